This is an optimization exercise on Yosys and OpenROAD, whose aim is small area, a short achievable clock period and few clock cycles, not a production implementation.
Only simulation tests tie the RTL to the original design; equivalence was not proved.
Order is by start time. A run may have started before the one above it ended, and the first run may already hold edits.
Some runs may be left out. An edit can pass the tests and still lose a function that they never use.
Power figures rest on the tool's default switching activity, not on a simulated workload.

==> design.v <==
package matrix_pkg;
  localparam logic [2:0] OP_INIT        = 3'd0;
  localparam logic [2:0] OP_WRITE       = 3'd1;
  localparam logic [2:0] OP_SHIFT_UP    = 3'd2;
  localparam logic [2:0] OP_SHIFT_DOWN  = 3'd3;
  localparam logic [2:0] OP_SHIFT_LEFT  = 3'd4;
  localparam logic [2:0] OP_SHIFT_RIGHT = 3'd5;
  localparam logic [2:0] OP_TRANSPOSE   = 3'd6;
  localparam logic [2:0] OP_READ        = 3'd7;
endpackage
module cmd_queue
(
  input  logic                      clk,
  input  logic                      rstnn,
  input  logic                      i_push,
  input  logic [(3 + 2 * 2 + 16)-1:0]         i_cmd,
  input  logic                      i_pop,
  output logic                      o_empty,
  output logic [(3 + 2 * 2 + 16)-1:0]         o_cmd,
  output logic                      o_credit
);
  localparam int DEPTH = 4;
  localparam int PTR_W = $clog2(DEPTH);
  localparam int CNT_W = $clog2(DEPTH + 1);
  logic [(3 + 2 * 2 + 16)-1:0] mem [0:DEPTH-1];
  logic [PTR_W-1:0]  wr_ptr;
  logic [PTR_W-1:0]  rd_ptr;
  logic [CNT_W-1:0]  count;
  logic              full;
  logic              do_pop;
  assign o_empty = (count == '0);
  assign full    = (count == CNT_W'(DEPTH));
  assign do_pop  = i_pop && !o_empty;
  assign o_cmd   = mem[rd_ptr];
  always_ff @(posedge clk)
  begin
    if (i_push)
    begin
      mem[wr_ptr] <= i_cmd;
    end
  end
  always_ff @(posedge clk or negedge rstnn)
  begin
    if (!rstnn)
    begin
      wr_ptr   <= '0;
      rd_ptr   <= '0;
      count    <= '0;
      o_credit <= 1'b0;
    end
    else
    begin
      if (i_push)
        wr_ptr <= (wr_ptr == PTR_W'(DEPTH - 1)) ? '0 : wr_ptr + 1'b1;
      if (do_pop)
        rd_ptr <= (rd_ptr == PTR_W'(DEPTH - 1)) ? '0 : rd_ptr + 1'b1;
      if (i_push && !do_pop)
        count <= count + 1'b1;
      else if (!i_push && do_pop)
        count <= count - 1'b1;
      o_credit <= do_pop;
    end
  end
endmodule
module credit_counter
(
  input  logic clk,
  input  logic rstnn,
  input  logic i_grant,
  input  logic i_spend,
  output logic o_has_credit
);
  localparam int MAX_CREDIT = 4;
  localparam int CNT_W      = $clog2(MAX_CREDIT + 1);
  logic [CNT_W-1:0] count;
  always_ff @(posedge clk or negedge rstnn)
  begin
    if (!rstnn)
    begin
      count <= '0;
    end
    else
    begin
      case ({i_grant, i_spend})
        2'b10:   count <= count + 1'b1;
        2'b01:   count <= count - 1'b1;
        default: count <= count;
      endcase
    end
  end
  assign o_has_credit = (count > CNT_W'(1)) || ((count == CNT_W'(1)) && !i_spend);
endmodule
module matrix_ctrl_fsm
(
  input  logic                 clk,
  input  logic                 rstnn,
  input  logic                 i_empty,
  input  logic [(3 + 2 * 2 + 16)-1:0]    i_cmd,
  output logic                 o_pop,
  input  logic                 i_has_credit,
  output logic                 o_row_valid,
  output logic [2-1:0]    o_row_index,
  output logic [(4 * 16)-1:0]    o_row_data,
  output logic                 o_arr_op_valid,
  output logic [3-1:0]     o_arr_op,
  output logic [2-1:0]    o_arr_row,
  output logic [2-1:0]    o_arr_col,
  output logic [16-1:0] o_arr_wdata,
  output logic [2-1:0]    o_arr_rd_row,
  input  logic [(4 * 16)-1:0]    i_arr_rd_data
);
  localparam logic [1:0] IDLE    = 2'd0;
  localparam logic [1:0] EXEC    = 2'd1;
  localparam logic [1:0] READOUT = 2'd2;
  localparam logic [2-1:0] LAST_ROW = 2'(4 - 1);
  localparam int DATA_LO = 0;
  localparam int COL_LO  = 16;
  localparam int ROW_LO  = 16 + 2;
  localparam int OP_LO   = 16 + 2 * 2;
  logic [1:0]           state;
  logic [(3 + 2 * 2 + 16)-1:0]    cmd_q;
  logic [2-1:0]    row_idx;
  logic                 row_issue;
  assign o_pop     = (state == IDLE) && !i_empty;
  assign row_issue = (state == READOUT) && i_has_credit;
  always_ff @(posedge clk or negedge rstnn)
  begin
    if (!rstnn)
    begin
      state   <= IDLE;
      row_idx <= '0;
    end
    else
    begin
      case (state)
        IDLE:
        begin
          if (o_pop)
          begin
            if (i_cmd[OP_LO +: 3] == matrix_pkg::OP_READ)
            begin
              state   <= READOUT;
              row_idx <= '0;
            end
            else
              state <= EXEC;
          end
        end
        EXEC:
          state <= IDLE;
        READOUT:
        begin
          if (row_issue)
          begin
            if (row_idx == LAST_ROW)
              state <= IDLE;
            else
              row_idx <= row_idx + 1'b1;
          end
        end
        default:
          state <= IDLE;
      endcase
    end
  end
  always_ff @(posedge clk)
  begin
    if (o_pop)
      cmd_q <= i_cmd;
  end
  assign o_arr_op_valid = (state == EXEC);
  assign o_arr_op       = cmd_q[OP_LO +: 3];
  assign o_arr_row      = cmd_q[ROW_LO +: 2];
  assign o_arr_col      = cmd_q[COL_LO +: 2];
  assign o_arr_wdata    = cmd_q[DATA_LO +: 16];
  assign o_arr_rd_row   = row_idx;
  always_ff @(posedge clk or negedge rstnn)
  begin
    if (!rstnn)
    begin
      o_row_valid <= 1'b0;
      o_row_index <= '0;
    end
    else
    begin
      o_row_valid <= row_issue;
      if (row_issue)
        o_row_index <= row_idx;
    end
  end
  always_ff @(posedge clk)
  begin
    if (row_issue)
      o_row_data <= i_arr_rd_data;
  end
endmodule
module matrix_array
(
  input  logic                 clk,
  input  logic                 rstnn,
  input  logic                 i_op_valid,
  input  logic [3-1:0]     i_op,
  input  logic [2-1:0]    i_row,
  input  logic [2-1:0]    i_col,
  input  logic [16-1:0] i_wdata,
  input  logic [2-1:0]    i_rd_row,
  output logic [(4 * 16)-1:0]    o_rd_data
);
  localparam int N = 4;
  localparam int W = 16;
  localparam logic [W-1:0] INIT_VALUE = W'(16'h0001);
  logic [N*N*W-1:0] data;
  logic [N*N*W-1:0] data_nxt;
  always_comb
  begin
    data_nxt = data;
    if (i_op_valid)
    begin
      case (i_op)
        matrix_pkg::OP_INIT:
        begin
          for (int r = 0; r < N; r++)
            for (int c = 0; c < N; c++)
              data_nxt[(r*N+c)*W +: W] = INIT_VALUE;
        end
        matrix_pkg::OP_WRITE:
        begin
          for (int r = 0; r < N; r++)
            for (int c = 0; c < N; c++)
              if (i_row == 2'(r) && i_col == 2'(c))
                data_nxt[(r*N+c)*W +: W] = i_wdata;
        end
        matrix_pkg::OP_SHIFT_UP:
        begin
          for (int r = 0; r < N; r++)
            for (int c = 0; c < N; c++)
              data_nxt[(r*N+c)*W +: W] = data[(((r+1)%N)*N+c)*W +: W];
        end
        matrix_pkg::OP_SHIFT_DOWN:
        begin
          for (int r = 0; r < N; r++)
            for (int c = 0; c < N; c++)
              data_nxt[(r*N+c)*W +: W] = data[(((r+N-1)%N)*N+c)*W +: W];
        end
        matrix_pkg::OP_SHIFT_LEFT:
        begin
          for (int r = 0; r < N; r++)
            for (int c = 0; c < N; c++)
              data_nxt[(r*N+c)*W +: W] = data[(r*N+(c+1)%N)*W +: W];
        end
        matrix_pkg::OP_SHIFT_RIGHT:
        begin
          for (int r = 0; r < N; r++)
            for (int c = 0; c < N; c++)
              data_nxt[(r*N+c)*W +: W] = data[(r*N+(c+N-1)%N)*W +: W];
        end
        matrix_pkg::OP_TRANSPOSE:
        begin
          for (int r = 0; r < N; r++)
            for (int c = 0; c < N; c++)
              data_nxt[(r*N+c)*W +: W] = data[(c*N+r)*W +: W];
        end
        default:
          data_nxt = data;
      endcase
    end
  end
  always_ff @(posedge clk or negedge rstnn)
  begin
    if (!rstnn)
    begin
      data <= '0;
    end
    else
    begin
      data <= data_nxt;
    end
  end
  always_comb
  begin
    o_rd_data = '0;
    for (int r = 0; r < N; r++)
      if (i_rd_row == 2'(r))
        o_rd_data = data[r*N*W +: N*W];
  end
endmodule
module matrix_reg_unit
(
  input  logic                    clk,
  input  logic                    rstnn,
  input  logic                    i_cmd_valid,
  input  logic [2:0]              i_cmd_op,
  input  logic [1:0]              i_cmd_row,
  input  logic [1:0]              i_cmd_col,
  input  logic [15:0]             i_cmd_data,
  output logic                    o_cmd_credit,
  input  logic                    i_row_credit,
  output logic                    o_row_valid,
  output logic [1:0]              o_row_index,
  output logic [63:0]             o_row_data
);
  logic [(3 + 2 * 2 + 16)-1:0] cmd_in;
  logic [(3 + 2 * 2 + 16)-1:0] cmd_head;
  logic queue_empty;
  logic cmd_pop;
  logic row_has_credit;
  assign cmd_in = {i_cmd_op, i_cmd_row, i_cmd_col, i_cmd_data};
  logic       arr_op_valid;
  logic [3-1:0]     arr_op;
  logic [2-1:0]    arr_row;
  logic [2-1:0]    arr_col;
  logic [16-1:0] arr_wdata;
  logic [2-1:0]    arr_rd_row;
  logic [(4 * 16)-1:0]    arr_rd_data;
  cmd_queue u_cmd_queue
  (
    .clk      (clk),
    .rstnn    (rstnn),
    .i_push   (i_cmd_valid),
    .i_cmd    (cmd_in),
    .i_pop    (cmd_pop),
    .o_empty  (queue_empty),
    .o_cmd    (cmd_head),
    .o_credit (o_cmd_credit)
  );
  credit_counter u_credit_counter
  (
    .clk          (clk),
    .rstnn        (rstnn),
    .i_grant      (i_row_credit),
    .i_spend      (o_row_valid),
    .o_has_credit (row_has_credit)
  );
  matrix_ctrl_fsm u_ctrl_fsm
  (
    .clk          (clk),
    .rstnn        (rstnn),
    .i_empty      (queue_empty),
    .i_cmd        (cmd_head),
    .o_pop        (cmd_pop),
    .i_has_credit (row_has_credit),
    .o_row_valid  (o_row_valid),
    .o_row_index  (o_row_index),
    .o_row_data     (o_row_data),
    .o_arr_op_valid (arr_op_valid),
    .o_arr_op       (arr_op),
    .o_arr_row      (arr_row),
    .o_arr_col      (arr_col),
    .o_arr_wdata    (arr_wdata),
    .o_arr_rd_row   (arr_rd_row),
    .i_arr_rd_data  (arr_rd_data)
  );
  matrix_array u_matrix_array
  (
    .clk   (clk),
    .rstnn (rstnn),
    .i_op_valid (arr_op_valid),
    .i_op       (arr_op),
    .i_row      (arr_row),
    .i_col      (arr_col),
    .i_wdata    (arr_wdata),
    .i_rd_row   (arr_rd_row),
    .o_rd_data  (arr_rd_data)
  );
endmodule
==> run.sh <==
#!/bin/bash
# synth_recipe.tcl (not shown) runs the flow's synth.tcl, then flattens the netlist and writes it again
# the make line also repeats each setting of config.mk as NAME=value (left out here)
make -C /OpenROAD-flow-scripts/flow DESIGN_CONFIG=/design/flow/config.mk WORK_HOME=/design/flow/orfs CLKGATE_MAP_FILE= SYNTH_SCRIPT=/design/flow/synth_recipe.tcl finish
==> config.mk <==
export PLATFORM = sky130hd
export DESIGN_NAME = matrix_reg_unit
export DESIGN_NICKNAME = matrix_reg_unit
export VERILOG_FILES = /design/flow/design.v
export SDC_FILE = /design/flow/constraint.sdc
export NUM_CORES = 4
export LEC_CHECK = 0
export CAP_MARGIN = 20
export CORE_MARGIN = 2
export CORE_UTILIZATION = 30
export SLEW_MARGIN = 20
==> constraint.sdc <==
create_clock -name core_clock -period 4.0 [get_ports {clk}]
set_input_delay 0.8000 -clock core_clock [delete_from_list [all_inputs] [get_ports {clk}]]
set_output_delay 0.8000 -clock core_clock [all_outputs]
set_load 0.01 [all_outputs]
==> run_summary.xml, run 1 <==
<?xml version="1.0" encoding="UTF-8"?>
<metrics>
  <group name="synthesis">
    <metric name="synth_edf_count" unit="">179</metric>
    <metric name="postSynth.topFlopCell" unit="">sky130_fd_sc_hd__dfrtp_1</metric>
    <metric name="yosys_warnings" unit="">4</metric>
    <metric name="synthTopCellsByArea" unit="">sky130_fd_sc_hd__dfrtp_1, sky130_fd_sc_hd__edfxtp_1, sky130_fd_sc_hd__a22oi_1</metric>
    <metric name="async_set_reset_flop_share_out_of_synthesis" unit="%">60.49</metric>
    <metric name="synthCells" unit="">2565</metric>
    <metric name="post-synth-top-area-fraction" unit="%">26.39</metric>
    <metric name="synth.net_count" unit="">2607</metric>
    <metric name="netlist.top_cell.by_area" unit="">sky130_fd_sc_hd__dfrtp_1</metric>
    <metric name="yosysUniqueCellTypes" unit="">72</metric>
    <metric name="synth_seq_cells" unit="">453</metric>
    <metric name="synth.yosys.seq_area_share" unit="%">47.07</metric>
    <metric name="avgSynthCellArea" unit="um^2">10.13</metric>
    <metric name="mappedNetlistArea" unit="um^2">25980</metric>
  </group>
  <group name="finish">
    <metric name="layout.cell_area.non_filler" unit="um^2">30000</metric>
    <metric name="drive_gt1_share" unit="%">10.50</metric>
    <metric name="area_delta_synth_final" unit="%">15.46</metric>
    <metric name="layout.filler_cells" unit="">8496</metric>
    <metric name="design.final.nets" unit="">2571</metric>
    <metric name="final-instance-count-excl-fill" unit="">3717</metric>
  </group>
  <group name="global_routing">
    <metric name="number_of_global_route_vias_before_repair" unit="">21640</metric>
    <metric name="grt_first_pass_wirelength" unit="um">140100</metric>
    <metric name="grt_usage" unit="%">19.94</metric>
    <metric name="antenna_found_initial" unit="">1</metric>
    <metric name="grt_overflow_total" unit="">0</metric>
    <metric name="grt_start_max_net_pins" unit="">106</metric>
  </group>
  <group name="detailed_routing">
    <metric name="post_drt_via_cell_ratio" unit="">6.239</metric>
    <metric name="antenna_left" unit="">0</metric>
    <metric name="vias" unit="">23190</metric>
    <metric name="routedWlPerCell" unit="um">24.79</metric>
    <metric name="firstDrtPassIters" unit="">8</metric>
    <metric name="detail_route.wirelength" unit="um">92130</metric>
    <metric name="drc" unit="">0</metric>
    <metric name="drt_iter0_drc" unit="">3553</metric>
  </group>
  <group name="floorplan">
    <metric name="core_box_area" unit="um^2">85550</metric>
    <metric name="placement_row_count" unit="">107</metric>
    <metric name="die_width" unit="um">298.3</metric>
    <metric name="die_y" unit="um">298.3</metric>
    <metric name="floorplan.initialDensity" unit="%">30.37</metric>
    <metric name="ios" unit="">95</metric>
    <metric name="dieArea" unit="um^2">88990</metric>
  </group>
  <group name="worst_setup_path">
    <metric name="cp-end-kind" unit="">flop</metric>
    <metric name="worst_ep_arrival_time" unit="ps">3560</metric>
    <metric name="worstSetupStartpointType" unit="">flop</metric>
    <metric name="reg2reg_setup_slack" unit="ps">960</metric>
    <metric name="crit_path_max_fanout" unit="">105</metric>
    <metric name="setup.worst_path.class" unit="">flop to flop</metric>
    <metric name="worstPathRequired" unit="ps">4530</metric>
  </group>
  <group name="timing">
    <metric name="rsz0062_at_grt" unit="">no</metric>
    <metric name="slew_violations" unit="">0</metric>
    <metric name="timing.final.hold_violations" unit="">0</metric>
    <metric name="setup_slack" unit="ps">962.4</metric>
    <metric name="worst_clock_skew" unit="ps">37.17</metric>
    <metric name="final.min_clock_period" unit="ps">3038</metric>
    <metric name="slew_headroom" unit="%">24.03</metric>
    <metric name="max_freq" unit="MHz">329.2</metric>
    <metric name="worst_pin_slew" unit="ps">1134</metric>
    <metric name="fin_tns_setup" unit="ps">0</metric>
    <metric name="final_min_period_over_clock_period" unit="%">75.94</metric>
    <metric name="report.final.setup_viol" unit="">0</metric>
  </group>
  <group name="cts">
    <metric name="cts_tree" unit="">built</metric>
    <metric name="post-cts-setup-buffer-count" unit="">0</metric>
    <metric name="numCtsBuffers" unit="">52</metric>
    <metric name="clock_path_buffers" unit="">3</metric>
    <metric name="cts_max_level" unit="">2</metric>
    <metric name="clk_root_buffer_cell" unit="">sky130_fd_sc_hd__clkbuf_16</metric>
    <metric name="postCtsHoldBufs" unit="">0</metric>
    <metric name="cts-resized-gates" unit="">0</metric>
    <metric name="cts_sinks" unit="">453</metric>
    <metric name="worst_skew_pair.late_latency" unit="ps">620</metric>
    <metric name="path_clk_slew" unit="ps">60</metric>
  </group>
  <group name="power_and_ir_drop">
    <metric name="p_leak" unit="nW">10.94</metric>
    <metric name="vdd_ir_drop_max" unit="mV">0.5379</metric>
    <metric name="p_per_area" unit="nW/um^2">856.8</metric>
  </group>
  <group name="status">
    <metric name="status" unit="">no timing/DRC/antenna violations</metric>
  </group>
  <group name="placed_design">
    <metric name="place.gp.congestion" unit="">0.8635</metric>
    <metric name="placed_cell_area" unit="um^2">28210</metric>
    <metric name="placed_cell_count" unit="">3619</metric>
    <metric name="hpwlAfterDp" unit="um">54200</metric>
    <metric name="post-place-ws" unit="ps">1011</metric>
    <metric name="io_buffers" unit="">94</metric>
  </group>
  <group name="min_path">
    <metric name="hold_class" unit="">input pin to asynchronous set/reset pin</metric>
  </group>
  <group name="flow_run">
    <metric name="maxCapViolCount" unit="">0</metric>
  </group>
</metrics>
layer usage:
layer | part of all wire (%) | routed length (um) | vias up | track usage (%)
met5 | 0 | 0 | - | 0
met3 | 8.7 | 8012 | 214 | 3.369
met2 | 45 | 41410 | 1344 | 30.01
met1 | 41 | 38170 | 11570 | 27.85
li1 | - | - | 10060 | -
met4 | 4.9 | 4531 | 0 | 9.452
critical path, stage by stage, from the launching register on:
cell                       delay [ps]
sky130_fd_sc_hd__edfxtp_1         830
sky130_fd_sc_hd__buf_4            410
sky130_fd_sc_hd__nor3b_4          620
sky130_fd_sc_hd__buf_12           490
sky130_fd_sc_hd__a22oi_1          160
sky130_fd_sc_hd__and3_1           240
sky130_fd_sc_hd__o21ai_0          130
synthesized netlist by cell type (67+ instances only):
cell and count:
sky130_fd_sc_hd__a21o_1 106, sky130_fd_sc_hd__a21oi_1 315, sky130_fd_sc_hd__a22o_1 80, sky130_fd_sc_hd__a22oi_1 422, sky130_fd_sc_hd__a31oi_1 109, sky130_fd_sc_hd__buf_2 118, sky130_fd_sc_hd__clkbuf_1 116, sky130_fd_sc_hd__dfrtp_1 274
sky130_fd_sc_hd__edfxtp_1 179, sky130_fd_sc_hd__nand2_1 226, sky130_fd_sc_hd__nand3b_1 67, sky130_fd_sc_hd__o21ai_0 96
power by group:
part / internal (mW) / total (mW) / leakage, nW / switching (mW)
logic: 4.41 / 11.8 / 4.85 / 7.37
registers: 6.47 / 8.86 / 5.22 / 2.39
clock network: 2.99 / 5.06 / 0.864 / 2.07
total: 13.9 / 25.7 / 10.9 / 11.8
final timing paths:
kind,cells after the start,to,from
worst min register to register,1,u_credit_counter.count[2]$_DFFE_PN0P_,u_credit_counter.count[2]$_DFFE_PN0P_
min in group core_clock,1,u_credit_counter.count[2]$_DFFE_PN0P_,u_credit_counter.count[2]$_DFFE_PN0P_
worst max register to register,6,u_matrix_array.data[184]$_DFFE_PN0P_,u_ctrl_fsm.cmd_q[21]$_DFFE_PP_
max in group asynchronous,2,u_matrix_array.data[160]$_DFFE_PN0P_,rstnn
worst min-delay path,1,u_matrix_array.data[219]$_DFFE_PN0P_,rstnn
worst max-delay path,6,u_matrix_array.data[184]$_DFFE_PN0P_,u_ctrl_fsm.cmd_q[21]$_DFFE_PP_
kinds of logic after synthesis:
group	count (synthesis)	synth area share [%]
AO/OA/AOI/OAI	1289	34.44
XOR/XNOR	6	0.2023
AND/OR/NAND/NOR	465	9.231
adder cells (fa/ha/maj)	15	0.7512
buffers and inverters	299	5.711
multiplexers	38	2.595
flip-flops	453	47.07
state kept, by name, summed over array words and instances, names as in the netlist:
signal / flops
u_matrix_array.data: 256
u_cmd_queue.mem: 92
u_ctrl_fsm.o_row_data: 64
u_ctrl_fsm.cmd_q: 23
u_cmd_queue.count: 3
u_credit_counter.count: 3
u_cmd_queue.rd_ptr: 2
u_cmd_queue.wr_ptr: 2
u_ctrl_fsm.o_row_index: 2
u_ctrl_fsm.row_idx: 2
u_ctrl_fsm.state: 2
u_cmd_queue.o_credit: 1
u_ctrl_fsm.o_row_valid: 1
per-stage QoR:
stage               total power [mW]  util [%]  hold slack, ps
CTS                            25.58     35.07           120.1
global placement               20.40     32.98           472.0
detailed placement             20.48     32.98           478.8
finish                         25.71     35.07           100.2
floorplan                      15.89         -           456.0
global route                   27.01     35.07           130.3
layout by cell type, fill, tap and decap left out, drive strengths merged, types with 80 or more instances in the layout:
master,n
a21o,106
a21oi,318
a22o,80
a22oi,422
a31oi,110
buf,100
clkdlybuf4s50,93
dfrtp,274
edfxtp,179
nand2,228
o21ai,102
area by class of cell:
type	count	area (um^2)	share of cell area (%)
inverters	16	61.31	0.2043
flip-flops and latches	453	12230	40.77
repair buffers	193	1989	6.631
clock inverters	31	354.1	1.180
clock buffers	66	1435	4.783
well taps	1144	1431	4.771
multi-input cells	1813	12500	41.65
diodes	1	2.502	0.008341
Testbench counts, summed over its fixed seeds: cycles 9,837.
==> run 2, diff against run 1 <==
==> design.v (replaced) <==
package matrix_pkg;
  localparam logic [2:0] OP_INIT        = 3'd0;
  localparam logic [2:0] OP_WRITE       = 3'd1;
  localparam logic [2:0] OP_SHIFT_UP    = 3'd2;
  localparam logic [2:0] OP_SHIFT_DOWN  = 3'd3;
  localparam logic [2:0] OP_SHIFT_LEFT  = 3'd4;
  localparam logic [2:0] OP_SHIFT_RIGHT = 3'd5;
  localparam logic [2:0] OP_TRANSPOSE   = 3'd6;
  localparam logic [2:0] OP_READ        = 3'd7;
endpackage
module matrix_reg_unit
(
  input  logic                    clk,
  input  logic                    rstnn,
  input  logic                    i_cmd_valid,
  input  logic [2:0]              i_cmd_op,
  input  logic [1:0]              i_cmd_row,
  input  logic [1:0]              i_cmd_col,
  input  logic [15:0]             i_cmd_data,
  output logic                    o_cmd_credit,
  input  logic                    i_row_credit,
  output logic                    o_row_valid,
  output logic [1:0]              o_row_index,
  output logic [63:0]             o_row_data
);
  localparam logic [2:0] OP_INIT        = 3'd0;
  localparam logic [2:0] OP_WRITE       = 3'd1;
  localparam logic [2:0] OP_SHIFT_UP    = 3'd2;
  localparam logic [2:0] OP_SHIFT_DOWN  = 3'd3;
  localparam logic [2:0] OP_SHIFT_LEFT  = 3'd4;
  localparam logic [2:0] OP_SHIFT_RIGHT = 3'd5;
  localparam logic [2:0] OP_TRANSPOSE   = 3'd6;
  localparam logic [2:0] OP_READ        = 3'd7;
  logic [22:0] q_mem [0:3];
  logic [1:0]  q_wr;
  logic [1:0]  q_rd;
  logic [2:0]  q_cnt;
  logic        exec;
  always_ff @(posedge clk)
  begin
    if (i_cmd_valid)
      q_mem[q_wr] <= {i_cmd_op, i_cmd_row, i_cmd_col, i_cmd_data};
  end
  always_ff @(posedge clk or negedge rstnn)
  begin
    if (!rstnn)
    begin
      q_wr         <= '0;
      q_rd         <= '0;
      q_cnt        <= '0;
      o_cmd_credit <= 1'b0;
    end
    else
    begin
      if (i_cmd_valid)
        q_wr <= q_wr + 1'b1;
      if (exec)
        q_rd <= q_rd + 1'b1;
      q_cnt        <= q_cnt + {2'b0, i_cmd_valid} - {2'b0, exec};
      o_cmd_credit <= exec;
    end
  end
  logic [22:0] head;
  logic        head_valid;
  logic [2:0]  h_op;
  logic [1:0]  h_row;
  logic [1:0]  h_col;
  logic [15:0] h_data;
  assign head       = q_mem[q_rd];
  assign head_valid = (q_cnt != 3'd0);
  assign h_op       = head[22:20];
  assign h_row      = head[19:18];
  assign h_col      = head[17:16];
  assign h_data     = head[15:0];
  logic       m_t;
  logic [1:0] m_a;
  logic [1:0] m_b;
  logic       rd_active;
  logic [1:0] rd_k;
  logic       r_t;
  logic [1:0] r_a;
  logic [1:0] r_b;
  logic [2:0] rc_cnt;
  logic       has_credit;
  assign has_credit = (rc_cnt != 3'd0);
  logic cap_cont;
  logic rd_busy_after;
  logic [1:0] next_k;
  assign cap_cont      = rd_active && has_credit;
  assign rd_busy_after = rd_active && !(cap_cont && (rd_k == 2'd3));
  assign next_k        = rd_k + {1'b0, cap_cont};
  logic [1:0] w_p;
  logic [1:0] w_q;
  logic [1:0] w_bank;
  logic [1:0] w_lr;
  assign w_p    = (m_t ? h_col : h_row) + m_a;
  assign w_q    = (m_t ? h_row : h_col) + m_b;
  assign w_bank = w_p + w_q;
  assign w_lr   = r_t ? (w_q - r_b) : (w_p - r_a);
  logic is_read;
  logic is_init;
  logic is_write;
  logic stall;
  assign is_read  = (h_op == OP_READ);
  assign is_init  = (h_op == OP_INIT);
  assign is_write = (h_op == OP_WRITE);
  assign stall = rd_busy_after && (is_read || is_init || (is_write && (w_lr >= next_k)));
  assign exec  = head_valid && !stall;
  logic cap_new;
  logic cap;
  assign cap_new = exec && is_read && !rd_active && has_credit;
  assign cap     = cap_cont || cap_new;
  always_ff @(posedge clk or negedge rstnn)
  begin
    if (!rstnn)
    begin
      m_t       <= 1'b0;
      m_a       <= '0;
      m_b       <= '0;
      rd_active <= 1'b0;
      rd_k      <= '0;
      r_t       <= 1'b0;
      r_a       <= '0;
      r_b       <= '0;
      rc_cnt    <= '0;
    end
    else
    begin
      rc_cnt <= rc_cnt + {2'b0, i_row_credit} - {2'b0, cap};
      if (exec)
      begin
        case (h_op)
          OP_SHIFT_UP:    if (m_t) m_b <= m_b + 2'd1; else m_a <= m_a + 2'd1;
          OP_SHIFT_DOWN:  if (m_t) m_b <= m_b - 2'd1; else m_a <= m_a - 2'd1;
          OP_SHIFT_LEFT:  if (m_t) m_a <= m_a + 2'd1; else m_b <= m_b + 2'd1;
          OP_SHIFT_RIGHT: if (m_t) m_a <= m_a - 2'd1; else m_b <= m_b - 2'd1;
          OP_TRANSPOSE:   m_t <= !m_t;
          default: ;
        endcase
      end
      if (exec && is_read)
      begin
        r_t       <= m_t;
        r_a       <= m_a;
        r_b       <= m_b;
        rd_active <= 1'b1;
        rd_k      <= cap_new ? 2'd1 : 2'd0;
      end
      else if (cap_cont)
      begin
        rd_k <= rd_k + 2'd1;
        if (rd_k == 2'd3)
          rd_active <= 1'b0;
      end
    end
  end
  logic [15:0] mem   [0:3][0:3];    
  logic [3:0]  valid [0:3];         
  logic        fill;
  always_ff @(posedge clk)
  begin
    for (int j = 0; j < 4; j++)
      for (int i = 0; i < 4; i++)
        if (exec && is_write && w_bank == 2'(j) && w_p == 2'(i))
          mem[j][i] <= h_data;
  end
  always_ff @(posedge clk or negedge rstnn)
  begin
    if (!rstnn)
    begin
      for (int j = 0; j < 4; j++)
        valid[j] <= '0;
      fill <= 1'b0;
    end
    else if (exec && is_init)
    begin
      for (int j = 0; j < 4; j++)
        valid[j] <= '0;
      fill <= 1'b1;
    end
    else if (exec && is_write)
    begin
      for (int j = 0; j < 4; j++)
        for (int i = 0; i < 4; i++)
          if (w_bank == 2'(j) && w_p == 2'(i))
            valid[j][i] <= 1'b1;
    end
  end
  logic       s_t;
  logic [1:0] s_a;
  logic [1:0] s_b;
  logic [1:0] s_k;
  logic [1:0] s_rot;
  assign s_t   = rd_active ? r_t : m_t;
  assign s_a   = rd_active ? r_a : m_a;
  assign s_b   = rd_active ? r_b : m_b;
  assign s_k   = rd_active ? rd_k : 2'd0;
  assign s_rot = s_k + s_a + s_b;
  logic [15:0] bank_out [0:3];
  always_comb
  begin
    for (int j = 0; j < 4; j++)
    begin
      logic [1:0] e;
      e = s_t ? (2'(j) - s_k - s_b) : (s_k + s_a);
      bank_out[j] = valid[j][e] ? mem[j][e] : {15'b0, fill};
    end
  end
  logic [63:0] row_nxt;
  always_comb
  begin
    for (int c = 0; c < 4; c++)
      row_nxt[c*16 +: 16] = bank_out[2'(c) + s_rot];
  end
  always_ff @(posedge clk or negedge rstnn)
  begin
    if (!rstnn)
      o_row_valid <= 1'b0;
    else
      o_row_valid <= cap;
  end
  always_ff @(posedge clk)
  begin
    o_row_index <= s_k;
    o_row_data  <= row_nxt;
  end
endmodule
==> run 2 against run 1 <==
Now fails the layout checks on setup timing. Global-route usage down 6.0 points. Largest cell class is now registers. Cell count down 44%. Critical path type unchanged. First-iteration DRC count down 80%. Worst hold slack better by 41 ps. Routed wire length down 52%. Synthesized cell count down 57%.
==> run_summary.xml, run 2 <==
<?xml version="1.0" encoding="UTF-8"?>
<metrics>
  <group name="worst_setup_path">
    <metric name="worst_ep_arrival_time" unit="ps">4450</metric>
    <metric name="timing.rr.start" unit="">q_rd[0]$_DFFE_PN0N_</metric>
    <metric name="worstPathRequired" unit="ps">4310</metric>
    <metric name="critical_path.reg2reg.endpoint" unit="">mem[15][1]$_DFFE_PP_</metric>
    <metric name="reg2reg_setup_slack" unit="ps">-140</metric>
    <metric name="worstSetupStartpointType" unit="">flop</metric>
    <metric name="crit_path_max_fanout" unit="">8</metric>
    <metric name="setup.worst_path.class" unit="">flop to flop</metric>
    <metric name="reg2reg_depth" unit="">18</metric>
    <metric name="cp-end-kind" unit="">flop</metric>
  </group>
  <group name="finish">
    <metric name="final-instance-count-excl-fill" unit="">2094</metric>
    <metric name="final_common_cell" unit="">sky130_fd_sc_hd__edfxtp_1</metric>
    <metric name="drive_gt1_share" unit="%">25.76</metric>
    <metric name="area_delta_synth_final" unit="%">25.21</metric>
    <metric name="layout.filler_cells" unit="">5512</metric>
    <metric name="largest_reg_flops" unit="">256</metric>
    <metric name="largestRegisters" unit="">mem x256, q_mem x92, o_row_data x64</metric>
    <metric name="design.final.nets" unit="">1321</metric>
    <metric name="diodes" unit="">0</metric>
    <metric name="mostFrequentLayoutCells" unit="">sky130_fd_sc_hd__edfxtp_1, sky130_fd_sc_hd__nand2_1, sky130_fd_sc_hd__clkdlybuf4s50_1</metric>
    <metric name="top_register" unit="">mem</metric>
  </group>
  <group name="detailed_routing">
    <metric name="drt_iter0_drc" unit="">711</metric>
    <metric name="routedWlPerCell" unit="um">21.17</metric>
    <metric name="firstDrtPassIters" unit="">5</metric>
    <metric name="post_drt_via_cell_ratio" unit="">4.827</metric>
    <metric name="detail_route.wirelength" unit="um">44320</metric>
    <metric name="drc" unit="">0</metric>
    <metric name="antenna_left" unit="">0</metric>
    <metric name="vias" unit="">10110</metric>
  </group>
  <group name="global_routing">
    <metric name="grt_usage" unit="%">13.92</metric>
    <metric name="grt_first_pass_wirelength" unit="um">65830</metric>
    <metric name="grt_start_max_net_pins" unit="">41</metric>
    <metric name="number_of_global_route_vias_before_repair" unit="">10450</metric>
    <metric name="antenna_found_initial" unit="">1</metric>
    <metric name="grt_overflow_total" unit="">0</metric>
  </group>
  <group name="synthesis">
    <metric name="yosysUniqueCellTypes" unit="">50</metric>
    <metric name="avgSynthCellArea" unit="um^2">16.57</metric>
    <metric name="synth.yosys.seq_area_share" unit="%">69.98</metric>
    <metric name="netlist.top_cell.by_area" unit="">sky130_fd_sc_hd__edfxtp_1</metric>
    <metric name="synth.top_cells.by_count" unit="">sky130_fd_sc_hd__edfxtp_1, sky130_fd_sc_hd__nand2_1, sky130_fd_sc_hd__mux2_2, sky130_fd_sc_hd__dfxtp_1, sky130_fd_sc_hd__mux2i_1</metric>
    <metric name="synthCells" unit="">1106</metric>
    <metric name="postSynth.topFlopCell" unit="">sky130_fd_sc_hd__edfxtp_1</metric>
    <metric name="async_set_reset_flop_share_out_of_synthesis" unit="%">9.211</metric>
    <metric name="synthMostInstantiatedCell" unit="">sky130_fd_sc_hd__edfxtp_1</metric>
    <metric name="synthTopCellsByArea" unit="">sky130_fd_sc_hd__edfxtp_1, sky130_fd_sc_hd__dfxtp_1, sky130_fd_sc_hd__mux4_2</metric>
    <metric name="synth.net_count" unit="">1156</metric>
    <metric name="post-synth-top-area-fraction" unit="%">57.03</metric>
    <metric name="synth_seq_cells" unit="">456</metric>
    <metric name="synth_edf_count" unit="">348</metric>
    <metric name="yosys_warnings" unit="">4</metric>
    <metric name="mappedNetlistArea" unit="um^2">18320</metric>
  </group>
  <group name="timing">
    <metric name="worst_clock_skew" unit="ps">32.22</metric>
    <metric name="max_freq" unit="MHz">241.7</metric>
    <metric name="slew_violations" unit="">0</metric>
    <metric name="worst_pin_slew" unit="ps">809.6</metric>
    <metric name="report.final.setup_viol" unit="">220</metric>
    <metric name="slew_headroom" unit="%">46.03</metric>
    <metric name="final_min_period_over_clock_period" unit="%">103.4</metric>
    <metric name="rsz0062_at_grt" unit="">yes</metric>
    <metric name="final.min_clock_period" unit="ps">4137</metric>
    <metric name="fin_tns_setup" unit="ps">-10230</metric>
    <metric name="timing.final.hold_violations" unit="">0</metric>
    <metric name="setup_slack" unit="ps">-136.9</metric>
  </group>
  <group name="floorplan">
    <metric name="ios" unit="">95</metric>
    <metric name="dieArea" unit="um^2">63070</metric>
    <metric name="core_box_area" unit="um^2">60360</metric>
    <metric name="die_y" unit="um">251.1</metric>
    <metric name="placement_row_count" unit="">90</metric>
    <metric name="floorplan.initialDensity" unit="%">30.36</metric>
    <metric name="die_width" unit="um">251.1</metric>
  </group>
  <group name="cts">
    <metric name="numCtsBuffers" unit="">49</metric>
    <metric name="cts_max_level" unit="">2</metric>
    <metric name="clk_root_buffer_cell" unit="">sky130_fd_sc_hd__clkbuf_16</metric>
    <metric name="cts_tree" unit="">built</metric>
    <metric name="clock_path_buffers" unit="">3</metric>
    <metric name="cts_sinks" unit="">456</metric>
    <metric name="path_clk_slew" unit="ps">60</metric>
    <metric name="postCtsHoldBufs" unit="">0</metric>
    <metric name="worst_skew_pair.late_latency" unit="ps">600</metric>
  </group>
  <group name="placed_design">
    <metric name="hpwlAfterDp" unit="um">29390</metric>
    <metric name="placed_cell_count" unit="">1993</metric>
    <metric name="place.gp.congestion" unit="">0.7891</metric>
    <metric name="post-place-ws" unit="ps">-211.3</metric>
    <metric name="io_buffers" unit="">94</metric>
  </group>
  <group name="flow_run">
    <metric name="maxCapViolCount" unit="">0</metric>
  </group>
  <group name="status">
    <metric name="status" unit="">complete, but fails checks</metric>
    <metric name="failed_checks" unit="">setup timing</metric>
  </group>
  <group name="min_path">
    <metric name="hold_class" unit="">input pin to asynchronous set/reset pin</metric>
  </group>
</metrics>
[run 2: cell types whose count changed after synthesis, sizes merged, moves of 106 or more]
cell	delta
nand2	-123
edfxtp	+169
buf	-148
a21oi	-282
a21o	-106
a31oi	-110
a22oi	-421
dfrtp	-232
[run 2: per-stage QoR]
stage | instance area, um^2 | hold slack [ps] | utilization [%]
after floorplan | 18520 | 458.9 | -
after global placement | 20890 | 468.6 | 34.61
after detailed placement | 20890 | 479.5 | 34.61
after CTS | 22680 | 139.0 | 37.58
after global routing | 22940 | 140.0 | 38.01
final | 22940 | 141.3 | 38.01
[run 2: cell families after synthesis]
| logic type | count (synthesis) | synth area share, % |
|---|---|---|
| XOR/XNOR | 40 | 2.151 |
| buffers and inverters | 76 | 1.919 |
| adder cells (fa/ha/maj) | 23 | 1.653 |
| AO/OA/AOI/OAI | 140 | 5.190 |
| flip-flops | 456 | 69.98 |
| AND/OR/NAND/NOR | 190 | 4.445 |
| multiplexers | 181 | 14.66 |
[run 2: what timing repair did]
item / in CTS / in global routing
setup endpoints to repair: 273 / 282
setup buffers: 1 / 3
gates cloned: 0 / 5
hold endpoints to repair: 0 / 0
pin swaps: 9 / 6
resized for setup: 10 / 25
[run 2: cell type report]
class                   count  area, um^2  share of cell area, %
clock buffers              63        1416                  6.174
clock inverters            29       324.1                  1.413
inverters                  18       70.07                 0.3054
multi-input cells         574        5478                  23.88
well taps                 782       978.4                  4.265
flip-flops and latches    456       12820                  55.90
repair buffers            172        1852                  8.072
[run 2: metal layers]
layer	track usage (%)	part of all wire, %	vias to the layer above	wire length, um
met1	18.17	43	5173	19100
li1	-	-	4567	-
met3	2.454	5.1	69	2278
met2	23.17	49	299	21770
met4	5.306	2.7	0	1177
met5	0	0	-	0
[run 2: worst max path at each step]
stage	from	to	slack (ps)	cells after the start
6_report	q_rd[0]$_DFFE_PN0N_	mem[15][1]$_DFFE_PP_	-140	18
5_1_grt	q_rd[0]$_DFFE_PN0N_	q_cnt[2]$_DFF_PN0_	-270	20
4_1_cts	q_rd[0]$_DFFE_PN0N_	q_cnt[2]$_DFF_PN0_	-100	20
3_5_place_dp	q_rd[0]$_DFFE_PN0N_	q_cnt[2]$_DFF_PN0_	-210	20
3_3_place_gp	q_rd[0]$_DFFE_PN0N_	q_cnt[2]$_DFF_PN0_	-190	20
2_1_floorplan	q_rd[0]$_DFFE_PN0N_	q_cnt[2]$_DFF_PN0_	-350	23
[run 2: worst max-delay path, stage by stage (launching register included)]
cell	delay, ps
sky130_fd_sc_hd__dfrtp_2	400
sky130_fd_sc_hd__mux4_2	520
sky130_fd_sc_hd__mux2_4	300
sky130_fd_sc_hd__ha_4	280
sky130_fd_sc_hd__inv_4	30
sky130_fd_sc_hd__ha_4	160
sky130_fd_sc_hd__xnor2_4	130
sky130_fd_sc_hd__xnor2_2	150
sky130_fd_sc_hd__xnor2_1	160
sky130_fd_sc_hd__a21oi_1	80
sky130_fd_sc_hd__ha_1	290
sky130_fd_sc_hd__a21oi_2	130
sky130_fd_sc_hd__buf_4	120
sky130_fd_sc_hd__o211ai_1	210
sky130_fd_sc_hd__inv_2	160
sky130_fd_sc_hd__nand3_4	120
sky130_fd_sc_hd__buf_6	170
sky130_fd_sc_hd__nor2_4	210
sky130_fd_sc_hd__clkbuf_16	220
Testbench counts for the RTL of run 2, summed over its fixed seeds: cycles 4,735.
Power of run 2 is not shown: the default activity estimate is doubtful for this run.
==> run 3, diff against run 2 <==
==> design.v (replaced) <==
package matrix_pkg;
  localparam logic [2:0] OP_INIT        = 3'd0;
  localparam logic [2:0] OP_WRITE       = 3'd1;
  localparam logic [2:0] OP_SHIFT_UP    = 3'd2;
  localparam logic [2:0] OP_SHIFT_DOWN  = 3'd3;
  localparam logic [2:0] OP_SHIFT_LEFT  = 3'd4;
  localparam logic [2:0] OP_SHIFT_RIGHT = 3'd5;
  localparam logic [2:0] OP_TRANSPOSE   = 3'd6;
  localparam logic [2:0] OP_READ        = 3'd7;
endpackage
module matrix_reg_unit
(
  input  logic                    clk,
  input  logic                    rstnn,
  input  logic                    i_cmd_valid,
  input  logic [2:0]              i_cmd_op,
  input  logic [1:0]              i_cmd_row,
  input  logic [1:0]              i_cmd_col,
  input  logic [15:0]             i_cmd_data,
  output logic                    o_cmd_credit,
  input  logic                    i_row_credit,
  output logic                    o_row_valid,
  output logic [1:0]              o_row_index,
  output logic [63:0]             o_row_data
);
  localparam logic [2:0] OP_INIT        = 3'd0;
  localparam logic [2:0] OP_WRITE       = 3'd1;
  localparam logic [2:0] OP_SHIFT_UP    = 3'd2;
  localparam logic [2:0] OP_SHIFT_DOWN  = 3'd3;
  localparam logic [2:0] OP_SHIFT_LEFT  = 3'd4;
  localparam logic [2:0] OP_SHIFT_RIGHT = 3'd5;
  localparam logic [2:0] OP_TRANSPOSE   = 3'd6;
  localparam logic [2:0] OP_READ        = 3'd7;
  logic [22:0] q_mem [0:2];
  logic [1:0]  q_wr;
  logic [1:0]  q_rd;
  logic [1:0]  q_cnt;
  logic        q_pop;
  logic        exec;
  always_ff @(posedge clk)
  begin
    if (i_cmd_valid)
      q_mem[q_wr] <= {i_cmd_op, i_cmd_row, i_cmd_col, i_cmd_data};
  end
  always_ff @(posedge clk or negedge rstnn)
  begin
    if (!rstnn)
    begin
      q_wr         <= '0;
      q_rd         <= '0;
      q_cnt        <= '0;
      o_cmd_credit <= 1'b0;
    end
    else
    begin
      if (i_cmd_valid)
        q_wr <= (q_wr == 2'd2) ? 2'd0 : q_wr + 2'd1;
      if (q_pop)
        q_rd <= (q_rd == 2'd2) ? 2'd0 : q_rd + 2'd1;
      q_cnt        <= q_cnt + {1'b0, i_cmd_valid} - {1'b0, q_pop};
      o_cmd_credit <= exec;
    end
  end
  logic [22:0] q_head;
  logic [2:0]  n_op;
  logic [1:0]  n_row;
  logic [1:0]  n_col;
  assign q_head = (q_rd == 2'd0) ? q_mem[0] : (q_rd == 2'd1) ? q_mem[1] : q_mem[2];
  assign n_op   = q_head[22:20];
  assign n_row  = q_head[19:18];
  assign n_col  = q_head[17:16];
  logic       m_t;
  logic [1:0] m_a;
  logic [1:0] m_b;
  logic        h_valid;
  logic [2:0]  h_op;
  logic        h_write;
  logic        h_read;
  logic        h_init;
  logic [1:0]  h_p;
  logic [1:0]  h_q;
  logic [15:0] h_data;
  logic       u_t;
  logic [1:0] u_a;
  logic [1:0] u_b;
  always_comb
  begin
    u_t = m_t;
    u_a = m_a;
    u_b = m_b;
    case (h_op)
      OP_SHIFT_UP:    if (m_t) u_b = m_b + 2'd1; else u_a = m_a + 2'd1;
      OP_SHIFT_DOWN:  if (m_t) u_b = m_b - 2'd1; else u_a = m_a - 2'd1;
      OP_SHIFT_LEFT:  if (m_t) u_a = m_a + 2'd1; else u_b = m_b + 2'd1;
      OP_SHIFT_RIGHT: if (m_t) u_a = m_a - 2'd1; else u_b = m_b - 2'd1;
      OP_TRANSPOSE:   u_t = !m_t;
      default: ;
    endcase
  end
  logic       rd_active;    
  logic       r_t;          
  logic [3:0] r_pend;       
  logic [3:0] r_cur;        
  logic [2:0] rc_cnt;       
  logic       has_credit;
  logic [1:0] sel_e [0:3];  
  logic [1:0] sel_rot;      
  logic [1:0] sel_k;        
  logic       cap_cont;
  logic       rd_last;
  logic       busy_after;
  logic [1:0] h_line;
  logic       conflict;
  logic       stall;
  logic       rd_exec;
  logic       cap_new;
  logic       cap;
  logic       wb_we;
  assign cap_cont   = rd_active && has_credit;
  assign rd_last    = (sel_k == 2'd3);
  assign busy_after = rd_active && !(cap_cont && rd_last);
  assign h_line     = r_t ? h_q : h_p;
  assign conflict   = r_pend[h_line] && !(cap_cont && r_cur[h_line]);
  assign stall   = (h_write && conflict) || ((h_read || h_init) && busy_after);
  assign exec    = h_valid && !stall;
  assign rd_exec = exec && h_read;
  assign cap_new = rd_exec && !rd_active && has_credit && !wb_we;
  assign cap     = cap_cont || cap_new;
  logic h_load;
  assign h_load = (!h_valid || exec) && (q_cnt != 2'd0);
  assign q_pop  = h_load;
  logic       nm_t;
  logic [1:0] nm_a;
  logic [1:0] nm_b;
  assign nm_t = exec ? u_t : m_t;
  assign nm_a = exec ? u_a : m_a;
  assign nm_b = exec ? u_b : m_b;
  always_ff @(posedge clk or negedge rstnn)
  begin
    if (!rstnn)
      h_valid <= 1'b0;
    else if (!h_valid || exec)
      h_valid <= (q_cnt != 2'd0);
  end
  always_ff @(posedge clk)
  begin
    if (h_load)
    begin
      h_op    <= n_op;
      h_write <= (n_op == OP_WRITE);
      h_read  <= (n_op == OP_READ);
      h_init  <= (n_op == OP_INIT);
      h_p     <= (nm_t ? n_col : n_row) + nm_a;
      h_q     <= (nm_t ? n_row : n_col) + nm_b;
      h_data  <= q_head[15:0];
    end
  end
  logic [1:0] m_line0;
  assign m_line0 = m_t ? m_b : m_a;
  function automatic logic [13:0] row_sel(input logic t, input logic [1:0] a,
                                          input logic [1:0] b, input logic [1:0] k);
    for (int j = 0; j < 4; j++)
      row_sel[j*2 +: 2] = t ? (2'(j) - k - b) : (k + a);
    row_sel[9:8]   = k + a + b;
    row_sel[11:10] = k;
    row_sel[13:12] = 2'd0;
  endfunction
  logic [13:0] sel_cur;
  logic [13:0] sel_inc;
  logic [13:0] sel_nxt;
  always_comb
  begin
    for (int j = 0; j < 4; j++)
    begin
      sel_cur[j*2 +: 2] = sel_e[j];
      sel_inc[j*2 +: 2] = r_t ? sel_e[j] - 2'd1 : sel_e[j] + 2'd1;
    end
    sel_cur[9:8]   = sel_rot;
    sel_cur[11:10] = sel_k;
    sel_cur[13:12] = 2'd0;
    sel_inc[9:8]   = sel_rot + 2'd1;
    sel_inc[11:10] = sel_k + 2'd1;
    sel_inc[13:12] = 2'd0;
    if (rd_exec)
      sel_nxt = row_sel(m_t, m_a, m_b, cap_new ? 2'd1 : 2'd0);
    else if (busy_after)
      sel_nxt = cap_cont ? sel_inc : sel_cur;
    else if (exec)
      sel_nxt = row_sel(u_t, u_a, u_b, 2'd0);
    else
      sel_nxt = row_sel(m_t, m_a, m_b, 2'd0);
  end
  logic [3:0] line0_oh;
  assign line0_oh = 4'b0001 << m_line0;
  logic [2:0] rc_nxt;
  assign rc_nxt = rc_cnt + {2'b0, i_row_credit} - {2'b0, cap};
  always_ff @(posedge clk or negedge rstnn)
  begin
    if (!rstnn)
    begin
      m_t        <= 1'b0;
      m_a        <= '0;
      m_b        <= '0;
      rd_active  <= 1'b0;
      r_t        <= 1'b0;
      r_pend     <= '0;
      r_cur      <= '0;
      rc_cnt     <= '0;
      has_credit <= 1'b0;
      for (int j = 0; j < 4; j++)
        sel_e[j] <= '0;
      sel_rot    <= '0;
      sel_k      <= '0;
    end
    else
    begin
      rc_cnt     <= rc_nxt;
      has_credit <= (rc_nxt != 3'd0);
      if (exec)
      begin
        m_t <= u_t;
        m_a <= u_a;
        m_b <= u_b;
      end
      if (rd_exec)
      begin
        rd_active <= 1'b1;
        r_t       <= m_t;
        r_pend    <= cap_new ? ~line0_oh : 4'b1111;
        r_cur     <= cap_new ? {line0_oh[2:0], line0_oh[3]} : line0_oh;
      end
      else if (cap_cont)
      begin
        if (rd_last)
          rd_active <= 1'b0;
        r_pend <= r_pend & ~r_cur;
        r_cur  <= {r_cur[2:0], r_cur[3]};
      end
      for (int j = 0; j < 4; j++)
        sel_e[j] <= sel_nxt[j*2 +: 2];
      sel_rot <= sel_nxt[9:8];
      sel_k   <= sel_nxt[11:10];
    end
  end
  logic [1:0]  wb_bank;
  logic [1:0]  wb_ent;
  logic [15:0] wb_data;
  always_ff @(posedge clk or negedge rstnn)
  begin
    if (!rstnn)
      wb_we <= 1'b0;
    else
      wb_we <= exec && h_write;
  end
  always_ff @(posedge clk)
  begin
    wb_bank <= h_p + h_q;
    wb_ent  <= h_p;
    wb_data <= h_data;
  end
  logic [15:0] mem   [0:3][0:3];    
  logic [3:0]  valid [0:3];         
  logic        fill;
  always_ff @(posedge clk)
  begin
    for (int j = 0; j < 4; j++)
      for (int i = 0; i < 4; i++)
        if (wb_we && wb_bank == 2'(j) && wb_ent == 2'(i))
          mem[j][i] <= wb_data;
  end
  always_ff @(posedge clk or negedge rstnn)
  begin
    if (!rstnn)
    begin
      for (int j = 0; j < 4; j++)
        valid[j] <= '0;
      fill <= 1'b0;
    end
    else if (exec && h_init)
    begin
      for (int j = 0; j < 4; j++)
        valid[j] <= '0;
      fill <= 1'b1;
    end
    else if (wb_we)
    begin
      for (int j = 0; j < 4; j++)
        for (int i = 0; i < 4; i++)
          if (wb_bank == 2'(j) && wb_ent == 2'(i))
            valid[j][i] <= 1'b1;
    end
  end
  logic [15:0] bank_out [0:3];
  always_comb
  begin
    for (int j = 0; j < 4; j++)
      bank_out[j] = valid[j][sel_e[j]] ? mem[j][sel_e[j]] : {15'b0, fill};
  end
  logic [63:0] row_nxt;
  always_comb
  begin
    for (int c = 0; c < 4; c++)
      row_nxt[c*16 +: 16] = bank_out[2'(c) + sel_rot];
  end
  always_ff @(posedge clk or negedge rstnn)
  begin
    if (!rstnn)
      o_row_valid <= 1'b0;
    else
      o_row_valid <= cap;
  end
  always_ff @(posedge clk)
  begin
    o_row_index <= sel_k;
    o_row_data  <= row_nxt;
  end
endmodule
==> run 3 against run 2 <==
The run now finishes clean. Register-to-register slack better by 630 ps. Count of clock-buffer cells in the layout increased by 2. First-iteration DRC count is 84% higher. Setup slack better by 630 ps. Via count increased by 14%. Fmax increased by 18%. Synthesized cell count up 16%. Sequential share of layout area is 2.0 points higher. Design area is 3.2% higher. Die area increased by 8.5%. Area after synthesis up 8.6%. Global-route usage is 0.71 points lower.
==> run_summary.xml, run 3 <==
<?xml version="1.0" encoding="UTF-8"?>
<metrics>
  <group name="detailed_routing">
    <metric name="drc" unit="">0</metric>
    <metric name="drt_iter0_drc" unit="">1306</metric>
    <metric name="detail_route.wirelength" unit="um">45850</metric>
    <metric name="antenna_left" unit="">0</metric>
    <metric name="post_drt_via_cell_ratio" unit="">5.002</metric>
    <metric name="routedWlPerCell" unit="um">19.95</metric>
    <metric name="vias" unit="">11500</metric>
    <metric name="firstDrtPassIters" unit="">11</metric>
  </group>
  <group name="synthesis">
    <metric name="synthTopCellsByArea" unit="">sky130_fd_sc_hd__edfxtp_1, sky130_fd_sc_hd__dfxtp_1, sky130_fd_sc_hd__dfrtp_1</metric>
    <metric name="postSynth.topFlopCell" unit="">sky130_fd_sc_hd__edfxtp_1</metric>
    <metric name="yosys_warnings" unit="">5</metric>
    <metric name="mappedNetlistArea" unit="um^2">19900</metric>
    <metric name="synth.yosys.seq_area_share" unit="%">68.90</metric>
    <metric name="post-synth-top-area-fraction" unit="%">52.96</metric>
    <metric name="synth.top_cells.by_count" unit="">sky130_fd_sc_hd__edfxtp_1, sky130_fd_sc_hd__mux2i_1, sky130_fd_sc_hd__nand2_1, sky130_fd_sc_hd__dfxtp_1, sky130_fd_sc_hd__a222oi_1</metric>
    <metric name="async_set_reset_flop_share_out_of_synthesis" unit="%">11.72</metric>
    <metric name="avgSynthCellArea" unit="um^2">15.51</metric>
    <metric name="synthMostInstantiatedCell" unit="">sky130_fd_sc_hd__edfxtp_1</metric>
    <metric name="synth_edf_count" unit="">351</metric>
    <metric name="synthCells" unit="">1283</metric>
    <metric name="synth_seq_cells" unit="">495</metric>
    <metric name="netlist.top_cell.by_area" unit="">sky130_fd_sc_hd__edfxtp_1</metric>
    <metric name="yosysUniqueCellTypes" unit="">65</metric>
    <metric name="synth.net_count" unit="">1334</metric>
  </group>
  <group name="finish">
    <metric name="mostFrequentLayoutCells" unit="">sky130_fd_sc_hd__edfxtp_1, sky130_fd_sc_hd__mux2i_1, sky130_fd_sc_hd__clkdlybuf4s50_1</metric>
    <metric name="largest_reg_flops" unit="">256</metric>
    <metric name="top_register" unit="">mem</metric>
    <metric name="layout.core_utilization" unit="%">36.00</metric>
    <metric name="diodes" unit="">0</metric>
    <metric name="final-instance-count-excl-fill" unit="">2298</metric>
    <metric name="design.final.nets" unit="">1444</metric>
    <metric name="largestRegisters" unit="">mem x256, q_mem x69, o_row_data x64</metric>
    <metric name="drive_gt1_share" unit="%">14.23</metric>
    <metric name="area_delta_synth_final" unit="%">18.94</metric>
    <metric name="final_common_cell" unit="">sky130_fd_sc_hd__edfxtp_1</metric>
  </group>
  <group name="worst_setup_path">
    <metric name="worstPathRequired" unit="ps">4420</metric>
    <metric name="cp-end-kind" unit="">flop</metric>
    <metric name="critical_path_buf_inv_count" unit="">2</metric>
    <metric name="worst_ep_arrival_time" unit="ps">3930</metric>
    <metric name="critical_path.cell_chain" unit="">mux2i_4 &gt; nor3b_1 &gt; a311o_1 &gt; a31oi_1 &gt; nand2_1 &gt; inv_1 &gt; ha_1 &gt; inv_1 &gt; o21ai_0 &gt; and4_1 &gt; a2111oi_0 &gt; nor2_1</metric>
    <metric name="setup.worst_path.class" unit="">flop to flop</metric>
    <metric name="timing.critical_path.slowest_stage_cell" unit="">sky130_fd_sc_hd__a2111oi_0</metric>
    <metric name="cpMostUsedCell" unit="">sky130_fd_sc_hd__inv_1</metric>
    <metric name="timing.critical_path.slowest_cell_delay" unit="ps">660</metric>
    <metric name="worstSetupStartpointType" unit="">flop</metric>
    <metric name="crit_path_max_fanout" unit="">7</metric>
    <metric name="worst_path_dominant_cell_family" unit="">compound AO/OA/AOI/OAI gates</metric>
  </group>
  <group name="min_path">
    <metric name="hold_class" unit="">input pin to asynchronous set/reset pin</metric>
  </group>
  <group name="floorplan">
    <metric name="floorplan.initialDensity" unit="%">30.27</metric>
    <metric name="core_box_area" unit="um^2">65750</metric>
    <metric name="dieArea" unit="um^2">68410</metric>
    <metric name="ios" unit="">95</metric>
    <metric name="die_y" unit="um">261.6</metric>
    <metric name="die_width" unit="um">261.6</metric>
    <metric name="placement_row_count" unit="">94</metric>
  </group>
  <group name="cts">
    <metric name="cts_max_level" unit="">2</metric>
    <metric name="worst_skew_pair.late_latency" unit="ps">590</metric>
    <metric name="clk_root_buffer_cell" unit="">sky130_fd_sc_hd__clkbuf_16</metric>
    <metric name="clock_path_buffers" unit="">3</metric>
    <metric name="cts_sinks" unit="">495</metric>
    <metric name="post-cts-setup-buffer-count" unit="">0</metric>
    <metric name="postCtsHoldBufs" unit="">0</metric>
    <metric name="cts-resized-gates" unit="">0</metric>
    <metric name="path_clk_slew" unit="ps">60</metric>
    <metric name="cts_tree" unit="">built</metric>
    <metric name="numCtsBuffers" unit="">49</metric>
  </group>
  <group name="timing">
    <metric name="holdWs" unit="ps">244.7</metric>
    <metric name="worst_clock_skew" unit="ps">25.37</metric>
    <metric name="slew_headroom" unit="%">24.98</metric>
    <metric name="worst_pin_slew" unit="ps">1122</metric>
    <metric name="max_freq" unit="MHz">285.1</metric>
    <metric name="report.final.setup_viol" unit="">0</metric>
    <metric name="fin_tns_setup" unit="ps">0</metric>
    <metric name="rsz0062_at_grt" unit="">no</metric>
    <metric name="final_min_period_over_clock_period" unit="%">87.69</metric>
    <metric name="final.min_clock_period" unit="ps">3508</metric>
    <metric name="slew_violations" unit="">0</metric>
    <metric name="timing.final.hold_violations" unit="">0</metric>
  </group>
  <group name="placed_design">
    <metric name="hpwlAfterDp" unit="um">30760</metric>
    <metric name="io_buffers" unit="">94</metric>
    <metric name="placed_cell_count" unit="">2206</metric>
    <metric name="place.gp.congestion" unit="">0.8034</metric>
  </group>
  <group name="global_routing">
    <metric name="number_of_global_route_vias_before_repair" unit="">11330</metric>
    <metric name="grt_first_pass_wirelength" unit="um">69030</metric>
    <metric name="grt_overflow_total" unit="">0</metric>
    <metric name="grt_start_max_net_pins" unit="">62</metric>
    <metric name="grt_usage" unit="%">13.21</metric>
    <metric name="antenna_found_initial" unit="">0</metric>
  </group>
  <group name="power_and_ir_drop">
    <metric name="p_per_area" unit="nW/um^2">830.9</metric>
    <metric name="power.total" unit="mW">19.67</metric>
    <metric name="vdd_ir_drop_max" unit="mV">0.3506</metric>
    <metric name="p_leak" unit="nW">8.106</metric>
  </group>
  <group name="flow_run">
    <metric name="maxCapViolCount" unit="">0</metric>
  </group>
  <group name="status">
    <metric name="status" unit="">no timing/DRC/antenna violations</metric>
  </group>
</metrics>
[run 3: cell count changes after synthesis, sizes merged, moves of 16 or more]
cell / previous run / this run
a222oi: 0 / 80
mux2: 73 / 12
dfxtp: 66 / 86
mux2i: 49 / 97
dfrtp: 42 / 58
o21ai: 33 / 56
nor2b: 2 / 54
clkbuf: 39 / 61
a22o: 30 / 0
[run 3: through the flow]
stage | cell area [um^2] | worst slack, ps
4_1_cts | 23650 | 514.2
6_report | 23670 | 492.4
3_5_place_dp | 21980 | 554.9
5_1_grt | 23670 | 271.8
3_3_place_gp | 21980 | 610.1
2_1_floorplan | 19900 | 616.7
[run 3: layout make-up]
class                      instances  area (um^2)
tap                              864         1081
clock buffer                      65         1368
timing repair buffer             136         1251
inverter                          24        90.09
clock inverter                    27        304.0
fill                            6118        42080
sequential                       495        13710
multi-input combinational        687         5863
[run 3: per-layer routing]
metal | GRT usage, % | up-vias | share of wire (%)
met3 | 2.942 | 59 | 7.2
met4 | 3.078 | 0 | 1.7
met2 | 21.36 | 412 | 47
met5 | 0 | - | 0
li1 | - | 5234 | -
met1 | 18.13 | 5790 | 44
[run 3: final timing paths]
kind	start	to	slack, ps	depth (start not counted)
min in group core_clock	h_data[10]$_DFFE_PP_	wb_data[10]$_DFF_P_	340	0
hold reg to reg	h_data[10]$_DFFE_PP_	wb_data[10]$_DFF_P_	340	0
max in group asynchronous	rstnn	sel_e[2][0]$_DFFE_PN0P_	2820	2
hold / removal	rstnn	q_wr[0]$_DFFE_PN0P_	240	1
setup reg to reg	r_t$_DFFE_PN0N_	sel_e[0][0]$_DFFE_PN0P_	490	12
setup / recovery	r_t$_DFFE_PN0N_	sel_e[0][0]$_DFFE_PN0P_	490	12
[run 3: cell families (layout without fill, tap and decap cells)]
kind of cell / count (synthesis) / in the layout / synth area share, %
AO/OA/AOI/OAI: 220 / 220 / 8.406
XOR/XNOR: 36 / 36 / 1.723
adder cells (fa/ha/maj): 24 / 24 / 1.547
buffers and inverters: 101 / 252 / 2.012
flip-flops: 495 / 495 / 68.90
multiplexers: 158 / 158 / 11.18
AND/OR/NAND/NOR: 249 / 249 / 6.224
[run 3: worst register-to-register path, delay by kind of cell (launching register included)]
kind	cells	cell delay [ps]
buf+inv	2	230
fa+ha+maj	1	250
flops	1	560
simple gates	4	580
mux	1	370
compound gates	4	1370
[run 3: where the power goes]
group | total [mW] | switching, mW | internal (mW)
combinational | 6.83 | 3.90 | 2.93
sequential | 8.15 | 1.16 | 6.98
clock | 4.69 | 1.95 | 2.74
Testbench counts for the RTL of run 3, summed over its fixed seeds: cycles 4,924.
==> run 4, diff against run 3 <==
==> design.v (replaced) <==
package matrix_pkg;
  localparam logic [2:0] OP_INIT        = 3'd0;
  localparam logic [2:0] OP_WRITE       = 3'd1;
  localparam logic [2:0] OP_SHIFT_UP    = 3'd2;
  localparam logic [2:0] OP_SHIFT_DOWN  = 3'd3;
  localparam logic [2:0] OP_SHIFT_LEFT  = 3'd4;
  localparam logic [2:0] OP_SHIFT_RIGHT = 3'd5;
  localparam logic [2:0] OP_TRANSPOSE   = 3'd6;
  localparam logic [2:0] OP_READ        = 3'd7;
endpackage
module matrix_reg_unit
(
  input  logic                    clk,
  input  logic                    rstnn,
  input  logic                    i_cmd_valid,
  input  logic [2:0]              i_cmd_op,
  input  logic [1:0]              i_cmd_row,
  input  logic [1:0]              i_cmd_col,
  input  logic [15:0]             i_cmd_data,
  output logic                    o_cmd_credit,
  input  logic                    i_row_credit,
  output logic                    o_row_valid,
  output logic [1:0]              o_row_index,
  output logic [63:0]             o_row_data
);
  localparam logic [2:0] OP_INIT        = 3'd0;
  localparam logic [2:0] OP_WRITE       = 3'd1;
  localparam logic [2:0] OP_SHIFT_UP    = 3'd2;
  localparam logic [2:0] OP_SHIFT_DOWN  = 3'd3;
  localparam logic [2:0] OP_SHIFT_LEFT  = 3'd4;
  localparam logic [2:0] OP_SHIFT_RIGHT = 3'd5;
  localparam logic [2:0] OP_TRANSPOSE   = 3'd6;
  localparam logic [2:0] OP_READ        = 3'd7;
  function automatic logic [11:0] row_sel(input logic t, input logic [1:0] a,
                                          input logic [1:0] b, input logic [1:0] k);
    for (int j = 0; j < 4; j++)
      row_sel[j*2 +: 2] = t ? (2'(j) - k - b) : (k + a);
    row_sel[9:8]   = k + a + b;
    row_sel[11:10] = k;
  endfunction
  function automatic logic [3:0] line_oh(input logic [1:0] p, input logic [1:0] q,
                                         input logic lt);
    line_oh = 4'b0001 << (lt ? q : p);
  endfunction
  logic [22:0] q_mem [0:2];
  logic [1:0]  q_wr;
  logic [1:0]  q_rd;
  logic [1:0]  q_cnt;
  logic        h_valid;
  logic [2:0]  h_op;
  logic        h_write;
  logic        h_read;
  logic        h_ri;        
  logic [1:0]  h_p;
  logic [1:0]  h_q;
  logic [3:0]  h_line;      
  logic [15:0] h_data;
  logic        m_t;
  logic [1:0]  m_a;
  logic [1:0]  m_b;
  logic        rd_active;   
  logic        rd_last;     
  logic        r_t;         
  logic [3:0]  r_pend;      
  logic [3:0]  r_cur;       
  logic [2:0]  rc_cnt;      
  logic        has_credit;
  logic [11:0] sel;
  logic        wb_we;
  logic [1:0]  wb_bank;
  logic [1:0]  wb_ent;
  logic [15:0] wb_data;
  logic cap_cont;
  logic conflict;
  logic busy_after;
  logic exec;
  assign cap_cont   = rd_active && has_credit;
  assign conflict   = cap_cont ? |(h_line & r_pend & ~r_cur) : |(h_line & r_pend);
  assign busy_after = rd_active && !(has_credit && rd_last);
  assign exec       = h_valid && !(h_write && conflict) && !(h_ri && busy_after);
  logic cap_new_ok;
  logic cap;
  assign cap_new_ok = !rd_active && has_credit && !wb_we;
  assign cap        = cap_cont || (exec && h_read && cap_new_ok);
  logic       u_t;
  logic [1:0] u_a;
  logic [1:0] u_b;
  always_comb
  begin
    u_t = m_t;
    u_a = m_a;
    u_b = m_b;
    case (h_op)
      OP_SHIFT_UP:    if (m_t) u_b = m_b + 2'd1; else u_a = m_a + 2'd1;
      OP_SHIFT_DOWN:  if (m_t) u_b = m_b - 2'd1; else u_a = m_a - 2'd1;
      OP_SHIFT_LEFT:  if (m_t) u_a = m_a + 2'd1; else u_b = m_b + 2'd1;
      OP_SHIFT_RIGHT: if (m_t) u_a = m_a - 2'd1; else u_b = m_b - 2'd1;
      OP_TRANSPOSE:   u_t = !m_t;
      default: ;
    endcase
  end
  logic        q_ne;
  logic [22:0] q_head;
  logic [2:0]  n_op;
  logic [1:0]  n_row;
  logic [1:0]  n_col;
  logic [1:0]  q_rd_inc;
  assign q_ne     = (q_cnt != 2'd0);
  assign q_head   = (q_rd == 2'd0) ? q_mem[0] : (q_rd == 2'd1) ? q_mem[1] : q_mem[2];
  assign n_op     = q_head[22:20];
  assign n_row    = q_head[19:18];
  assign n_col    = q_head[17:16];
  assign q_rd_inc = (q_rd == 2'd2) ? 2'd0 : q_rd + 2'd1;
  always_ff @(posedge clk)
  begin
    if (i_cmd_valid)
      q_mem[q_wr] <= {i_cmd_op, i_cmd_row, i_cmd_col, i_cmd_data};
  end
  logic q_pop_x;   
  logic q_pop_n;   
  assign q_pop_x = q_ne;
  assign q_pop_n = q_ne && !h_valid;
  always_ff @(posedge clk or negedge rstnn)
  begin
    if (!rstnn)
    begin
      q_wr         <= '0;
      q_rd         <= '0;
      q_cnt        <= '0;
      o_cmd_credit <= 1'b0;
    end
    else
    begin
      if (i_cmd_valid)
        q_wr <= (q_wr == 2'd2) ? 2'd0 : q_wr + 2'd1;
      if (exec ? q_pop_x : q_pop_n)
        q_rd <= q_rd_inc;
      q_cnt        <= q_cnt + {1'b0, i_cmd_valid} - {1'b0, exec ? q_pop_x : q_pop_n};
      o_cmd_credit <= exec;
    end
  end
  logic [1:0] x_p, x_q, n_p, n_q;
  logic       x_lt;
  assign x_p  = (u_t ? n_col : n_row) + u_a;
  assign x_q  = (u_t ? n_row : n_col) + u_b;
  assign n_p  = (m_t ? n_col : n_row) + m_a;
  assign n_q  = (m_t ? n_row : n_col) + m_b;
  assign x_lt = h_read ? m_t : r_t;
  logic [30:0] h_fields_x;
  logic [30:0] h_fields_n;
  logic [30:0] h_fields;
  assign h_fields   = {h_op, h_write, h_read, h_ri, h_p, h_q, h_line, h_data};
  assign h_fields_x = {n_op, n_op == OP_WRITE, n_op == OP_READ,
                       n_op == OP_READ || n_op == OP_INIT,
                       x_p, x_q, line_oh(x_p, x_q, x_lt), q_head[15:0]};
  assign h_fields_n = h_valid ? h_fields
                              : {n_op, n_op == OP_WRITE, n_op == OP_READ,
                                 n_op == OP_READ || n_op == OP_INIT,
                                 n_p, n_q, line_oh(n_p, n_q, r_t), q_head[15:0]};
  always_ff @(posedge clk or negedge rstnn)
  begin
    if (!rstnn)
      h_valid <= 1'b0;
    else
      h_valid <= exec ? q_ne : (h_valid || q_ne);
  end
  always_ff @(posedge clk)
  begin
    {h_op, h_write, h_read, h_ri, h_p, h_q, h_line, h_data}
      <= exec ? h_fields_x : h_fields_n;
  end
  logic [1:0]  m_line0;
  logic [3:0]  line0_oh;
  logic [11:0] sel_inc;
  logic [11:0] sel_go;      
  logic [11:0] sel_x;
  logic [11:0] sel_n;
  assign m_line0  = m_t ? m_b : m_a;
  assign line0_oh = 4'b0001 << m_line0;
  always_comb
  begin
    for (int j = 0; j < 4; j++)
      sel_inc[j*2 +: 2] = r_t ? sel[j*2 +: 2] - 2'd1 : sel[j*2 +: 2] + 2'd1;
    sel_inc[9:8]   = sel[9:8] + 2'd1;
    sel_inc[11:10] = sel[11:10] + 2'd1;
  end
  assign sel_go = cap_cont ? sel_inc : sel;
  assign sel_x  = h_read     ? row_sel(m_t, m_a, m_b, cap_new_ok ? 2'd1 : 2'd0)
                : busy_after ? sel_go
                :              row_sel(u_t, u_a, u_b, 2'd0);
  assign sel_n  = busy_after ? sel_go : row_sel(m_t, m_a, m_b, 2'd0);
  logic [2:0] rc_sum;
  assign rc_sum = rc_cnt + {2'b0, i_row_credit};
  always_ff @(posedge clk or negedge rstnn)
  begin
    if (!rstnn)
    begin
      m_t        <= 1'b0;
      m_a        <= '0;
      m_b        <= '0;
      rd_active  <= 1'b0;
      rd_last    <= 1'b0;
      r_t        <= 1'b0;
      r_pend     <= '0;
      r_cur      <= '0;
      rc_cnt     <= '0;
      has_credit <= 1'b0;
      sel        <= '0;
    end
    else
    begin
      if (cap)
      begin
        rc_cnt     <= rc_sum - 3'd1;
        has_credit <= (rc_sum != 3'd1);
      end
      else
      begin
        rc_cnt     <= rc_sum;
        has_credit <= (rc_sum != 3'd0);
      end
      if (exec)
      begin
        m_t <= u_t;
        m_a <= u_a;
        m_b <= u_b;
      end
      if (exec && h_read)
      begin
        rd_active <= 1'b1;
        rd_last   <= 1'b0;
        r_t       <= m_t;
        r_pend    <= cap_new_ok ? ~line0_oh : 4'b1111;
        r_cur     <= cap_new_ok ? {line0_oh[2:0], line0_oh[3]} : line0_oh;
      end
      else if (cap_cont)
      begin
        rd_active <= !rd_last;
        rd_last   <= (sel[11:10] == 2'd2);
        r_pend    <= r_pend & ~r_cur;
        r_cur     <= {r_cur[2:0], r_cur[3]};
      end
      sel <= exec ? sel_x : sel_n;
    end
  end
  always_ff @(posedge clk or negedge rstnn)
  begin
    if (!rstnn)
      wb_we <= 1'b0;
    else
      wb_we <= exec && h_write;
  end
  always_ff @(posedge clk)
  begin
    wb_bank <= h_p + h_q;
    wb_ent  <= h_p;
    wb_data <= h_data;
  end
  logic [15:0] mem   [0:3][0:3];    
  logic [3:0]  valid [0:3];         
  logic        fill;
  always_ff @(posedge clk)
  begin
    for (int j = 0; j < 4; j++)
      for (int i = 0; i < 4; i++)
        if (wb_we && wb_bank == 2'(j) && wb_ent == 2'(i))
          mem[j][i] <= wb_data;
  end
  always_ff @(posedge clk or negedge rstnn)
  begin
    if (!rstnn)
    begin
      for (int j = 0; j < 4; j++)
        valid[j] <= '0;
      fill <= 1'b0;
    end
    else if (exec && h_ri && !h_read)
    begin
      for (int j = 0; j < 4; j++)
        valid[j] <= '0;
      fill <= 1'b1;
    end
    else if (wb_we)
    begin
      for (int j = 0; j < 4; j++)
        for (int i = 0; i < 4; i++)
          if (wb_bank == 2'(j) && wb_ent == 2'(i))
            valid[j][i] <= 1'b1;
    end
  end
  logic [15:0] bank_out [0:3];
  always_comb
  begin
    for (int j = 0; j < 4; j++)
      bank_out[j] = valid[j][sel[j*2 +: 2]] ? mem[j][sel[j*2 +: 2]] : {15'b0, fill};
  end
  logic [63:0] row_nxt;
  always_comb
  begin
    for (int c = 0; c < 4; c++)
      row_nxt[c*16 +: 16] = bank_out[2'(c) + sel[9:8]];
  end
  always_ff @(posedge clk or negedge rstnn)
  begin
    if (!rstnn)
      o_row_valid <= 1'b0;
    else
      o_row_valid <= cap;
  end
  always_ff @(posedge clk)
  begin
    o_row_index <= sel[11:10];
    o_row_data  <= row_nxt;
  end
endmodule
==> run 4 against run 3 <==
Still clean. First-iteration DRC count grew 5.3%. Fmax up 8.5%. Clock power grew 9.2%. Synthesized cell count is 3.6% higher. Design area is 2.7% higher. Critical path depth decreased by 1. Critical path type unchanged. Critical endpoint is now h_line[1]$_SDFFCE_PP0P_. Largest cell class unchanged.
==> run_summary.xml, run 4 <==
<?xml version="1.0" encoding="UTF-8"?>
<metrics>
  <group name="detailed_routing">
    <metric name="drt_iter0_drc" unit="">1375</metric>
    <metric name="antenna_left" unit="">0</metric>
    <metric name="post_drt_via_cell_ratio" unit="">5.095</metric>
    <metric name="firstDrtPassIters" unit="">14</metric>
    <metric name="detail_route.wirelength" unit="um">48370</metric>
    <metric name="routedWlPerCell" unit="um">20.51</metric>
    <metric name="vias" unit="">12020</metric>
    <metric name="drc" unit="">0</metric>
  </group>
  <group name="worst_setup_path">
    <metric name="critical_path_buf_inv_count" unit="">0</metric>
    <metric name="timing.critical_path.slowest_stage_cell" unit="">sky130_fd_sc_hd__dfrtp_1</metric>
    <metric name="worst_ep_arrival_time" unit="ps">3570</metric>
    <metric name="reg2reg_setup_slack" unit="ps">770</metric>
    <metric name="worstSetupStartpointType" unit="">flop</metric>
    <metric name="cp-end-kind" unit="">flop</metric>
    <metric name="critical_path.cell_chain" unit="">mux2i_1 &gt; nor2_1 &gt; a21oi_1 &gt; mux2i_1 &gt; ha_1 &gt; xor2_1 &gt; o22ai_1 &gt; mux2_2 &gt; o32ai_1 &gt; o221ai_2 &gt; and2_1</metric>
    <metric name="worstPathRequired" unit="ps">4340</metric>
    <metric name="setup.worst_path.class" unit="">flop to flop</metric>
    <metric name="worst_path_dominant_cell_family" unit="">compound AO/OA/AOI/OAI gates</metric>
    <metric name="crit_path_max_fanout" unit="">8</metric>
    <metric name="cpMostUsedCell" unit="">sky130_fd_sc_hd__mux2i_1</metric>
    <metric name="timing.critical_path.slowest_cell_delay" unit="ps">570</metric>
  </group>
  <group name="power_and_ir_drop">
    <metric name="vdd_ir_drop_max" unit="mV">0.3920</metric>
    <metric name="power_frac_clock" unit="%">24.0</metric>
    <metric name="sequentialPowerShare" unit="%">39.3</metric>
    <metric name="p_leak" unit="nW">8.390</metric>
    <metric name="p_per_area" unit="nW/um^2">876.9</metric>
    <metric name="p_sw" unit="mW">7.676</metric>
    <metric name="combinational_share_of_power" unit="%">36.7</metric>
    <metric name="netSwitchingFraction" unit="%">35.99</metric>
    <metric name="internal_power" unit="mW">13.65</metric>
  </group>
  <group name="placed_design">
    <metric name="post-place-ws" unit="ps">784.3</metric>
    <metric name="io_buffers" unit="">94</metric>
    <metric name="place.gp.congestion" unit="">0.8292</metric>
    <metric name="hpwlAfterDp" unit="um">32140</metric>
  </group>
  <group name="global_routing">
    <metric name="grt_overflow_total" unit="">0</metric>
    <metric name="grt_start_max_net_pins" unit="">65</metric>
    <metric name="grt_first_pass_wirelength" unit="um">74130</metric>
    <metric name="grt_usage" unit="%">13.87</metric>
    <metric name="number_of_global_route_vias_before_repair" unit="">12010</metric>
    <metric name="antenna_found_initial" unit="">0</metric>
  </group>
  <group name="timing">
    <metric name="fin_tns_setup" unit="ps">0</metric>
    <metric name="rsz0062_at_grt" unit="">no</metric>
    <metric name="worst_clock_skew" unit="ps">33.00</metric>
    <metric name="slew_violations" unit="">0</metric>
    <metric name="slew_headroom" unit="%">26.03</metric>
    <metric name="timing.final.hold_violations" unit="">0</metric>
    <metric name="report.final.setup_viol" unit="">0</metric>
    <metric name="worst_pin_slew" unit="ps">1102</metric>
    <metric name="final_min_period_over_clock_period" unit="%">80.81</metric>
    <metric name="setup_slack" unit="ps">767.7</metric>
    <metric name="final.min_clock_period" unit="ps">3232</metric>
    <metric name="max_freq" unit="MHz">309.4</metric>
  </group>
  <group name="synthesis">
    <metric name="postSynth.topFlopCell" unit="">sky130_fd_sc_hd__edfxtp_1</metric>
    <metric name="synth_seq_cells" unit="">500</metric>
    <metric name="post-synth-top-area-fraction" unit="%">52.36</metric>
    <metric name="mappedNetlistArea" unit="um^2">20360</metric>
    <metric name="synth.yosys.seq_area_share" unit="%">68.06</metric>
    <metric name="synthTopCellsByArea" unit="">sky130_fd_sc_hd__edfxtp_1, sky130_fd_sc_hd__dfxtp_1, sky130_fd_sc_hd__dfrtp_1</metric>
    <metric name="avgSynthCellArea" unit="um^2">15.32</metric>
    <metric name="synth_edf_count" unit="">355</metric>
    <metric name="netlist.top_cell.by_area" unit="">sky130_fd_sc_hd__edfxtp_1</metric>
    <metric name="yosysUniqueCellTypes" unit="">63</metric>
    <metric name="async_set_reset_flop_share_out_of_synthesis" unit="%">11.80</metric>
    <metric name="synthCells" unit="">1329</metric>
    <metric name="synthMostInstantiatedCell" unit="">sky130_fd_sc_hd__edfxtp_1</metric>
    <metric name="synth.net_count" unit="">1383</metric>
    <metric name="yosys_warnings" unit="">4</metric>
    <metric name="synth.top_cells.by_count" unit="">sky130_fd_sc_hd__edfxtp_1, sky130_fd_sc_hd__nand2_1, sky130_fd_sc_hd__mux2i_1, sky130_fd_sc_hd__dfxtp_1, sky130_fd_sc_hd__a222oi_1</metric>
  </group>
  <group name="cts">
    <metric name="cts-resized-gates" unit="">0</metric>
    <metric name="cts_tree" unit="">built</metric>
    <metric name="worst_skew_pair.late_latency" unit="ps">610</metric>
    <metric name="path_clk_slew" unit="ps">60</metric>
    <metric name="clk_root_buffer_cell" unit="">sky130_fd_sc_hd__clkbuf_16</metric>
    <metric name="numCtsBuffers" unit="">51</metric>
    <metric name="cts_max_level" unit="">2</metric>
    <metric name="clock_path_buffers" unit="">3</metric>
    <metric name="post-cts-setup-buffer-count" unit="">0</metric>
    <metric name="cts_sinks" unit="">500</metric>
    <metric name="postCtsHoldBufs" unit="">0</metric>
  </group>
  <group name="floorplan">
    <metric name="placement_row_count" unit="">95</metric>
    <metric name="ios" unit="">95</metric>
    <metric name="floorplan.initialDensity" unit="%">30.32</metric>
    <metric name="die_width" unit="um">264.5</metric>
    <metric name="dieArea" unit="um^2">69970</metric>
    <metric name="die_y" unit="um">264.5</metric>
    <metric name="core_box_area" unit="um^2">67160</metric>
  </group>
  <group name="status">
    <metric name="status" unit="">no timing/DRC/antenna violations</metric>
  </group>
  <group name="flow_run">
    <metric name="maxCapViolCount" unit="">0</metric>
  </group>
  <group name="finish">
    <metric name="top_register" unit="">mem</metric>
    <metric name="largestRegisters" unit="">mem x256, q_mem x69, o_row_data x64</metric>
    <metric name="largest_reg_flops" unit="">256</metric>
    <metric name="design.final.nets" unit="">1497</metric>
    <metric name="drive_gt1_share" unit="%">14.87</metric>
    <metric name="final_common_cell" unit="">sky130_fd_sc_hd__edfxtp_1</metric>
    <metric name="layout.filler_cells" unit="">6256</metric>
    <metric name="mostFrequentLayoutCells" unit="">sky130_fd_sc_hd__edfxtp_1, sky130_fd_sc_hd__nand2_1, sky130_fd_sc_hd__mux2i_1</metric>
    <metric name="diodes" unit="">0</metric>
    <metric name="area_delta_synth_final" unit="%">19.44</metric>
  </group>
  <group name="min_path">
    <metric name="hold_class" unit="">input pin to asynchronous set/reset pin</metric>
  </group>
</metrics>
run 4: cell types whose count changed after synthesis, sizes merged, moves of 4 or more:
cell and change:
nand2 +12, xor2 +9, o22ai +8, buf +6
o211ai +6, and2 +5, mux2i +5, edfxtp +4
ha +4, nor2b -4, nor3 -4
run 4: metrics by stage:
stage / hold WS (ps) / std cells / utilization (%) / area (um^2) / power (mW)
after CTS: 176.7 / 2358 / 36.18 / 24300 / 21.43
after floorplan: 323.3 / 1329 / - / 20360 / 13.40
after detailed placement: 326.9 / 2262 / 33.43 / 22450 / 16.27
final: 187.8 / 2359 / 36.21 / 24320 / 21.32
after global placement: 325.7 / 2262 / 33.43 / 22450 / 16.14
after global routing: 212.2 / 2359 / 36.21 / 24320 / 22.54
run 4: logic make-up after synthesis:
logic type / share of synthesized area (%)
buffers and inverters: 2.059
adders and majority gates: 1.659
and+or+nand+nor: 6.041
AOI/OAI and AO/OA: 8.714
muxes: 11.21
DFF: 68.06
xor gates and xnor gates: 2.255
run 4: layer usage:
layer,global-route usage (%),part of all wire (%),vias up
met1,19.08,43,6010
li1,-,-,5416
met4,4.392,2.4,0
met5,0,0,-
met3,2.545,7.6,81
met2,22.24,47,513
run 4: path summary, 6_finish.rpt:
kind / depth (start not counted) / end / startpoint
setup / recovery: 11 / h_line[1]$_SDFFCE_PP0P_ / q_rd[0]$_DFFE_PN0P_
hold / removal: 1 / m_b[1]$_DFFE_PN0P_ / rstnn
setup reg to reg: 11 / h_line[1]$_SDFFCE_PP0P_ / q_rd[0]$_DFFE_PN0P_
hold reg to reg: 0 / wb_data[12]$_DFF_P_ / h_data[12]$_DFFE_PP_
max in group asynchronous: 2 / sel[4]$_DFF_PN0_ / rstnn
min in group core_clock: 0 / wb_data[12]$_DFF_P_ / h_data[12]$_DFFE_PP_
run 4: power groups by stage:
stage / combinational (mW) / sequential [mW] / clock, mW
2_1_floorplan: 5.47 / 7.93 / 0
3_3_place_gp: 7.70 / 8.44 / 0
3_5_place_dp: 7.74 / 8.53 / 0
4_1_cts: 7.77 / 8.42 / 5.24
5_1_grt: 8.53 / 8.56 / 5.44
6_report: 7.82 / 8.38 / 5.12
run 4: layout make-up:
cell class | instances | area (um^2) | share of cell area (%)
inverters | 24 | 90.09 | 0.3704
well taps | 873 | 1092 | 4.492
repair buffers | 141 | 1301 | 5.351
multi-input cells | 725 | 6128 | 25.20
flip-flops and latches | 500 | 13860 | 56.99
clock inverters | 34 | 456.7 | 1.878
clock buffers | 62 | 1390 | 5.716
run 4: worst reg2reg max path: stages (launching register included):
cell                       delay, ps
sky130_fd_sc_hd__dfrtp_1         570
sky130_fd_sc_hd__mux2i_1         230
sky130_fd_sc_hd__nor2_1           50
sky130_fd_sc_hd__a21oi_1         300
sky130_fd_sc_hd__mux2i_1         150
sky130_fd_sc_hd__ha_1            240
sky130_fd_sc_hd__xor2_1          290
sky130_fd_sc_hd__o22ai_1         160
sky130_fd_sc_hd__mux2_2          290
sky130_fd_sc_hd__o32ai_1         280
sky130_fd_sc_hd__o221ai_2        210
sky130_fd_sc_hd__and2_1          200
Testbench counts for the RTL of run 4, summed over its fixed seeds: cycles 4,924.
==> run 5, diff against run 4 <==
==> design.v (replaced) <==
package matrix_pkg;
  localparam logic [2:0] OP_INIT        = 3'd0;
  localparam logic [2:0] OP_WRITE       = 3'd1;
  localparam logic [2:0] OP_SHIFT_UP    = 3'd2;
  localparam logic [2:0] OP_SHIFT_DOWN  = 3'd3;
  localparam logic [2:0] OP_SHIFT_LEFT  = 3'd4;
  localparam logic [2:0] OP_SHIFT_RIGHT = 3'd5;
  localparam logic [2:0] OP_TRANSPOSE   = 3'd6;
  localparam logic [2:0] OP_READ        = 3'd7;
endpackage
module matrix_reg_unit
(
  input  logic                    clk,
  input  logic                    rstnn,
  input  logic                    i_cmd_valid,
  input  logic [2:0]              i_cmd_op,
  input  logic [1:0]              i_cmd_row,
  input  logic [1:0]              i_cmd_col,
  input  logic [15:0]             i_cmd_data,
  output logic                    o_cmd_credit,
  input  logic                    i_row_credit,
  output logic                    o_row_valid,
  output logic [1:0]              o_row_index,
  output logic [63:0]             o_row_data
);
  localparam logic [2:0] OP_INIT        = 3'd0;
  localparam logic [2:0] OP_WRITE       = 3'd1;
  localparam logic [2:0] OP_SHIFT_UP    = 3'd2;
  localparam logic [2:0] OP_SHIFT_DOWN  = 3'd3;
  localparam logic [2:0] OP_SHIFT_LEFT  = 3'd4;
  localparam logic [2:0] OP_SHIFT_RIGHT = 3'd5;
  localparam logic [2:0] OP_TRANSPOSE   = 3'd6;
  localparam logic [2:0] OP_READ        = 3'd7;
  function automatic logic [11:0] row_sel(input logic t, input logic [1:0] a,
                                          input logic [1:0] b, input logic [1:0] k);
    for (int j = 0; j < 4; j++)
      row_sel[j*2 +: 2] = t ? (2'(j) - k - b) : (k + a);
    row_sel[9:8]   = k + a + b;
    row_sel[11:10] = k;
  endfunction
  function automatic logic [3:0] rotl(input logic [3:0] v);
    rotl = {v[2:0], v[3]};
  endfunction
  function automatic logic [3:0] rotr(input logic [3:0] v);
    rotr = {v[0], v[3:1]};
  endfunction
  function automatic logic [1:0] oh2bin(input logic [3:0] v);
    oh2bin = {v[3] | v[2], v[3] | v[1]};
  endfunction
  logic [22:0] q_mem [0:2];
  logic [2:0]  q_wr;        
  logic [2:0]  q_rd;        
  logic [1:0]  q_cnt;
  logic        h_valid;
  logic [2:0]  h_op;
  logic        h_write;
  logic        h_read;
  logic        h_ri;        
  logic [3:0]  h_row;       
  logic [3:0]  h_col;       
  logic [15:0] h_data;
  logic        m_t;
  logic [1:0]  m_a;
  logic [1:0]  m_b;
  logic        rd_active;   
  logic        rd_last;     
  logic        r_t;         
  logic [3:0]  r_left;      
  logic [3:0]  r_cur;       
  logic [2:0]  rc_cnt;      
  logic        has_credit;
  logic        has_credit2;  
  logic [11:0] sel;
  logic        wb_we;
  logic [1:0]  wb_p;
  logic [1:0]  wb_q;
  logic [15:0] wb_data;
  logic       same_t;
  logic [3:0] h_line;
  assign same_t = (r_t == m_t);
  assign h_line = same_t ? h_row : h_col;
  logic cap_cont;
  logic conflict;
  logic busy_after;
  logic exec;
  assign cap_cont   = rd_active && has_credit;
  assign conflict   = !cap_cont   ? |(h_line & r_left)
                    : has_credit2 ? |(h_line & r_left & ~r_cur & ~rotl(r_cur))
                    :               |(h_line & r_left & ~r_cur);
  assign busy_after = rd_active && !(has_credit && rd_last);
  assign exec       = h_valid && !(h_write && conflict) && !(h_ri && busy_after);
  logic cap_new_ok;
  logic cap;
  logic wb_hazard;
  assign wb_hazard  = wb_we && ((m_t ? wb_q : wb_p) == (m_t ? m_b : m_a));
  assign cap_new_ok = !rd_active && has_credit && !wb_hazard;
  assign cap        = cap_cont || (exec && h_read && cap_new_ok);
  logic       u_t;
  logic [1:0] u_a;
  logic [1:0] u_b;
  always_comb
  begin
    u_t = m_t;
    u_a = m_a;
    u_b = m_b;
    case (h_op)
      OP_SHIFT_UP:    if (m_t) u_b = m_b + 2'd1; else u_a = m_a + 2'd1;
      OP_SHIFT_DOWN:  if (m_t) u_b = m_b - 2'd1; else u_a = m_a - 2'd1;
      OP_SHIFT_LEFT:  if (m_t) u_a = m_a + 2'd1; else u_b = m_b + 2'd1;
      OP_SHIFT_RIGHT: if (m_t) u_a = m_a - 2'd1; else u_b = m_b - 2'd1;
      OP_TRANSPOSE:   u_t = !m_t;
      default: ;
    endcase
  end
  logic        q_ne;
  logic [22:0] q_head;
  logic [2:0]  n_op;
  assign q_ne   = (q_cnt != 2'd0);
  assign q_head = ({23{q_rd[0]}} & q_mem[0]) | ({23{q_rd[1]}} & q_mem[1])
                | ({23{q_rd[2]}} & q_mem[2]);
  assign n_op   = q_head[22:20];
  always_ff @(posedge clk)
  begin
    for (int i = 0; i < 3; i++)
      if (i_cmd_valid && q_wr[i])
        q_mem[i] <= {i_cmd_op, i_cmd_row, i_cmd_col, i_cmd_data};
  end
  logic h_load;
  assign h_load = (exec || !h_valid) && q_ne;
  always_ff @(posedge clk or negedge rstnn)
  begin
    if (!rstnn)
    begin
      q_wr         <= 3'b001;
      q_rd         <= 3'b001;
      q_cnt        <= '0;
      o_cmd_credit <= 1'b0;
    end
    else
    begin
      if (i_cmd_valid)
        q_wr <= {q_wr[1:0], q_wr[2]};
      if (h_load)
        q_rd <= {q_rd[1:0], q_rd[2]};
      q_cnt        <= q_cnt + {1'b0, i_cmd_valid} - {1'b0, h_load};
      o_cmd_credit <= exec;
    end
  end
  always_ff @(posedge clk or negedge rstnn)
  begin
    if (!rstnn)
      h_valid <= 1'b0;
    else if (exec || !h_valid)
      h_valid <= q_ne;
  end
  always_ff @(posedge clk)
  begin
    if (exec || !h_valid)
    begin
      h_op    <= n_op;
      h_write <= (n_op == OP_WRITE);
      h_read  <= (n_op == OP_READ);
      h_ri    <= (n_op == OP_READ) || (n_op == OP_INIT);
      h_row   <= 4'b0001 << q_head[19:18];
      h_col   <= 4'b0001 << q_head[17:16];
      h_data  <= q_head[15:0];
    end
  end
  logic [11:0] sel_inc;
  logic [11:0] sel_go;      
  logic [11:0] sel_x;
  logic [11:0] sel_n;
  always_comb
  begin
    for (int j = 0; j < 4; j++)
      sel_inc[j*2 +: 2] = r_t ? sel[j*2 +: 2] - 2'd1 : sel[j*2 +: 2] + 2'd1;
    sel_inc[9:8]   = sel[9:8] + 2'd1;
    sel_inc[11:10] = sel[11:10] + 2'd1;
  end
  assign sel_go = cap_cont ? sel_inc : sel;
  assign sel_x  = h_read     ? row_sel(m_t, m_a, m_b, cap_new_ok ? 2'd1 : 2'd0)
                : busy_after ? sel_go
                :              row_sel(u_t, u_a, u_b, 2'd0);
  assign sel_n  = busy_after ? sel_go : row_sel(m_t, m_a, m_b, 2'd0);
  logic [3:0] left_c;
  logic [3:0] cur_c;
  logic       sh_dn;
  logic       sh_up;
  assign left_c = cap_cont ? (r_left & ~r_cur) : r_left;
  assign cur_c  = cap_cont ? rotl(r_cur) : r_cur;
  assign sh_dn  = same_t ? (h_op == OP_SHIFT_UP)   : (h_op == OP_SHIFT_LEFT);
  assign sh_up  = same_t ? (h_op == OP_SHIFT_DOWN) : (h_op == OP_SHIFT_RIGHT);
  logic [2:0] rc_sum;
  assign rc_sum = rc_cnt + {2'b0, i_row_credit};
  always_ff @(posedge clk or negedge rstnn)
  begin
    if (!rstnn)
    begin
      m_t         <= 1'b0;
      m_a         <= '0;
      m_b         <= '0;
      rd_active   <= 1'b0;
      rd_last     <= 1'b0;
      r_t         <= 1'b0;
      r_left      <= '0;
      r_cur       <= '0;
      rc_cnt      <= '0;
      has_credit  <= 1'b0;
      has_credit2 <= 1'b0;
      sel         <= '0;
    end
    else
    begin
      if (cap)
      begin
        rc_cnt      <= rc_sum - 3'd1;
        has_credit  <= (rc_sum > 3'd1);
        has_credit2 <= (rc_sum > 3'd2);
      end
      else
      begin
        rc_cnt      <= rc_sum;
        has_credit  <= (rc_sum > 3'd0);
        has_credit2 <= (rc_sum > 3'd1);
      end
      if (exec)
      begin
        m_t <= u_t;
        m_a <= u_a;
        m_b <= u_b;
      end
      if (exec && h_read)
      begin
        rd_active <= 1'b1;
        rd_last   <= 1'b0;
        r_t       <= m_t;
        r_left    <= cap_new_ok ? 4'b1110 : 4'b1111;
        r_cur     <= cap_new_ok ? 4'b0010 : 4'b0001;
      end
      else
      begin
        if (cap_cont)
        begin
          rd_active <= !rd_last;
          rd_last   <= (sel[11:10] == 2'd2);
        end
        if (exec && sh_dn)
        begin
          r_left <= rotr(left_c);
          r_cur  <= rotr(cur_c);
        end
        else if (exec && sh_up)
        begin
          r_left <= rotl(left_c);
          r_cur  <= rotl(cur_c);
        end
        else
        begin
          r_left <= left_c;
          r_cur  <= cur_c;
        end
      end
      sel <= exec ? sel_x : sel_n;
    end
  end
  logic [1:0] h_r;
  logic [1:0] h_c;
  assign h_r = oh2bin(h_row);
  assign h_c = oh2bin(h_col);
  always_ff @(posedge clk or negedge rstnn)
  begin
    if (!rstnn)
      wb_we <= 1'b0;
    else
      wb_we <= exec && h_write;
  end
  always_ff @(posedge clk)
  begin
    wb_p    <= (m_t ? h_c : h_r) + m_a;
    wb_q    <= (m_t ? h_r : h_c) + m_b;
    wb_data <= h_data;
  end
  logic [15:0] mem   [0:3][0:3];    
  logic [3:0]  valid [0:3];         
  logic        fill;
  logic [1:0]  wb_bank;
  assign wb_bank = wb_p + wb_q;
  always_ff @(posedge clk)
  begin
    for (int j = 0; j < 4; j++)
      for (int i = 0; i < 4; i++)
        if (wb_we && wb_bank == 2'(j) && wb_p == 2'(i))
          mem[j][i] <= wb_data;
  end
  always_ff @(posedge clk or negedge rstnn)
  begin
    if (!rstnn)
    begin
      for (int j = 0; j < 4; j++)
        valid[j] <= '0;
      fill <= 1'b0;
    end
    else if (exec && h_ri && !h_read)
    begin
      for (int j = 0; j < 4; j++)
        valid[j] <= '0;
      fill <= 1'b1;
    end
    else if (wb_we)
    begin
      for (int j = 0; j < 4; j++)
        for (int i = 0; i < 4; i++)
          if (wb_bank == 2'(j) && wb_p == 2'(i))
            valid[j][i] <= 1'b1;
    end
  end
  logic [15:0] bank_out [0:3];
  always_comb
  begin
    for (int j = 0; j < 4; j++)
      bank_out[j] = valid[j][sel[j*2 +: 2]] ? mem[j][sel[j*2 +: 2]] : {15'b0, fill};
  end
  logic [63:0] row_nxt;
  always_comb
  begin
    for (int c = 0; c < 4; c++)
      row_nxt[c*16 +: 16] = bank_out[2'(c) + sel[9:8]];
  end
  always_ff @(posedge clk or negedge rstnn)
  begin
    if (!rstnn)
      o_row_valid <= 1'b0;
    else
      o_row_valid <= cap;
  end
  always_ff @(posedge clk)
  begin
    o_row_index <= sel[11:10];
    o_row_data  <= row_nxt;
  end
endmodule
--- a/config.mk
+++ b/config.mk
@@ -9,3 +9,4 @@
 export CORE_MARGIN = 2
 export CORE_UTILIZATION = 30
+export SETUP_SLACK_MARGIN = 1.5
 export SLEW_MARGIN = 20
==> run 5 against run 4 <==
Cell count increased by 0.59%. Design area increased by 2.1%. Non-clock buffer count grew 25. Critical path type unchanged.
==> run_summary.xml, run 5 <==
<?xml version="1.0" encoding="UTF-8"?>
<metrics>
  <group name="detailed_routing">
    <metric name="routedWlPerCell" unit="um">20.61</metric>
    <metric name="firstDrtPassIters" unit="">11</metric>
    <metric name="antenna_left" unit="">0</metric>
    <metric name="detail_route.wirelength" unit="um">48920</metric>
    <metric name="drc" unit="">0</metric>
    <metric name="vias" unit="">12150</metric>
    <metric name="post_drt_via_cell_ratio" unit="">5.118</metric>
    <metric name="drt_iter0_drc" unit="">1338</metric>
  </group>
  <group name="global_routing">
    <metric name="global_routing_met1_resource_utilization" unit="%">18.96</metric>
    <metric name="gr-usage-met2" unit="%">21.96</metric>
    <metric name="antenna_found_initial" unit="">0</metric>
    <metric name="grt_overflow_total" unit="">0</metric>
    <metric name="global_route.usage.met3" unit="%">2.267</metric>
    <metric name="grt_start_max_net_pins" unit="">65</metric>
    <metric name="busiest_layer" unit="">met2</metric>
    <metric name="grt_first_pass_wirelength" unit="um">74110</metric>
    <metric name="number_of_global_route_vias_before_repair" unit="">12160</metric>
    <metric name="grt_usage" unit="%">13.78</metric>
  </group>
  <group name="timing">
    <metric name="rsz0062_at_grt" unit="">yes</metric>
    <metric name="slew_headroom" unit="%">32.14</metric>
    <metric name="final_min_period_over_clock_period" unit="%">67.66</metric>
    <metric name="final.min_clock_period" unit="ps">2706</metric>
    <metric name="slew_violations" unit="">0</metric>
    <metric name="timing.final.hold_violations" unit="">0</metric>
    <metric name="max_freq" unit="MHz">369.5</metric>
    <metric name="report.final.setup_viol" unit="">0</metric>
    <metric name="worst_pin_slew" unit="ps">1018</metric>
    <metric name="fin_tns_setup" unit="ps">0</metric>
    <metric name="worst_clock_skew" unit="ps">27.27</metric>
  </group>
  <group name="synthesis">
    <metric name="synth.yosys.seq_area_share" unit="%">68.30</metric>
    <metric name="synthTopCellsByArea" unit="">sky130_fd_sc_hd__edfxtp_1, sky130_fd_sc_hd__dfxtp_1, sky130_fd_sc_hd__dfrtp_1</metric>
    <metric name="yosysUniqueCellTypes" unit="">72</metric>
    <metric name="yosys_warnings" unit="">5</metric>
    <metric name="synth_edf_count" unit="">355</metric>
    <metric name="synth_seq_cells" unit="">503</metric>
    <metric name="mappedNetlistArea" unit="um^2">20400</metric>
    <metric name="synthMostInstantiatedCell" unit="">sky130_fd_sc_hd__edfxtp_1</metric>
    <metric name="synth.net_count" unit="">1368</metric>
    <metric name="synth.top_cells.by_count" unit="">sky130_fd_sc_hd__edfxtp_1, sky130_fd_sc_hd__a222oi_1, sky130_fd_sc_hd__nand2_1, sky130_fd_sc_hd__dfxtp_1, sky130_fd_sc_hd__mux2i_1</metric>
    <metric name="postSynth.topFlopCell" unit="">sky130_fd_sc_hd__edfxtp_1</metric>
    <metric name="synthCells" unit="">1314</metric>
    <metric name="async_set_reset_flop_share_out_of_synthesis" unit="%">12.33</metric>
    <metric name="avgSynthCellArea" unit="um^2">15.53</metric>
    <metric name="post-synth-top-area-fraction" unit="%">52.24</metric>
    <metric name="netlist.top_cell.by_area" unit="">sky130_fd_sc_hd__edfxtp_1</metric>
  </group>
  <group name="worst_setup_path">
    <metric name="crit_path_max_fanout" unit="">6</metric>
    <metric name="worst_ep_arrival_time" unit="ps">3230</metric>
    <metric name="timing.critical_path.slowest_stage_cell" unit="">sky130_fd_sc_hd__dfrtp_2</metric>
    <metric name="setup.worst_path.class" unit="">flop to flop</metric>
    <metric name="cp-end-kind" unit="">flop</metric>
    <metric name="critical_path_buf_inv_count" unit="">3</metric>
    <metric name="worstSetupStartpointType" unit="">flop</metric>
    <metric name="worst_path_dominant_cell_family" unit="">compound AO/OA/AOI/OAI gates</metric>
    <metric name="reg2reg_setup_slack" unit="ps">1290</metric>
    <metric name="worstPathRequired" unit="ps">4530</metric>
    <metric name="critical_path.cell_chain" unit="">xnor2_4 &gt; mux2_4 &gt; o31a_1 &gt; o2111a_2 &gt; buf_12 &gt; o21ai_4 &gt; buf_12 &gt; buf_4 &gt; mux2_4 &gt; a22oi_2</metric>
    <metric name="timing.critical_path.slowest_cell_delay" unit="ps">450</metric>
  </group>
  <group name="floorplan">
    <metric name="dieArea" unit="um^2">70120</metric>
    <metric name="die_y" unit="um">264.8</metric>
    <metric name="floorplan.initialDensity" unit="%">30.33</metric>
    <metric name="ios" unit="">95</metric>
    <metric name="core_box_area" unit="um^2">67280</metric>
    <metric name="placement_row_count" unit="">95</metric>
    <metric name="die_width" unit="um">264.8</metric>
  </group>
  <group name="power_and_ir_drop">
    <metric name="power_frac_clock" unit="%">22.8</metric>
    <metric name="netSwitchingFraction" unit="%">35.91</metric>
    <metric name="combinational_share_of_power" unit="%">38.2</metric>
    <metric name="vdd_ir_drop_max" unit="mV">0.3455</metric>
    <metric name="internal_power" unit="mW">13.38</metric>
    <metric name="p_per_area" unit="nW/um^2">841.3</metric>
    <metric name="sequentialPowerShare" unit="%">39.0</metric>
    <metric name="p_leak" unit="nW">8.575</metric>
    <metric name="p_sw" unit="mW">7.498</metric>
  </group>
  <group name="finish">
    <metric name="drive_gt1_share" unit="%">19.53</metric>
    <metric name="largest_reg_flops" unit="">256</metric>
    <metric name="top_register" unit="">mem</metric>
    <metric name="area_delta_synth_final" unit="%">21.63</metric>
    <metric name="mostFrequentLayoutCells" unit="">sky130_fd_sc_hd__edfxtp_1, sky130_fd_sc_hd__a222oi_1, sky130_fd_sc_hd__clkdlybuf4s50_1</metric>
    <metric name="final-instance-count-excl-fill" unit="">2373</metric>
    <metric name="layout.filler_cells" unit="">6295</metric>
    <metric name="design.final.nets" unit="">1510</metric>
    <metric name="diodes" unit="">0</metric>
    <metric name="largestRegisters" unit="">mem x256, q_mem x69, o_row_data x64</metric>
    <metric name="final_common_cell" unit="">sky130_fd_sc_hd__edfxtp_1</metric>
  </group>
  <group name="placed_design">
    <metric name="hpwlAfterDp" unit="um">31530</metric>
    <metric name="io_buffers" unit="">94</metric>
    <metric name="place.gp.congestion" unit="">0.7839</metric>
    <metric name="placed_cell_count" unit="">2248</metric>
  </group>
  <group name="cts">
    <metric name="cts_tree" unit="">built</metric>
    <metric name="path_clk_slew" unit="ps">70</metric>
    <metric name="worst_skew_pair.late_latency" unit="ps">610</metric>
    <metric name="clock_path_buffers" unit="">3</metric>
    <metric name="numCtsBuffers" unit="">52</metric>
    <metric name="cts_max_level" unit="">2</metric>
    <metric name="cts_sinks" unit="">503</metric>
    <metric name="clk_root_buffer_cell" unit="">sky130_fd_sc_hd__clkbuf_16</metric>
  </group>
  <group name="status">
    <metric name="status" unit="">no timing/DRC/antenna violations</metric>
  </group>
  <group name="min_path">
    <metric name="hold_class" unit="">input pin to asynchronous set/reset pin</metric>
  </group>
  <group name="flow_run">
    <metric name="maxCapViolCount" unit="">0</metric>
  </group>
</metrics>
[run 5: changes by cell type in the layout (fill, tap and decap cells not counted), sizes merged, moves of 9 or more]
cell / before / now
mux2i: 102 / 76
xnor2: 25 / 38
mux2: 14 / 23
a31oi: 10 / 1
buf: 48 / 72
a222oi: 80 / 101
o21ai: 54 / 45
clkbuf: 62 / 79
nand2: 104 / 90
inv: 26 / 39
[run 5: logic make-up after synthesis]
logic type      after synthesis  synth area share (%)
compound gates              233                 9.364
xor+xnor                     52                 2.324
fa+ha+maj                    27                 1.656
buf+inv                     118                 2.330
flops                       503                 68.30
mux                         148                 10.42
simple gates                233                 5.605
[run 5: through the flow]
stage / area (um^2) / utilization, % / hold WS, ps / setup slack [ps] / power, mW
3_3_place_gp: 22500 / 33.45 / 331.1 / 1073 / 15.01
4_1_cts: 24610 / 36.58 / 343.1 / 1313 / 20.64
3_5_place_dp: 22500 / 33.45 / 328.6 / 1063 / 15.19
5_1_grt: 24820 / 36.89 / 245.7 / 1217 / 22.00
2_1_floorplan: 20450 / - / 323.3 / 1175 / 12.57
6_report: 24820 / 36.89 / 217.9 / 1294 / 20.88
[run 5: worst paths after layout]
kind / startpoint / to / cells after the start
worst min register to register: h_data[6]$_DFFE_PP_ / wb_data[6]$_DFF_P_ / 0
worst max-delay path: m_t$_DFFE_PN0N_ / r_left[2]$_DFF_PN0_ / 10
worst min-delay path: rstnn / r_left[1]$_DFF_PN0_ / 1
max in group asynchronous: rstnn / sel[7]$_DFF_PN0_ / 2
worst max register to register: m_t$_DFFE_PN0N_ / r_left[2]$_DFF_PN0_ / 10
min in group core_clock: h_data[6]$_DFFE_PP_ / wb_data[6]$_DFF_P_ / 0
[run 5: layer usage]
metal,wire (um),part of all wire [%],vias to the layer above
li1,-,-,5470
met1,21430,44,6107
met2,22680,46,490
met3,3374,6.9,79
met4,1430,2.9,0
met5,0,0,-
[run 5: cell type report]
class                   count  area [um^2]  share of cell area [%]
clock buffers              78         1480                   5.964
clock inverters            20        217.7                  0.8772
inverters                  37        155.1                  0.6252
multi-input cells         696         6344                   25.56
flip-flops and latches    503        13950                   56.20
well taps                 873         1092                   4.401
repair buffers            166         1580                   6.368
[run 5: power by group through the flow]
| stage | Combinational [mW] | Sequential (mW) | Clock, mW |
|---|---|---|---|
| after CTS | 7.58 | 8.16 | 4.90 |
| after detailed placement | 6.94 | 8.24 | 0 |
| final | 7.97 | 8.14 | 4.77 |
| after floorplan | 4.87 | 7.70 | 0 |
| after global placement | 6.83 | 8.18 | 0 |
| after global routing | 8.60 | 8.29 | 5.11 |
[run 5: timing repair]
item	CTS	global route
setup endpoints to repair	154	109
hold buffers	0	0
setup buffers	18	5
cloned	1	3
gates resized for setup	57	27
pin swaps	8	7
[run 5: worst register-to-register path: cells and delay by family (launching register included)]
| kind | cells | cell delay (ps) |
|---|---|---|
| AOI/OAI and AO/OA | 4 | 900 |
| muxes | 2 | 630 |
| buffers and inverters | 3 | 410 |
| xor gates and xnor gates | 1 | 240 |
| DFF | 1 | 450 |
Testbench counts for the RTL of run 5, summed over its fixed seeds: cycles 4,600.
==> run 6, diff against run 5 <==
--- a/design.v
+++ b/design.v
@@ -48,4 +48,14 @@
     oh2bin = {v[3] | v[2], v[3] | v[1]};
   endfunction
+  function automatic logic [3:0] blocked(input logic active, input logic credit,
+                                         input logic credit2, input logic [3:0] left,
+                                         input logic [3:0] cur);
+    if (!(active && credit))
+      blocked = left;
+    else if (credit2)
+      blocked = left & ~cur & ~rotl(cur);
+    else
+      blocked = left & ~cur;
+  endfunction
   logic [22:0] q_mem [0:2];
   logic [2:0]  q_wr;        
@@ -57,6 +67,8 @@
   logic        h_read;
   logic        h_ri;        
+  logic        h_tr;        
   logic [3:0]  h_row;       
   logic [3:0]  h_col;       
+  logic [3:0]  h_line;      
   logic [15:0] h_data;
   logic        m_t;
@@ -66,4 +78,5 @@
   logic        rd_last;     
   logic        r_t;         
+  logic        same_t;      
   logic [3:0]  r_left;      
   logic [3:0]  r_cur;       
@@ -71,27 +84,20 @@
   logic        has_credit;
   logic        has_credit2;  
+  logic [3:0]  blk;         
+  logic        busy;        
   logic [11:0] sel;
   logic        wb_we;
+  logic        wb_r0;       
   logic [1:0]  wb_p;
   logic [1:0]  wb_q;
   logic [15:0] wb_data;
-  logic       same_t;
-  logic [3:0] h_line;
-  assign same_t = (r_t == m_t);
-  assign h_line = same_t ? h_row : h_col;
-  logic cap_cont;
-  logic conflict;
-  logic busy_after;
   logic exec;
-  assign cap_cont   = rd_active && has_credit;
-  assign conflict   = !cap_cont   ? |(h_line & r_left)
-                    : has_credit2 ? |(h_line & r_left & ~r_cur & ~rotl(r_cur))
-                    :               |(h_line & r_left & ~r_cur);
-  assign busy_after = rd_active && !(has_credit && rd_last);
-  assign exec       = h_valid && !(h_write && conflict) && !(h_ri && busy_after);
+  logic cap_cont;
   logic cap_new_ok;
   logic cap;
   logic wb_hazard;
-  assign wb_hazard  = wb_we && ((m_t ? wb_q : wb_p) == (m_t ? m_b : m_a));
+  assign exec = h_valid && !(h_write && |(h_line & blk)) && !(h_ri && busy);
+  assign cap_cont = rd_active && has_credit;
+  assign wb_hazard  = wb_we && wb_r0;
   assign cap_new_ok = !rd_active && has_credit && !wb_hazard;
   assign cap        = cap_cont || (exec && h_read && cap_new_ok);
@@ -116,8 +122,12 @@
   logic [22:0] q_head;
   logic [2:0]  n_op;
+  logic [3:0]  n_row;
+  logic [3:0]  n_col;
   assign q_ne   = (q_cnt != 2'd0);
   assign q_head = ({23{q_rd[0]}} & q_mem[0]) | ({23{q_rd[1]}} & q_mem[1])
                 | ({23{q_rd[2]}} & q_mem[2]);
   assign n_op   = q_head[22:20];
+  assign n_row  = 4'b0001 << q_head[19:18];
+  assign n_col  = 4'b0001 << q_head[17:16];
   always_ff @(posedge clk)
   begin
@@ -127,5 +137,5 @@
   end
   logic h_load;
-  assign h_load = (exec || !h_valid) && q_ne;
+  assign h_load = exec ? q_ne : (q_ne && !h_valid);
   always_ff @(posedge clk or negedge rstnn)
   begin
@@ -147,28 +157,64 @@
     end
   end
-  always_ff @(posedge clk or negedge rstnn)
-  begin
-    if (!rstnn)
-      h_valid <= 1'b0;
-    else if (exec || !h_valid)
-      h_valid <= q_ne;
-  end
-  always_ff @(posedge clk)
+  logic [3:0] left_c;       
+  logic [3:0] cur_c;
+  logic       act_c;
+  logic       last_c;
+  logic       sh_dn;
+  logic       sh_up;
+  assign left_c = cap_cont ? (r_left & ~r_cur) : r_left;
+  assign cur_c  = cap_cont ? rotl(r_cur) : r_cur;
+  assign act_c  = cap_cont ? !rd_last : rd_active;
+  assign last_c = cap_cont ? (sel[11:10] == 2'd2) : rd_last;
+  assign sh_dn  = same_t ? (h_op == OP_SHIFT_UP)   : (h_op == OP_SHIFT_LEFT);
+  assign sh_up  = same_t ? (h_op == OP_SHIFT_DOWN) : (h_op == OP_SHIFT_RIGHT);
+  logic       act_x, last_x, st_x;
+  logic [3:0] left_x, cur_x;
+  always_comb
   begin
-    if (exec || !h_valid)
+    if (h_read)
     begin
-      h_op    <= n_op;
-      h_write <= (n_op == OP_WRITE);
-      h_read  <= (n_op == OP_READ);
-      h_ri    <= (n_op == OP_READ) || (n_op == OP_INIT);
-      h_row   <= 4'b0001 << q_head[19:18];
-      h_col   <= 4'b0001 << q_head[17:16];
-      h_data  <= q_head[15:0];
+      act_x  = 1'b1;
+      last_x = 1'b0;
+      st_x   = 1'b1;
+      left_x = cap_new_ok ? 4'b1110 : 4'b1111;
+      cur_x  = cap_new_ok ? 4'b0010 : 4'b0001;
+    end
+    else
+    begin
+      act_x  = act_c;
+      last_x = last_c;
+      st_x   = same_t ^ h_tr;
+      left_x = sh_dn ? rotr(left_c) : sh_up ? rotl(left_c) : left_c;
+      cur_x  = sh_dn ? rotr(cur_c)  : sh_up ? rotl(cur_c)  : cur_c;
     end
   end
+  logic [2:0] rc_sum;
+  logic [2:0] rc_x, rc_n;
+  logic       hc_x, hc_n, hc2_x, hc2_n;
+  logic       cap_x;
+  logic       s_gt0, s_gt1, s_gt2;
+  assign cap_x  = cap_cont || (h_read && cap_new_ok);
+  assign rc_sum = rc_cnt + {2'b0, i_row_credit};
+  assign rc_n   = rc_sum - {2'b0, cap_cont};
+  assign rc_x   = rc_sum - {2'b0, cap_x};
+  assign s_gt0  = has_credit || i_row_credit;
+  assign s_gt1  = has_credit2 || (has_credit && i_row_credit);
+  assign s_gt2  = (rc_cnt > 3'd2) || (has_credit2 && i_row_credit);
+  assign hc_n   = cap_cont ? s_gt1 : s_gt0;
+  assign hc2_n  = cap_cont ? s_gt2 : s_gt1;
+  assign hc_x   = cap_x ? s_gt1 : s_gt0;
+  assign hc2_x  = cap_x ? s_gt2 : s_gt1;
+  logic [3:0] blk_x, blk_n;
+  logic       busy_x, busy_n;
+  assign blk_x  = blocked(act_x, hc_x, hc2_x, left_x, cur_x);
+  assign blk_n  = blocked(act_c, hc_n, hc2_n, left_c, cur_c);
+  assign busy_x = act_x && !(hc_x && last_x);
+  assign busy_n = act_c && !(hc_n && last_c);
   logic [11:0] sel_inc;
   logic [11:0] sel_go;      
   logic [11:0] sel_x;
   logic [11:0] sel_n;
+  logic        going;       
   always_comb
   begin
@@ -178,19 +224,10 @@
     sel_inc[11:10] = sel[11:10] + 2'd1;
   end
+  assign going  = act_c;
   assign sel_go = cap_cont ? sel_inc : sel;
-  assign sel_x  = h_read     ? row_sel(m_t, m_a, m_b, cap_new_ok ? 2'd1 : 2'd0)
-                : busy_after ? sel_go
-                :              row_sel(u_t, u_a, u_b, 2'd0);
-  assign sel_n  = busy_after ? sel_go : row_sel(m_t, m_a, m_b, 2'd0);
-  logic [3:0] left_c;
-  logic [3:0] cur_c;
-  logic       sh_dn;
-  logic       sh_up;
-  assign left_c = cap_cont ? (r_left & ~r_cur) : r_left;
-  assign cur_c  = cap_cont ? rotl(r_cur) : r_cur;
-  assign sh_dn  = same_t ? (h_op == OP_SHIFT_UP)   : (h_op == OP_SHIFT_LEFT);
-  assign sh_up  = same_t ? (h_op == OP_SHIFT_DOWN) : (h_op == OP_SHIFT_RIGHT);
-  logic [2:0] rc_sum;
-  assign rc_sum = rc_cnt + {2'b0, i_row_credit};
+  assign sel_x  = h_read ? row_sel(m_t, m_a, m_b, cap_new_ok ? 2'd1 : 2'd0)
+                : going  ? sel_go
+                :          row_sel(u_t, u_a, u_b, 2'd0);
+  assign sel_n  = going  ? sel_go : row_sel(m_t, m_a, m_b, 2'd0);
   always_ff @(posedge clk or negedge rstnn)
   begin
@@ -203,4 +240,5 @@
       rd_last     <= 1'b0;
       r_t         <= 1'b0;
+      same_t      <= 1'b1;
       r_left      <= '0;
       r_cur       <= '0;
@@ -208,58 +246,64 @@
       has_credit  <= 1'b0;
       has_credit2 <= 1'b0;
+      blk         <= '0;
+      busy        <= 1'b0;
       sel         <= '0;
     end
     else
     begin
-      if (cap)
-      begin
-        rc_cnt      <= rc_sum - 3'd1;
-        has_credit  <= (rc_sum > 3'd1);
-        has_credit2 <= (rc_sum > 3'd2);
-      end
-      else
-      begin
-        rc_cnt      <= rc_sum;
-        has_credit  <= (rc_sum > 3'd0);
-        has_credit2 <= (rc_sum > 3'd1);
-      end
       if (exec)
       begin
-        m_t <= u_t;
-        m_a <= u_a;
-        m_b <= u_b;
-      end
-      if (exec && h_read)
-      begin
-        rd_active <= 1'b1;
-        rd_last   <= 1'b0;
-        r_t       <= m_t;
-        r_left    <= cap_new_ok ? 4'b1110 : 4'b1111;
-        r_cur     <= cap_new_ok ? 4'b0010 : 4'b0001;
+        m_t         <= u_t;
+        m_a         <= u_a;
+        m_b         <= u_b;
+        rd_active   <= act_x;
+        rd_last     <= last_x;
+        same_t      <= st_x;
+        r_left      <= left_x;
+        r_cur       <= cur_x;
+        rc_cnt      <= rc_x;
+        has_credit  <= hc_x;
+        has_credit2 <= hc2_x;
+        blk         <= blk_x;
+        busy        <= busy_x;
+        sel         <= sel_x;
+        if (h_read)
+          r_t <= m_t;
       end
       else
       begin
-        if (cap_cont)
-        begin
-          rd_active <= !rd_last;
-          rd_last   <= (sel[11:10] == 2'd2);
-        end
-        if (exec && sh_dn)
-        begin
-          r_left <= rotr(left_c);
-          r_cur  <= rotr(cur_c);
-        end
-        else if (exec && sh_up)
-        begin
-          r_left <= rotl(left_c);
-          r_cur  <= rotl(cur_c);
-        end
-        else
-        begin
-          r_left <= left_c;
-          r_cur  <= cur_c;
-        end
+        rd_active   <= act_c;
+        rd_last     <= last_c;
+        r_left      <= left_c;
+        r_cur       <= cur_c;
+        rc_cnt      <= rc_n;
+        has_credit  <= hc_n;
+        has_credit2 <= hc2_n;
+        blk         <= blk_n;
+        busy        <= busy_n;
+        sel         <= sel_n;
       end
-      sel <= exec ? sel_x : sel_n;
+    end
+  end
+  always_ff @(posedge clk or negedge rstnn)
+  begin
+    if (!rstnn)
+      h_valid <= 1'b0;
+    else if (exec || !h_valid)
+      h_valid <= q_ne;
+  end
+  always_ff @(posedge clk)
+  begin
+    if (exec || !h_valid)
+    begin
+      h_op    <= n_op;
+      h_write <= (n_op == OP_WRITE);
+      h_read  <= (n_op == OP_READ);
+      h_ri    <= (n_op == OP_READ) || (n_op == OP_INIT);
+      h_tr    <= (n_op == OP_TRANSPOSE);
+      h_row   <= n_row;
+      h_col   <= n_col;
+      h_line  <= (exec ? st_x : same_t) ? n_row : n_col;
+      h_data  <= q_head[15:0];
     end
   end
@@ -277,4 +321,5 @@
   always_ff @(posedge clk)
   begin
+    wb_r0   <= h_row[0];
     wb_p    <= (m_t ? h_c : h_r) + m_a;
     wb_q    <= (m_t ? h_r : h_c) + m_b;
--- a/config.mk
+++ b/config.mk
@@ -9,4 +9,4 @@
 export CORE_MARGIN = 2
 export CORE_UTILIZATION = 30
-export SETUP_SLACK_MARGIN = 1.5
+export SETUP_SLACK_MARGIN = 2.0
 export SLEW_MARGIN = 20
==> run 6 against run 5 <==
Still clean. Non-clock buffer count is 70 higher. Fmax is 25% higher. Design area is 9.4% higher. Routed wire length is 7.3% higher. Area after synthesis is 3.6% higher. Critical endpoint is now sel[5]$_DFF_PN0_. Largest cell class unchanged. Largest power group is now combinational cells. Highest routed layer unchanged.
==> run_summary.xml, run 6 <==
<?xml version="1.0" encoding="UTF-8"?>
<metrics>
  <group name="synthesis">
    <metric name="multiplexer_area_fraction_after_synthesis" unit="%">10.10</metric>
    <metric name="synth_comb_area_leader" unit="">compound AO/OA/AOI/OAI gates</metric>
    <metric name="synth.yosys.seq_area_share" unit="%">67.29</metric>
    <metric name="post-synth-top-area-fraction" unit="%">50.99</metric>
    <metric name="mappedNetlistArea" unit="um^2">21140</metric>
    <metric name="postSynth.topFlopCell" unit="">sky130_fd_sc_hd__edfxtp_1</metric>
    <metric name="yosys.area_share.simple" unit="%">6.302</metric>
    <metric name="yosys_warnings" unit="">5</metric>
    <metric name="share_of_the_synthesized_area_in_compound_gates_ao_oa_aoi_oai" unit="%">10.30</metric>
    <metric name="synth.net_count" unit="">1460</metric>
    <metric name="synth.top_cells.by_count" unit="">sky130_fd_sc_hd__edfxtp_1, sky130_fd_sc_hd__a222oi_1, sky130_fd_sc_hd__nand2_1, sky130_fd_sc_hd__dfxtp_1, sky130_fd_sc_hd__mux2i_1</metric>
    <metric name="synthCells" unit="">1408</metric>
    <metric name="synthTopCellsByArea" unit="">sky130_fd_sc_hd__edfxtp_1, sky130_fd_sc_hd__dfxtp_1, sky130_fd_sc_hd__dfrtp_1</metric>
    <metric name="netlist.top_cell.by_area" unit="">sky130_fd_sc_hd__edfxtp_1</metric>
    <metric name="synthMostInstantiatedCell" unit="">sky130_fd_sc_hd__edfxtp_1</metric>
    <metric name="synth_edf_count" unit="">359</metric>
    <metric name="synth_seq_cells" unit="">514</metric>
    <metric name="synth_xor_area_share" unit="%">1.763</metric>
    <metric name="async_set_reset_flop_share_out_of_synthesis" unit="%">13.23</metric>
    <metric name="avgSynthCellArea" unit="um^2">15.02</metric>
    <metric name="synth_adder_area_share" unit="%">1.479</metric>
    <metric name="yosysUniqueCellTypes" unit="">72</metric>
  </group>
  <group name="detailed_routing">
    <metric name="vias" unit="">13150</metric>
    <metric name="routedWlPerCell" unit="um">20.31</metric>
    <metric name="antenna_left" unit="">0</metric>
    <metric name="drc" unit="">0</metric>
    <metric name="firstDrtPassIters" unit="">12</metric>
    <metric name="post_drt_via_cell_ratio" unit="">5.087</metric>
    <metric name="detail_route.wirelength" unit="um">52510</metric>
    <metric name="drt_iter0_drc" unit="">1663</metric>
  </group>
  <group name="finish">
    <metric name="design.final.nets" unit="">1656</metric>
    <metric name="multi_input_area" unit="um^2">7386</metric>
    <metric name="seq_area" unit="um^2">14270</metric>
    <metric name="drive_gt1_share" unit="%">28.63</metric>
    <metric name="layout.filler_cells" unit="">6439</metric>
    <metric name="top_register" unit="">mem</metric>
    <metric name="final_common_cell" unit="">sky130_fd_sc_hd__edfxtp_1</metric>
    <metric name="largest_reg_flops" unit="">256</metric>
    <metric name="area_delta_synth_final" unit="%">28.36</metric>
    <metric name="diodes" unit="">0</metric>
    <metric name="largestRegisters" unit="">mem x256, q_mem x69, o_row_data x64</metric>
    <metric name="mostFrequentLayoutCells" unit="">sky130_fd_sc_hd__edfxtp_1, sky130_fd_sc_hd__a222oi_1, sky130_fd_sc_hd__nand2_1</metric>
  </group>
  <group name="worst_setup_path">
    <metric name="cpMostUsedCell" unit="">sky130_fd_sc_hd__or3_4</metric>
    <metric name="timing.rr.start" unit="">h_op[2]$_DFFE_PP_</metric>
    <metric name="cp-end-kind" unit="">flop</metric>
    <metric name="worstPathRequired" unit="ps">4460</metric>
    <metric name="worstSetupStartpointType" unit="">flop</metric>
    <metric name="setup.worst_path.class" unit="">flop to flop</metric>
    <metric name="cp-startpoint" unit="">h_op[2]$_DFFE_PP_</metric>
    <metric name="worst_path_dominant_cell_family" unit="">simple AND/OR/NAND/NOR gates</metric>
    <metric name="critical_path_buf_inv_count" unit="">1</metric>
    <metric name="crit_path_max_fanout" unit="">4</metric>
    <metric name="critical_path.cell_chain" unit="">buf_6 &gt; nor3b_4 &gt; or3_4 &gt; and2_4 &gt; or3_4 &gt; a311oi_2 &gt; o21ai_1</metric>
    <metric name="reg2reg_setup_slack" unit="ps">1840</metric>
    <metric name="timing.critical_path.slowest_stage_cell" unit="">sky130_fd_sc_hd__edfxtp_1</metric>
    <metric name="worst_ep_arrival_time" unit="ps">2620</metric>
    <metric name="timing.critical_path.slowest_cell_delay" unit="ps">470</metric>
  </group>
  <group name="status">
    <metric name="status" unit="">no timing/DRC/antenna violations</metric>
  </group>
  <group name="timing">
    <metric name="report.final.setup_viol" unit="">0</metric>
    <metric name="rsz0062_at_grt" unit="">yes</metric>
    <metric name="slew_headroom" unit="%">34.08</metric>
    <metric name="worst_pin_slew" unit="ps">988.7</metric>
    <metric name="slew_violations" unit="">0</metric>
    <metric name="timing.final.hold_violations" unit="">0</metric>
    <metric name="final.min_clock_period" unit="ps">2157</metric>
    <metric name="worst_clock_skew" unit="ps">15.59</metric>
    <metric name="fin_tns_setup" unit="ps">0</metric>
    <metric name="max_freq" unit="MHz">463.7</metric>
    <metric name="final_min_period_over_clock_period" unit="%">53.92</metric>
  </group>
  <group name="power_and_ir_drop">
    <metric name="p_leak" unit="nW">9.713</metric>
    <metric name="power.total" unit="mW">23.15</metric>
    <metric name="combinational_share_of_power" unit="%">43.7</metric>
    <metric name="sequentialPowerShare" unit="%">36.2</metric>
    <metric name="netSwitchingFraction" unit="%">36.31</metric>
    <metric name="power_frac_clock" unit="%">20.1</metric>
    <metric name="internal_power" unit="mW">14.74</metric>
    <metric name="vdd_ir_drop_max" unit="mV">0.3829</metric>
    <metric name="p_per_area" unit="nW/um^2">852.9</metric>
    <metric name="p_sw" unit="mW">8.405</metric>
  </group>
  <group name="global_routing">
    <metric name="grt_usage" unit="%">13.98</metric>
    <metric name="grt_start_max_net_pins" unit="">69</metric>
    <metric name="grt_first_pass_wirelength" unit="um">80150</metric>
    <metric name="grt_overflow_total" unit="">0</metric>
    <metric name="number_of_global_route_vias_before_repair" unit="">13000</metric>
    <metric name="global_route.usage.met3" unit="%">2.369</metric>
    <metric name="gr-usage-met2" unit="%">23.11</metric>
    <metric name="busiest_layer" unit="">met2</metric>
    <metric name="global_routing_met1_resource_utilization" unit="%">19.19</metric>
    <metric name="antenna_found_initial" unit="">0</metric>
  </group>
  <group name="cts">
    <metric name="cts_tree" unit="">built</metric>
    <metric name="numCtsBuffers" unit="">50</metric>
    <metric name="path_clk_slew" unit="ps">70</metric>
    <metric name="cts_sinks" unit="">514</metric>
    <metric name="clk_root_buffer_cell" unit="">sky130_fd_sc_hd__clkbuf_16</metric>
    <metric name="worst_skew_pair.late_latency" unit="ps">580</metric>
    <metric name="cts_max_level" unit="">2</metric>
    <metric name="clock_path_buffers" unit="">3</metric>
  </group>
  <group name="floorplan">
    <metric name="floorplan.initialDensity" unit="%">30.25</metric>
    <metric name="die_y" unit="um">269.5</metric>
    <metric name="dieArea" unit="um^2">72620</metric>
    <metric name="die_width" unit="um">269.5</metric>
    <metric name="core_box_area" unit="um^2">69910</metric>
    <metric name="ios" unit="">95</metric>
    <metric name="placement_row_count" unit="">97</metric>
  </group>
  <group name="flow_run">
    <metric name="maxCapViolCount" unit="">0</metric>
  </group>
  <group name="min_path">
    <metric name="hold_class" unit="">flop to flop</metric>
    <metric name="min_from" unit="">h_data[4]$_DFFE_PP_</metric>
  </group>
  <group name="placed_design">
    <metric name="hpwlAfterDp" unit="um">32210</metric>
    <metric name="place.gp.congestion" unit="">0.8647</metric>
    <metric name="io_buffers" unit="">94</metric>
  </group>
</metrics>
-- run 6: changes by cell type in the layout (fill, tap and decap cells not counted), moves of 23 or more --
cell	change
sky130_fd_sc_hd__clkdlybuf4s50_1	-69
sky130_fd_sc_hd__nor2b_1	-37
sky130_fd_sc_hd__clkdlybuf4s15_1	+31
sky130_fd_sc_hd__nor2b_4	+38
sky130_fd_sc_hd__buf_6	+25
sky130_fd_sc_hd__dlygate4sd2_1	+23
-- run 6: metal layers --
metal | wire (um) | vias to the layer above
met4 | 1082 | 0
met2 | 25310 | 487
li1 | - | 5926
met1 | 23060 | 6661
met3 | 3055 | 76
met5 | 0 | -
-- run 6: layout make-up --
class | count | area share (%)
Clock buffer | 73 | 5.278
Clock inverter | 20 | 0.7422
Inverter | 43 | 0.6684
Multi-Input combinational cell | 758 | 27.21
Sequential cell | 514 | 52.57
Tap cell | 940 | 4.333
Timing Repair Buffer | 236 | 9.160
Timing Repair inverter | 1 | 0.03227
-- run 6: cell families after synthesis --
group	count (synthesis)
flip-flops	514
AO/OA/AOI/OAI	277
buffers and inverters	137
AND/OR/NAND/NOR	269
adder cells (fa/ha/maj)	25
multiplexers	145
XOR/XNOR	41
-- run 6: path summary, 6_finish.rpt --
check                                      to  depth (start not counted)
setup / recovery             sel[5]$_DFF_PN0_                          7
hold / removal             wb_data[4]$_DFF_P_                          0
hold reg to reg            wb_data[4]$_DFF_P_                          0
min in group asynchronous  r_cur[0]$_DFF_PN0_                          1
setup reg to reg             sel[5]$_DFF_PN0_                          7
max in group asynchronous     m_t$_DFFE_PN0N_                          1
-- run 6: timing repair --
| item | in CTS | in global routing |
|---|---|---|
| setup buffers | 87 | 21 |
| hold buffers | 0 | 0 |
| endpoints found under the hold margin | 0 | 0 |
| pin swaps | 67 | 84 |
| gates cloned | 5 | 0 |
| setup endpoints to repair | 495 | 322 |
| gates resized for setup | 292 | 124 |
-- run 6: worst reg2reg max path, delay by kind of cell (launching register included) --
kind	cells	cell delay [ps]
compound gates	2	350
buf+inv	1	170
flops	1	470
simple gates	4	1060
-- run 6: power by group through the flow --
stage	Clock, mW	Combinational, mW	Sequential [mW]
final	4.66	10.1	8.38
after CTS	4.76	9.20	8.38
after detailed placement	0	7.43	8.63
after global placement	0	7.33	8.53
after floorplan	0	5.36	8.04
after global routing	4.98	10.8	8.53
-- run 6: metrics by stage --
step / util [%] / instances / setup WS [ps] / hold WS (ps) / area, um^2
global placement: 33.22 / 2377 / 1210 / 325.6 / 23230
finish: 38.82 / 2585 / 1843 / 343.0 / 27140
floorplan: - / 1408 / 1905 / 323.3 / 21340
detailed placement: 33.27 / 2379 / 1155 / 330.2 / 23260
CTS: 37.95 / 2564 / 1875 / 341.9 / 26530
global route: 38.82 / 2585 / 1777 / 349.7 / 27140
Testbench counts for the RTL of run 6, summed over its fixed seeds: cycles 4,600.
==> run 7, diff against run 6 <==
--- a/design.v
+++ b/design.v
@@ -32,11 +32,4 @@
   localparam logic [2:0] OP_TRANSPOSE   = 3'd6;
   localparam logic [2:0] OP_READ        = 3'd7;
-  function automatic logic [11:0] row_sel(input logic t, input logic [1:0] a,
-                                          input logic [1:0] b, input logic [1:0] k);
-    for (int j = 0; j < 4; j++)
-      row_sel[j*2 +: 2] = t ? (2'(j) - k - b) : (k + a);
-    row_sel[9:8]   = k + a + b;
-    row_sel[11:10] = k;
-  endfunction
   function automatic logic [3:0] rotl(input logic [3:0] v);
     rotl = {v[2:0], v[3]};
@@ -63,5 +56,8 @@
   logic [1:0]  q_cnt;
   logic        h_valid;
-  logic [2:0]  h_op;
+  logic        h_up;        
+  logic        h_dn;        
+  logic        h_lf;        
+  logic        h_rt;        
   logic        h_write;
   logic        h_read;
@@ -87,8 +83,9 @@
   logic        busy;        
   logic [11:0] sel;
+  logic [9:0]  s0;
   logic        wb_we;
   logic        wb_r0;       
-  logic [1:0]  wb_p;
-  logic [1:0]  wb_q;
+  logic [3:0]  wb_bank;     
+  logic [3:0]  wb_ent;      
   logic [15:0] wb_data;
   logic exec;
@@ -110,12 +107,30 @@
     u_a = m_a;
     u_b = m_b;
-    case (h_op)
-      OP_SHIFT_UP:    if (m_t) u_b = m_b + 2'd1; else u_a = m_a + 2'd1;
-      OP_SHIFT_DOWN:  if (m_t) u_b = m_b - 2'd1; else u_a = m_a - 2'd1;
-      OP_SHIFT_LEFT:  if (m_t) u_a = m_a + 2'd1; else u_b = m_b + 2'd1;
-      OP_SHIFT_RIGHT: if (m_t) u_a = m_a - 2'd1; else u_b = m_b - 2'd1;
-      OP_TRANSPOSE:   u_t = !m_t;
-      default: ;
-    endcase
+    if (h_up) if (m_t) u_b = m_b + 2'd1; else u_a = m_a + 2'd1;
+    if (h_dn) if (m_t) u_b = m_b - 2'd1; else u_a = m_a - 2'd1;
+    if (h_lf) if (m_t) u_a = m_a + 2'd1; else u_b = m_b + 2'd1;
+    if (h_rt) if (m_t) u_a = m_a - 2'd1; else u_b = m_b - 2'd1;
+    if (h_tr) u_t = !m_t;
+  end
+  logic [9:0] s0_u;
+  logic [1:0] s0_d;
+  assign s0_d = (h_up ^ m_t) ? 2'd1 : 2'd3;
+  always_comb
+  begin
+    s0_u[9:8] = s0[9:8] + ((h_up || h_lf) ? 2'd1 : (h_dn || h_rt) ? 2'd3 : 2'd0);
+    for (int j = 0; j < 4; j++)
+      if (h_tr)
+        s0_u[j*2 +: 2] = m_t ? (s0[9:8] + s0[1:0]) : (2'(j) - s0[9:8] + s0[1:0]);
+      else if (h_up || h_dn)
+        s0_u[j*2 +: 2] = s0[j*2 +: 2] + s0_d;
+      else
+        s0_u[j*2 +: 2] = s0[j*2 +: 2];
+  end
+  logic [9:0] s1;
+  always_comb
+  begin
+    for (int j = 0; j < 4; j++)
+      s1[j*2 +: 2] = m_t ? s0[j*2 +: 2] - 2'd1 : s0[j*2 +: 2] + 2'd1;
+    s1[9:8] = s0[9:8] + 2'd1;
   end
   logic        q_ne;
@@ -167,6 +182,6 @@
   assign act_c  = cap_cont ? !rd_last : rd_active;
   assign last_c = cap_cont ? (sel[11:10] == 2'd2) : rd_last;
-  assign sh_dn  = same_t ? (h_op == OP_SHIFT_UP)   : (h_op == OP_SHIFT_LEFT);
-  assign sh_up  = same_t ? (h_op == OP_SHIFT_DOWN) : (h_op == OP_SHIFT_RIGHT);
+  assign sh_dn  = same_t ? h_up : h_lf;
+  assign sh_up  = same_t ? h_dn : h_rt;
   logic       act_x, last_x, st_x;
   logic [3:0] left_x, cur_x;
@@ -226,8 +241,8 @@
   assign going  = act_c;
   assign sel_go = cap_cont ? sel_inc : sel;
-  assign sel_x  = h_read ? row_sel(m_t, m_a, m_b, cap_new_ok ? 2'd1 : 2'd0)
+  assign sel_x  = h_read ? (cap_new_ok ? {2'd1, s1} : {2'd0, s0})
                 : going  ? sel_go
-                :          row_sel(u_t, u_a, u_b, 2'd0);
-  assign sel_n  = going  ? sel_go : row_sel(m_t, m_a, m_b, 2'd0);
+                :          {2'd0, s0_u};
+  assign sel_n  = going  ? sel_go : {2'd0, s0};
   always_ff @(posedge clk or negedge rstnn)
   begin
@@ -249,4 +264,5 @@
       busy        <= 1'b0;
       sel         <= '0;
+      s0          <= '0;
     end
     else
@@ -257,4 +273,5 @@
         m_a         <= u_a;
         m_b         <= u_b;
+        s0          <= s0_u;
         rd_active   <= act_x;
         rd_last     <= last_x;
@@ -297,5 +314,8 @@
     if (exec || !h_valid)
     begin
-      h_op    <= n_op;
+      h_up    <= (n_op == OP_SHIFT_UP);
+      h_dn    <= (n_op == OP_SHIFT_DOWN);
+      h_lf    <= (n_op == OP_SHIFT_LEFT);
+      h_rt    <= (n_op == OP_SHIFT_RIGHT);
       h_write <= (n_op == OP_WRITE);
       h_read  <= (n_op == OP_READ);
@@ -322,6 +342,6 @@
   begin
     wb_r0   <= h_row[0];
-    wb_p    <= (m_t ? h_c : h_r) + m_a;
-    wb_q    <= (m_t ? h_r : h_c) + m_b;
+    wb_bank <= 4'b0001 << (h_r + h_c + m_a + m_b);
+    wb_ent  <= 4'b0001 << ((m_t ? h_c : h_r) + m_a);
     wb_data <= h_data;
   end
@@ -329,11 +349,9 @@
   logic [3:0]  valid [0:3];         
   logic        fill;
-  logic [1:0]  wb_bank;
-  assign wb_bank = wb_p + wb_q;
   always_ff @(posedge clk)
   begin
     for (int j = 0; j < 4; j++)
       for (int i = 0; i < 4; i++)
-        if (wb_we && wb_bank == 2'(j) && wb_p == 2'(i))
+        if (wb_we && wb_bank[j] && wb_ent[i])
           mem[j][i] <= wb_data;
   end
@@ -356,5 +374,5 @@
       for (int j = 0; j < 4; j++)
         for (int i = 0; i < 4; i++)
-          if (wb_bank == 2'(j) && wb_p == 2'(i))
+          if (wb_bank[j] && wb_ent[i])
             valid[j][i] <= 1'b1;
     end
==> run 7 against run 6 <==
Still clean. Setup slack improved by 22 ps. Global-route usage increased by 0.37 points. Utilization decreased by 1.3 points. Critical path depth down 2. Fmax up 1.1%. Area after synthesis increased by 2.2%. Die area is 2.1% higher. Non-clock buffer count down 51. First-iteration DRC count rose by 12%. Critical endpoint is now o_row_data[48]$_DFF_P_.
==> run_summary.xml, run 7 <==
<?xml version="1.0" encoding="UTF-8"?>
<metrics>
  <group name="placed_design">
    <metric name="placed_cell_area" unit="um^2">23540</metric>
    <metric name="hpwlAfterDp" unit="um">33590</metric>
    <metric name="place.gp.congestion" unit="">0.8298</metric>
    <metric name="io_buffers" unit="">94</metric>
  </group>
  <group name="cts">
    <metric name="numCtsBuffers" unit="">55</metric>
    <metric name="worst_skew_pair.late_latency" unit="ps">610</metric>
    <metric name="cts_sinks" unit="">529</metric>
    <metric name="cts_max_level" unit="">2</metric>
    <metric name="clock_path_buffers" unit="">3</metric>
    <metric name="cts_tree" unit="">built</metric>
    <metric name="path_clk_slew" unit="ps">70</metric>
    <metric name="clk_root_buffer_cell" unit="">sky130_fd_sc_hd__clkbuf_16</metric>
  </group>
  <group name="timing">
    <metric name="final.min_clock_period" unit="ps">2134</metric>
    <metric name="final_min_period_over_clock_period" unit="%">53.35</metric>
    <metric name="slew_headroom" unit="%">26.88</metric>
    <metric name="fin_tns_setup" unit="ps">0</metric>
    <metric name="timing.final.hold_violations" unit="">0</metric>
    <metric name="rsz0062_at_grt" unit="">yes</metric>
    <metric name="worst_pin_slew" unit="ps">1097</metric>
    <metric name="holdWs" unit="ps">264.8</metric>
    <metric name="slew_violations" unit="">0</metric>
    <metric name="max_freq" unit="MHz">468.6</metric>
    <metric name="report.final.setup_viol" unit="">0</metric>
    <metric name="worst_clock_skew" unit="ps">26.95</metric>
  </group>
  <group name="synthesis">
    <metric name="synth_seq_cells" unit="">529</metric>
    <metric name="synthMostInstantiatedCell" unit="">sky130_fd_sc_hd__edfxtp_1</metric>
    <metric name="postSynth.topFlopCell" unit="">sky130_fd_sc_hd__edfxtp_1</metric>
    <metric name="netlist.top_cell.by_area" unit="">sky130_fd_sc_hd__edfxtp_1</metric>
    <metric name="synth.top_cells.by_count" unit="">sky130_fd_sc_hd__edfxtp_1, sky130_fd_sc_hd__a222oi_1, sky130_fd_sc_hd__dfxtp_1, sky130_fd_sc_hd__mux2i_1, sky130_fd_sc_hd__nand2_1</metric>
    <metric name="synth_edf_count" unit="">360</metric>
    <metric name="post-synth-top-area-fraction" unit="%">50.04</metric>
    <metric name="yosysUniqueCellTypes" unit="">66</metric>
    <metric name="async_set_reset_flop_share_out_of_synthesis" unit="%">14.74</metric>
    <metric name="yosys_warnings" unit="">5</metric>
    <metric name="avgSynthCellArea" unit="um^2">15.04</metric>
    <metric name="synthTopCellsByArea" unit="">sky130_fd_sc_hd__edfxtp_1, sky130_fd_sc_hd__dfrtp_1, sky130_fd_sc_hd__dfxtp_1</metric>
    <metric name="mappedNetlistArea" unit="um^2">21600</metric>
    <metric name="synth.yosys.seq_area_share" unit="%">67.52</metric>
    <metric name="synth.net_count" unit="">1486</metric>
    <metric name="synthCells" unit="">1436</metric>
  </group>
  <group name="floorplan">
    <metric name="die_y" unit="um">272.4</metric>
    <metric name="die_width" unit="um">272.4</metric>
    <metric name="dieArea" unit="um^2">74180</metric>
    <metric name="placement_row_count" unit="">98</metric>
    <metric name="floorplan.initialDensity" unit="%">30.27</metric>
    <metric name="core_box_area" unit="um^2">71360</metric>
    <metric name="ios" unit="">95</metric>
  </group>
  <group name="finish">
    <metric name="seq_area" unit="um^2">14620</metric>
    <metric name="largest_reg_flops" unit="">256</metric>
    <metric name="drive_gt1_share" unit="%">26.36</metric>
    <metric name="layout.cell_area.non_filler" unit="um^2">26810</metric>
    <metric name="design.final.nets" unit="">1638</metric>
    <metric name="largestRegisters" unit="">mem x256, q_mem x69, o_row_data x64</metric>
    <metric name="multi_input_area" unit="um^2">7020</metric>
    <metric name="area_delta_synth_final" unit="%">24.09</metric>
    <metric name="top_register" unit="">mem</metric>
    <metric name="layout.filler_cells" unit="">6589</metric>
    <metric name="diodes" unit="">0</metric>
    <metric name="layout.core_utilization" unit="%">37.57</metric>
    <metric name="final_common_cell" unit="">sky130_fd_sc_hd__edfxtp_1</metric>
    <metric name="mostFrequentLayoutCells" unit="">sky130_fd_sc_hd__edfxtp_1, sky130_fd_sc_hd__a222oi_1, sky130_fd_sc_hd__dfxtp_1</metric>
  </group>
  <group name="worst_setup_path">
    <metric name="reg2reg_setup_slack" unit="ps">1870</metric>
    <metric name="setup.worst_path.class" unit="">flop to flop</metric>
    <metric name="worstPathRequired" unit="ps">4470</metric>
    <metric name="crit_path_max_fanout" unit="">7</metric>
    <metric name="worstSetupStartpointType" unit="">flop</metric>
    <metric name="critical_path.cell_chain" unit="">mux4_2 &gt; buf_12 &gt; mux2_4 &gt; a222oi_1 &gt; mux2i_1</metric>
    <metric name="cp-end-kind" unit="">flop</metric>
    <metric name="worst_ep_arrival_time" unit="ps">2600</metric>
    <metric name="timing.critical_path.slowest_stage_cell" unit="">sky130_fd_sc_hd__mux4_2</metric>
    <metric name="timing.critical_path.slowest_cell_delay" unit="ps">590</metric>
  </group>
  <group name="power_and_ir_drop">
    <metric name="p_sw" unit="mW">7.942</metric>
    <metric name="combinational_share_of_power" unit="%">38.8</metric>
    <metric name="p_per_area" unit="nW/um^2">831.5</metric>
    <metric name="power_frac_clock" unit="%">23.8</metric>
    <metric name="sequentialPowerShare" unit="%">37.4</metric>
    <metric name="p_leak" unit="nW">9.508</metric>
    <metric name="vdd_ir_drop_max" unit="mV">0.5209</metric>
    <metric name="netSwitchingFraction" unit="%">35.63</metric>
    <metric name="internal_power" unit="mW">14.35</metric>
    <metric name="power.total" unit="mW">22.29</metric>
  </group>
  <group name="detailed_routing">
    <metric name="antenna_left" unit="">0</metric>
    <metric name="vias" unit="">13380</metric>
    <metric name="drt_iter0_drc" unit="">1864</metric>
    <metric name="detail_route.wirelength" unit="um">54940</metric>
    <metric name="firstDrtPassIters" unit="">12</metric>
    <metric name="drc" unit="">0</metric>
    <metric name="post_drt_via_cell_ratio" unit="">5.177</metric>
    <metric name="routedWlPerCell" unit="um">21.25</metric>
  </group>
  <group name="flow_run">
    <metric name="maxCapViolCount" unit="">0</metric>
  </group>
  <group name="global_routing">
    <metric name="antenna_found_initial" unit="">1</metric>
    <metric name="grt_usage" unit="%">14.35</metric>
    <metric name="grt_start_max_net_pins" unit="">79</metric>
    <metric name="grt_first_pass_wirelength" unit="um">82280</metric>
    <metric name="number_of_global_route_vias_before_repair" unit="">13270</metric>
    <metric name="grt_overflow_total" unit="">0</metric>
  </group>
  <group name="min_path">
    <metric name="hold_class" unit="">input pin to asynchronous set/reset pin</metric>
  </group>
  <group name="status">
    <metric name="status" unit="">no timing/DRC/antenna violations</metric>
  </group>
</metrics>
[run 7: cell count changes in the layout (fill, tap and decap cells not counted), sizes merged, moves of 19 or more]
| cell | change |
|---|---|
| and2 | +47 |
| and3 | +19 |
| buf | -44 |
| dlygate4sd2 | -19 |
| nand2 | -20 |
| nor2b | -49 |
[run 7: repair_timing]
action,in CTS,in global routing
cloned,4,1
hold buffers,0,0
setup buffers,48,15
gates resized for setup,290,79
endpoints found under the setup margin,334,117
pin swaps,61,48
[run 7: cells by family (layout without fill, tap and decap cells)]
kind of cell / count (synthesis) / after routing / share of synthesized area, %
compound gates: 257 / 257 / 9.539
fa+ha+maj: 23 / 23 / 1.367
flops: 529 / 529 / 67.52
mux: 153 / 153 / 10.27
buf+inv: 131 / 330 / 2.531
simple gates: 288 / 288 / 6.539
xor+xnor: 55 / 55 / 2.230
[run 7: layout make-up]
class / instances / area share (%)
well taps: 950 / 4.434
clock buffers: 75 / 5.871
inverters: 41 / 0.5880
repair buffers: 185 / 7.145
multi-input cells: 776 / 26.19
clock inverters: 29 / 1.241
flip-flops and latches: 529 / 54.53
[run 7: per-stage QoR]
step / worst slack [ps] / cells
after floorplan: 2002 / 1436
after global placement: 1266 / 2412
after detailed placement: 1250 / 2412
after CTS: 1874 / 2568
after global routing: 1788 / 2585
final: 1866 / 2585
[run 7: power by group through the flow]
stage	registers [mW]	clock network, mW	logic, mW
4_1_cts	8.34	5.40	7.99
2_1_floorplan	7.88	0	5.13
5_1_grt	8.47	5.62	9.29
3_5_place_dp	8.54	0	6.74
3_3_place_gp	8.48	0	6.66
6_report	8.34	5.31	8.64
[run 7: per-layer routing]
metal / vias up / global-route usage (%) / share of wire (%)
met1: 6790 / 19.24 / 42
met3: 97 / 2.160 / 6.4
met5: - / 0 / 0
li1: 5945 / - / -
met4: 0 / 3.861 / 2.2
met2: 551 / 24.22 / 49
[run 7: worst max-delay path, delay by kind of cell, from the launching register on]
kind                   cells  cell delay, ps
multiplexers               3            1030
buffers and inverters      1             180
AO/OA/AOI/OAI              1             340
flip-flops                 1             440
[run 7: worst paths after layout]
kind | cells after the start | startpoint | to
worst min register to register | 0 | h_data[8]$_DFFE_PP_ | wb_data[8]$_DFF_P_
worst max-delay path | 5 | sel[4]$_DFF_PN0_ | o_row_data[48]$_DFF_P_
worst min-delay path | 1 | rstnn | has_credit2$_DFF_PN0_
max in group asynchronous | 1 | rstnn | sel[5]$_DFF_PN0_
min in group core_clock | 0 | h_data[8]$_DFFE_PP_ | wb_data[8]$_DFF_P_
worst max register to register | 5 | sel[4]$_DFF_PN0_ | o_row_data[48]$_DFF_P_
Testbench counts for the RTL of run 7, summed over its fixed seeds: cycles 4,600.
==> run 8, diff against run 7 <==
--- a/config.mk
+++ b/config.mk
@@ -9,4 +9,7 @@
 export CORE_MARGIN = 2
 export CORE_UTILIZATION = 30
+export CTS_BUF_LIST = sky130_fd_sc_hd__clkbuf_16
+export CTS_CLUSTER_DIAMETER = 100
+export CTS_CLUSTER_SIZE = 30
 export SETUP_SLACK_MARGIN = 2.0
 export SLEW_MARGIN = 20
==> run 8 against run 7 <==
Still clean. Critical path depth increased by 1. Cell count is 2.2% lower. Clock skew up 12 ps. Global-route usage is 0.48 points lower. Via count decreased by 1.7%. Critical path type unchanged. Critical endpoint unchanged.
==> run_summary.xml, run 8 <==
<?xml version="1.0" encoding="UTF-8"?>
<metrics>
  <group name="synthesis">
    <metric name="synth_edf_count" unit="">360</metric>
    <metric name="postSynth.topFlopCell" unit="">sky130_fd_sc_hd__edfxtp_1</metric>
    <metric name="multiplexer_area_fraction_after_synthesis" unit="%">10.27</metric>
    <metric name="synth_adder_area_share" unit="%">1.367</metric>
    <metric name="synthMostInstantiatedCell" unit="">sky130_fd_sc_hd__edfxtp_1</metric>
    <metric name="avgSynthCellArea" unit="um^2">15.04</metric>
    <metric name="synthTopCellsByArea" unit="">sky130_fd_sc_hd__edfxtp_1, sky130_fd_sc_hd__dfrtp_1, sky130_fd_sc_hd__dfxtp_1</metric>
    <metric name="yosys.area_share.simple" unit="%">6.538</metric>
    <metric name="synth_seq_cells" unit="">529</metric>
    <metric name="synth.yosys.seq_area_share" unit="%">67.52</metric>
    <metric name="synth.top_cells.by_count" unit="">sky130_fd_sc_hd__edfxtp_1, sky130_fd_sc_hd__a222oi_1, sky130_fd_sc_hd__dfxtp_1, sky130_fd_sc_hd__mux2i_1, sky130_fd_sc_hd__nand2_1</metric>
    <metric name="mappedNetlistArea" unit="um^2">21600</metric>
    <metric name="yosysUniqueCellTypes" unit="">66</metric>
    <metric name="synth.net_count" unit="">1486</metric>
    <metric name="synthCells" unit="">1436</metric>
    <metric name="post-synth-top-area-fraction" unit="%">50.04</metric>
    <metric name="synth_xor_area_share" unit="%">2.230</metric>
    <metric name="synth_comb_area_leader" unit="">multiplexers</metric>
    <metric name="netlist.top_cell.by_area" unit="">sky130_fd_sc_hd__edfxtp_1</metric>
    <metric name="async_set_reset_flop_share_out_of_synthesis" unit="%">14.74</metric>
    <metric name="yosys_warnings" unit="">5</metric>
    <metric name="share_of_the_synthesized_area_in_compound_gates_ao_oa_aoi_oai" unit="%">9.538</metric>
  </group>
  <group name="finish">
    <metric name="diodes" unit="">0</metric>
    <metric name="top_register" unit="">mem</metric>
    <metric name="area_delta_synth_final" unit="%">18.93</metric>
    <metric name="final-instance-count-excl-fill" unit="">2528</metric>
    <metric name="mostFrequentLayoutCells" unit="">sky130_fd_sc_hd__edfxtp_1, sky130_fd_sc_hd__a222oi_1, sky130_fd_sc_hd__mux2i_1</metric>
    <metric name="largestRegisters" unit="">mem x256, q_mem x69, o_row_data x64</metric>
    <metric name="layout.cell_area.non_filler" unit="um^2">25690</metric>
    <metric name="drive_gt1_share" unit="%">24.78</metric>
    <metric name="design.final.nets" unit="">1611</metric>
    <metric name="largest_reg_flops" unit="">256</metric>
    <metric name="layout.core_utilization" unit="%">36.00</metric>
    <metric name="final_common_cell" unit="">sky130_fd_sc_hd__edfxtp_1</metric>
  </group>
  <group name="detailed_routing">
    <metric name="routedWlPerCell" unit="um">21.24</metric>
    <metric name="drt_iter0_drc" unit="">1843</metric>
    <metric name="vias" unit="">13160</metric>
    <metric name="drc" unit="">0</metric>
    <metric name="antenna_left" unit="">0</metric>
    <metric name="detail_route.wirelength" unit="um">53690</metric>
    <metric name="firstDrtPassIters" unit="">10</metric>
    <metric name="post_drt_via_cell_ratio" unit="">5.206</metric>
  </group>
  <group name="cts">
    <metric name="clk_root_buffer_cell" unit="">sky130_fd_sc_hd__clkbuf_16</metric>
    <metric name="numCtsBuffers" unit="">23</metric>
    <metric name="worst_skew_pair.late_latency" unit="ps">600</metric>
    <metric name="cts_sinks" unit="">529</metric>
    <metric name="path_clk_slew" unit="ps">120</metric>
    <metric name="cts_tree" unit="">built</metric>
    <metric name="cts_max_level" unit="">1</metric>
    <metric name="clock_path_buffers" unit="">3</metric>
  </group>
  <group name="worst_setup_path">
    <metric name="cp-end-kind" unit="">flop</metric>
    <metric name="timing.critical_path.slowest_cell_delay" unit="ps">520</metric>
    <metric name="worst_ep_arrival_time" unit="ps">2620</metric>
    <metric name="critical_path.reg2reg.endpoint" unit="">o_row_data[48]$_DFF_P_</metric>
    <metric name="setup.worst_path.class" unit="">flop to flop</metric>
    <metric name="timing.rr.start" unit="">sel[2]$_DFF_PN0_</metric>
    <metric name="cpMostUsedCell" unit="">sky130_fd_sc_hd__buf_12</metric>
    <metric name="worstSetupStartpointType" unit="">flop</metric>
    <metric name="crit_path_max_fanout" unit="">16</metric>
    <metric name="worstPathRequired" unit="ps">4470</metric>
    <metric name="timing.critical_path.slowest_stage_cell" unit="">sky130_fd_sc_hd__mux4_2</metric>
    <metric name="critical_path.cell_chain" unit="">buf_12 &gt; mux4_2 &gt; buf_12 &gt; mux2_4 &gt; a222oi_1 &gt; mux2i_1</metric>
    <metric name="reg2reg_depth" unit="">6</metric>
    <metric name="reg2reg_setup_slack" unit="ps">1850</metric>
  </group>
  <group name="timing">
    <metric name="fin_tns_setup" unit="ps">0</metric>
    <metric name="worst_clock_skew" unit="ps">38.71</metric>
    <metric name="worst_pin_slew" unit="ps">1093</metric>
    <metric name="slew_headroom" unit="%">27.13</metric>
    <metric name="final_min_period_over_clock_period" unit="%">53.78</metric>
    <metric name="rsz0062_at_grt" unit="">yes</metric>
    <metric name="max_freq" unit="MHz">464.8</metric>
    <metric name="final.min_clock_period" unit="ps">2151</metric>
    <metric name="report.final.setup_viol" unit="">0</metric>
    <metric name="slew_violations" unit="">0</metric>
    <metric name="holdWs" unit="ps">249.8</metric>
    <metric name="setup_slack" unit="ps">1849</metric>
    <metric name="timing.final.hold_violations" unit="">0</metric>
  </group>
  <group name="global_routing">
    <metric name="grt_start_max_net_pins" unit="">79</metric>
    <metric name="antenna_found_initial" unit="">2</metric>
    <metric name="grt_overflow_total" unit="">0</metric>
    <metric name="grt_first_pass_wirelength" unit="um">80050</metric>
    <metric name="number_of_global_route_vias_before_repair" unit="">12950</metric>
    <metric name="grt_usage" unit="%">13.87</metric>
  </group>
  <group name="placed_design">
    <metric name="io_buffers" unit="">94</metric>
    <metric name="place.gp.congestion" unit="">0.8298</metric>
    <metric name="hpwlAfterDp" unit="um">33590</metric>
    <metric name="post-place-ws" unit="ps">1250</metric>
    <metric name="placed_cell_area" unit="um^2">23540</metric>
    <metric name="placed_cell_count" unit="">2412</metric>
  </group>
  <group name="floorplan">
    <metric name="die_width" unit="um">272.4</metric>
    <metric name="placement_row_count" unit="">98</metric>
    <metric name="ios" unit="">95</metric>
    <metric name="core_box_area" unit="um^2">71360</metric>
    <metric name="dieArea" unit="um^2">74180</metric>
    <metric name="floorplan.initialDensity" unit="%">30.27</metric>
    <metric name="die_y" unit="um">272.4</metric>
  </group>
  <group name="power_and_ir_drop">
    <metric name="p_leak" unit="nW">8.973</metric>
    <metric name="vdd_ir_drop_max" unit="mV">0.3199</metric>
    <metric name="power.total" unit="mW">20.04</metric>
    <metric name="p_per_area" unit="nW/um^2">780.1</metric>
  </group>
  <group name="min_path">
    <metric name="hold_class" unit="">input pin to asynchronous set/reset pin</metric>
  </group>
  <group name="flow_run">
    <metric name="maxCapViolCount" unit="">0</metric>
  </group>
  <group name="status">
    <metric name="status" unit="">no timing/DRC/antenna violations</metric>
  </group>
</metrics>
-- run 8: cell families after synthesis --
group	Yosys count
AO/OA/AOI/OAI	257
XOR/XNOR	55
multiplexers	153
flip-flops	529
buffers and inverters	131
AND/OR/NAND/NOR	288
adder cells (fa/ha/maj)	23
-- run 8: area by class of cell --
class                      instances  area, um^2
clock buffer                      24       600.6
tap                              950        1189
clock inverter                    18       133.9
timing repair buffer             189        1859
sequential                       529       14630
multi-input combinational        777        7119
fill                            6699       45670
inverter                          41       157.7
-- run 8: per-layer routing --
layer  share of wire (%)  track usage, %
met5                   0               0
met4                 1.8           2.892
met3                 5.8           1.772
met2                  49           23.95
met1                  43           18.68
-- run 8: timing repair --
item,4_1_cts,5_1_grt
resized for setup,287,105
setup endpoints to repair,333,127
cloned,2,1
pin swaps,68,44
hold buffers,0,0
setup buffers,49,22
-- run 8: critical path: cells and delay by family (launching register included) --
family                 cells  cell delay (ps)
muxes                      3              970
AOI/OAI and AO/OA          1              310
buffers and inverters      2              320
DFF                        1              400
-- run 8: worst max-delay path by stage --
stage | from | end | slack (ps) | cells past startpoint
6_report | sel[2]$_DFF_PN0_ | o_row_data[48]$_DFF_P_ | 1850 | 6
4_1_cts | rd_active$_DFF_PN0_ | rc_cnt[2]$_DFF_PN0_ | 1870 | 8
5_1_grt | sel[2]$_DFF_PN0_ | o_row_data[0]$_DFF_P_ | 1800 | 6
3_3_place_gp | i_row_credit | blk[3]$_DFF_PN0_ | 1270 | 6
3_5_place_dp | i_row_credit | blk[3]$_DFF_PN0_ | 1250 | 6
2_1_floorplan | same_t$_DFF_PN1_ | blk[2]$_DFF_PN0_ | 2000 | 6
-- run 8: where the power goes --
part	switching, mW	total, mW	internal (mW)	leakage, nW
Sequential	1.15	8.39	7.23	4.97
Clock	1.74	2.89	1.15	0.395
Combinational	4.72	8.77	4.04	3.61
==> run 9, diff against run 8 <==
--- a/design.v
+++ b/design.v
@@ -152,4 +152,8 @@
   end
   logic h_load;
+  logic [1:0] q_cnt_inc;
+  logic [1:0] q_cnt_dec;
+  assign q_cnt_inc = q_cnt + {1'b0, i_cmd_valid};
+  assign q_cnt_dec = q_cnt + {1'b0, i_cmd_valid} - 2'd1;
   assign h_load = exec ? q_ne : (q_ne && !h_valid);
   always_ff @(posedge clk or negedge rstnn)
@@ -168,5 +172,5 @@
       if (h_load)
         q_rd <= {q_rd[1:0], q_rd[2]};
-      q_cnt        <= q_cnt + {1'b0, i_cmd_valid} - {1'b0, h_load};
+      q_cnt        <= (exec ? q_ne : (q_ne && !h_valid)) ? q_cnt_dec : q_cnt_inc;
       o_cmd_credit <= exec;
     end
@@ -210,4 +214,5 @@
   logic       cap_x;
   logic       s_gt0, s_gt1, s_gt2;
+  logic       hc_x0, hc_n0, hc2_x0, hc2_n0, hc_x1, hc_n1, hc2_x1, hc2_n1;
   assign cap_x  = cap_cont || (h_read && cap_new_ok);
   assign rc_sum = rc_cnt + {2'b0, i_row_credit};
@@ -221,10 +226,20 @@
   assign hc_x   = cap_x ? s_gt1 : s_gt0;
   assign hc2_x  = cap_x ? s_gt2 : s_gt1;
+  assign hc_n0  = cap_cont ? has_credit2 : has_credit;
+  assign hc2_n0 = cap_cont ? (rc_cnt > 3'd2) : has_credit2;
+  assign hc_x0  = cap_x ? has_credit2 : has_credit;
+  assign hc2_x0 = cap_x ? (rc_cnt > 3'd2) : has_credit2;
+  assign hc_n1  = cap_cont ? has_credit : 1'b1;
+  assign hc2_n1 = cap_cont ? has_credit2 : has_credit;
+  assign hc_x1  = cap_x ? has_credit : 1'b1;
+  assign hc2_x1 = cap_x ? has_credit2 : has_credit;
   logic [3:0] blk_x, blk_n;
   logic       busy_x, busy_n;
-  assign blk_x  = blocked(act_x, hc_x, hc2_x, left_x, cur_x);
-  assign blk_n  = blocked(act_c, hc_n, hc2_n, left_c, cur_c);
-  assign busy_x = act_x && !(hc_x && last_x);
-  assign busy_n = act_c && !(hc_n && last_c);
+  assign blk_x  = i_row_credit ? blocked(act_x, hc_x1, hc2_x1, left_x, cur_x)
+                                : blocked(act_x, hc_x0, hc2_x0, left_x, cur_x);
+  assign blk_n  = i_row_credit ? blocked(act_c, hc_n1, hc2_n1, left_c, cur_c)
+                                : blocked(act_c, hc_n0, hc2_n0, left_c, cur_c);
+  assign busy_x = i_row_credit ? (act_x && !(hc_x1 && last_x)) : (act_x && !(hc_x0 && last_x));
+  assign busy_n = i_row_credit ? (act_c && !(hc_n1 && last_c)) : (act_c && !(hc_n0 && last_c));
   logic [11:0] sel_inc;
   logic [11:0] sel_go;      
==> run 9 against run 8 <==
Setup slack better by 2.5 ps. Critical endpoint is now blk[0]$_DFF_PN0_. Largest cell class unchanged. Still clean. Global-route usage is 0.25 points higher. Sequential power grew 2%. Die area grew 0.90%. Sequential share of layout area fell by 1.5 points. Register-to-register slack is essentially flat.
==> run_summary.xml, run 9 <==
<?xml version="1.0" encoding="UTF-8"?>
<metrics>
  <group name="finish">
    <metric name="diodes" unit="">0</metric>
    <metric name="top_register" unit="">mem</metric>
    <metric name="drive_gt1_share" unit="%">27.38</metric>
    <metric name="final_common_cell" unit="">sky130_fd_sc_hd__edfxtp_1</metric>
    <metric name="layout.core_utilization" unit="%">36.81</metric>
    <metric name="design.final.nets" unit="">1693</metric>
    <metric name="largestRegisters" unit="">mem x256, q_mem x69, o_row_data x64</metric>
    <metric name="area_delta_synth_final" unit="%">21.10</metric>
    <metric name="final-instance-count-excl-fill" unit="">2612</metric>
    <metric name="largest_reg_flops" unit="">256</metric>
    <metric name="mostFrequentLayoutCells" unit="">sky130_fd_sc_hd__edfxtp_1, sky130_fd_sc_hd__a222oi_1, sky130_fd_sc_hd__buf_4</metric>
  </group>
  <group name="detailed_routing">
    <metric name="post_drt_via_cell_ratio" unit="">5.097</metric>
    <metric name="detail_route.wirelength" unit="um">54880</metric>
    <metric name="firstDrtPassIters" unit="">8</metric>
    <metric name="drt_iter0_drc" unit="">1511</metric>
    <metric name="drc" unit="">0</metric>
    <metric name="vias" unit="">13310</metric>
    <metric name="routedWlPerCell" unit="um">21.01</metric>
    <metric name="antenna_left" unit="">0</metric>
  </group>
  <group name="cts">
    <metric name="numCtsBuffers" unit="">23</metric>
    <metric name="clock_path_buffers" unit="">3</metric>
    <metric name="worst_skew_pair.late_latency" unit="ps">590</metric>
    <metric name="cts_sinks" unit="">529</metric>
    <metric name="cts_max_level" unit="">1</metric>
    <metric name="cts_tree" unit="">built</metric>
    <metric name="path_clk_slew" unit="ps">110</metric>
    <metric name="clk_root_buffer_cell" unit="">sky130_fd_sc_hd__clkbuf_16</metric>
  </group>
  <group name="synthesis">
    <metric name="yosysUniqueCellTypes" unit="">71</metric>
    <metric name="synth.yosys.seq_area_share" unit="%">66.91</metric>
    <metric name="synthTopCellsByArea" unit="">sky130_fd_sc_hd__edfxtp_1, sky130_fd_sc_hd__dfrtp_1, sky130_fd_sc_hd__dfxtp_1</metric>
    <metric name="synth.top_cells.by_count" unit="">sky130_fd_sc_hd__edfxtp_1, sky130_fd_sc_hd__a222oi_1, sky130_fd_sc_hd__nand2_1, sky130_fd_sc_hd__dfxtp_1</metric>
    <metric name="synthMostInstantiatedCell" unit="">sky130_fd_sc_hd__edfxtp_1</metric>
    <metric name="yosys_warnings" unit="">5</metric>
    <metric name="multiplexer_area_fraction_after_synthesis" unit="%">10.15</metric>
    <metric name="synthCells" unit="">1470</metric>
    <metric name="netlist.top_cell.by_area" unit="">sky130_fd_sc_hd__edfxtp_1</metric>
    <metric name="synth_adder_area_share" unit="%">1.240</metric>
    <metric name="async_set_reset_flop_share_out_of_synthesis" unit="%">14.74</metric>
    <metric name="synth_seq_cells" unit="">529</metric>
    <metric name="avgSynthCellArea" unit="um^2">14.83</metric>
    <metric name="mappedNetlistArea" unit="um^2">21800</metric>
    <metric name="postSynth.topFlopCell" unit="">sky130_fd_sc_hd__edfxtp_1</metric>
    <metric name="synth_comb_area_leader" unit="">multiplexers</metric>
    <metric name="synth.net_count" unit="">1518</metric>
    <metric name="post-synth-top-area-fraction" unit="%">49.58</metric>
    <metric name="synth_edf_count" unit="">360</metric>
    <metric name="share_of_the_synthesized_area_in_compound_gates_ao_oa_aoi_oai" unit="%">9.131</metric>
    <metric name="yosys.area_share.simple" unit="%">7.403</metric>
    <metric name="synth_xor_area_share" unit="%">2.290</metric>
  </group>
  <group name="timing">
    <metric name="worst_pin_slew" unit="ps">1140</metric>
    <metric name="rsz0062_at_grt" unit="">yes</metric>
    <metric name="setup_slack" unit="ps">1851</metric>
    <metric name="slew_headroom" unit="%">23.98</metric>
    <metric name="timing.final.hold_violations" unit="">0</metric>
    <metric name="slew_violations" unit="">0</metric>
    <metric name="max_freq" unit="MHz">465.4</metric>
    <metric name="report.final.setup_viol" unit="">0</metric>
    <metric name="worst_clock_skew" unit="ps">22.84</metric>
    <metric name="final_min_period_over_clock_period" unit="%">53.72</metric>
    <metric name="final.min_clock_period" unit="ps">2149</metric>
    <metric name="fin_tns_setup" unit="ps">0</metric>
  </group>
  <group name="placed_design">
    <metric name="io_buffers" unit="">94</metric>
    <metric name="post-place-ws" unit="ps">1361</metric>
    <metric name="place.gp.congestion" unit="">0.8056</metric>
    <metric name="hpwlAfterDp" unit="um">34160</metric>
    <metric name="placed_cell_count" unit="">2449</metric>
  </group>
  <group name="worst_setup_path">
    <metric name="critical_path.reg2reg.endpoint" unit="">blk[0]$_DFF_PN0_</metric>
    <metric name="setup.worst_path.class" unit="">flop to flop</metric>
    <metric name="worst_ep_arrival_time" unit="ps">2610</metric>
    <metric name="worstPathRequired" unit="ps">4460</metric>
    <metric name="timing.rr.start" unit="">rd_active$_DFF_PN0_</metric>
    <metric name="reg2reg_setup_slack" unit="ps">1850</metric>
    <metric name="worstSetupStartpointType" unit="">flop</metric>
    <metric name="cp-end-kind" unit="">flop</metric>
    <metric name="reg2reg_depth" unit="">7</metric>
    <metric name="crit_path_max_fanout" unit="">13</metric>
  </group>
  <group name="floorplan">
    <metric name="floorplan.initialDensity" unit="%">30.39</metric>
    <metric name="die_width" unit="um">273.6</metric>
    <metric name="dieArea" unit="um^2">74850</metric>
    <metric name="placement_row_count" unit="">98</metric>
    <metric name="core_box_area" unit="um^2">71730</metric>
    <metric name="ios" unit="">95</metric>
    <metric name="die_y" unit="um">273.6</metric>
  </group>
  <group name="global_routing">
    <metric name="number_of_global_route_vias_before_repair" unit="">13180</metric>
    <metric name="busiest_layer" unit="">met2</metric>
    <metric name="grt_usage" unit="%">14.12</metric>
    <metric name="grt_first_pass_wirelength" unit="um">81300</metric>
    <metric name="global_route.usage.met3" unit="%">2.193</metric>
    <metric name="global_routing_met1_resource_utilization" unit="%">18.41</metric>
    <metric name="grt_overflow_total" unit="">0</metric>
    <metric name="gr-usage-met2" unit="%">24.26</metric>
    <metric name="grt_start_max_net_pins" unit="">65</metric>
    <metric name="antenna_found_initial" unit="">0</metric>
  </group>
  <group name="power_and_ir_drop">
    <metric name="p_leak" unit="nW">9.538</metric>
    <metric name="vdd_ir_drop_max" unit="mV">0.3454</metric>
    <metric name="power.total" unit="mW">22.10</metric>
    <metric name="p_per_area" unit="nW/um^2">837.1</metric>
  </group>
  <group name="min_path">
    <metric name="hold_class" unit="">input pin to asynchronous set/reset pin</metric>
  </group>
  <group name="flow_run">
    <metric name="maxCapViolCount" unit="">0</metric>
  </group>
  <group name="status">
    <metric name="status" unit="">no timing/DRC/antenna violations</metric>
  </group>
</metrics>
-- run 9: cell count changes after synthesis, moves of 8 or more --
| cell | change |
|---|---|
| sky130_fd_sc_hd__nand2_1 | +23 |
| sky130_fd_sc_hd__nor2_1 | +16 |
| sky130_fd_sc_hd__nand3_1 | -14 |
| sky130_fd_sc_hd__o21ai_0 | -10 |
| sky130_fd_sc_hd__xnor2_1 | -12 |
| sky130_fd_sc_hd__and2_1 | -42 |
| sky130_fd_sc_hd__nor2b_1 | +43 |
| sky130_fd_sc_hd__buf_6 | +8 |
| sky130_fd_sc_hd__xor2_1 | +14 |
-- run 9: cell type report --
| class | instances | area, um^2 |
|---|---|---|
| Timing Repair inverter | 1 | 3.754 |
| Clock buffer | 23 | 575.6 |
| Sequential cell | 529 | 14640 |
| Tap cell | 950 | 1189 |
| Fill cell | 6711 | 45330 |
| Clock inverter | 19 | 131.4 |
| Multi-Input combinational cell | 805 | 7340 |
| Timing Repair Buffer | 244 | 2366 |
| Inverter | 41 | 161.4 |
-- run 9: worst max path at each step --
stage                         endpoint                 start
floorplan           h_col[1]$_DFFE_PP_   h_line[1]$_DFFE_PP_
global placement      blk[1]$_DFF_PN0_  has_credit$_DFF_PN0_
detailed placement    blk[1]$_DFF_PN0_  has_credit$_DFF_PN0_
CTS                   blk[3]$_DFF_PN0_      same_t$_DFF_PN1_
global route          blk[3]$_DFF_PN0_      same_t$_DFF_PN1_
finish                blk[0]$_DFF_PN0_   rd_active$_DFF_PN0_
-- run 9: where the power goes --
part           switching [mW]  leakage (nW)  total [mW]  internal [mW]
Combinational            5.52          4.18        10.7           5.19
Clock                    1.72         0.379        2.83           1.11
Sequential               1.16          4.98        8.57           7.40
-- run 9: stage by stage --
| stage | cell area [um^2] | hold WS (ps) |
|---|---|---|
| 6_report | 26400 | 280.3 |
| 2_1_floorplan | 21820 | 323.3 |
| 4_1_cts | 25860 | 296.0 |
| 3_5_place_dp | 23710 | 338.5 |
| 5_1_grt | 26400 | 335.0 |
| 3_3_place_gp | 23710 | 331.3 |
-- run 9: metal layers --
layer	up-vias	part of all wire (%)
met5	-	0
met1	6782	42
met4	0	3.1
met2	449	49
met3	79	5.7
li1	6004	-
-- run 9: repair_timing --
action / CTS / global route
endpoints found under the setup margin: 202 / 171
hold buffers: 0 / 0
pin swaps: 59 / 74
setup buffers: 83 / 35
gates resized for setup: 299 / 138
cloned: 3 / 0
-- run 9: worst max-delay path: stages, from the launching register on --
cell and delay (ps):
sky130_fd_sc_hd__dfrtp_2 520, sky130_fd_sc_hd__buf_4 190, sky130_fd_sc_hd__a21boi_2 240, sky130_fd_sc_hd__nor2_1 140
sky130_fd_sc_hd__a221o_1 440, sky130_fd_sc_hd__buf_4 160, sky130_fd_sc_hd__o41ai_2 210, sky130_fd_sc_hd__o22ai_1 120
-- run 9: cell families after synthesis --
family | after synthesis
xor gates and xnor gates | 57
DFF | 529
AOI/OAI and AO/OA | 246
adders and majority gates | 21
and+or+nand+nor | 328
buffers and inverters | 136
muxes | 153
Testbench counts for the RTL of run 9, summed over its fixed seeds: cycles 4,600.
==> run 10, diff against run 9 <==
--- a/design.v
+++ b/design.v
@@ -38,4 +38,8 @@
     rotr = {v[0], v[3:1]};
   endfunction
+  function automatic logic [19:0] sel_oh(input logic [9:0] v);
+    for (int j = 0; j < 5; j++)
+      sel_oh[j*4 +: 4] = 4'b0001 << v[j*2 +: 2];
+  endfunction
   function automatic logic [1:0] oh2bin(input logic [3:0] v);
     oh2bin = {v[3] | v[2], v[3] | v[1]};
@@ -82,5 +86,5 @@
   logic [3:0]  blk;         
   logic        busy;        
-  logic [11:0] sel;
+  logic [21:0] sel;
   logic [9:0]  s0;
   logic        wb_we;
@@ -152,8 +156,4 @@
   end
   logic h_load;
-  logic [1:0] q_cnt_inc;
-  logic [1:0] q_cnt_dec;
-  assign q_cnt_inc = q_cnt + {1'b0, i_cmd_valid};
-  assign q_cnt_dec = q_cnt + {1'b0, i_cmd_valid} - 2'd1;
   assign h_load = exec ? q_ne : (q_ne && !h_valid);
   always_ff @(posedge clk or negedge rstnn)
@@ -172,5 +172,5 @@
       if (h_load)
         q_rd <= {q_rd[1:0], q_rd[2]};
-      q_cnt        <= (exec ? q_ne : (q_ne && !h_valid)) ? q_cnt_dec : q_cnt_inc;
+      q_cnt        <= q_cnt + {1'b0, i_cmd_valid} - {1'b0, h_load};
       o_cmd_credit <= exec;
     end
@@ -185,5 +185,5 @@
   assign cur_c  = cap_cont ? rotl(r_cur) : r_cur;
   assign act_c  = cap_cont ? !rd_last : rd_active;
-  assign last_c = cap_cont ? (sel[11:10] == 2'd2) : rd_last;
+  assign last_c = cap_cont ? (sel[21:20] == 2'd2) : rd_last;
   assign sh_dn  = same_t ? h_up : h_lf;
   assign sh_up  = same_t ? h_dn : h_rt;
@@ -214,5 +214,4 @@
   logic       cap_x;
   logic       s_gt0, s_gt1, s_gt2;
-  logic       hc_x0, hc_n0, hc2_x0, hc2_n0, hc_x1, hc_n1, hc2_x1, hc2_n1;
   assign cap_x  = cap_cont || (h_read && cap_new_ok);
   assign rc_sum = rc_cnt + {2'b0, i_row_credit};
@@ -226,38 +225,28 @@
   assign hc_x   = cap_x ? s_gt1 : s_gt0;
   assign hc2_x  = cap_x ? s_gt2 : s_gt1;
-  assign hc_n0  = cap_cont ? has_credit2 : has_credit;
-  assign hc2_n0 = cap_cont ? (rc_cnt > 3'd2) : has_credit2;
-  assign hc_x0  = cap_x ? has_credit2 : has_credit;
-  assign hc2_x0 = cap_x ? (rc_cnt > 3'd2) : has_credit2;
-  assign hc_n1  = cap_cont ? has_credit : 1'b1;
-  assign hc2_n1 = cap_cont ? has_credit2 : has_credit;
-  assign hc_x1  = cap_x ? has_credit : 1'b1;
-  assign hc2_x1 = cap_x ? has_credit2 : has_credit;
   logic [3:0] blk_x, blk_n;
   logic       busy_x, busy_n;
-  assign blk_x  = i_row_credit ? blocked(act_x, hc_x1, hc2_x1, left_x, cur_x)
-                                : blocked(act_x, hc_x0, hc2_x0, left_x, cur_x);
-  assign blk_n  = i_row_credit ? blocked(act_c, hc_n1, hc2_n1, left_c, cur_c)
-                                : blocked(act_c, hc_n0, hc2_n0, left_c, cur_c);
-  assign busy_x = i_row_credit ? (act_x && !(hc_x1 && last_x)) : (act_x && !(hc_x0 && last_x));
-  assign busy_n = i_row_credit ? (act_c && !(hc_n1 && last_c)) : (act_c && !(hc_n0 && last_c));
-  logic [11:0] sel_inc;
-  logic [11:0] sel_go;      
-  logic [11:0] sel_x;
-  logic [11:0] sel_n;
+  assign blk_x  = blocked(act_x, hc_x, hc2_x, left_x, cur_x);
+  assign blk_n  = blocked(act_c, hc_n, hc2_n, left_c, cur_c);
+  assign busy_x = act_x && !(hc_x && last_x);
+  assign busy_n = act_c && !(hc_n && last_c);
+  logic [21:0] sel_inc;
+  logic [21:0] sel_go;      
+  logic [21:0] sel_x;
+  logic [21:0] sel_n;
   logic        going;       
   always_comb
   begin
     for (int j = 0; j < 4; j++)
-      sel_inc[j*2 +: 2] = r_t ? sel[j*2 +: 2] - 2'd1 : sel[j*2 +: 2] + 2'd1;
-    sel_inc[9:8]   = sel[9:8] + 2'd1;
-    sel_inc[11:10] = sel[11:10] + 2'd1;
+      sel_inc[j*4 +: 4] = r_t ? rotr(sel[j*4 +: 4]) : rotl(sel[j*4 +: 4]);
+    sel_inc[19:16] = rotl(sel[19:16]);
+    sel_inc[21:20] = sel[21:20] + 2'd1;
   end
   assign going  = act_c;
   assign sel_go = cap_cont ? sel_inc : sel;
-  assign sel_x  = h_read ? (cap_new_ok ? {2'd1, s1} : {2'd0, s0})
+  assign sel_x  = h_read ? (cap_new_ok ? {2'd1, sel_oh(s1)} : {2'd0, sel_oh(s0)})
                 : going  ? sel_go
-                :          {2'd0, s0_u};
-  assign sel_n  = going  ? sel_go : {2'd0, s0};
+                :          {2'd0, sel_oh(s0_u)};
+  assign sel_n  = going  ? sel_go : {2'd0, sel_oh(s0)};
   always_ff @(posedge clk or negedge rstnn)
   begin
@@ -278,5 +267,5 @@
       blk         <= '0;
       busy        <= 1'b0;
-      sel         <= '0;
+      sel         <= {2'd0, 20'h11111};
       s0          <= '0;
     end
@@ -397,5 +386,11 @@
   begin
     for (int j = 0; j < 4; j++)
-      bank_out[j] = valid[j][sel[j*2 +: 2]] ? mem[j][sel[j*2 +: 2]] : {15'b0, fill};
+    begin
+      logic [3:0] hit;
+      hit = sel[j*4 +: 4] & valid[j];
+      bank_out[j] = {15'b0, fill && !(|hit)};
+      for (int i = 0; i < 4; i++)
+        bank_out[j] = bank_out[j] | ({16{hit[i]}} & mem[j][i]);
+    end
   end
   logic [63:0] row_nxt;
@@ -403,5 +398,10 @@
   begin
     for (int c = 0; c < 4; c++)
-      row_nxt[c*16 +: 16] = bank_out[2'(c) + sel[9:8]];
+    begin
+      row_nxt[c*16 +: 16] = '0;
+      for (int j = 0; j < 4; j++)
+        row_nxt[c*16 +: 16] = row_nxt[c*16 +: 16]
+                            | ({16{sel[16 + ((j - c + 4) % 4)]}} & bank_out[j]);
+    end
   end
   always_ff @(posedge clk or negedge rstnn)
@@ -414,5 +414,5 @@
   always_ff @(posedge clk)
   begin
-    o_row_index <= sel[11:10];
+    o_row_index <= sel[21:20];
     o_row_data  <= row_nxt;
   end
==> run 10 against run 9 <==
Still clean on timing, DRC and antenna. First-iteration DRC count up 29%. Clock skew is 9.5 ps higher. Flip-flop and latch count is 10 higher. Synthesized cell count is 16% higher. Utilization fell by 1.3 points. Setup slack better by 76 ps. Non-clock buffer count decreased by 37. Worst hold slack improved by 47 ps. Clock power shrank 4%.
==> run_summary.xml, run 10 <==
<?xml version="1.0" encoding="UTF-8"?>
<metrics>
  <group name="floorplan">
    <metric name="die_width" unit="um">275.2</metric>
    <metric name="dieArea" unit="um^2">75740</metric>
    <metric name="placement_row_count" unit="">99</metric>
    <metric name="floorplan.initialDensity" unit="%">30.29</metric>
    <metric name="die_y" unit="um">275.2</metric>
    <metric name="ios" unit="">95</metric>
    <metric name="core_box_area" unit="um^2">72830</metric>
  </group>
  <group name="cts">
    <metric name="clock_path_buffers" unit="">3</metric>
    <metric name="cts_sinks" unit="">539</metric>
    <metric name="cts_max_level" unit="">1</metric>
    <metric name="cts_tree" unit="">built</metric>
    <metric name="worst_skew_pair.late_latency" unit="ps">580</metric>
    <metric name="numCtsBuffers" unit="">22</metric>
    <metric name="clk_root_buffer_cell" unit="">sky130_fd_sc_hd__clkbuf_16</metric>
    <metric name="path_clk_slew" unit="ps">110</metric>
  </group>
  <group name="timing">
    <metric name="rsz0062_at_grt" unit="">yes</metric>
    <metric name="fin_tns_setup" unit="ps">0</metric>
    <metric name="holdWs" unit="ps">327.4</metric>
    <metric name="slew_violations" unit="">0</metric>
    <metric name="worst_pin_slew" unit="ps">980.3</metric>
    <metric name="slew_headroom" unit="%">34.65</metric>
    <metric name="report.final.setup_viol" unit="">0</metric>
    <metric name="worst_clock_skew" unit="ps">32.33</metric>
    <metric name="final_min_period_over_clock_period" unit="%">51.82</metric>
    <metric name="max_freq" unit="MHz">482.4</metric>
    <metric name="final.min_clock_period" unit="ps">2073</metric>
    <metric name="timing.final.hold_violations" unit="">0</metric>
  </group>
  <group name="worst_setup_path">
    <metric name="setup.worst_path.class" unit="">flop to flop</metric>
    <metric name="cpMostUsedCell" unit="">sky130_fd_sc_hd__buf_6</metric>
    <metric name="worst_ep_arrival_time" unit="ps">2530</metric>
    <metric name="crit_path_max_fanout" unit="">5</metric>
    <metric name="timing.critical_path.slowest_cell_delay" unit="ps">480</metric>
    <metric name="critical_path.cell_chain" unit="">buf_6 &gt; buf_6 &gt; nor3b_2 &gt; o21a_1 &gt; a2111oi_4 &gt; o211ai_1 &gt; a21oi_1 &gt; a31oi_1</metric>
    <metric name="worstSetupStartpointType" unit="">flop</metric>
    <metric name="cp-end-kind" unit="">flop</metric>
    <metric name="critical_path_buf_inv_count" unit="">2</metric>
    <metric name="timing.critical_path.slowest_stage_cell" unit="">sky130_fd_sc_hd__a2111oi_4</metric>
    <metric name="worst_path_dominant_cell_family" unit="">compound AO/OA/AOI/OAI gates</metric>
    <metric name="worstPathRequired" unit="ps">4460</metric>
  </group>
  <group name="placed_design">
    <metric name="placed_cell_area" unit="um^2">23900</metric>
    <metric name="placed_cell_count" unit="">2661</metric>
    <metric name="io_buffers" unit="">94</metric>
    <metric name="place.gp.congestion" unit="">0.8107</metric>
    <metric name="hpwlAfterDp" unit="um">34550</metric>
  </group>
  <group name="finish">
    <metric name="final-instance-count-excl-fill" unit="">2787</metric>
    <metric name="largestRegisters" unit="">mem x256, q_mem x69, o_row_data x64</metric>
    <metric name="design.final.nets" unit="">1853</metric>
    <metric name="layout.cell_area.non_filler" unit="um^2">25820</metric>
    <metric name="diodes" unit="">0</metric>
    <metric name="drive_gt1_share" unit="%">16.79</metric>
    <metric name="final_common_cell" unit="">sky130_fd_sc_hd__edfxtp_1</metric>
    <metric name="largest_reg_flops" unit="">256</metric>
    <metric name="layout.core_utilization" unit="%">35.46</metric>
    <metric name="top_register" unit="">mem</metric>
    <metric name="mostFrequentLayoutCells" unit="">sky130_fd_sc_hd__edfxtp_1, sky130_fd_sc_hd__a22oi_1, sky130_fd_sc_hd__nand2_1</metric>
    <metric name="area_delta_synth_final" unit="%">17.04</metric>
    <metric name="layout.filler_cells" unit="">6962</metric>
  </group>
  <group name="status">
    <metric name="status" unit="">no timing/DRC/antenna violations</metric>
  </group>
  <group name="detailed_routing">
    <metric name="antenna_left" unit="">0</metric>
    <metric name="drc" unit="">0</metric>
    <metric name="routedWlPerCell" unit="um">19.64</metric>
    <metric name="drt_iter0_drc" unit="">1946</metric>
    <metric name="detail_route.wirelength" unit="um">54730</metric>
    <metric name="vias" unit="">14620</metric>
    <metric name="firstDrtPassIters" unit="">8</metric>
    <metric name="post_drt_via_cell_ratio" unit="">5.245</metric>
  </group>
  <group name="synthesis">
    <metric name="synth.top_cells.by_count" unit="">sky130_fd_sc_hd__edfxtp_1, sky130_fd_sc_hd__a22oi_1, sky130_fd_sc_hd__nand2_1, sky130_fd_sc_hd__clkbuf_1, sky130_fd_sc_hd__dfxtp_1</metric>
    <metric name="synthTopCellsByArea" unit="">sky130_fd_sc_hd__edfxtp_1, sky130_fd_sc_hd__dfrtp_1, sky130_fd_sc_hd__a22oi_1</metric>
    <metric name="post-synth-top-area-fraction" unit="%">48.99</metric>
    <metric name="synth.net_count" unit="">1749</metric>
    <metric name="netlist.top_cell.by_area" unit="">sky130_fd_sc_hd__edfxtp_1</metric>
    <metric name="synth_seq_cells" unit="">539</metric>
    <metric name="postSynth.topFlopCell" unit="">sky130_fd_sc_hd__edfxtp_1</metric>
    <metric name="async_set_reset_flop_share_out_of_synthesis" unit="%">16.33</metric>
    <metric name="synthCells" unit="">1708</metric>
    <metric name="synth.yosys.seq_area_share" unit="%">67.28</metric>
    <metric name="yosys_warnings" unit="">5</metric>
    <metric name="avgSynthCellArea" unit="um^2">12.92</metric>
    <metric name="synth_edf_count" unit="">360</metric>
    <metric name="synthMostInstantiatedCell" unit="">sky130_fd_sc_hd__edfxtp_1</metric>
    <metric name="mappedNetlistArea" unit="um^2">22060</metric>
    <metric name="yosysUniqueCellTypes" unit="">75</metric>
  </group>
  <group name="flow_run">
    <metric name="maxCapViolCount" unit="">0</metric>
  </group>
  <group name="global_routing">
    <metric name="grt_usage" unit="%">13.86</metric>
    <metric name="grt_start_max_net_pins" unit="">70</metric>
    <metric name="antenna_found_initial" unit="">1</metric>
    <metric name="grt_overflow_total" unit="">0</metric>
    <metric name="grt_first_pass_wirelength" unit="um">82190</metric>
    <metric name="number_of_global_route_vias_before_repair" unit="">13720</metric>
  </group>
  <group name="power_and_ir_drop">
    <metric name="p_leak" unit="nW">9.599</metric>
    <metric name="p_per_area" unit="nW/um^2">791.5</metric>
    <metric name="vdd_ir_drop_max" unit="mV">0.4303</metric>
  </group>
  <group name="min_path">
    <metric name="hold_class" unit="">flop to flop</metric>
  </group>
</metrics>
run 10: final timing paths:
path / from / end / slack (ps) / depth (start not counted)
max: h_up$_DFFE_PP_ / sel[2]$_DFF_PN0_ / 1930 / 8
min: h_row[0]$_DFFE_PP_ / wb_r0$_DFF_P_ / 330 / 0
max reg2reg: h_up$_DFFE_PP_ / sel[2]$_DFF_PN0_ / 1930 / 8
min reg2reg: h_row[0]$_DFFE_PP_ / wb_r0$_DFF_P_ / 330 / 0
max in group asynchronous: rstnn / r_left[1]$_DFF_PN0_ / 2810 / 2
min in group asynchronous: rstnn / wb_we$_DFF_PN0_ / 380 / 1
run 10: power breakdown:
| part | leakage (nW) | switching [mW] | total [mW] | internal [mW] |
|---|---|---|---|---|
| Combinational | 4.14 | 5.05 | 8.87 | 3.83 |
| Clock | 0.371 | 1.65 | 2.73 | 1.08 |
| Sequential | 5.08 | 1.27 | 8.84 | 7.56 |
run 10: cells by family after synthesis:
| logic type | synth area share, % |
|---|---|
| flops | 67.28 |
| compound gates | 15.98 |
| simple gates | 8.472 |
| buf+inv | 3.266 |
| mux | 2.387 |
| xor+xnor | 1.792 |
| fa+ha+maj | 0.8279 |
run 10: cell type report:
type | instances | area [um^2] | share of cell area, %
Tap cell | 959 | 1200 | 4.646
Inverter | 54 | 217.7 | 0.8430
Sequential cell | 539 | 14880 | 57.64
Timing Repair Buffer | 207 | 1852 | 7.171
Multi-Input combinational cell | 988 | 7008 | 27.14
Clock inverter | 17 | 87.58 | 0.3391
Clock buffer | 23 | 575.6 | 2.229
run 10: layer usage:
metal  global-route usage (%)  vias to the layer above  part of all wire (%)
li1                         -                     6686                     -
met1                    18.99                     7247                    43
met2                    22.75                      590                    47
met3                    2.889                       92                   7.7
met4                    2.717                        2                   1.9
met5                        0                        -                 0.024
run 10: worst register-to-register path, stage by stage, from the launching register on:
cell and delay, ps:
sky130_fd_sc_hd__edfxtp_1 470, sky130_fd_sc_hd__buf_6 160, sky130_fd_sc_hd__buf_6 120, sky130_fd_sc_hd__nor3b_2 140
sky130_fd_sc_hd__o21a_1 210, sky130_fd_sc_hd__a2111oi_4 480, sky130_fd_sc_hd__o211ai_1 170, sky130_fd_sc_hd__a21oi_1 170
sky130_fd_sc_hd__a31oi_1 60
run 10: through the flow:
| step | worst slack (ps) | power, mW |
|---|---|---|
| floorplan | 1968 | 13.59 |
| global placement | 1327 | 15.87 |
| detailed placement | 1266 | 16.11 |
| CTS | 1894 | 19.43 |
| global route | 1828 | 21.59 |
| finish | 1927 | 20.44 |
run 10: repair_timing:
| action | 4_1_cts | 5_1_grt |
|---|---|---|
| pin swaps | 24 | 44 |
| cloned | 2 | 0 |
| endpoints found under the setup margin | 311 | 279 |
| gates resized for setup | 187 | 136 |
| hold buffers | 0 | 0 |
| hold endpoints to repair | 0 | 0 |
| setup buffers | 48 | 36 |
Testbench counts for the RTL of run 10, summed over its fixed seeds: cycles 4,600.
==> run 11, diff against run 10 <==
==> design.v: back to that of run 7 <==
--- a/config.mk
+++ b/config.mk
@@ -8,5 +8,5 @@
 export CAP_MARGIN = 20
 export CORE_MARGIN = 2
-export CORE_UTILIZATION = 30
+export CORE_UTILIZATION = 45
 export CTS_BUF_LIST = sky130_fd_sc_hd__clkbuf_16
 export CTS_CLUSTER_DIAMETER = 100
==> run 11 against run 10 <==
First-iteration DRC count decreased by 11%. Count of clock-buffer cells in the layout unchanged. Worst hold slack got worse by 65 ps. Critical path type unchanged. Largest cell class unchanged. Synthesized cell count decreased by 16%.
==> run_summary.xml, run 11 <==
<?xml version="1.0" encoding="UTF-8"?>
<metrics>
  <group name="synthesis">
    <metric name="synth_comb_area_leader" unit="">multiplexers</metric>
    <metric name="synth.yosys.seq_area_share" unit="%">67.52</metric>
    <metric name="synthCells" unit="">1436</metric>
    <metric name="mappedNetlistArea" unit="um^2">21600</metric>
    <metric name="synth_xor_area_share" unit="%">2.230</metric>
    <metric name="synth_adder_area_share" unit="%">1.367</metric>
    <metric name="netlist.top_cell.by_area" unit="">sky130_fd_sc_hd__edfxtp_1</metric>
    <metric name="synth_seq_cells" unit="">529</metric>
    <metric name="synth.net_count" unit="">1486</metric>
    <metric name="synth.top_cells.by_count" unit="">sky130_fd_sc_hd__edfxtp_1, sky130_fd_sc_hd__a222oi_1, sky130_fd_sc_hd__dfxtp_1, sky130_fd_sc_hd__mux2i_1, sky130_fd_sc_hd__nand2_1</metric>
    <metric name="synth_edf_count" unit="">360</metric>
    <metric name="multiplexer_area_fraction_after_synthesis" unit="%">10.27</metric>
    <metric name="yosysUniqueCellTypes" unit="">66</metric>
    <metric name="yosys.area_share.simple" unit="%">6.538</metric>
    <metric name="async_set_reset_flop_share_out_of_synthesis" unit="%">14.74</metric>
    <metric name="avgSynthCellArea" unit="um^2">15.04</metric>
    <metric name="yosys_warnings" unit="">5</metric>
    <metric name="share_of_the_synthesized_area_in_compound_gates_ao_oa_aoi_oai" unit="%">9.538</metric>
    <metric name="post-synth-top-area-fraction" unit="%">50.04</metric>
    <metric name="synthMostInstantiatedCell" unit="">sky130_fd_sc_hd__edfxtp_1</metric>
    <metric name="postSynth.topFlopCell" unit="">sky130_fd_sc_hd__edfxtp_1</metric>
    <metric name="synthTopCellsByArea" unit="">sky130_fd_sc_hd__edfxtp_1, sky130_fd_sc_hd__dfrtp_1, sky130_fd_sc_hd__dfxtp_1</metric>
  </group>
  <group name="detailed_routing">
    <metric name="firstDrtPassIters" unit="">10</metric>
    <metric name="detail_route.wirelength" unit="um">51930</metric>
    <metric name="routedWlPerCell" unit="um">23.46</metric>
    <metric name="vias" unit="">13060</metric>
    <metric name="drt_iter0_drc" unit="">1731</metric>
    <metric name="drc" unit="">0</metric>
    <metric name="post_drt_via_cell_ratio" unit="">5.898</metric>
    <metric name="antenna_left" unit="">0</metric>
  </group>
  <group name="cts">
    <metric name="clk_root_buffer_cell" unit="">sky130_fd_sc_hd__clkbuf_16</metric>
    <metric name="postCtsHoldBufs" unit="">0</metric>
    <metric name="cts_tree" unit="">built</metric>
    <metric name="numCtsBuffers" unit="">22</metric>
    <metric name="cts_max_level" unit="">1</metric>
    <metric name="clock_path_buffers" unit="">3</metric>
    <metric name="path_clk_slew" unit="ps">110</metric>
    <metric name="cts_sinks" unit="">529</metric>
    <metric name="worst_skew_pair.late_latency" unit="ps">590</metric>
  </group>
  <group name="flow_run">
    <metric name="maxCapViolCount" unit="">0</metric>
  </group>
  <group name="worst_setup_path">
    <metric name="worst_ep_arrival_time" unit="ps">2640</metric>
    <metric name="timing.rr.start" unit="">sel[4]$_DFF_PN0_</metric>
    <metric name="reg2reg_setup_slack" unit="ps">1810</metric>
    <metric name="worstPathRequired" unit="ps">4450</metric>
    <metric name="worstSetupStartpointType" unit="">flop</metric>
    <metric name="crit_path_max_fanout" unit="">13</metric>
    <metric name="critical_path.reg2reg.endpoint" unit="">o_row_data[32]$_DFF_P_</metric>
    <metric name="setup.worst_path.class" unit="">flop to flop</metric>
    <metric name="cp-end-kind" unit="">flop</metric>
    <metric name="cpMostUsedCell" unit="">sky130_fd_sc_hd__buf_12</metric>
    <metric name="critical_path_buf_inv_count" unit="">2</metric>
    <metric name="worst_path_dominant_cell_family" unit="">multiplexers</metric>
    <metric name="timing.critical_path.slowest_stage_cell" unit="">sky130_fd_sc_hd__mux4_2</metric>
    <metric name="reg2reg_depth" unit="">6</metric>
    <metric name="timing.critical_path.slowest_cell_delay" unit="ps">520</metric>
    <metric name="critical_path.cell_chain" unit="">buf_12 &gt; mux4_2 &gt; buf_12 &gt; mux2_4 &gt; a222oi_1 &gt; mux2i_1</metric>
  </group>
  <group name="global_routing">
    <metric name="grt_usage" unit="%">20.68</metric>
    <metric name="number_of_global_route_vias_before_repair" unit="">12870</metric>
    <metric name="grt_overflow_total" unit="">0</metric>
    <metric name="grt_start_max_net_pins" unit="">79</metric>
    <metric name="grt_first_pass_wirelength" unit="um">78940</metric>
    <metric name="antenna_found_initial" unit="">0</metric>
  </group>
  <group name="finish">
    <metric name="drive_gt1_share" unit="%">22.51</metric>
    <metric name="area_delta_synth_final" unit="%">17.08</metric>
    <metric name="mostFrequentLayoutCells" unit="">sky130_fd_sc_hd__edfxtp_1, sky130_fd_sc_hd__a222oi_1, sky130_fd_sc_hd__dfxtp_1</metric>
    <metric name="largest_reg_flops" unit="">256</metric>
    <metric name="top_register" unit="">mem</metric>
    <metric name="final-instance-count-excl-fill" unit="">2214</metric>
    <metric name="largestRegisters" unit="">mem x256, q_mem x69, o_row_data x64</metric>
    <metric name="layout.cell_area.non_filler" unit="um^2">25300</metric>
    <metric name="layout.core_utilization" unit="%">53.20</metric>
    <metric name="final_common_cell" unit="">sky130_fd_sc_hd__edfxtp_1</metric>
    <metric name="design.final.nets" unit="">1633</metric>
    <metric name="diodes" unit="">0</metric>
    <metric name="layout.filler_cells" unit="">3865</metric>
  </group>
  <group name="floorplan">
    <metric name="floorplan.initialDensity" unit="%">45.44</metric>
    <metric name="ios" unit="">95</metric>
    <metric name="core_box_area" unit="um^2">47550</metric>
    <metric name="placement_row_count" unit="">80</metric>
    <metric name="die_width" unit="um">223.1</metric>
    <metric name="dieArea" unit="um^2">49780</metric>
    <metric name="die_y" unit="um">223.1</metric>
  </group>
  <group name="placed_design">
    <metric name="place.gp.congestion" unit="">0.8331</metric>
    <metric name="post-place-ws" unit="ps">1232</metric>
    <metric name="placed_cell_count" unit="">2080</metric>
    <metric name="io_buffers" unit="">94</metric>
    <metric name="hpwlAfterDp" unit="um">32740</metric>
    <metric name="placed_cell_area" unit="um^2">23150</metric>
  </group>
  <group name="timing">
    <metric name="report.final.setup_viol" unit="">0</metric>
    <metric name="worst_clock_skew" unit="ps">39.27</metric>
    <metric name="slew_headroom" unit="%">30.06</metric>
    <metric name="timing.final.hold_violations" unit="">0</metric>
    <metric name="setup_slack" unit="ps">1809</metric>
    <metric name="rsz0062_at_grt" unit="">yes</metric>
    <metric name="worst_pin_slew" unit="ps">1049</metric>
    <metric name="final.min_clock_period" unit="ps">2191</metric>
    <metric name="fin_tns_setup" unit="ps">0</metric>
    <metric name="max_freq" unit="MHz">456.4</metric>
    <metric name="final_min_period_over_clock_period" unit="%">54.78</metric>
    <metric name="holdWs" unit="ps">262.0</metric>
    <metric name="slew_violations" unit="">0</metric>
  </group>
  <group name="power_and_ir_drop">
    <metric name="sequentialPowerShare" unit="%">42.7</metric>
    <metric name="p_sw" unit="mW">7.262</metric>
    <metric name="netSwitchingFraction" unit="%">37.05</metric>
    <metric name="power.total" unit="mW">19.60</metric>
    <metric name="vdd_ir_drop_max" unit="mV">0.6631</metric>
    <metric name="combinational_share_of_power" unit="%">43.3</metric>
    <metric name="p_leak" unit="nW">9.108</metric>
    <metric name="internal_power" unit="mW">12.34</metric>
    <metric name="p_per_area" unit="nW/um^2">774.8</metric>
    <metric name="power_frac_clock" unit="%">14.1</metric>
  </group>
  <group name="status">
    <metric name="status" unit="">no timing/DRC/antenna violations</metric>
  </group>
  <group name="min_path">
    <metric name="hold_class" unit="">input pin to asynchronous set/reset pin</metric>
  </group>
</metrics>
[run 11: repair_timing]
| action | CTS | global route |
|---|---|---|
| endpoints found under the hold margin | 0 | 0 |
| gates resized for setup | 228 | 79 |
| cloned | 3 | 0 |
| setup endpoints to repair | 305 | 144 |
| pin swaps | 52 | 51 |
| setup buffers | 55 | 35 |
[run 11: power groups by stage]
stage | sequential [mW] | clock [mW] | combinational (mW)
2_1_floorplan | 7.88 | 0 | 5.13
3_3_place_gp | 8.47 | 0 | 6.65
3_5_place_dp | 8.52 | 0 | 6.73
4_1_cts | 8.37 | 2.82 | 7.77
5_1_grt | 8.51 | 3.00 | 9.20
6_report | 8.37 | 2.76 | 8.48
[run 11: cells by family (layout without fill, tap and decap cells)]
kind of cell    after synthesis  in the layout
flops                       529            529
fa+ha+maj                    23             23
xor+xnor                     55             55
mux                         153            153
simple gates                288            288
buf+inv                     131            294
compound gates              257            257
[run 11: area by class of cell]
cell class	count	area, um^2	area share [%]
sequential	529	14630	57.83
multi-input combinational	776	6913	27.33
timing repair buffer	213	2137	8.448
tap	615	769.5	3.042
clock buffer	23	575.6	2.275
inverter	41	157.7	0.6232
clock inverter	17	115.1	0.4551
[run 11: how the worst max path moves through the flow]
stage                     start                      to  slack [ps]  depth (start not counted)
2_1_floorplan  same_t$_DFF_PN1_        blk[2]$_DFF_PN0_        2000                          6
5_1_grt        sel[4]$_DFF_PN0_  o_row_data[32]$_DFF_P_        1730                          6
3_3_place_gp   sel[7]$_DFF_PN0_   o_row_data[0]$_DFF_P_        1320                          4
6_report       sel[4]$_DFF_PN0_  o_row_data[32]$_DFF_P_        1810                          6
4_1_cts        sel[4]$_DFF_PN0_  o_row_data[16]$_DFF_P_        1850                          6
3_5_place_dp       i_row_credit        blk[3]$_DFF_PN0_        1230                          6
[run 11: routing by layer]
metal	share of wire (%)	GRT usage (%)
met1	42	28.55
met2	51	36.15
met3	5.0	1.765
met4	1.5	4.048
met5	0	0
Testbench counts for the RTL of run 11, summed over its fixed seeds: cycles 4,600.
==> run 12, diff against run 11 <==
--- a/design.v
+++ b/design.v
@@ -253,15 +253,8 @@
       m_b         <= '0;
       rd_active   <= 1'b0;
-      rd_last     <= 1'b0;
-      r_t         <= 1'b0;
-      same_t      <= 1'b1;
       r_left      <= '0;
-      r_cur       <= '0;
       rc_cnt      <= '0;
       has_credit  <= 1'b0;
       has_credit2 <= 1'b0;
-      blk         <= '0;
-      busy        <= 1'b0;
-      sel         <= '0;
       s0          <= '0;
     end
@@ -275,32 +268,41 @@
         s0          <= s0_u;
         rd_active   <= act_x;
-        rd_last     <= last_x;
-        same_t      <= st_x;
         r_left      <= left_x;
-        r_cur       <= cur_x;
         rc_cnt      <= rc_x;
         has_credit  <= hc_x;
         has_credit2 <= hc2_x;
-        blk         <= blk_x;
-        busy        <= busy_x;
-        sel         <= sel_x;
-        if (h_read)
-          r_t <= m_t;
       end
       else
       begin
         rd_active   <= act_c;
-        rd_last     <= last_c;
         r_left      <= left_c;
-        r_cur       <= cur_c;
         rc_cnt      <= rc_n;
         has_credit  <= hc_n;
         has_credit2 <= hc2_n;
-        blk         <= blk_n;
-        busy        <= busy_n;
-        sel         <= sel_n;
       end
     end
   end
+  always_ff @(posedge clk)
+  begin
+    if (exec)
+    begin
+      rd_last <= last_x;
+      same_t  <= st_x;
+      r_cur   <= cur_x;
+      blk     <= blk_x;
+      busy    <= busy_x;
+      sel     <= sel_x;
+      if (h_read)
+        r_t <= m_t;
+    end
+    else
+    begin
+      rd_last <= last_c;
+      r_cur   <= cur_c;
+      blk     <= blk_n;
+      busy    <= busy_n;
+      sel     <= sel_n;
+    end
+  end
   always_ff @(posedge clk or negedge rstnn)
   begin
--- a/config.mk
+++ b/config.mk
@@ -8,5 +8,5 @@
 export CAP_MARGIN = 20
 export CORE_MARGIN = 2
-export CORE_UTILIZATION = 45
+export CORE_UTILIZATION = 30
 export CTS_BUF_LIST = sky130_fd_sc_hd__clkbuf_16
 export CTS_CLUSTER_DIAMETER = 100
==> run 12 against run 11 <==
Global-route usage decreased by 6.9 points. Largest power group is now registers. Setup slack gained 29 ps. Critical endpoint unchanged. Flip-flop and latch count stayed put. Routed wire length is 1.9% higher. Still clean on timing, DRC and antenna. Fmax is 1.3% higher. Count of clock-buffer cells in the layout is 1 higher. Critical path type unchanged.
==> run_summary.xml, run 12 <==
<?xml version="1.0" encoding="UTF-8"?>
<metrics>
  <group name="status">
    <metric name="status" unit="">no timing/DRC/antenna violations</metric>
  </group>
  <group name="min_path">
    <metric name="hold-path-endpoint" unit="">wb_data[1]$_DFF_P_</metric>
    <metric name="hold_class" unit="">flop to flop</metric>
    <metric name="min_path_cells" unit="">0</metric>
    <metric name="min_from" unit="">h_data[1]$_DFFE_PP_</metric>
  </group>
  <group name="timing">
    <metric name="rsz0062_at_grt" unit="">yes</metric>
    <metric name="max_freq" unit="MHz">462.5</metric>
    <metric name="worst_clock_skew" unit="ps">34.16</metric>
    <metric name="final_min_period_over_clock_period" unit="%">54.06</metric>
    <metric name="holdWs" unit="ps">339.2</metric>
    <metric name="slew_headroom" unit="%">28.15</metric>
    <metric name="slew_violations" unit="">0</metric>
    <metric name="worst_pin_slew" unit="ps">1078</metric>
    <metric name="final.min_clock_period" unit="ps">2162</metric>
    <metric name="report.final.setup_viol" unit="">0</metric>
    <metric name="timing.final.hold_violations" unit="">0</metric>
    <metric name="fin_tns_setup" unit="ps">0</metric>
  </group>
  <group name="power_and_ir_drop">
    <metric name="p_per_area" unit="nW/um^2">753.9</metric>
    <metric name="p_leak" unit="nW">8.850</metric>
    <metric name="sequentialPowerShare" unit="%">43.7</metric>
    <metric name="power_frac_clock" unit="%">15.0</metric>
    <metric name="p_sw" unit="mW">6.989</metric>
    <metric name="combinational_share_of_power" unit="%">41.3</metric>
    <metric name="power.total" unit="mW">19.01</metric>
    <metric name="vdd_ir_drop_max" unit="mV">0.3865</metric>
    <metric name="netSwitchingFraction" unit="%">36.76</metric>
    <metric name="internal_power" unit="mW">12.02</metric>
  </group>
  <group name="floorplan">
    <metric name="ios" unit="">95</metric>
    <metric name="die_width" unit="um">271.1</metric>
    <metric name="core_box_area" unit="um^2">70390</metric>
    <metric name="floorplan.initialDensity" unit="%">30.41</metric>
    <metric name="dieArea" unit="um^2">73500</metric>
    <metric name="die_y" unit="um">271.1</metric>
    <metric name="placement_row_count" unit="">97</metric>
  </group>
  <group name="synthesis">
    <metric name="synth.top_cells.by_count" unit="">sky130_fd_sc_hd__edfxtp_1, sky130_fd_sc_hd__dfxtp_1, sky130_fd_sc_hd__a222oi_1, sky130_fd_sc_hd__nand2_1, sky130_fd_sc_hd__mux2i_1</metric>
    <metric name="synth_edf_count" unit="">361</metric>
    <metric name="netlist.top_cell.by_area" unit="">sky130_fd_sc_hd__edfxtp_1</metric>
    <metric name="postSynth.topFlopCell" unit="">sky130_fd_sc_hd__edfxtp_1</metric>
    <metric name="synthTopCellsByArea" unit="">sky130_fd_sc_hd__edfxtp_1, sky130_fd_sc_hd__dfxtp_1, sky130_fd_sc_hd__dfrtp_1</metric>
    <metric name="yosysUniqueCellTypes" unit="">63</metric>
    <metric name="yosys_warnings" unit="">5</metric>
    <metric name="mappedNetlistArea" unit="um^2">21400</metric>
    <metric name="async_set_reset_flop_share_out_of_synthesis" unit="%">10.21</metric>
    <metric name="synth.yosys.seq_area_share" unit="%">67.63</metric>
    <metric name="avgSynthCellArea" unit="um^2">15.03</metric>
    <metric name="synthCells" unit="">1424</metric>
    <metric name="synth_seq_cells" unit="">529</metric>
    <metric name="synthMostInstantiatedCell" unit="">sky130_fd_sc_hd__edfxtp_1</metric>
    <metric name="post-synth-top-area-fraction" unit="%">50.65</metric>
    <metric name="synth.net_count" unit="">1474</metric>
  </group>
  <group name="worst_setup_path">
    <metric name="timing.rr.start" unit="">sel[6]$_DFF_P_</metric>
    <metric name="critical_path.reg2reg.endpoint" unit="">o_row_data[32]$_DFF_P_</metric>
    <metric name="reg2reg_depth" unit="">6</metric>
    <metric name="worst_ep_arrival_time" unit="ps">2630</metric>
    <metric name="worstPathRequired" unit="ps">4470</metric>
    <metric name="worstSetupStartpointType" unit="">flop</metric>
    <metric name="crit_path_max_fanout" unit="">4</metric>
    <metric name="reg2reg_setup_slack" unit="ps">1840</metric>
    <metric name="setup.worst_path.class" unit="">flop to flop</metric>
    <metric name="cp-end-kind" unit="">flop</metric>
  </group>
  <group name="cts">
    <metric name="cts_sinks" unit="">529</metric>
    <metric name="postCtsHoldBufs" unit="">0</metric>
    <metric name="worst_skew_pair.late_latency" unit="ps">580</metric>
    <metric name="numCtsBuffers" unit="">22</metric>
    <metric name="cts_max_level" unit="">1</metric>
    <metric name="clock_path_buffers" unit="">3</metric>
    <metric name="cts_tree" unit="">built</metric>
    <metric name="path_clk_slew" unit="ps">110</metric>
    <metric name="clk_root_buffer_cell" unit="">sky130_fd_sc_hd__clkbuf_16</metric>
  </group>
  <group name="finish">
    <metric name="top_register" unit="">mem</metric>
    <metric name="diodes" unit="">0</metric>
    <metric name="final_common_cell" unit="">sky130_fd_sc_hd__edfxtp_1</metric>
    <metric name="layout.core_utilization" unit="%">35.82</metric>
    <metric name="drive_gt1_share" unit="%">22.18</metric>
    <metric name="largestRegisters" unit="">mem x256, q_mem x69, o_row_data x64</metric>
    <metric name="layout.cell_area.non_filler" unit="um^2">25220</metric>
    <metric name="area_delta_synth_final" unit="%">17.81</metric>
    <metric name="largest_reg_flops" unit="">256</metric>
    <metric name="design.final.nets" unit="">1603</metric>
    <metric name="mostFrequentLayoutCells" unit="">sky130_fd_sc_hd__edfxtp_1, sky130_fd_sc_hd__a222oi_1, sky130_fd_sc_hd__dfxtp_1</metric>
  </group>
  <group name="global_routing">
    <metric name="grt_usage" unit="%">13.82</metric>
    <metric name="grt_overflow_total" unit="">0</metric>
    <metric name="grt_first_pass_wirelength" unit="um">79280</metric>
    <metric name="number_of_global_route_vias_before_repair" unit="">12790</metric>
    <metric name="grt_start_max_net_pins" unit="">65</metric>
    <metric name="antenna_found_initial" unit="">1</metric>
  </group>
  <group name="detailed_routing">
    <metric name="antenna_left" unit="">0</metric>
    <metric name="routedWlPerCell" unit="um">21.09</metric>
    <metric name="drt_iter0_drc" unit="">1853</metric>
    <metric name="detail_route.wirelength" unit="um">52910</metric>
    <metric name="vias" unit="">12910</metric>
    <metric name="post_drt_via_cell_ratio" unit="">5.146</metric>
    <metric name="drc" unit="">0</metric>
    <metric name="firstDrtPassIters" unit="">9</metric>
  </group>
  <group name="flow_run">
    <metric name="maxCapViolCount" unit="">0</metric>
  </group>
  <group name="placed_design">
    <metric name="hpwlAfterDp" unit="um">33820</metric>
    <metric name="placed_cell_area" unit="um^2">23370</metric>
    <metric name="io_buffers" unit="">94</metric>
    <metric name="place.gp.congestion" unit="">0.7737</metric>
  </group>
</metrics>
-- run 12: layout make-up --
type	count	area (um^2)
Inverter	43	167.7
Tap cell	940	1176
Fill cell	6701	45180
Multi-Input combinational cell	761	6756
Clock buffer	24	600.6
Timing Repair Buffer	196	1863
Sequential cell	529	14540
Clock inverter	16	116.4
-- run 12: how the worst max path moves through the flow --
stage                         from                endpoint  slack [ps]  depth (start not counted)
3_5_place_dp          i_row_credit          blk[1]$_DFF_P_        1280                          6
3_3_place_gp          i_row_credit          blk[0]$_DFF_P_        1380                          6
6_report            sel[6]$_DFF_P_  o_row_data[32]$_DFF_P_        1840                          6
4_1_cts             sel[6]$_DFF_P_  o_row_data[48]$_DFF_P_        1840                          6
2_1_floorplan  h_line[1]$_DFFE_PP_     rc_cnt[2]$_DFF_PN0_        1980                          9
5_1_grt             sel[6]$_DFF_P_  o_row_data[48]$_DFF_P_        1790                          6
-- run 12: per-layer routing --
metal / up-vias / part of all wire (%) / global-route usage, %
met5: - / 0 / 0
met4: 0 / 1.6 / 2.501
met3: 57 / 5.0 / 1.624
met2: 462 / 50 / 24.61
met1: 6579 / 43 / 18.24
li1: 5813 / - / -
-- run 12: power groups by stage --
| stage | logic [mW] | registers (mW) | clock network (mW) |
|---|---|---|---|
| 2_1_floorplan | 4.93 | 7.86 | 0 |
| 3_3_place_gp | 6.41 | 8.41 | 0 |
| 3_5_place_dp | 6.50 | 8.47 | 0 |
| 4_1_cts | 7.24 | 8.32 | 2.90 |
| 5_1_grt | 8.53 | 8.45 | 3.08 |
| 6_report | 7.86 | 8.30 | 2.85 |
-- run 12: worst max-delay path, cell delays in order, from the launching register on --
cell and delay [ps]:
sky130_fd_sc_hd__dfxtp_4 380, sky130_fd_sc_hd__buf_12 110, sky130_fd_sc_hd__mux4_2 570, sky130_fd_sc_hd__buf_6 180, sky130_fd_sc_hd__mux2_4 320, sky130_fd_sc_hd__a222oi_1 380, sky130_fd_sc_hd__mux2i_1 110
-- run 12: what timing repair did --
action / CTS / global route
gates resized for setup: 227 / 99
pin swaps: 41 / 50
setup buffers: 46 / 25
gates cloned: 2 / 2
setup endpoints to repair: 246 / 130
-- run 12: logic make-up (layout without fill, tap and decap cells) --
logic type	count (synthesis)	in the layout	share of synthesized area, %
XOR/XNOR	53	53	2.169
multiplexers	151	151	10.38
adder cells (fa/ha/maj)	23	23	1.380
flip-flops	529	529	67.63
AND/OR/NAND/NOR	291	291	6.611
buffers and inverters	134	279	2.630
AO/OA/AOI/OAI	243	243	9.201
-- run 12: through the flow --
step,setup WS [ps],instances
floorplan,1980,1424
global placement,1381,2394
detailed placement,1276,2394
CTS,1843,2482
global route,1788,2509
finish,1838,2509
Testbench counts for the RTL of run 12, summed over its fixed seeds: cycles 4,600.
==> run 13, diff against run 12 <==
--- a/design.v
+++ b/design.v
@@ -38,4 +38,8 @@
     rotr = {v[0], v[3:1]};
   endfunction
+  function automatic logic [19:0] sel_oh(input logic [9:0] v);
+    for (int j = 0; j < 5; j++)
+      sel_oh[j*4 +: 4] = 4'b0001 << v[j*2 +: 2];
+  endfunction
   function automatic logic [1:0] oh2bin(input logic [3:0] v);
     oh2bin = {v[3] | v[2], v[3] | v[1]};
@@ -82,5 +86,5 @@
   logic [3:0]  blk;         
   logic        busy;        
-  logic [11:0] sel;
+  logic [21:0] sel;
   logic [9:0]  s0;
   logic        wb_we;
@@ -181,5 +185,5 @@
   assign cur_c  = cap_cont ? rotl(r_cur) : r_cur;
   assign act_c  = cap_cont ? !rd_last : rd_active;
-  assign last_c = cap_cont ? (sel[11:10] == 2'd2) : rd_last;
+  assign last_c = cap_cont ? (sel[21:20] == 2'd2) : rd_last;
   assign sh_dn  = same_t ? h_up : h_lf;
   assign sh_up  = same_t ? h_dn : h_rt;
@@ -227,22 +231,22 @@
   assign busy_x = act_x && !(hc_x && last_x);
   assign busy_n = act_c && !(hc_n && last_c);
-  logic [11:0] sel_inc;
-  logic [11:0] sel_go;      
-  logic [11:0] sel_x;
-  logic [11:0] sel_n;
+  logic [21:0] sel_inc;
+  logic [21:0] sel_go;      
+  logic [21:0] sel_x;
+  logic [21:0] sel_n;
   logic        going;       
   always_comb
   begin
     for (int j = 0; j < 4; j++)
-      sel_inc[j*2 +: 2] = r_t ? sel[j*2 +: 2] - 2'd1 : sel[j*2 +: 2] + 2'd1;
-    sel_inc[9:8]   = sel[9:8] + 2'd1;
-    sel_inc[11:10] = sel[11:10] + 2'd1;
+      sel_inc[j*4 +: 4] = r_t ? rotr(sel[j*4 +: 4]) : rotl(sel[j*4 +: 4]);
+    sel_inc[19:16] = rotl(sel[19:16]);
+    sel_inc[21:20] = sel[21:20] + 2'd1;
   end
   assign going  = act_c;
   assign sel_go = cap_cont ? sel_inc : sel;
-  assign sel_x  = h_read ? (cap_new_ok ? {2'd1, s1} : {2'd0, s0})
+  assign sel_x  = h_read ? (cap_new_ok ? {2'd1, sel_oh(s1)} : {2'd0, sel_oh(s0)})
                 : going  ? sel_go
-                :          {2'd0, s0_u};
-  assign sel_n  = going  ? sel_go : {2'd0, s0};
+                :          {2'd0, sel_oh(s0_u)};
+  assign sel_n  = going  ? sel_go : {2'd0, sel_oh(s0)};
   always_ff @(posedge clk or negedge rstnn)
   begin
@@ -384,5 +388,11 @@
   begin
     for (int j = 0; j < 4; j++)
-      bank_out[j] = valid[j][sel[j*2 +: 2]] ? mem[j][sel[j*2 +: 2]] : {15'b0, fill};
+    begin
+      logic [3:0] hit;
+      hit = sel[j*4 +: 4] & valid[j];
+      bank_out[j] = {15'b0, fill && !(|hit)};
+      for (int i = 0; i < 4; i++)
+        bank_out[j] = bank_out[j] | ({16{hit[i]}} & mem[j][i]);
+    end
   end
   logic [63:0] row_nxt;
@@ -390,5 +400,10 @@
   begin
     for (int c = 0; c < 4; c++)
-      row_nxt[c*16 +: 16] = bank_out[2'(c) + sel[9:8]];
+    begin
+      row_nxt[c*16 +: 16] = '0;
+      for (int j = 0; j < 4; j++)
+        row_nxt[c*16 +: 16] = row_nxt[c*16 +: 16]
+                            | ({16{sel[16 + ((j - c + 4) % 4)]}} & bank_out[j]);
+    end
   end
   always_ff @(posedge clk or negedge rstnn)
@@ -401,5 +416,5 @@
   always_ff @(posedge clk)
   begin
-    o_row_index <= sel[11:10];
+    o_row_index <= sel[21:20];
     o_row_data  <= row_nxt;
   end
==> run 13 against run 12 <==
Still clean. Synthesized cell count is 21% higher. Non-clock buffer count is 16 lower. Critical path depth is 1 higher. Design area is 1.5% higher. Global-route usage is 0.80 points higher. Critical endpoint is now h_line[2]$_DFFE_PP_.
==> run_summary.xml, run 13 <==
<?xml version="1.0" encoding="UTF-8"?>
<metrics>
  <group name="cts">
    <metric name="cts_tree" unit="">built</metric>
    <metric name="clk_root_buffer_cell" unit="">sky130_fd_sc_hd__clkbuf_16</metric>
    <metric name="postCtsHoldBufs" unit="">0</metric>
    <metric name="clock_path_buffers" unit="">3</metric>
    <metric name="path_clk_slew" unit="ps">120</metric>
    <metric name="numCtsBuffers" unit="">23</metric>
    <metric name="cts_max_level" unit="">1</metric>
    <metric name="worst_skew_pair.late_latency" unit="ps">580</metric>
    <metric name="cts_sinks" unit="">539</metric>
  </group>
  <group name="power_and_ir_drop">
    <metric name="p_sw" unit="mW">7.942</metric>
    <metric name="netSwitchingFraction" unit="%">39.27</metric>
    <metric name="internal_power" unit="mW">12.28</metric>
    <metric name="vdd_ir_drop_max" unit="mV">0.3590</metric>
    <metric name="p_leak" unit="nW">9.333</metric>
    <metric name="power.total" unit="mW">20.22</metric>
    <metric name="sequentialPowerShare" unit="%">43.0</metric>
    <metric name="combinational_share_of_power" unit="%">42.7</metric>
    <metric name="power_frac_clock" unit="%">14.3</metric>
    <metric name="p_per_area" unit="nW/um^2">790.5</metric>
  </group>
  <group name="finish">
    <metric name="seq_area" unit="um^2">14700</metric>
    <metric name="diodes" unit="">0</metric>
    <metric name="multi_input_area" unit="um^2">7241</metric>
    <metric name="final-instance-count-excl-fill" unit="">2781</metric>
    <metric name="top_register" unit="">mem</metric>
    <metric name="mostFrequentLayoutCells" unit="">sky130_fd_sc_hd__edfxtp_1, sky130_fd_sc_hd__a22oi_1, sky130_fd_sc_hd__nand2_1</metric>
    <metric name="drive_gt1_share" unit="%">17.56</metric>
    <metric name="design.final.nets" unit="">1846</metric>
    <metric name="area_delta_synth_final" unit="%">15.58</metric>
    <metric name="final_common_cell" unit="">sky130_fd_sc_hd__edfxtp_1</metric>
    <metric name="largestRegisters" unit="">mem x256, q_mem x69, o_row_data x64</metric>
    <metric name="layout.core_utilization" unit="%">35.07</metric>
    <metric name="largest_reg_flops" unit="">256</metric>
    <metric name="layout.filler_cells" unit="">6978</metric>
  </group>
  <group name="timing">
    <metric name="worst_pin_slew" unit="ps">1153</metric>
    <metric name="rsz0062_at_grt" unit="">yes</metric>
    <metric name="final_min_period_over_clock_period" unit="%">51.59</metric>
    <metric name="max_freq" unit="MHz">484.6</metric>
    <metric name="worst_clock_skew" unit="ps">25.34</metric>
    <metric name="final.min_clock_period" unit="ps">2064</metric>
    <metric name="slew_headroom" unit="%">23.13</metric>
    <metric name="timing.final.hold_violations" unit="">0</metric>
    <metric name="report.final.setup_viol" unit="">0</metric>
    <metric name="fin_tns_setup" unit="ps">0</metric>
    <metric name="slew_violations" unit="">0</metric>
    <metric name="holdWs" unit="ps">89.84</metric>
  </group>
  <group name="worst_setup_path">
    <metric name="timing.critical_path.slowest_cell_delay" unit="ps">380</metric>
    <metric name="timing.critical_path.slowest_stage_cell" unit="">sky130_fd_sc_hd__edfxtp_1</metric>
    <metric name="critical_path_buf_inv_count" unit="">2</metric>
    <metric name="cp-end-kind" unit="">flop</metric>
    <metric name="crit_path_max_fanout" unit="">5</metric>
    <metric name="critical_path.cell_chain" unit="">a22o_1 &gt; o21ai_2 &gt; buf_4 &gt; buf_6 &gt; nand4_1 &gt; a21oi_4 &gt; mux2_4</metric>
    <metric name="worstSetupStartpointType" unit="">flop</metric>
    <metric name="worstPathRequired" unit="ps">4330</metric>
    <metric name="setup.worst_path.class" unit="">flop to flop</metric>
    <metric name="worst_path_dominant_cell_family" unit="">compound AO/OA/AOI/OAI gates</metric>
    <metric name="worst_ep_arrival_time" unit="ps">2400</metric>
  </group>
  <group name="detailed_routing">
    <metric name="vias" unit="">14960</metric>
    <metric name="firstDrtPassIters" unit="">9</metric>
    <metric name="detail_route.wirelength" unit="um">58230</metric>
    <metric name="drc" unit="">0</metric>
    <metric name="antenna_left" unit="">0</metric>
    <metric name="drt_iter0_drc" unit="">1909</metric>
    <metric name="routedWlPerCell" unit="um">20.94</metric>
    <metric name="post_drt_via_cell_ratio" unit="">5.380</metric>
  </group>
  <group name="global_routing">
    <metric name="grt_start_max_net_pins" unit="">67</metric>
    <metric name="antenna_found_initial" unit="">2</metric>
    <metric name="grt_usage" unit="%">14.62</metric>
    <metric name="grt_first_pass_wirelength" unit="um">86330</metric>
    <metric name="grt_overflow_total" unit="">0</metric>
    <metric name="number_of_global_route_vias_before_repair" unit="">14140</metric>
  </group>
  <group name="floorplan">
    <metric name="die_y" unit="um">275.6</metric>
    <metric name="floorplan.initialDensity" unit="%">30.34</metric>
    <metric name="core_box_area" unit="um^2">72960</metric>
    <metric name="dieArea" unit="um^2">75980</metric>
    <metric name="die_width" unit="um">275.6</metric>
    <metric name="placement_row_count" unit="">99</metric>
    <metric name="ios" unit="">95</metric>
  </group>
  <group name="synthesis">
    <metric name="yosys_warnings" unit="">5</metric>
    <metric name="postSynth.topFlopCell" unit="">sky130_fd_sc_hd__edfxtp_1</metric>
    <metric name="netlist.top_cell.by_area" unit="">sky130_fd_sc_hd__edfxtp_1</metric>
    <metric name="synth.yosys.seq_area_share" unit="%">66.30</metric>
    <metric name="mappedNetlistArea" unit="um^2">22140</metric>
    <metric name="synth_seq_cells" unit="">539</metric>
    <metric name="synth.net_count" unit="">1771</metric>
    <metric name="yosysUniqueCellTypes" unit="">79</metric>
    <metric name="synthTopCellsByArea" unit="">sky130_fd_sc_hd__edfxtp_1, sky130_fd_sc_hd__dfxtp_1, sky130_fd_sc_hd__a22oi_1</metric>
    <metric name="synthMostInstantiatedCell" unit="">sky130_fd_sc_hd__edfxtp_1</metric>
    <metric name="post-synth-top-area-fraction" unit="%">48.97</metric>
    <metric name="avgSynthCellArea" unit="um^2">12.80</metric>
    <metric name="async_set_reset_flop_share_out_of_synthesis" unit="%">10.02</metric>
    <metric name="synth_edf_count" unit="">361</metric>
    <metric name="synthCells" unit="">1730</metric>
    <metric name="synth.top_cells.by_count" unit="">sky130_fd_sc_hd__edfxtp_1, sky130_fd_sc_hd__a22oi_1, sky130_fd_sc_hd__nand2_1, sky130_fd_sc_hd__dfxtp_1, sky130_fd_sc_hd__clkbuf_1</metric>
  </group>
  <group name="status">
    <metric name="status" unit="">no timing/DRC/antenna violations</metric>
  </group>
  <group name="placed_design">
    <metric name="placed_cell_count" unit="">2676</metric>
    <metric name="io_buffers" unit="">94</metric>
    <metric name="place.gp.congestion" unit="">0.8043</metric>
    <metric name="hpwlAfterDp" unit="um">36020</metric>
  </group>
  <group name="flow_run">
    <metric name="maxCapViolCount" unit="">0</metric>
  </group>
  <group name="min_path">
    <metric name="hold_class" unit="">input pin to asynchronous set/reset pin</metric>
  </group>
</metrics>
[run 13: cell count changes in the layout (fill, tap and decap cells not counted), moves of 19 or more]
cell,delta
sky130_fd_sc_hd__nand2_1,+89
sky130_fd_sc_hd__a222oi_1,-74
sky130_fd_sc_hd__and2_1,-21
sky130_fd_sc_hd__a22oi_1,+240
sky130_fd_sc_hd__dfxtp_1,+20
sky130_fd_sc_hd__xnor2_1,-23
sky130_fd_sc_hd__mux4_2,-48
sky130_fd_sc_hd__mux2i_1,-60
sky130_fd_sc_hd__and2_4,-19
sky130_fd_sc_hd__a21oi_1,+19
[run 13: power groups by stage]
stage / clock, mW / sequential [mW] / combinational, mW
finish: 2.89 / 8.69 / 8.64
global route: 3.15 / 8.85 / 9.38
CTS: 2.97 / 8.68 / 7.90
detailed placement: 0 / 8.94 / 7.18
global placement: 0 / 8.85 / 7.06
floorplan: 0 / 8.33 / 5.23
[run 13: through the flow]
stage	instance area [um^2]	setup slack [ps]
2_1_floorplan	22160	2003
3_3_place_gp	23920	1353
3_5_place_dp	23920	1202
4_1_cts	25200	1921
5_1_grt	25580	1866
6_report	25580	1936
[run 13: worst reg2reg max path, cell delays in order, from the launching register on]
cell	delay (ps)
sky130_fd_sc_hd__edfxtp_1	380
sky130_fd_sc_hd__a22o_1	240
sky130_fd_sc_hd__o21ai_2	200
sky130_fd_sc_hd__buf_4	140
sky130_fd_sc_hd__buf_6	80
sky130_fd_sc_hd__nand4_1	130
sky130_fd_sc_hd__a21oi_4	310
sky130_fd_sc_hd__mux2_4	340
[run 13: worst paths after layout]
kind,startpoint,to,slack [ps],depth (start not counted)
setup / recovery,h_line[1]$_DFFE_PP_,h_line[2]$_DFFE_PP_,1940,7
hold / removal,rstnn,m_b[0]$_DFFE_PN0N_,90,1
setup reg to reg,h_line[1]$_DFFE_PP_,h_line[2]$_DFFE_PP_,1940,7
hold reg to reg,h_data[3]$_DFFE_PP_,wb_data[3]$_DFF_P_,340,0
max in group asynchronous,rstnn,s0[1]$_DFFE_PN0N_,3320,2
min in group core_clock,h_data[3]$_DFFE_PP_,wb_data[3]$_DFF_P_,340,0
[run 13: layout make-up]
| cell class | instances | area share, % |
|---|---|---|
| inverter | 43 | 0.6700 |
| clock buffer | 23 | 2.250 |
| multi-input combinational | 1018 | 28.30 |
| timing repair buffer | 180 | 6.030 |
| tap | 959 | 4.690 |
| sequential | 539 | 57.47 |
| clock inverter | 19 | 0.5917 |
[run 13: what timing repair did]
item,4_1_cts,5_1_grt
gates cloned,2,2
setup buffers,33,24
gates resized for setup,226,143
setup endpoints to repair,293,102
pin swaps,11,32
[run 13: logic make-up (layout without fill, tap and decap cells)]
logic type | after synthesis | in the layout | synth area share [%]
simple gates | 424 | 425 | 9.049
flops | 539 | 539 | 66.30
fa+ha+maj | 14 | 14 | 0.8253
xor+xnor | 35 | 35 | 1.470
compound gates | 501 | 501 | 16.95
buf+inv | 174 | 265 | 3.250
mux | 43 | 43 | 2.159
[run 13: layer usage]
metal  vias to the layer above  share of wire, %  track usage (%)
met1                      7471                43            20.12
met4                         0               2.5            3.542
li1                       6824                 -                -
met5                         -                 0                0
met3                        93               6.7            2.149
met2                       573                48            24.24
Testbench counts for the RTL of run 13, summed over its fixed seeds: cycles 4,600.
==> run 14, diff against run 13 <==
--- a/config.mk
+++ b/config.mk
@@ -10,6 +10,6 @@
 export CORE_UTILIZATION = 30
 export CTS_BUF_LIST = sky130_fd_sc_hd__clkbuf_16
-export CTS_CLUSTER_DIAMETER = 100
-export CTS_CLUSTER_SIZE = 30
+export CTS_CLUSTER_DIAMETER = 80
+export CTS_CLUSTER_SIZE = 24
 export SETUP_SLACK_MARGIN = 2.0
 export SLEW_MARGIN = 20
==> run 14 against run 13 <==
Flip-flop and latch count unchanged. Design area up 0.42%. Die area unchanged. Cell count up 0.18%. Worst hold slack worse by 26 ps. Global-route usage about the same. Clock skew about the same. Largest power group unchanged. Clock power up 16%. Routed wire length up 0.23%.
==> run_summary.xml, run 14 <==
<?xml version="1.0" encoding="UTF-8"?>
<metrics>
  <group name="status">
    <metric name="status" unit="">no timing/DRC/antenna violations</metric>
  </group>
  <group name="synthesis">
    <metric name="netlist.top_cell.by_area" unit="">sky130_fd_sc_hd__edfxtp_1</metric>
    <metric name="synth.top_cells.by_count" unit="">sky130_fd_sc_hd__edfxtp_1, sky130_fd_sc_hd__a22oi_1, sky130_fd_sc_hd__nand2_1, sky130_fd_sc_hd__dfxtp_1, sky130_fd_sc_hd__clkbuf_1</metric>
    <metric name="post-synth-top-area-fraction" unit="%">48.97</metric>
    <metric name="avgSynthCellArea" unit="um^2">12.80</metric>
    <metric name="synth_comb_area_leader" unit="">compound AO/OA/AOI/OAI gates</metric>
    <metric name="yosysUniqueCellTypes" unit="">79</metric>
    <metric name="mappedNetlistArea" unit="um^2">22140</metric>
    <metric name="multiplexer_area_fraction_after_synthesis" unit="%">2.159</metric>
    <metric name="async_set_reset_flop_share_out_of_synthesis" unit="%">10.02</metric>
    <metric name="synth.yosys.seq_area_share" unit="%">66.30</metric>
    <metric name="synthMostInstantiatedCell" unit="">sky130_fd_sc_hd__edfxtp_1</metric>
    <metric name="synth_edf_count" unit="">361</metric>
    <metric name="share_of_the_synthesized_area_in_compound_gates_ao_oa_aoi_oai" unit="%">16.95</metric>
    <metric name="yosys.area_share.simple" unit="%">9.049</metric>
    <metric name="synthCells" unit="">1730</metric>
    <metric name="synthTopCellsByArea" unit="">sky130_fd_sc_hd__edfxtp_1, sky130_fd_sc_hd__dfxtp_1, sky130_fd_sc_hd__a22oi_1</metric>
    <metric name="synth_adder_area_share" unit="%">0.8252</metric>
    <metric name="postSynth.topFlopCell" unit="">sky130_fd_sc_hd__edfxtp_1</metric>
    <metric name="synth_seq_cells" unit="">539</metric>
    <metric name="yosys_warnings" unit="">5</metric>
    <metric name="synth_xor_area_share" unit="%">1.470</metric>
    <metric name="synth.net_count" unit="">1771</metric>
  </group>
  <group name="finish">
    <metric name="largestRegisters" unit="">mem x256, q_mem x69, o_row_data x64</metric>
    <metric name="drive_gt1_share" unit="%">18.61</metric>
    <metric name="diodes" unit="">0</metric>
    <metric name="layout.filler_cells" unit="">6973</metric>
    <metric name="final-instance-count-excl-fill" unit="">2786</metric>
    <metric name="top_register" unit="">mem</metric>
    <metric name="design.final.nets" unit="">1845</metric>
    <metric name="final_common_cell" unit="">sky130_fd_sc_hd__edfxtp_1</metric>
    <metric name="mostFrequentLayoutCells" unit="">sky130_fd_sc_hd__edfxtp_1, sky130_fd_sc_hd__a22oi_1, sky130_fd_sc_hd__nand2_1</metric>
    <metric name="area_delta_synth_final" unit="%">16.06</metric>
    <metric name="largest_reg_flops" unit="">256</metric>
  </group>
  <group name="timing">
    <metric name="worst_pin_slew" unit="ps">1166</metric>
    <metric name="max_freq" unit="MHz">492.5</metric>
    <metric name="final_min_period_over_clock_period" unit="%">50.77</metric>
    <metric name="fin_tns_setup" unit="ps">0</metric>
    <metric name="slew_headroom" unit="%">22.29</metric>
    <metric name="final.min_clock_period" unit="ps">2031</metric>
    <metric name="slew_violations" unit="">0</metric>
    <metric name="worst_clock_skew" unit="ps">25.48</metric>
    <metric name="rsz0062_at_grt" unit="">yes</metric>
    <metric name="timing.final.hold_violations" unit="">0</metric>
    <metric name="report.final.setup_viol" unit="">0</metric>
    <metric name="setup_slack" unit="ps">1969</metric>
  </group>
  <group name="power_and_ir_drop">
    <metric name="p_sw" unit="mW">8.062</metric>
    <metric name="combinational_share_of_power" unit="%">41.2</metric>
    <metric name="internal_power" unit="mW">12.47</metric>
    <metric name="vdd_ir_drop_max" unit="mV">0.4832</metric>
    <metric name="sequentialPowerShare" unit="%">42.5</metric>
    <metric name="power_frac_clock" unit="%">16.4</metric>
    <metric name="p_per_area" unit="nW/um^2">799.2</metric>
    <metric name="p_leak" unit="nW">9.393</metric>
    <metric name="netSwitchingFraction" unit="%">39.26</metric>
  </group>
  <group name="floorplan">
    <metric name="ios" unit="">95</metric>
    <metric name="die_y" unit="um">275.6</metric>
    <metric name="dieArea" unit="um^2">75980</metric>
    <metric name="placement_row_count" unit="">99</metric>
    <metric name="core_box_area" unit="um^2">72960</metric>
    <metric name="floorplan.initialDensity" unit="%">30.34</metric>
    <metric name="die_width" unit="um">275.6</metric>
  </group>
  <group name="detailed_routing">
    <metric name="routedWlPerCell" unit="um">20.95</metric>
    <metric name="wl_met3" unit="um">3935</metric>
    <metric name="detail_route.wirelength" unit="um">58360</metric>
    <metric name="post_drt_via_cell_ratio" unit="">5.397</metric>
    <metric name="wl_met1" unit="um">25170</metric>
    <metric name="drt_iter0_drc" unit="">1802</metric>
    <metric name="antenna_left" unit="">0</metric>
    <metric name="drc" unit="">0</metric>
    <metric name="firstDrtPassIters" unit="">7</metric>
    <metric name="wl_met2" unit="um">27970</metric>
    <metric name="top_layer" unit="">met4</metric>
    <metric name="vias" unit="">15040</metric>
  </group>
  <group name="worst_setup_path">
    <metric name="worstSetupStartpointType" unit="">flop</metric>
    <metric name="crit_path_max_fanout" unit="">4</metric>
    <metric name="worst_ep_arrival_time" unit="ps">2520</metric>
    <metric name="setup.worst_path.class" unit="">flop to flop</metric>
    <metric name="cp-end-kind" unit="">flop</metric>
    <metric name="worstPathRequired" unit="ps">4490</metric>
  </group>
  <group name="cts">
    <metric name="clock_path_buffers" unit="">3</metric>
    <metric name="numCtsBuffers" unit="">30</metric>
    <metric name="cts_sinks" unit="">539</metric>
    <metric name="cts_tree" unit="">built</metric>
    <metric name="cts_max_level" unit="">1</metric>
    <metric name="worst_skew_pair.late_latency" unit="ps">620</metric>
    <metric name="clk_root_buffer_cell" unit="">sky130_fd_sc_hd__clkbuf_16</metric>
    <metric name="path_clk_slew" unit="ps">100</metric>
  </group>
  <group name="placed_design">
    <metric name="post-place-ws" unit="ps">1202</metric>
    <metric name="io_buffers" unit="">94</metric>
    <metric name="hpwlAfterDp" unit="um">36020</metric>
    <metric name="placed_cell_count" unit="">2676</metric>
    <metric name="place.gp.congestion" unit="">0.8043</metric>
  </group>
  <group name="min_path">
    <metric name="hold_class" unit="">input pin to asynchronous set/reset pin</metric>
  </group>
  <group name="global_routing">
    <metric name="grt_usage" unit="%">14.57</metric>
    <metric name="grt_first_pass_wirelength" unit="um">86020</metric>
    <metric name="antenna_found_initial" unit="">2</metric>
    <metric name="grt_overflow_total" unit="">0</metric>
    <metric name="number_of_global_route_vias_before_repair" unit="">14110</metric>
    <metric name="grt_start_max_net_pins" unit="">67</metric>
  </group>
  <group name="flow_run">
    <metric name="maxCapViolCount" unit="">0</metric>
  </group>
</metrics>
[run 14: worst paths after layout]
check / from / depth (start not counted) / endpoint / slack (ps)
worst max-delay path: h_dn$_DFFE_PP_ / 6 / sel[2]$_DFF_P_ / 1970
worst min-delay path: rstnn / 1 / m_b[0]$_DFFE_PN0N_ / 60
worst max register to register: h_dn$_DFFE_PP_ / 6 / sel[2]$_DFF_P_ / 1970
worst min register to register: h_data[8]$_DFFE_PP_ / 0 / wb_data[8]$_DFF_P_ / 340
max in group asynchronous: rstnn / 2 / s0[1]$_DFFE_PN0N_ / 3340
min in group core_clock: h_data[8]$_DFFE_PP_ / 0 / wb_data[8]$_DFF_P_ / 340
[run 14: power by group through the flow]
stage,Sequential [mW],Clock [mW],Combinational [mW]
finish,8.72,3.36,8.45
global route,8.88,3.63,9.20
CTS,8.68,3.44,7.74
detailed placement,8.94,0,7.18
global placement,8.85,0,7.06
floorplan,8.33,0,5.23
[run 14: area by class of cell]
class / instances / area [um^2] / share of cell area [%]
Timing Repair Buffer: 173 / 1418 / 5.518
Clock buffer: 31 / 775.7 / 3.019
Inverter: 43 / 171.4 / 0.6672
Sequential cell: 539 / 14710 / 57.25
Tap cell: 959 / 1200 / 4.670
Clock inverter: 24 / 190.2 / 0.7402
Multi-Input combinational cell: 1017 / 7228 / 28.13
[run 14: cell families (layout without fill, tap and decap cells)]
group / count (synthesis) / count (layout)
XOR/XNOR: 35 / 35
flip-flops: 539 / 539
multiplexers: 43 / 43
adder cells (fa/ha/maj): 14 / 14
AND/OR/NAND/NOR: 424 / 424
AO/OA/AOI/OAI: 501 / 501
buffers and inverters: 174 / 271
[run 14: worst max-delay path: stages (launching register included)]
cell	delay, ps
sky130_fd_sc_hd__edfxtp_1	490
sky130_fd_sc_hd__buf_4	190
sky130_fd_sc_hd__nor2b_2	190
sky130_fd_sc_hd__mux2_2	320
sky130_fd_sc_hd__or3_4	370
sky130_fd_sc_hd__a311oi_2	260
sky130_fd_sc_hd__o31ai_1	90
[run 14: layer usage]
metal | vias to the layer above | track usage, %
met5 | - | 0
met4 | 0 | 3.371
met3 | 97 | 2.123
met2 | 614 | 24.24
met1 | 7493 | 20.07
li1 | 6832 | -
[run 14: through the flow]
| step | power, mW | instance area, um^2 | hold slack (ps) | utilization, % |
|---|---|---|---|---|
| floorplan | 13.56 | 22160 | 323.3 | - |
| global placement | 15.91 | 23920 | 326.1 | 32.78 |
| detailed placement | 16.11 | 23920 | 329.1 | 32.78 |
| CTS | 19.86 | 25350 | 346.4 | 34.75 |
| global route | 21.71 | 25690 | 45.98 | 35.21 |
| finish | 20.53 | 25690 | 63.87 | 35.21 |
[run 14: timing repair]
action,CTS,global route
pin swaps,8,36
setup endpoints to repair,297,99
setup buffers,32,19
resized for setup,260,128
gates cloned,0,3
hold buffers,0,0
==> run 15, diff against run 14 <==
--- a/config.mk
+++ b/config.mk
@@ -10,6 +10,6 @@
 export CORE_UTILIZATION = 30
 export CTS_BUF_LIST = sky130_fd_sc_hd__clkbuf_16
-export CTS_CLUSTER_DIAMETER = 80
-export CTS_CLUSTER_SIZE = 24
+export CTS_CLUSTER_DIAMETER = 60
+export CTS_CLUSTER_SIZE = 18
 export SETUP_SLACK_MARGIN = 2.0
 export SLEW_MARGIN = 20
==> run 15 against run 14 <==
Critical path depth is 1 higher. Highest routed layer unchanged. Still clean. Synthesized cell count stayed put. Clock skew is 4.3 ps higher. Global-route usage is 0.36 points higher. Power is 4.2% higher. Sequential share of layout area is 1.2 points lower. Count of clock-buffer cells in the layout is 12 higher. Routed wire length is 0.63% higher. Largest cell class unchanged. Critical path type unchanged. Worst hold slack better by 41 ps. Design area is 2.2% higher.
==> run_summary.xml, run 15 <==
<?xml version="1.0" encoding="UTF-8"?>
<metrics>
  <group name="worst_setup_path">
    <metric name="cp-end-kind" unit="">flop</metric>
    <metric name="setup.worst_path.class" unit="">flop to flop</metric>
    <metric name="worstSetupStartpointType" unit="">flop</metric>
    <metric name="critical_path_buf_inv_count" unit="">2</metric>
    <metric name="timing.rr.start" unit="">h_line[1]$_DFFE_PP_</metric>
    <metric name="critical_path.reg2reg.endpoint" unit="">h_line[1]$_DFFE_PP_</metric>
    <metric name="reg2reg_depth" unit="">7</metric>
    <metric name="timing.critical_path.slowest_cell_delay" unit="ps">370</metric>
    <metric name="critical_path.cell_chain" unit="">a22o_1 &gt; o21ai_2 &gt; buf_4 &gt; buf_6 &gt; nand4_1 &gt; a21oi_4 &gt; mux2_4</metric>
    <metric name="worst_path_dominant_cell_family" unit="">compound AO/OA/AOI/OAI gates</metric>
    <metric name="reg2reg_setup_slack" unit="ps">1940</metric>
    <metric name="worstPathRequired" unit="ps">4320</metric>
    <metric name="timing.critical_path.slowest_stage_cell" unit="">sky130_fd_sc_hd__edfxtp_1</metric>
    <metric name="worst_ep_arrival_time" unit="ps">2380</metric>
    <metric name="crit_path_max_fanout" unit="">5</metric>
  </group>
  <group name="cts">
    <metric name="path_clk_slew" unit="ps">70</metric>
    <metric name="clk_root_buffer_cell" unit="">sky130_fd_sc_hd__clkbuf_16</metric>
    <metric name="worst_skew_pair.late_latency" unit="ps">580</metric>
    <metric name="postCtsHoldBufs" unit="">0</metric>
    <metric name="cts_sinks" unit="">539</metric>
    <metric name="cts_max_level" unit="">2</metric>
    <metric name="clock_path_buffers" unit="">3</metric>
    <metric name="numCtsBuffers" unit="">41</metric>
    <metric name="cts_tree" unit="">built</metric>
  </group>
  <group name="placed_design">
    <metric name="place.gp.congestion" unit="">0.8043</metric>
    <metric name="placed_cell_count" unit="">2676</metric>
    <metric name="post-place-ws" unit="ps">1202</metric>
    <metric name="hpwlAfterDp" unit="um">36020</metric>
    <metric name="io_buffers" unit="">94</metric>
  </group>
  <group name="timing">
    <metric name="holdWs" unit="ps">104.9</metric>
    <metric name="fin_tns_setup" unit="ps">0</metric>
    <metric name="rsz0062_at_grt" unit="">yes</metric>
    <metric name="final_min_period_over_clock_period" unit="%">51.48</metric>
    <metric name="report.final.setup_viol" unit="">0</metric>
    <metric name="worst_pin_slew" unit="ps">1147</metric>
    <metric name="setup_slack" unit="ps">1941</metric>
    <metric name="worst_clock_skew" unit="ps">29.81</metric>
    <metric name="slew_headroom" unit="%">23.55</metric>
    <metric name="slew_violations" unit="">0</metric>
    <metric name="final.min_clock_period" unit="ps">2059</metric>
    <metric name="max_freq" unit="MHz">485.6</metric>
    <metric name="timing.final.hold_violations" unit="">0</metric>
  </group>
  <group name="global_routing">
    <metric name="global_route.usage.met3" unit="%">2.723</metric>
    <metric name="gr-usage-met2" unit="%">24.36</metric>
    <metric name="grt_usage" unit="%">14.93</metric>
    <metric name="grt_start_max_net_pins" unit="">67</metric>
    <metric name="grt_overflow_total" unit="">0</metric>
    <metric name="global_routing_met1_resource_utilization" unit="%">20.34</metric>
    <metric name="number_of_global_route_vias_before_repair" unit="">14420</metric>
    <metric name="busiest_layer" unit="">met2</metric>
    <metric name="antenna_found_initial" unit="">0</metric>
    <metric name="grt_first_pass_wirelength" unit="um">87500</metric>
  </group>
  <group name="synthesis">
    <metric name="synth_seq_cells" unit="">539</metric>
    <metric name="synthCells" unit="">1730</metric>
    <metric name="async_set_reset_flop_share_out_of_synthesis" unit="%">10.02</metric>
    <metric name="synth.net_count" unit="">1771</metric>
    <metric name="synth_edf_count" unit="">361</metric>
    <metric name="synthTopCellsByArea" unit="">sky130_fd_sc_hd__edfxtp_1, sky130_fd_sc_hd__dfxtp_1, sky130_fd_sc_hd__a22oi_1</metric>
    <metric name="mappedNetlistArea" unit="um^2">22140</metric>
    <metric name="synth.top_cells.by_count" unit="">sky130_fd_sc_hd__edfxtp_1, sky130_fd_sc_hd__a22oi_1, sky130_fd_sc_hd__nand2_1, sky130_fd_sc_hd__dfxtp_1, sky130_fd_sc_hd__clkbuf_1</metric>
    <metric name="synth.yosys.seq_area_share" unit="%">66.30</metric>
    <metric name="synthMostInstantiatedCell" unit="">sky130_fd_sc_hd__edfxtp_1</metric>
    <metric name="postSynth.topFlopCell" unit="">sky130_fd_sc_hd__edfxtp_1</metric>
    <metric name="yosysUniqueCellTypes" unit="">79</metric>
    <metric name="avgSynthCellArea" unit="um^2">12.80</metric>
    <metric name="yosys_warnings" unit="">5</metric>
    <metric name="netlist.top_cell.by_area" unit="">sky130_fd_sc_hd__edfxtp_1</metric>
    <metric name="post-synth-top-area-fraction" unit="%">48.97</metric>
  </group>
  <group name="finish">
    <metric name="mostFrequentLayoutCells" unit="">sky130_fd_sc_hd__edfxtp_1, sky130_fd_sc_hd__a22oi_1, sky130_fd_sc_hd__nand2_1</metric>
    <metric name="final-instance-count-excl-fill" unit="">2811</metric>
    <metric name="largestRegisters" unit="">mem x256, q_mem x69, o_row_data x64</metric>
    <metric name="drive_gt1_share" unit="%">16.63</metric>
    <metric name="area_delta_synth_final" unit="%">18.58</metric>
    <metric name="final_common_cell" unit="">sky130_fd_sc_hd__edfxtp_1</metric>
    <metric name="diodes" unit="">0</metric>
    <metric name="multi_input_area" unit="um^2">7232</metric>
    <metric name="top_register" unit="">mem</metric>
    <metric name="seq_area" unit="um^2">14700</metric>
    <metric name="design.final.nets" unit="">1861</metric>
    <metric name="layout.filler_cells" unit="">6913</metric>
    <metric name="largest_reg_flops" unit="">256</metric>
  </group>
  <group name="detailed_routing">
    <metric name="vias" unit="">15190</metric>
    <metric name="drt_iter0_drc" unit="">1932</metric>
    <metric name="detail_route.wirelength" unit="um">58730</metric>
    <metric name="firstDrtPassIters" unit="">6</metric>
    <metric name="antenna_left" unit="">0</metric>
    <metric name="routedWlPerCell" unit="um">20.89</metric>
    <metric name="post_drt_via_cell_ratio" unit="">5.405</metric>
    <metric name="drc" unit="">0</metric>
  </group>
  <group name="power_and_ir_drop">
    <metric name="vdd_ir_drop_max" unit="mV">0.4277</metric>
    <metric name="p_leak" unit="nW">9.657</metric>
    <metric name="p_per_area" unit="nW/um^2">814.9</metric>
  </group>
  <group name="floorplan">
    <metric name="die_width" unit="um">275.6</metric>
    <metric name="die_y" unit="um">275.6</metric>
    <metric name="dieArea" unit="um^2">75980</metric>
    <metric name="core_box_area" unit="um^2">72960</metric>
    <metric name="ios" unit="">95</metric>
    <metric name="placement_row_count" unit="">99</metric>
    <metric name="floorplan.initialDensity" unit="%">30.34</metric>
  </group>
  <group name="flow_run">
    <metric name="maxCapViolCount" unit="">0</metric>
  </group>
  <group name="status">
    <metric name="status" unit="">no timing/DRC/antenna violations</metric>
  </group>
  <group name="min_path">
    <metric name="hold_class" unit="">input pin to asynchronous set/reset pin</metric>
  </group>
</metrics>
==> run 15: metrics by stage <==
step | power (mW) | area, um^2 | util (%)
2_1_floorplan | 13.56 | 22160 | -
3_3_place_gp | 15.91 | 23920 | 32.78
3_5_place_dp | 16.11 | 23920 | 32.78
4_1_cts | 20.68 | 25730 | 35.26
5_1_grt | 22.58 | 26250 | 35.98
6_report | 21.39 | 26250 | 35.98
==> run 15: cell type report <==
cell class / count / share of cell area, %
Clock buffer: 43 / 4.099
Clock inverter: 32 / 0.8818
Inverter: 43 / 0.6578
Multi-Input combinational cell: 1018 / 27.55
Sequential cell: 539 / 56.01
Tap cell: 959 / 4.571
Timing Repair Buffer: 177 / 6.235
==> run 15: worst max-delay path by stage <==
stage | startpoint | endpoint | slack (ps) | cells past startpoint
after floorplan | i_row_credit | blk[1]$_DFF_P_ | 2000 | 6
after global placement | i_row_credit | blk[1]$_DFF_P_ | 1350 | 6
after detailed placement | i_row_credit | blk[2]$_DFF_P_ | 1200 | 6
after CTS | h_line[0]$_DFFE_PP_ | h_line[1]$_DFFE_PP_ | 1940 | 7
after global routing | h_line[1]$_DFFE_PP_ | h_line[2]$_DFFE_PP_ | 1880 | 7
final | h_line[1]$_DFFE_PP_ | h_line[1]$_DFFE_PP_ | 1940 | 7
==> run 15: cell families (layout without fill, tap and decap cells) <==
family | after synthesis | after routing | synth area share [%]
flip-flops | 539 | 539 | 66.30
multiplexers | 43 | 43 | 2.159
AO/OA/AOI/OAI | 501 | 501 | 16.95
XOR/XNOR | 35 | 35 | 1.470
adder cells (fa/ha/maj) | 14 | 14 | 0.8253
buffers and inverters | 174 | 295 | 3.250
AND/OR/NAND/NOR | 424 | 425 | 9.049
==> run 15: report_power, final <==
group / internal (mW) / leakage (nW) / total [mW] / switching, mW
Combinational: 3.58 / 3.98 / 8.60 / 5.02
Sequential: 7.53 / 4.97 / 8.71 / 1.18
Clock: 2.07 / 0.708 / 4.08 / 2.01
==> run 15: metal layers <==
layer | share of wire (%) | wire length [um]
met5 | 0 | 0
met4 | 2.1 | 1259
met3 | 7.1 | 4154
met2 | 48 | 27950
met1 | 43 | 25370
==> run 15: timing repair <==
| item | 4_1_cts | 5_1_grt |
|---|---|---|
| pin swaps | 11 | 33 |
| resized for setup | 188 | 120 |
| setup buffers | 32 | 23 |
| endpoints found under the setup margin | 290 | 92 |
| gates cloned | 2 | 2 |
==> run 16, diff against run 15 <==
--- a/config.mk
+++ b/config.mk
@@ -10,6 +10,6 @@
 export CORE_UTILIZATION = 30
 export CTS_BUF_LIST = sky130_fd_sc_hd__clkbuf_16
-export CTS_CLUSTER_DIAMETER = 60
-export CTS_CLUSTER_SIZE = 18
-export SETUP_SLACK_MARGIN = 2.0
+export CTS_CLUSTER_DIAMETER = 80
+export CTS_CLUSTER_SIZE = 24
+export SETUP_SLACK_MARGIN = 2.2
 export SLEW_MARGIN = 20
==> run 16 against run 15 <==
Synthesized cell count unchanged. Setup slack improved by 69 ps. Critical path depth unchanged. Combinational power increased by 13%. Sequential share of layout area decreased by 1.0 points.
==> run_summary.xml, run 16 <==
<?xml version="1.0" encoding="UTF-8"?>
<metrics>
  <group name="status">
    <metric name="status" unit="">no timing/DRC/antenna violations</metric>
  </group>
  <group name="timing">
    <metric name="report.final.setup_viol" unit="">0</metric>
    <metric name="rsz0062_at_grt" unit="">yes</metric>
    <metric name="timing.final.hold_violations" unit="">0</metric>
    <metric name="setup_slack" unit="ps">2010</metric>
    <metric name="final_min_period_over_clock_period" unit="%">49.76</metric>
    <metric name="worst_clock_skew" unit="ps">25.73</metric>
    <metric name="slew_headroom" unit="%">35.03</metric>
    <metric name="max_freq" unit="MHz">502.4</metric>
    <metric name="worst_pin_slew" unit="ps">974.5</metric>
    <metric name="fin_tns_setup" unit="ps">0</metric>
    <metric name="final.min_clock_period" unit="ps">1990</metric>
    <metric name="holdWs" unit="ps">321.6</metric>
    <metric name="slew_violations" unit="">0</metric>
  </group>
  <group name="synthesis">
    <metric name="post-synth-top-area-fraction" unit="%">48.97</metric>
    <metric name="synth.top_cells.by_count" unit="">sky130_fd_sc_hd__edfxtp_1, sky130_fd_sc_hd__a22oi_1, sky130_fd_sc_hd__nand2_1, sky130_fd_sc_hd__dfxtp_1, sky130_fd_sc_hd__clkbuf_1</metric>
    <metric name="yosys.area_share.simple" unit="%">9.049</metric>
    <metric name="synth_edf_count" unit="">361</metric>
    <metric name="yosysUniqueCellTypes" unit="">79</metric>
    <metric name="synthTopCellsByArea" unit="">sky130_fd_sc_hd__edfxtp_1, sky130_fd_sc_hd__dfxtp_1, sky130_fd_sc_hd__a22oi_1</metric>
    <metric name="mappedNetlistArea" unit="um^2">22140</metric>
    <metric name="synth_seq_cells" unit="">539</metric>
    <metric name="synth_comb_area_leader" unit="">compound AO/OA/AOI/OAI gates</metric>
    <metric name="netlist.top_cell.by_area" unit="">sky130_fd_sc_hd__edfxtp_1</metric>
    <metric name="async_set_reset_flop_share_out_of_synthesis" unit="%">10.02</metric>
    <metric name="share_of_the_synthesized_area_in_compound_gates_ao_oa_aoi_oai" unit="%">16.95</metric>
    <metric name="avgSynthCellArea" unit="um^2">12.80</metric>
    <metric name="synthCells" unit="">1730</metric>
    <metric name="yosys_warnings" unit="">5</metric>
    <metric name="synthMostInstantiatedCell" unit="">sky130_fd_sc_hd__edfxtp_1</metric>
    <metric name="synth_xor_area_share" unit="%">1.470</metric>
    <metric name="synth.net_count" unit="">1771</metric>
    <metric name="synth.yosys.seq_area_share" unit="%">66.30</metric>
    <metric name="postSynth.topFlopCell" unit="">sky130_fd_sc_hd__edfxtp_1</metric>
    <metric name="synth_adder_area_share" unit="%">0.8252</metric>
    <metric name="multiplexer_area_fraction_after_synthesis" unit="%">2.159</metric>
  </group>
  <group name="worst_setup_path">
    <metric name="worstPathRequired" unit="ps">4490</metric>
    <metric name="critical_path_buf_inv_count" unit="">2</metric>
    <metric name="worst_ep_arrival_time" unit="ps">2480</metric>
    <metric name="cp-end-kind" unit="">flop</metric>
    <metric name="worstSetupStartpointType" unit="">flop</metric>
    <metric name="timing.critical_path.slowest_cell_delay" unit="ps">450</metric>
    <metric name="timing.critical_path.slowest_stage_cell" unit="">sky130_fd_sc_hd__edfxtp_1</metric>
    <metric name="setup.worst_path.class" unit="">flop to flop</metric>
    <metric name="crit_path_max_fanout" unit="">6</metric>
    <metric name="critical_path.cell_chain" unit="">buf_6 &gt; buf_6 &gt; nor2b_4 &gt; mux2_4 &gt; or3_4 &gt; a311oi_2 &gt; o31ai_1</metric>
    <metric name="cpMostUsedCell" unit="">sky130_fd_sc_hd__buf_6</metric>
    <metric name="worst_path_dominant_cell_family" unit="">simple AND/OR/NAND/NOR gates</metric>
  </group>
  <group name="floorplan">
    <metric name="dieArea" unit="um^2">75980</metric>
    <metric name="floorplan.initialDensity" unit="%">30.34</metric>
    <metric name="die_width" unit="um">275.6</metric>
    <metric name="ios" unit="">95</metric>
    <metric name="placement_row_count" unit="">99</metric>
    <metric name="core_box_area" unit="um^2">72960</metric>
    <metric name="die_y" unit="um">275.6</metric>
  </group>
  <group name="detailed_routing">
    <metric name="vias" unit="">15300</metric>
    <metric name="antenna_left" unit="">0</metric>
    <metric name="detail_route.wirelength" unit="um">60130</metric>
    <metric name="drc" unit="">0</metric>
    <metric name="firstDrtPassIters" unit="">6</metric>
    <metric name="routedWlPerCell" unit="um">21.22</metric>
    <metric name="post_drt_via_cell_ratio" unit="">5.397</metric>
    <metric name="drt_iter0_drc" unit="">1705</metric>
  </group>
  <group name="finish">
    <metric name="layout.core_utilization" unit="%">36.87</metric>
    <metric name="final_common_cell" unit="">sky130_fd_sc_hd__edfxtp_1</metric>
    <metric name="largestRegisters" unit="">mem x256, q_mem x69, o_row_data x64</metric>
    <metric name="diodes" unit="">0</metric>
    <metric name="layout.filler_cells" unit="">6884</metric>
    <metric name="drive_gt1_share" unit="%">26.77</metric>
    <metric name="final-instance-count-excl-fill" unit="">2834</metric>
    <metric name="design.final.nets" unit="">1891</metric>
    <metric name="area_delta_synth_final" unit="%">21.52</metric>
    <metric name="mostFrequentLayoutCells" unit="">sky130_fd_sc_hd__edfxtp_1, sky130_fd_sc_hd__a22oi_1, sky130_fd_sc_hd__nand2_1</metric>
    <metric name="largest_reg_flops" unit="">256</metric>
    <metric name="layout.cell_area.non_filler" unit="um^2">26900</metric>
    <metric name="top_register" unit="">mem</metric>
  </group>
  <group name="power_and_ir_drop">
    <metric name="vdd_ir_drop_max" unit="mV">0.4124</metric>
    <metric name="power.total" unit="mW">22.19</metric>
    <metric name="p_leak" unit="nW">9.868</metric>
    <metric name="p_per_area" unit="nW/um^2">825.0</metric>
  </group>
  <group name="flow_run">
    <metric name="maxCapViolCount" unit="">0</metric>
  </group>
  <group name="cts">
    <metric name="cts_max_level" unit="">1</metric>
    <metric name="numCtsBuffers" unit="">31</metric>
    <metric name="clk_root_buffer_cell" unit="">sky130_fd_sc_hd__clkbuf_16</metric>
    <metric name="cts_tree" unit="">built</metric>
    <metric name="worst_skew_pair.late_latency" unit="ps">620</metric>
    <metric name="cts_sinks" unit="">539</metric>
    <metric name="clock_path_buffers" unit="">3</metric>
    <metric name="path_clk_slew" unit="ps">90</metric>
  </group>
  <group name="placed_design">
    <metric name="placed_cell_area" unit="um^2">24070</metric>
    <metric name="io_buffers" unit="">94</metric>
    <metric name="place.gp.congestion" unit="">0.8261</metric>
    <metric name="hpwlAfterDp" unit="um">36570</metric>
    <metric name="post-place-ws" unit="ps">1344</metric>
    <metric name="placed_cell_count" unit="">2678</metric>
  </group>
  <group name="min_path">
    <metric name="hold_class" unit="">input pin to asynchronous set/reset pin</metric>
  </group>
  <group name="global_routing">
    <metric name="grt_start_max_net_pins" unit="">67</metric>
    <metric name="grt_overflow_total" unit="">0</metric>
    <metric name="grt_usage" unit="%">15.30</metric>
    <metric name="grt_first_pass_wirelength" unit="um">89530</metric>
    <metric name="antenna_found_initial" unit="">0</metric>
    <metric name="number_of_global_route_vias_before_repair" unit="">14550</metric>
  </group>
</metrics>
[run 16: cell counts after synthesis]
No cell type changed its count.
[run 16: power breakdown]
part / internal [mW] / total [mW] / switching (mW) / leakage [nW]
Sequential: 7.58 / 9.00 / 1.42 / 4.99
Combinational: 4.32 / 9.68 / 5.36 / 4.33
Clock: 1.57 / 3.52 / 1.95 / 0.556
Total: 13.5 / 22.2 / 8.72 / 9.87
[run 16: layer usage]
metal	share of wire, %	track usage, %
met1	43	21.38
met2	47	24.98
met3	6.8	2.210
met4	2.5	3.784
met5	0	0
[run 16: kinds of logic after synthesis]
logic type,after synthesis
AND/OR/NAND/NOR,424
buffers and inverters,174
multiplexers,43
adder cells (fa/ha/maj),14
XOR/XNOR,35
AO/OA/AOI/OAI,501
flip-flops,539
[run 16: cell type report]
cell class | instances | area, um^2 | share of cell area [%]
Sequential cell | 539 | 14780 | 54.96
Multi-Input combinational cell | 1020 | 7720 | 28.70
Timing Repair Buffer | 215 | 1991 | 7.400
Tap cell | 959 | 1200 | 4.461
Clock buffer | 32 | 800.8 | 2.977
Clock inverter | 26 | 230.2 | 0.8559
Inverter | 43 | 175.2 | 0.6512
[run 16: timing repair]
action	4_1_cts	5_1_grt
gates resized for setup	510	122
setup endpoints to repair	459	199
pin swaps	46	39
hold buffers	0	0
gates cloned	3	2
setup buffers	77	16
[run 16: final timing paths]
check,slack (ps),depth (start not counted),from,endpoint
min in group core_clock,340,0,h_data[4]$_DFFE_PP_,wb_data[4]$_DFF_P_
min reg2reg,340,0,h_data[4]$_DFFE_PP_,wb_data[4]$_DFF_P_
max,2010,7,h_dn$_DFFE_PP_,sel[3]$_DFF_P_
max in group asynchronous,2770,2,rstnn,rd_active$_DFF_PN0_
min,320,1,rstnn,q_wr[2]$_DFFE_PN0P_
max reg2reg,2010,7,h_dn$_DFFE_PP_,sel[3]$_DFF_P_

static timing again, ports no longer ideal:
The flow's constraints put no driver on any port. The routed layouts listed below were extracted and timed again, unchanged, in two steps.
Step 1 sets driving cells, clkbuf_16 on the clock port and buf_2 on the other inputs (assumed; they add their load-dependent delay and slew).
Step 2 adds t to the input delays and takes it off the output delays; t is the mean of the earliest and latest rising clock arrival at the registers after step 1. Input paths then give back, and output paths get back, about the clock's delay inside the block.
Slacks: no drivers / after step 1 / after step 2; pairs: no drivers / after step 1.
run	t, ns	setup slack, ns	hold slack, ns	worst setup path at the end	worst slew at a driven data input, ns
run 1	0.664	0.962 / 0.962 / 0.962	0.100 / 0.097 / 0.488	register to register	0.06
run 2	0.647	-0.137 / -0.137 / -0.137	0.141 / 0.100 / 0.491	register to register	0.05
run 3	0.633	0.492 / 0.492 / 0.492	0.245 / 0.217 / 0.339	register to register	0.06
run 4	0.647	0.768 / 0.768 / 0.768	0.188 / 0.169 / 0.337	register to register	0.05
run 5	0.651	1.294 / 1.294 / 1.224	0.218 / 0.200 / 0.342	input to register	0.04
run 6	0.635	1.843 / 1.843 / 1.453	0.343 / 0.333 / 0.343	input to register	0.08
run 7	0.653	1.866 / 1.866 / 1.234	0.265 / 0.246 / 0.338	input to register	0.06
run 8	0.638	1.849 / 1.849 / 1.672	0.250 / 0.228 / 0.333	input to register	0.06
run 9	0.637	1.851 / 1.851 / 1.761	0.280 / 0.249 / 0.361	input to register	0.06
run 10	0.617	1.927 / 1.927 / 1.724	0.327 / 0.327 / 0.327	input to register	0.07
run 11	0.627	1.809 / 1.809 / 1.372	0.262 / 0.237 / 0.345	input to register	0.04
run 12	0.619	1.838 / 1.838 / 1.636	0.339 / 0.324 / 0.339	input to register	0.06
run 13	0.625	1.936 / 1.936 / 1.480	0.090 / 0.054 / 0.344	input to register	0.07
run 14	0.664	1.969 / 1.969 / 1.503	0.064 / 0.024 / 0.344	input to register	0.07
run 15	0.617	1.941 / 1.941 / 1.530	0.105 / 0.071 / 0.340	input to register	0.07
run 16	0.661	2.010 / 1.996 / 1.644	0.322 / 0.289 / 0.339	input to register	0.08
For run 7, which loses most, drivers alone change the setup slack by 0.000 ns; drivers and shift together by -0.632 ns.
